Context: an optimization exercise on an open-source flow, tuned for small area, a short achievable clock period and few clock cycles. The choices shown serve that exercise and are no tape-out recipe.
RTL that was checked went through simulation tests only; none was proved equivalent to the original.
The runs stand in the order in which they began. Some may have run side by side, so a run need not build on the results above it, and the first need not be the original design.
Not every run is shown, and edits may drop behaviour that the tests do not exercise.
Function not checked in runs 3 to 5, 7 and 9 to 17: the RTL went through the layout flow alone.
Power is estimated from default activity; no workload was simulated.

[design/flow/run.sh]
#!/bin/bash
# synth_recipe.tcl (not shown) runs the flow's synth.tcl, then flattens the netlist and writes it again
# the make line also repeats each setting of config.mk as NAME=value (left out here)
make -C /OpenROAD-flow-scripts/flow DESIGN_CONFIG=/design/flow/config.mk WORK_HOME=/design/flow/orfs CLKGATE_MAP_FILE= SYNTH_SCRIPT=/design/flow/synth_recipe.tcl finish
[design/flow/config.mk]
export PLATFORM = sky130hd
export DESIGN_NAME = rope_sim_top
export DESIGN_NICKNAME = rope_sim_top
export VERILOG_FILES = /design/flow/design.v
export SDC_FILE = /design/flow/constraint.sdc
export NUM_CORES = 4
export LEC_CHECK = 0
export CAP_MARGIN = 20
export CORE_MARGIN = 2
export CORE_UTILIZATION = 30
export SLEW_MARGIN = 20
[design/flow/constraint.sdc]
create_clock -name core_clock -period 11.0 [get_ports {clk}]
set_input_delay 2.2000 -clock core_clock [delete_from_list [all_inputs] [get_ports {clk}]]
set_output_delay 2.2000 -clock core_clock [all_outputs]
set_load 0.01 [all_outputs]
[design/flow/design.v]
package rope_pkg;
    typedef logic signed [31:0] fix_t;
    localparam logic [1:0] ALU_ADD = 2'd0;
    localparam logic [1:0] ALU_SUB = 2'd1;
    localparam logic [1:0] ALU_MUL = 2'd2;
    localparam logic CMD_STEP       = 1'b0;
    localparam logic CMD_SET_ANCHOR = 1'b1;
    localparam logic [2:0] ST_IDLE      = 3'd0;
    localparam logic [2:0] ST_VERLET    = 3'd1;
    localparam logic [2:0] ST_CONSTRAIN = 3'd2;
    localparam logic [2:0] ST_REPORT    = 3'd3;
    localparam logic [2:0] ST_DONE      = 3'd4;
endpackage
`timescale 1ns/10ps
module fixed_alu #(
    parameter logic [1:0] OP = rope_pkg::ALU_ADD
) (
    input  logic signed [31:0] a,
    input  logic signed [31:0] b,
    output logic signed [31:0] result
);
    generate
        if (OP == rope_pkg::ALU_MUL) begin : g_mul
            logic signed [63:0] a_wide;
            logic signed [63:0] b_wide;
            logic signed [63:0] product;
            assign a_wide = a;
            assign b_wide = b;
            assign product = a_wide * b_wide;
            assign result = product[47:16];
        end else if (OP == rope_pkg::ALU_SUB) begin : g_sub
            assign result = a - b;
        end else begin : g_add
            assign result = a + b;
        end
    endgenerate
endmodule
`timescale 1ns/10ps
module verlet_node #(
    parameter int node_id = 0
) (
    input  logic                             clk,
    input  logic                             reset,
    input  logic                             verlet_en,
    input  logic                             fix_en,
    input  logic [$clog2(8)-1:0]   fix_sel,
    input  logic signed [31:0]               fix_x,
    input  logic signed [31:0]               fix_y,
    output logic signed [31:0]               pos_x,
    output logic signed [31:0]               pos_y
);
    localparam int                  IDX_W  = $clog2(8);
    localparam logic signed [31:0]  INIT_Y = 32'(32'sh000A_0000 * node_id);
    logic signed [31:0] x;
    logic signed [31:0] y;
    logic signed [31:0] prev_x;
    logic signed [31:0] prev_y;
    logic signed [31:0] x_dbl;
    logic signed [31:0] y_dbl;
    logic signed [31:0] x_next;
    logic signed [31:0] y_verlet;
    logic signed [31:0] y_next;
    logic               selected;
    assign x_dbl = x <<< 1;
    assign y_dbl = y <<< 1;
    fixed_alu #(.OP(rope_pkg::ALU_SUB)) u_x_sub (.a(x_dbl), .b(prev_x), .result(x_next));
    fixed_alu #(.OP(rope_pkg::ALU_SUB)) u_y_sub (.a(y_dbl), .b(prev_y), .result(y_verlet));
    assign y_next = y_verlet + 32'sh0000_4CCC;
    assign selected = fix_en && (fix_sel == IDX_W'(node_id));
    always_ff @(posedge clk) begin
        if (reset) begin
            x      <= 32'sh00C8_0000;
            y      <= INIT_Y;
            prev_x <= 32'sh00C8_0000;
            prev_y <= INIT_Y;
        end else if (verlet_en) begin
            prev_x <= x;
            prev_y <= y;
            x      <= x_next;
            y      <= y_next;
        end else if (selected) begin
            x <= fix_x;
            y <= fix_y;
        end
    end
    assign pos_x = x;
    assign pos_y = y;
endmodule
`timescale 1ns/10ps
module constraint_solver (
    input  logic                                      clk,
    input  logic                                      reset,
    input  logic [8-1:0][31:0]              pos_x,
    input  logic [8-1:0][31:0]              pos_y,
    output logic                                      fix_en,
    output logic [$clog2(8)-1:0]            fix_sel,
    output logic signed [31:0]                        fix_x,
    output logic signed [31:0]                        fix_y,
    input  logic                                      solve_start,
    output logic                                      solve_done,
    input  logic signed [31:0]                        anchor_x,
    input  logic signed [31:0]                        anchor_y
);
    localparam int               IDX_W     = $clog2(8);
    localparam logic [IDX_W-1:0] LAST_NODE = IDX_W'(8 - 1);
    logic               busy;
    logic [IDX_W-1:0]   node_cnt;
    logic signed [31:0] prev_x;
    logic signed [31:0] prev_y;
    logic signed [31:0] dx;
    logic signed [31:0] dy;
    function automatic logic signed [31:0] clamp_axis(input logic signed [31:0] d);
        logic signed [31:0] lim;
        lim = 32'sh000A_0000;
        if (d > lim) begin
            clamp_axis = lim;
        end else if (d < -lim) begin
            clamp_axis = -lim;
        end else begin
            clamp_axis = d;
        end
    endfunction
    fixed_alu #(.OP(rope_pkg::ALU_SUB)) u_dx (.a(pos_x[node_cnt]), .b(prev_x), .result(dx));
    fixed_alu #(.OP(rope_pkg::ALU_SUB)) u_dy (.a(pos_y[node_cnt]), .b(prev_y), .result(dy));
    always_comb begin
        fix_en  = busy;
        fix_sel = node_cnt;
        if (node_cnt == '0) begin
            fix_x = anchor_x;
            fix_y = anchor_y;
        end else begin
            fix_x = prev_x + clamp_axis(dx);
            fix_y = prev_y + clamp_axis(dy);
        end
    end
    assign solve_done = busy && (node_cnt == LAST_NODE);
    always_ff @(posedge clk) begin
        if (reset) begin
            busy     <= 1'b0;
            node_cnt <= '0;
        end else if (busy) begin
            node_cnt <= node_cnt + 1'b1;
            if (node_cnt == LAST_NODE) begin
                busy     <= 1'b0;
                node_cnt <= '0;
            end
        end else if (solve_start) begin
            busy     <= 1'b1;
            node_cnt <= '0;
        end
    end
    always_ff @(posedge clk) begin
        if (busy) begin
            prev_x <= fix_x;
            prev_y <= fix_y;
        end
    end
endmodule
`timescale 1ns/10ps
module sim_controller (
    input  logic                            clk,
    input  logic                            reset,
    input  logic                            cmd_valid,
    input  logic                            cmd_op,
    input  logic signed [31:0]              cmd_x,
    input  logic signed [31:0]              cmd_y,
    output logic                            cmd_credit,
    output logic                            out_valid,
    output logic [$clog2(8)-1:0]  out_node,
    output logic signed [31:0]              out_x,
    output logic signed [31:0]              out_y,
    output logic                            out_last,
    input  logic                            out_credit,
    output logic                            verlet_en,
    input  logic [8-1:0][31:0]    pos_x,
    input  logic [8-1:0][31:0]    pos_y,
    output logic                            solve_start,
    input  logic                            solve_done,
    output logic signed [31:0]              anchor_x,
    output logic signed [31:0]              anchor_y
);
    localparam int               IDX_W     = $clog2(8);
    localparam int               CRD_W     = $clog2(4 + 1);
    localparam logic [IDX_W-1:0] LAST_NODE = IDX_W'(8 - 1);
    logic [2:0]       state;
    logic [IDX_W-1:0] rpt_idx;
    logic [CRD_W-1:0] out_cnt;
    assign verlet_en = (state == rope_pkg::ST_VERLET);
    assign out_valid = (state == rope_pkg::ST_REPORT) && (out_cnt != '0);
    assign out_last  = out_valid && (rpt_idx == LAST_NODE);
    assign out_node  = rpt_idx;
    assign out_x     = pos_x[rpt_idx];
    assign out_y     = pos_y[rpt_idx];
    assign cmd_credit = (state == rope_pkg::ST_DONE);
    always_ff @(posedge clk) begin
        if (reset) begin
            state       <= rope_pkg::ST_IDLE;
            solve_start <= 1'b0;
            rpt_idx     <= '0;
            anchor_x    <= 32'sh00C8_0000;
            anchor_y    <= '0;
        end else begin
            solve_start <= 1'b0;
            case (state)
                rope_pkg::ST_IDLE: begin
                    if (cmd_valid) begin
                        if (cmd_op == rope_pkg::CMD_SET_ANCHOR) begin
                            anchor_x <= cmd_x;
                            anchor_y <= cmd_y;
                            state    <= rope_pkg::ST_DONE;
                        end else begin
                            state <= rope_pkg::ST_VERLET;
                        end
                    end
                end
                rope_pkg::ST_VERLET: begin
                    solve_start <= 1'b1;
                    state       <= rope_pkg::ST_CONSTRAIN;
                end
                rope_pkg::ST_CONSTRAIN: begin
                    if (solve_done) begin
                        rpt_idx <= '0;
                        state   <= rope_pkg::ST_REPORT;
                    end
                end
                rope_pkg::ST_REPORT: begin
                    if (out_valid) begin
                        rpt_idx <= rpt_idx + 1'b1;
                        if (rpt_idx == LAST_NODE) begin
                            state <= rope_pkg::ST_DONE;
                        end
                    end
                end
                rope_pkg::ST_DONE: begin
                    state <= rope_pkg::ST_IDLE;
                end
                default: begin
                    state <= rope_pkg::ST_IDLE;
                end
            endcase
        end
    end
    always_ff @(posedge clk) begin
        if (reset) begin
            out_cnt <= CRD_W'(4);
        end else begin
            case ({out_valid, out_credit})
                2'b10: out_cnt <= out_cnt - 1'b1;
                2'b01: out_cnt <= out_cnt + 1'b1;
                default: out_cnt <= out_cnt;
            endcase
        end
    end
endmodule
`timescale 1ns/10ps
module rope_sim_top (
    input  logic                            clk,
    input  logic                            reset,
    input  logic                            cmd_valid,
    input  logic                            cmd_op,
    input  logic signed [31:0]              cmd_x,
    input  logic signed [31:0]              cmd_y,
    output logic                            cmd_credit,
    output logic                            out_valid,
    output logic [$clog2(8)-1:0]  out_node,
    output logic signed [31:0]              out_x,
    output logic signed [31:0]              out_y,
    output logic                            out_last,
    input  logic                            out_credit
);
    localparam int IDX_W = $clog2(8);
    logic solve_start;
    logic solve_done;
    logic signed [31:0] anchor_x;
    logic signed [31:0] anchor_y;
    logic                            verlet_en;
    logic                            fix_en;
    logic [IDX_W-1:0]                fix_sel;
    logic signed [31:0]              fix_x;
    logic signed [31:0]              fix_y;
    logic [8-1:0][31:0]    pos_x;
    logic [8-1:0][31:0]    pos_y;
    sim_controller u_ctrl (
        .clk         (clk),
        .reset       (reset),
        .cmd_valid   (cmd_valid),
        .cmd_op      (cmd_op),
        .cmd_x       (cmd_x),
        .cmd_y       (cmd_y),
        .cmd_credit  (cmd_credit),
        .out_valid   (out_valid),
        .out_node    (out_node),
        .out_x       (out_x),
        .out_y       (out_y),
        .out_last    (out_last),
        .out_credit  (out_credit),
        .verlet_en   (verlet_en),
        .pos_x       (pos_x),
        .pos_y       (pos_y),
        .solve_start (solve_start),
        .solve_done  (solve_done),
        .anchor_x    (anchor_x),
        .anchor_y    (anchor_y)
    );
    constraint_solver u_solver (
        .clk         (clk),
        .reset       (reset),
        .pos_x       (pos_x),
        .pos_y       (pos_y),
        .fix_en      (fix_en),
        .fix_sel     (fix_sel),
        .fix_x       (fix_x),
        .fix_y       (fix_y),
        .solve_start (solve_start),
        .solve_done  (solve_done),
        .anchor_x    (anchor_x),
        .anchor_y    (anchor_y)
    );
    for (genvar i = 0; i < 8; i++) begin : g_node
        verlet_node #(.node_id(i)) u_node (
            .clk       (clk),
            .reset     (reset),
            .verlet_en (verlet_en),
            .fix_en    (fix_en),
            .fix_sel   (fix_sel),
            .fix_x     (fix_x),
            .fix_y     (fix_y),
            .pos_x     (pos_x[i]),
            .pos_y     (pos_y[i])
        );
    end
endmodule
==> summary.md, run 1 <==
| Metric | Value |
|---|---|
| Synth warn | `10` |
| Vias per cell | `5.44` |
| Post-synthesis register bit count | `1166` |
| Fmax | `97.2 MHz` |
| Family with the most delay on the worst path | `compound AO/OA/AOI/OAI gates` |
| Fill cells | `29600` |
| Die area | `288000 um^2` |
| Worst Path Buf+Inv | `3` |
| Worst vdd ir | `0.194 mV` |
| Antenna violations before repair | `21` |
| Worst hold path class | `flop to flop` |
| Mapped Nets | `11700` |
| Crit-path max FO | `67` |
| Global-route wire length before repair | `470000 um` |
| Number of remaining DRC errors | `0` |
| Layout Area Growth over Synthesis | `12.0%` |
| Delay of the slowest cell on the worst path | `600 ps` |
| Min-delay src | `g_node[0].u_node.prev_x[29]$_SDFFE_PP0P_` |
| Reg clk slew, reported paths | `60 ps` |
| Clk sinks | `1166` |
| DR vias | `78700` |
| Die Ht | `536 um` |
| Root Driver | `clkbuf_16` |
| Clock latency on the worst-skew pair | `850 ps` |
| Syn_area_per_cell | `7.91 um^2` |
| Vias in the first global route | `72000` |
| PortBufs | `138` |
| Synth cell types | `99` |
| Max transition margin | `25.8%` |
| Grt total ovfl | `0` |
| Post-Syn Area | `85000 um^2` |
| Worst-Margin Slew | `1110 ps` |
| Reg2reg start | `u_solver.node_cnt[0]$_SDFFE_PP0P_` |
| # H-tree levels | `4` |
| Total power | `30400 uW` |
| Post-DP HPWL | `231000 um` |
| 1st-iter DRT viols | `8467` |
| Leak | `0.0364 uW` |
| Clock skew | `64.5 ps` |
| # setup viols final | `0` |
| CTS tree | `built` |
| Nets | `11600` |
| Critical Path Source | `u_solver.node_cnt[0]$_SDFFE_PP0P_` |
| Initial Util | `30.1%` |
| Worst Path Required | `11670 ps` |
| Final period util | `93.5%` |
| Total negative slack | `0 ps` |
| Largest net degree at the start of global routing | `185` |
| Routed wire length | `317000 um` |
| Syn Inst Count | `10700` |
| RSZ-0062 raised after global routing | `no` |
| Top post-synthesis cells by area | `dfxtp_1 26%, ha_1 13%, nand2_1 8.1%` |
| Total track usage | `21.3%` |
| Status | `finished clean` |
| CP most frequent cell | `ha_1` |
| EDFF count, synth | `64` |
| Startpoint type of the worst setup path | `flop` |
| Placement Rows | `195` |
| Drt pass-1 iters | `6` |
| Sequential-to-total area share from yosys stat | `28.2%` |
| Core area | `282000 um^2` |
| DIE WIDTH | `536 um` |
| Crit. End Element | `flop` |
| Routability cong. | `0.933` |
| Worst EP arrival | `10950 ps` |
| Top FF cell, synth | `dfxtp_1` |
| Antenna Violating Nets Remaining | `0` |
| Io pins | `139` |
| Drt wl/cell | `21.9 um` |
| CTS Buf Count | `151` |
| Synth top area share | `26.0%` |
| Hold Fails Final Rpt | `0` |
| Async SR Flop Fraction | `0%` |
| Min Hold Slack | `452 ps` |
| Max-cap check violation count | `0` |
| Slowest CP cell | `ha_1` |
| Kind of critical path | `flop to flop` |
| Slew Limit Fails | `0` |
| Longest Clk Path Bufs | `4` |
| Share of layout cells above drive strength 1 | `7.55%` |
| Post-synth top area cell | `dfxtp_1` |
| PwrDens | `320 nW/um^2` |
| Post-layout min period | `10280 ps` |
==> placed cells by master, fill, tap and decap left out, types with 48 or more instances in the layout <==
master	count
nand2_1	1824
a21oi_1	1249
dfxtp_1	1095
nor2_1	886
ha_1	855
inv_1	848
o21ai_0	373
xnor2_1	336
mux4_2	256
a211oi_1	244
a21o_1	238
nor3_1	163
clkbuf_16	157
xor2_1	155
clkdlybuf4s50_1	137
buf_4	118
nand3_1	110
o211ai_1	108
a311oi_1	94
nor2b_1	89
nand2b_1	89
o21a_1	79
o21bai_1	70
mux2_2	69
a31oi_1	66
edfxtp_1	64
or3_1	57
o22ai_1	52
and3_1	48
==> cells in the mapped netlist (89+ instances only) <==
library cell     n
dfxtp_1       1102
nor3_1         165
nand2_1       1835
inv_1          848
nor2b_1         90
xnor2_1        336
mux4_2         256
o21ai_0        375
xor2_1         155
clkbuf_1       467
nand2b_1        89
a21oi_1       1251
nor2_1         889
a211oi_1       246
ha_1           855
a21o_1         238
a311oi_1        94
nand3_1        111
o211ai_1       108
==> per-stage QoR <==
stage	instances	utilization (%)	area (um^2)	setup WS [ps]
after floorplan	10700	-	85000	1570
after global placement	14200	32.0	90200	405
after detailed placement	14200	32.0	90200	427
after CTS	14500	33.7	95200	315
after global routing	14500	33.8	95200	9.19
final	14500	33.8	95200	715
==> cell type report <==
type | instances | area [um^2] | area share (%)
Antenna cell | 5 | 12.5 | 0.0131
Clock buffer | 229 | 4550 | 4.78
Clock inverter | 38 | 399 | 0.419
Inverter | 853 | 3200 | 3.36
Multi-Input combinational cell | 8173 | 55900 | 58.7
Sequential cell | 1166 | 24000 | 25.2
Tap cell | 3743 | 4680 | 4.92
Timing Repair Buffer | 266 | 2470 | 2.60
==> power breakdown <==
| part | internal, uW | total, uW | leakage, uW | switching [uW] |
|---|---|---|---|---|
| clock | 3000 | 5090 | 0.00242 | 2100 |
| sequential | 5130 | 6300 | 0.00955 | 1170 |
| combinational | 7450 | 19000 | 0.0244 | 11600 |
| total | 15600 | 30400 | 0.0364 | 14900 |
==> worst min-delay path, stage by stage, from the launching register on <==
cell and delay, ps:
dfxtp_1 310, nand2_1 50, a21oi_1 50
==> worst paths after layout <==
check             slack [ps]                                       end  cells past startpoint
setup / recovery         720       g_node[5].u_node.x[30]$_SDFFE_PP0P_                     37
hold reg to reg          450  g_node[0].u_node.prev_x[29]$_SDFFE_PP0P_                      2
setup reg to reg         720       g_node[5].u_node.x[30]$_SDFFE_PP0P_                     37
hold / removal           450  g_node[0].u_node.prev_x[29]$_SDFFE_PP0P_                      2
==> routing by layer <==
metal | routed length [um] | global-route usage, % | vias up
met3 | 27000 | 3.96 | 525
li1 | - | - | 37700
met2 | 131000 | 31.4 | 2958
met1 | 146000 | 30.5 | 37500
met5 | 83 | 0 | -
met4 | 12600 | 7.67 | 14
==> logic make-up (layout without fill, tap and decap cells) <==
kind of cell / Yosys count / after routing / share of synthesized area, %
and+or+nand+nor: 3502 / 3502 / 17.6
adders and majority gates: 876 / 876 / 13.1
other: 0 / 5 / 0
AOI/OAI and AO/OA: 2942 / 2942 / 21.7
xor gates and xnor gates: 492 / 492 / 5.08
muxes: 361 / 361 / 8.12
DFF: 1166 / 1166 / 28.2
buffers and inverters: 1407 / 1386 / 6.25
==> state kept, by name, indices dropped and copies added (netlist names) <==
signal	count
u_solver.prev_x	32
u_ctrl.state	3
u_ctrl.anchor_x	32
u_solver.prev_y	32
u_solver.node_cnt	3
u_solver.busy	1
g_node.u_node.prev_x	256
u_ctrl.rpt_idx	3
u_ctrl.anchor_y	32
u_ctrl.solve_start	1
u_ctrl.out_cnt	3
g_node.u_node.x	256
g_node.u_node.prev_y	256
g_node.u_node.y	256
==> what timing repair did <==
action,in CTS,in global routing
hold buffers,0,0
endpoints found under the setup margin,0,60
setup buffers,0,0
resized for setup,0,7
Testbench counts, summed over its fixed seeds: cycles 32,928.
==> run 2, diff against run 1 <==
--- a/design/flow/design.v
+++ b/design/flow/design.v
@@ -270,63 +270,143 @@
 );
-    localparam int IDX_W = $clog2(8);
-    logic solve_start;
-    logic solve_done;
-    logic signed [31:0] anchor_x;
-    logic signed [31:0] anchor_y;
-    logic                            verlet_en;
-    logic                            fix_en;
-    logic [IDX_W-1:0]                fix_sel;
-    logic signed [31:0]              fix_x;
-    logic signed [31:0]              fix_y;
-    logic [8-1:0][31:0]    pos_x;
-    logic [8-1:0][31:0]    pos_y;
-    sim_controller u_ctrl (
-        .clk         (clk),
-        .reset       (reset),
-        .cmd_valid   (cmd_valid),
-        .cmd_op      (cmd_op),
-        .cmd_x       (cmd_x),
-        .cmd_y       (cmd_y),
-        .cmd_credit  (cmd_credit),
-        .out_valid   (out_valid),
-        .out_node    (out_node),
-        .out_x       (out_x),
-        .out_y       (out_y),
-        .out_last    (out_last),
-        .out_credit  (out_credit),
-        .verlet_en   (verlet_en),
-        .pos_x       (pos_x),
-        .pos_y       (pos_y),
-        .solve_start (solve_start),
-        .solve_done  (solve_done),
-        .anchor_x    (anchor_x),
-        .anchor_y    (anchor_y)
-    );
-    constraint_solver u_solver (
-        .clk         (clk),
-        .reset       (reset),
-        .pos_x       (pos_x),
-        .pos_y       (pos_y),
-        .fix_en      (fix_en),
-        .fix_sel     (fix_sel),
-        .fix_x       (fix_x),
-        .fix_y       (fix_y),
-        .solve_start (solve_start),
-        .solve_done  (solve_done),
-        .anchor_x    (anchor_x),
-        .anchor_y    (anchor_y)
-    );
-    for (genvar i = 0; i < 8; i++) begin : g_node
-        verlet_node #(.node_id(i)) u_node (
-            .clk       (clk),
-            .reset     (reset),
-            .verlet_en (verlet_en),
-            .fix_en    (fix_en),
-            .fix_sel   (fix_sel),
-            .fix_x     (fix_x),
-            .fix_y     (fix_y),
-            .pos_x     (pos_x[i]),
-            .pos_y     (pos_y[i])
-        );
+    localparam logic [31:0] REST   = 32'sh000A_0000;
+    localparam logic [31:0] GRAV   = 32'sh0000_4CCC;
+    localparam logic [31:0] BASE_X = 32'sh00C8_0000;
+    logic [2:0]  ph;         
+    logic        act;        
+    logic        pend;       
+    logic [2:0]  nn;         
+    logic        fresh;      
+    logic        stp_r;      
+    logic        anc_r;      
+    logic [2:0]  crd;        
+    logic        v_l;        
+    logic        l0;         
+    logic        v_o;        
+    logic        issue;
+    logic        done7;
+    assign issue = act && (ph == nn) && (crd > {2'b00, v_l} + {2'b00, v_o});
+    assign done7 = issue && (nn == 3'd7);
+    always_ff @(posedge clk) begin
+        if (reset) begin
+            ph    <= '0;
+            act   <= 1'b0;
+            pend  <= 1'b0;
+            nn    <= '0;
+            fresh <= 1'b1;
+            stp_r <= 1'b0;
+            anc_r <= 1'b0;
+            crd   <= 3'(4);
+            v_l   <= 1'b0;
+            l0    <= 1'b0;
+            v_o   <= 1'b0;
+        end else begin
+            ph    <= ph + 3'd1;
+            stp_r <= cmd_valid && !cmd_op;
+            anc_r <= cmd_valid && cmd_op;
+            crd   <= crd - {2'b00, v_o} + {2'b00, out_credit};
+            v_l   <= issue;
+            l0    <= issue && (nn == 3'd0);
+            v_o   <= v_l;
+            if (issue) begin
+                nn <= nn + 3'd1;
+            end
+            if (done7) begin
+                fresh <= 1'b0;
+            end
+            if (!act) begin
+                act <= stp_r;
+            end else if (done7) begin
+                act  <= pend || stp_r;
+                pend <= 1'b0;
+            end else if (stp_r) begin
+                pend <= 1'b1;
+            end
+        end
     end
+    assign cmd_credit = anc_r || (issue && (nn == 3'd0));
+    logic [31:0] ax, ay;
+    always_ff @(posedge clk) begin
+        if (reset) begin
+            ax <= BASE_X;
+            ay <= '0;
+        end else if (cmd_valid && cmd_op) begin
+            ax <= cmd_x;
+            ay <= cmd_y;
+        end
+    end
+    logic [31:0] rx  [8];
+    logic [31:0] rpx [8];
+    logic [31:0] ry  [8];
+    logic [31:0] rpy [8];
+    logic [31:0] xh, pxh, yh, pyh;      
+    logic [31:0] y_init;
+    always_comb begin
+        case (ph)
+            3'd1:    y_init = 32'h000A_0000;
+            3'd2:    y_init = 32'h0014_0000;
+            3'd3:    y_init = 32'h001E_0000;
+            3'd4:    y_init = 32'h0028_0000;
+            3'd5:    y_init = 32'h0032_0000;
+            3'd6:    y_init = 32'h003C_0000;
+            3'd7:    y_init = 32'h0046_0000;
+            default: y_init = 32'h0000_0000;
+        endcase
+    end
+    assign xh  = fresh ? BASE_X : rx[0];
+    assign pxh = fresh ? BASE_X : rpx[0];
+    assign yh  = fresh ? y_init : ry[0];
+    assign pyh = fresh ? y_init : rpy[0];
+    logic [31:0] nx, ny;
+    always_ff @(posedge clk) begin
+        if (ph == 3'd0) begin
+            nx <= ax;
+            ny <= ay;
+        end else begin
+            nx <= (xh << 1) - pxh;
+            ny <= (yh << 1) - pyh + GRAV;
+        end
+    end
+    logic [31:0] fx, fy;
+    function automatic logic [1:0] clamp_sel(input logic [31:0] n, input logic [31:0] f);
+        logic [31:0] d0, d1, d2;
+        d0 = n + ~f + 32'd1;
+        d1 = n + ~f - REST;
+        d2 = n + ~f + 32'd1 + REST;
+        clamp_sel = {!d0[31] && !d1[31], d0[31] && d2[31]};
+    endfunction
+    logic [1:0] sx, sy;
+    assign sx = clamp_sel(nx, fx);
+    assign sy = clamp_sel(ny, fy);
+    always_ff @(posedge clk) begin
+        if (v_l) begin
+            if (l0) begin
+                fx <= nx;
+                fy <= ny;
+            end else begin
+                fx <= sx[1] ? fx + REST : (sx[0] ? fx - REST : nx);
+                fy <= sy[1] ? fy + REST : (sy[0] ? fy - REST : ny);
+            end
+        end
+    end
+    always_ff @(posedge clk) begin
+        for (int k = 0; k < 7; k++) begin
+            rx[k]  <= rx[k+1];
+            ry[k]  <= ry[k+1];
+            rpx[k] <= rpx[k+1];
+            rpy[k] <= rpy[k+1];
+        end
+        rpx[7] <= issue ? xh : rpx[0];
+        rpy[7] <= issue ? yh : rpy[0];
+        rx[7]  <= rx[0];
+        ry[7]  <= ry[0];
+        if (v_o) begin
+            rx[5] <= fx;
+            ry[5] <= fy;
+        end
+    end
+    assign out_valid = v_o;
+    assign out_node  = ph - 3'd2;
+    assign out_last  = v_o && (ph == 3'd1);
+    assign out_x     = fx;
+    assign out_y     = fy;
 endmodule
==> summary.md, run 2 <==
| Metric | Value |
|---|---|
| Multi-input logic area | `12400 um^2` |
| Fin util | `35.7%` |
| Share of layout cells above drive strength 1 | `10.1%` |
| Crit-path max FO | `34` |
| Nets | `3698` |
| Synth warn | `5` |
| Clk sinks | `1233` |
| # H-tree levels | `3` |
| Die Ht | `363 um` |
| Leak | `0.0184 uW` |
| Power share of the sequential group | `49.9%` |
| Slew Limit Fails | `0` |
| Routability cong. | `0.873` |
| Post-Syn Area | `38700 um^2` |
| Post-synth top area cell | `dfxtp_1` |
| Count leader, synth | `dfxtp_1` |
| Worst Hold End | `rpy[0][31]$_DFF_P_` |
| Clock latency on the worst-skew pair | `720 ps` |
| CTS Buf Count | `112` |
| Antenna violations before repair | `4` |
| Syn_area_per_cell | `11.7 um^2` |
| Final period util | `56.5%` |
| Number of remaining DRC errors | `0` |
| Reg2reg start | `fx[5]$_DFFE_PP_` |
| Most instantiated cells after synthesis | `1169 x dfxtp_1, 319 x nand2_1, 206 x a21oi_1` |
| Fmax | `161 MHz` |
| Metal2 WL | `37600 um` |
| Startpoint type of the worst setup path | `flop` |
| Worst vdd ir | `0.137 mV` |
| EDFF count, synth | `64` |
| Syn Inst Count | `3299` |
| Worst EP arrival | `4010 ps` |
| Final std cells w/o fill | `5211` |
| Clock share of power | `40.4%` |
| Post-DP HPWL | `61600 um` |
| Core area | `128000 um^2` |
| Min-delay src | `rpy[1][31]$_DFF_P_` |
| Worst Path Required | `8800 ps` |
| Drt wl/cell | `16.8 um` |
| Dpl cells | `5002` |
| Total track usage | `13.2%` |
| Critical Path Source | `v_l$_SDFF_PP0_` |
| Met3 wire len | `5180 um` |
| PortBufs | `138` |
| Worst hold path class | `flop to flop` |
| Synth top area share | `60.5%` |
| Clock skew | `55.6 ps` |
| DIE WIDTH | `363 um` |
| Initial Util | `30.3%` |
| Io pins | `139` |
| WHS Path Cells | `0` |
| Post-CTS sizing | `0` |
| PwrDens | `211 nW/um^2` |
| Worst-Margin Slew | `1040 ps` |
| Setup repair bufs after CTS | `0` |
| Cts hold-fix bufs | `0` |
| Switch share | `24.3%` |
| RSZ-0062 raised after global routing | `no` |
| Final worst slack | `4790 ps` |
| Sequential cell area | `25300 um^2` |
| Most frequent cells in the layout | `1166 x dfxtp_1, 317 x nand2_1, 206 x a21oi_1, 170 x ha_1, 151 x inv_1` |
| R2R cell count | `15` |
| Kind of critical path | `flop to output pin` |
| Max transition margin | `29.1%` |
| Routed wire length | `87700 um` |
| Hold Fails Final Rpt | `0` |
| DR vias | `23500` |
| Top FF cell, synth | `dfxtp_1` |
| 1st-iter DRT viols | `1622` |
| Layout Area Growth over Synthesis | `18.0%` |
| Status | `finished clean` |
| Antenna Violating Nets Remaining | `0` |
| Placement Rows | `131` |
| Global-route wire length before repair | `134000 um` |
| Combinational Power Share | `9.7%` |
| Die area | `132000 um^2` |
| Vias in the first global route | `23200` |
| Min Hold Slack | `282 ps` |
| CTS tree | `built` |
| Drt pass-1 iters | `6` |
| Sequential-to-total area share from yosys stat | `65.4%` |
| Int Power | `7280 uW` |
| Post-synthesis register bit count | `1233` |
| Fill cells | `12600` |
| Reg clk slew, reported paths | `60 ps` |
| Total negative slack | `0 ps` |
| Crit. End Element | `output pin` |
| Grt total ovfl | `0` |
| FF-to-FF setup slack | `5340 ps` |
| Mapped Nets | `3543` |
| Pre-CTS setup slack | `5450 ps` |
| Post-layout min period | `6210 ps` |
| # setup viols final | `0` |
| Highest metal used | `met4` |
| Synth cell types | `89` |
| Largest net degree at the start of global routing | `66` |
| Crit Reg-Reg Endpoint | `fx[17]$_DFFE_PP_` |
| Async SR Flop Fraction | `0%` |
| Most common cell after layout, fill and taps aside | `dfxtp_1` |
| Vias per cell | `4.50` |
| Max-cap check violation count | `0` |
| Psw | `2330 uW` |
| Longest Clk Path Bufs | `3` |
| M1 WL | `42700 um` |
| Root Driver | `clkbuf_16` |
| Top post-synthesis cells by area | `dfxtp_1 60%, ha_1 5.5%, edfxtp_1 5.0%` |
[run 2: cell count changes in the layout (fill, tap and decap cells not counted), moves of 271 or more]
cell	change
nor2_1	-752
xnor2_1	-282
a21oi_1	-1043
ha_1	-685
inv_1	-697
nand2_1	-1507
o21ai_0	-271
[run 2: cells by family after synthesis]
logic type                 after synthesis  synth area share (%)
AOI/OAI and AO/OA                      611                  10.3
xor gates and xnor gates                98                  2.22
adders and majority gates              175                  5.76
buffers and inverters                  264                  2.69
DFF                                   1233                  65.4
muxes                                  125                  3.62
and+or+nand+nor                        793                  9.93
[run 2: cell type report]
| type | count | area share [%] |
|---|---|---|
| diodes | 2 | 0.0110 |
| repair buffers | 152 | 3.25 |
| well taps | 1662 | 4.56 |
| flip-flops and latches | 1233 | 55.5 |
| multi-input cells | 1802 | 27.1 |
| inverters | 153 | 1.26 |
| clock buffers | 160 | 7.16 |
| clock inverters | 47 | 1.17 |
[run 2: through the flow]
step,cell area [um^2],total power (uW)
final,45600,9610
after global routing,45600,10000
after CTS,45600,9710
after detailed placement,41800,5810
after global placement,41800,5810
after floorplan,38700,5540
[run 2: worst max-delay path: stages (launching register included)]
cell             delay, ps
dfxtp_2               1030
ha_1                   390
ha_1                   270
a21oi_1                250
o2111ai_4              130
o21bai_1               570
clkdlybuf4s50_1        660
[run 2: per-layer routing]
| metal | vias to the layer above | GRT usage, % |
|---|---|---|
| met3 | 140 | 2.99 |
| met1 | 11100 | 18.3 |
| met2 | 588 | 20.2 |
| met4 | 0 | 4.12 |
| met5 | - | 0 |
| li1 | 11700 | - |
[run 2: worst max-delay path by stage]
stage | endpoint | slack (ps) | cells after the start
floorplan | cmd_credit | 6180 | 9
global placement | fx[17]$_DFFE_PP_ | 5510 | 15
detailed placement | fx[17]$_DFFE_PP_ | 5450 | 15
CTS | cmd_credit | 4750 | 6
global route | cmd_credit | 4600 | 8
finish | cmd_credit | 4790 | 6
[run 2: power by group through the flow]
| stage | sequential (uW) | clock (uW) | combinational [uW] |
|---|---|---|---|
| 6_report | 4800 | 3880 | 929 |
| 5_1_grt | 4820 | 4180 | 1020 |
| 4_1_cts | 4800 | 3990 | 922 |
| 3_5_place_dp | 4900 | 0 | 914 |
| 3_3_place_gp | 4890 | 0 | 916 |
| 2_1_floorplan | 4850 | 0 | 687 |
Testbench counts for the RTL of run 2, summed over its fixed seeds: cycles 13,040.
==> run 3, diff against run 2 <==
--- a/design/flow/design.v
+++ b/design/flow/design.v
@@ -279,4 +279,3 @@
     logic        stp_r;      
-    logic        anc_r;      
-    logic [2:0]  crd;        
+    logic [2:0]  cc;         
     logic        v_l;        
@@ -284,5 +283,8 @@
     logic        v_o;        
+    logic        crd_o;      
+    logic [2:0]  node_o;     
+    logic        last_o;
     logic        issue;
     logic        done7;
-    assign issue = act && (ph == nn) && (crd > {2'b00, v_l} + {2'b00, v_o});
+    assign issue = act && (ph == nn) && (cc != 3'd0);
     assign done7 = issue && (nn == 3'd7);
@@ -290,21 +292,25 @@
         if (reset) begin
-            ph    <= '0;
-            act   <= 1'b0;
-            pend  <= 1'b0;
-            nn    <= '0;
-            fresh <= 1'b1;
-            stp_r <= 1'b0;
-            anc_r <= 1'b0;
-            crd   <= 3'(4);
-            v_l   <= 1'b0;
-            l0    <= 1'b0;
-            v_o   <= 1'b0;
+            ph     <= '0;
+            act    <= 1'b0;
+            pend   <= 1'b0;
+            nn     <= '0;
+            fresh  <= 1'b1;
+            stp_r  <= 1'b0;
+            cc     <= 3'(4);
+            v_l    <= 1'b0;
+            l0     <= 1'b0;
+            v_o    <= 1'b0;
+            crd_o  <= 1'b0;
+            node_o <= '0;
+            last_o <= 1'b0;
         end else begin
-            ph    <= ph + 3'd1;
-            stp_r <= cmd_valid && !cmd_op;
-            anc_r <= cmd_valid && cmd_op;
-            crd   <= crd - {2'b00, v_o} + {2'b00, out_credit};
-            v_l   <= issue;
-            l0    <= issue && (nn == 3'd0);
-            v_o   <= v_l;
+            ph     <= ph + 3'd1;
+            stp_r  <= cmd_valid && !cmd_op;
+            cc     <= cc - {2'b00, issue} + {2'b00, out_credit};
+            v_l    <= issue;
+            l0     <= issue && (nn == 3'd0);
+            v_o    <= v_l;
+            node_o <= ph - 3'd1;
+            last_o <= v_l && (ph == 3'd0);
+            crd_o  <= (cmd_valid && cmd_op) || (issue && (nn == 3'd0));
             if (issue) begin
@@ -325,3 +331,3 @@
     end
-    assign cmd_credit = anc_r || (issue && (nn == 3'd0));
+    assign cmd_credit = crd_o;
     logic [31:0] ax, ay;
@@ -336,32 +342,37 @@
     end
-    logic [31:0] rx  [8];
-    logic [31:0] rpx [8];
-    logic [31:0] ry  [8];
-    logic [31:0] rpy [8];
-    logic [31:0] xh, pxh, yh, pyh;      
-    logic [31:0] y_init;
+    localparam int W = 21;
+    logic [W-1:0] rax [8];
+    logic [W-1:0] rbx [8];
+    logic [W-1:0] ray [8];
+    logic [W-1:0] rby [8];
+    logic [W-1:0] axh, bxh, ayh, byh;   
+    logic [W-1:0] x_init, y_init;
     always_comb begin
         case (ph)
-            3'd1:    y_init = 32'h000A_0000;
-            3'd2:    y_init = 32'h0014_0000;
-            3'd3:    y_init = 32'h001E_0000;
-            3'd4:    y_init = 32'h0028_0000;
-            3'd5:    y_init = 32'h0032_0000;
-            3'd6:    y_init = 32'h003C_0000;
-            3'd7:    y_init = 32'h0046_0000;
-            default: y_init = 32'h0000_0000;
+            3'd0:    begin x_init = 21'(BASE_X >> 21); y_init = 21'(REST >> 21); end
+            3'd1:    begin x_init = BASE_X[20:0];      y_init = REST[20:0];      end
+            default: begin x_init = '0;                y_init = REST[20:0];      end
         endcase
     end
-    assign xh  = fresh ? BASE_X : rx[0];
-    assign pxh = fresh ? BASE_X : rpx[0];
-    assign yh  = fresh ? y_init : ry[0];
-    assign pyh = fresh ? y_init : rpy[0];
+    assign axh = fresh ? x_init : rax[0];
+    assign bxh = fresh ? x_init : rbx[0];
+    assign ayh = fresh ? y_init : ray[0];
+    assign byh = fresh ? y_init : rby[0];
+    function automatic logic [31:0] widen(input logic [2:0] p, input logic [W-1:0] v);
+        if (p == 3'd0) begin
+            widen = {v[10:0], 21'd0};
+        end else if (p == 3'd1) begin
+            widen = {11'd0, v};
+        end else begin
+            widen = {{(32-W){v[W-1]}}, v};
+        end
+    endfunction
     logic [31:0] nx, ny;
+    logic [31:0] nx_base, ny_base;
+    assign nx_base = (ph == 3'd0) ? 32'd0 : nx;
+    assign ny_base = (ph == 3'd0) ? 32'd0 : ny;
     always_ff @(posedge clk) begin
-        if (ph == 3'd0) begin
-            nx <= ax;
-            ny <= ay;
-        end else begin
-            nx <= (xh << 1) - pxh;
-            ny <= (yh << 1) - pyh + GRAV;
+        if (issue) begin
+            nx <= nx_base + (widen(ph, axh) << 1) - widen(ph, bxh);
+            ny <= ny_base + (widen(ph, ayh) << 1) - widen(ph, byh) + ((ph == 3'd1) ? GRAV : 32'd0);
         end
@@ -369,5 +380,7 @@
     logic [31:0] fx, fy;
+    logic        l1;        
     function automatic logic [1:0] clamp_sel(input logic [31:0] n, input logic [31:0] f);
-        logic [31:0] d0, d1, d2;
-        d0 = n + ~f + 32'd1;
+        logic [31:0] d1, d2;
+        logic [31:0] d0;
+        d0 = n - f;
         d1 = n + ~f - REST;
@@ -376,13 +389,30 @@
     endfunction
-    logic [1:0] sx, sy;
+    logic [1:0]  sx, sy;
+    logic [31:0] dx, dy;
+    logic [31:0] fx_n, fy_n;    
+    logic [W-1:0] cx, cy;       
     assign sx = clamp_sel(nx, fx);
     assign sy = clamp_sel(ny, fy);
+    assign dx = nx - fx;
+    assign dy = ny - fy;
+    always_comb begin
+        fx_n = sx[1] ? fx + REST : (sx[0] ? fx - REST : nx);
+        fy_n = sy[1] ? fy + REST : (sy[0] ? fy - REST : ny);
+        if (l1) begin
+            cx = fx_n[W-1:0];
+            cy = fy_n[W-1:0];
+        end else begin
+            cx = sx[1] ? REST[W-1:0] : (sx[0] ? W'(-REST) : dx[W-1:0]);
+            cy = sy[1] ? REST[W-1:0] : (sy[0] ? W'(-REST) : dy[W-1:0]);
+        end
+    end
     always_ff @(posedge clk) begin
+        l1 <= issue && (nn == 3'd1);
         if (v_l) begin
             if (l0) begin
-                fx <= nx;
-                fy <= ny;
+                fx <= ax;
+                fy <= ay;
             end else begin
-                fx <= sx[1] ? fx + REST : (sx[0] ? fx - REST : nx);
-                fy <= sy[1] ? fy + REST : (sy[0] ? fy - REST : ny);
+                fx <= fx_n;
+                fy <= fy_n;
             end
@@ -392,14 +422,18 @@
         for (int k = 0; k < 7; k++) begin
-            rx[k]  <= rx[k+1];
-            ry[k]  <= ry[k+1];
-            rpx[k] <= rpx[k+1];
-            rpy[k] <= rpy[k+1];
-        end
-        rpx[7] <= issue ? xh : rpx[0];
-        rpy[7] <= issue ? yh : rpy[0];
-        rx[7]  <= rx[0];
-        ry[7]  <= ry[0];
-        if (v_o) begin
-            rx[5] <= fx;
-            ry[5] <= fy;
+            rax[k] <= rax[k+1];
+            ray[k] <= ray[k+1];
+            rbx[k] <= rbx[k+1];
+            rby[k] <= rby[k+1];
+        end
+        rbx[7] <= issue ? axh : rbx[0];
+        rby[7] <= issue ? ayh : rby[0];
+        rax[7] <= rax[0];
+        ray[7] <= ray[0];
+        if (v_l && !l0) begin
+            rax[6] <= cx;
+            ray[6] <= cy;
+        end
+        if (v_l && l1) begin
+            rax[5] <= W'(fx_n[31:W]);
+            ray[5] <= W'(fy_n[31:W]);
         end
@@ -407,4 +441,4 @@
     assign out_valid = v_o;
-    assign out_node  = ph - 3'd2;
-    assign out_last  = v_o && (ph == 3'd1);
+    assign out_node  = node_o;
+    assign out_last  = last_o;
     assign out_x     = fx;
--- a/design/flow/config.mk
+++ b/design/flow/config.mk
@@ -7,5 +7,7 @@
 export LEC_CHECK = 0
+export ABC_CLOCK_PERIOD_IN_PS = 4000
 export CAP_MARGIN = 20
 export CORE_MARGIN = 2
-export CORE_UTILIZATION = 30
+export CORE_UTILIZATION = 55
+export SETUP_SLACK_MARGIN = 5
 export SLEW_MARGIN = 20
==> summary.md, run 3 <==
| Metric | Value |
|---|---|
| Family with the most delay on the worst path | `compound AO/OA/AOI/OAI gates` |
| Slew Limit Fails | `0` |
| Mapped Nets | `3860` |
| Number of remaining DRC errors | `0` |
| Int Power | `5970 uW` |
| Reg clk slew, reported paths | `70 ps` |
| DIE WIDTH | `261 um` |
| Drt pass-1 iters | `8` |
| Clock latency on the worst-skew pair | `660 ps` |
| Post-Syn Area | `36300 um^2` |
| Largest net degree at the start of global routing | `88` |
| Synth cell types | `102` |
| Fmax | `174 MHz` |
| Placement Rows | `94` |
| Die Ht | `261 um` |
| Pre-CTS setup slack | `4410 ps` |
| Worst Hold End | `rbx[1][4]$_DFF_P_` |
| Delay of the slowest cell on the worst path | `550 ps` |
| Top FF cell, synth | `dfxtp_1` |
| Final worst slack | `5260 ps` |
| Io pins | `139` |
| Worst-Margin Slew | `1100 ps` |
| Adder-Cell Fraction of Synth Area | `9.65%` |
| Kind of critical path | `flop to flop` |
| Psw | `2360 uW` |
| Grt total ovfl | `0` |
| Vias in the first global route | `26300` |
| Share of layout cells above drive strength 1 | `8.30%` |
| Crit Reg-Reg Endpoint | `ny[28]$_DFFE_PP_` |
| PwrDens | `201 nW/um^2` |
| Longest Clk Path Bufs | `3` |
| PortBufs | `138` |
| Syn_area_per_cell | `10.2 um^2` |
| Xor/xnor share of the synthesized area | `4.07%` |
| Global-route wire length before repair | `154000 um` |
| Layout Area Growth over Synthesis | `14.0%` |
| Most frequent cells in the layout | `754 x dfxtp_1, 496 x nand2_1, 235 x a21oi_1, 225 x inv_1, 171 x o21ai_0` |
| Startpoint type of the worst setup path | `flop` |
| Post-DP HPWL | `74000 um` |
| EDFF count, synth | `128` |
| Final period util | `52.2%` |
| FF-to-FF setup slack | `5260 ps` |
| R2R cell count | `27` |
| Async SR Flop Fraction | `0%` |
| WHS Path Cells | `0` |
| Hold Fails Final Rpt | `0` |
| Routability cong. | `0.956` |
| Sequential-to-total area share from yosys stat | `52.3%` |
| Vias per cell | `5.75` |
| Synth warn | `5` |
| Post-synthesis mux area share | `3.01%` |
| Clock share of power | `36.5%` |
| Post-layout min period | `5740 ps` |
| Top post-synthesis cells by area | `dfxtp_1 42%, edfxtp_1 11%, ha_1 5.6%` |
| Compound-Gate Fraction of Synth Area | `14.0%` |
| Simple-Gate Fraction of Synth Area | `12.5%` |
| Worst vdd ir | `0.158 mV` |
| Crit-path max FO | `17` |
| Worst EP arrival | `6140 ps` |
| # setup viols final | `0` |
| Syn Inst Count | `3555` |
| Max-cap check violation count | `0` |
| Most instantiated cells after synthesis | `757 x dfxtp_1, 498 x nand2_1, 237 x a21oi_1` |
| Fin util | `63.1%` |
| RSZ-0062 raised after global routing | `no` |
| Leak | `0.0168 uW` |
| Most common cell after layout, fill and taps aside | `dfxtp_1` |
| Worst Path Buf+Inv | `6` |
| CP most frequent cell | `inv_1` |
| Post-synthesis register bit count | `885` |
| Worst Path Required | `11390 ps` |
| Clk sinks | `885` |
| Combinational Power Share | `19.1%` |
| Slowest CP cell | `fa_1` |
| Nets | `3945` |
| Crit. End Element | `flop` |
| 1st-iter DRT viols | `1977` |
| Initial Util | `55.4%` |
| DR vias | `26300` |
| Power share of the sequential group | `44.4%` |
| Routed wire length | `102000 um` |
| Min-delay src | `rbx[2][4]$_DFF_P_` |
| Clock skew | `29.3 ps` |
| CTS Buf Count | `85` |
| Antenna violations before repair | `1` |
| Total track usage | `29.6%` |
| Antenna Violating Nets Remaining | `0` |
| Die area | `68100 um^2` |
| # H-tree levels | `3` |
| Drt wl/cell | `22.3 um` |
| Cts hold-fix bufs | `0` |
| Core area | `65600 um^2` |
| Total negative slack | `0 ps` |
| Worst hold path class | `flop to flop` |
| Largest family of logic cells by synthesized area | `compound AO/OA/AOI/OAI gates` |
| Status | `finished clean` |
| Switch share | `28.4%` |
| Reg2reg start | `node_o[0]$_SDFF_PP0_` |
| Total power | `8330 uW` |
| Root Driver | `clkbuf_16` |
| Max transition margin | `27.0%` |
| CTS tree | `built` |
| Post-synth top area cell | `dfxtp_1` |
| Synth top area share | `41.7%` |
| Count leader, synth | `dfxtp_1` |
-- run 3: cell count changes in the layout (fill, tap and decap cells not counted), moves of 29 or more --
cell / previous run / this run
a21oi_1: 206 / 235
dfxtp_1: 1166 / 754
edfxtp_1: 64 / 128
fa_1: 5 / 74
inv_1: 151 / 225
mux2_2: 120 / 52
nand2_1: 317 / 496
nor2b_1: 63 / 15
o21ai_0: 102 / 171
o21ai_1: 4 / 38
xnor2_1: 54 / 111
-- run 3: worst register-to-register path, cell delays in order, from the launching register on --
cell	delay (ps)
dfxtp_2	380
inv_1	80
ha_1	240
nor2b_1	140
buf_4	210
nor2_4	180
buf_12	170
nand2_1	80
fa_1	520
inv_1	70
fa_1	550
inv_1	50
ha_1	220
inv_1	70
fa_1	200
nor2b_1	50
o21a_1	180
o21ai_1	250
a21oi_2	140
o2111a_1	290
o21ai_2	180
a21bo_2	170
o311ai_1	110
a31oi_1	260
nor2b_1	80
o21a_1	190
or2_2	290
xor2_1	150
-- run 3: how the worst max path moves through the flow --
stage	from	endpoint	slack [ps]	cells past startpoint
after floorplan	node_o[0]$_SDFF_PP0_	ny[31]$_DFFE_PP_	5260	24
after global placement	node_o[0]$_SDFF_PP0_	ny[31]$_DFFE_PP_	4670	25
after detailed placement	node_o[0]$_SDFF_PP0_	ny[31]$_DFFE_PP_	4410	25
after CTS	node_o[0]$_SDFF_PP0_	ny[30]$_DFFE_PP_	5000	27
after global routing	ph[1]$_SDFF_PP0_	ny[28]$_DFFE_PP_	5000	27
final	node_o[0]$_SDFF_PP0_	ny[28]$_DFFE_PP_	5260	27
-- run 3: power by group through the flow --
stage | clock [uW] | combinational (uW) | sequential, uW
after floorplan | 0 | 1150 | 3690
after global placement | 0 | 1500 | 3760
after detailed placement | 0 | 1530 | 3770
after CTS | 3090 | 1550 | 3700
after global routing | 3200 | 1750 | 3710
final | 3040 | 1590 | 3700
-- run 3: area by class of cell --
class / count / area, um^2
Tap cell: 864 / 1080
Fill cell: 5327 / 24200
Antenna cell: 1 / 2.50
Timing Repair Buffer: 167 / 1650
Sequential cell: 885 / 19000
Clock inverter: 28 / 334
Inverter: 230 / 867
Multi-Input combinational cell: 2271 / 15800
Clock buffer: 131 / 2660
-- run 3: what timing repair did --
item	in CTS	in global routing
resized for setup	7	22
setup endpoints to repair	8	44
cloned	0	2
setup buffers	0	8
pin swaps	0	5
-- run 3: kinds of logic after synthesis --
family          count (synthesis)
mux                            96
flops                         885
xor+xnor                      168
simple gates                  980
compound gates                791
buf+inv                       399
fa+ha+maj                     236
-- run 3: per-stage QoR --
stage / cell area (um^2) / hold slack (ps) / std cells
final: 41400 / 313 / 4577
after detailed placement: 38200 / 312 / 4407
after floorplan: 36300 / 310 / 3555
after global routing: 41400 / 314 / 4577
after CTS: 41300 / 306 / 4566
after global placement: 38200 / 309 / 4407
-- run 3: per-layer routing --
metal	GRT usage, %	vias to the layer above	routed length, um	share of wire [%]
met2	50.6	855	49000	48
met4	17.9	0	6990	6.9
met1	36.0	12800	41200	40
met3	3.61	255	4720	4.6
li1	-	12400	-	-
met5	0	-	0	0
==> run 4, diff against run 3 <==
--- a/design/flow/design.v
+++ b/design/flow/design.v
@@ -360,6 +360,16 @@
     assign byh = fresh ? y_init : rby[0];
-    function automatic logic [31:0] widen(input logic [2:0] p, input logic [W-1:0] v);
-        if (p == 3'd0) begin
+    logic p0, p1;            
+    always_ff @(posedge clk) begin
+        if (reset) begin
+            p0 <= 1'b1;
+            p1 <= 1'b0;
+        end else begin
+            p0 <= (ph == 3'd7);
+            p1 <= (ph == 3'd0);
+        end
+    end
+    function automatic logic [31:0] widen(input logic q0, input logic q1, input logic [W-1:0] v);
+        if (q0) begin
             widen = {v[10:0], 21'd0};
-        end else if (p == 3'd1) begin
+        end else if (q1) begin
             widen = {11'd0, v};
@@ -369,10 +379,14 @@
     endfunction
+    function automatic logic [31:0] acc3(input logic [31:0] base, input logic [31:0] a2,
+                                         input logic [31:0] nb);
+        logic [31:0] s, c;
+        s = base ^ a2 ^ nb;
+        c = (base & a2) | (base & nb) | (a2 & nb);
+        acc3 = s + {c[30:0], 1'b1};
+    endfunction
     logic [31:0] nx, ny;
-    logic [31:0] nx_base, ny_base;
-    assign nx_base = (ph == 3'd0) ? 32'd0 : nx;
-    assign ny_base = (ph == 3'd0) ? 32'd0 : ny;
     always_ff @(posedge clk) begin
         if (issue) begin
-            nx <= nx_base + (widen(ph, axh) << 1) - widen(ph, bxh);
-            ny <= ny_base + (widen(ph, ayh) << 1) - widen(ph, byh) + ((ph == 3'd1) ? GRAV : 32'd0);
+            nx <= acc3(p0 ? 32'd0 : nx, widen(p0, p1, axh) << 1, ~widen(p0, p1, bxh));
+            ny <= acc3(p0 ? GRAV  : ny, widen(p0, p1, ayh) << 1, ~widen(p0, p1, byh));
         end
@@ -381,9 +395,15 @@
     logic        l1;        
+    function automatic logic sgn(input logic [31:0] n, input logic [31:0] f, input logic [31:0] k);
+        logic [31:0] s, c, t;
+        s = n ^ ~f ^ k;
+        c = (n & ~f) | (n & k) | (~f & k);
+        t = s + {c[30:0], 1'b1};
+        sgn = t[31];
+    endfunction
     function automatic logic [1:0] clamp_sel(input logic [31:0] n, input logic [31:0] f);
-        logic [31:0] d1, d2;
-        logic [31:0] d0;
-        d0 = n - f;
-        d1 = n + ~f - REST;
-        d2 = n + ~f + 32'd1 + REST;
-        clamp_sel = {!d0[31] && !d1[31], d0[31] && d2[31]};
+        logic s0, s1, s2;
+        s0 = sgn(n, f, 32'd0);
+        s1 = sgn(n, f, 32'd0 - REST - 32'd1);
+        s2 = sgn(n, f, REST);
+        clamp_sel = {!s0 && !s1, s0 && s2};
     endfunction
@@ -401,4 +421,4 @@
         if (l1) begin
-            cx = fx_n[W-1:0];
-            cy = fy_n[W-1:0];
+            cx = sx[1] ? (fx[W-1:0] + REST[W-1:0]) : (sx[0] ? (fx[W-1:0] - REST[W-1:0]) : nx[W-1:0]);
+            cy = sy[1] ? (fy[W-1:0] + REST[W-1:0]) : (sy[0] ? (fy[W-1:0] - REST[W-1:0]) : ny[W-1:0]);
         end else begin
==> summary.md, run 4 <==
| Metric | Value |
|---|---|
| Status | `finished clean` |
| Crit. End Element | `flop` |
| Critical Path Source | `p0$_SDFF_PP1_` |
| Synth top area share | `39.8%` |
| Placement Rows | `96` |
| CP most frequent cell | `a21oi_1` |
| Drt pass-1 iters | `6` |
| Layout Area Growth over Synthesis | `13.2%` |
| Synth cell types | `92` |
| Clock share of power | `38.1%` |
| Top FF cell, synth | `dfxtp_1` |
| Power share of the sequential group | `49.1%` |
| Async SR Flop Fraction | `0%` |
| Fin util | `62.9%` |
| Family with the most delay on the worst path | `compound AO/OA/AOI/OAI gates` |
| Worst EP arrival | `6030 ps` |
| Die Ht | `267 um` |
| Mapped Nets | `4278` |
| Post-synth top area cell | `dfxtp_1` |
| CTS Buf Count | `84` |
| Max transition margin | `29.2%` |
| # H-tree levels | `3` |
| CTS tree | `built` |
| Post-Syn Area | `38200 um^2` |
| Most common cell after layout, fill and taps aside | `dfxtp_1` |
| Worst Path Required | `11390 ps` |
| Max-cap check violation count | `0` |
| Grt total ovfl | `0` |
| Post-route cell area | `43200 um^2` |
| Kind of critical path | `flop to flop` |
| Count leader, synth | `dfxtp_1` |
| WP depth | `17` |
| Psw | `2040 uW` |
| Io pins | `139` |
| Most frequent cells in the layout | `754 x dfxtp_1, 481 x nand2_1, 391 x inv_1, 329 x ha_1, 220 x a21oi_1` |
| Worst Path Buf+Inv | `3` |
| Routability cong. | `0.918` |
| Antenna Violating Nets Remaining | `0` |
| Die area | `71500 um^2` |
| Worst Setup EP | `nx[31]$_DFFE_PP_` |
| Post-synthesis register bit count | `887` |
| Slew Limit Fails | `0` |
| DR vias | `27200` |
| Total track usage | `30.2%` |
| Worst hold path class | `flop to flop` |
| CP Cell Sequence | `buf_6 > nor2_4 > buf_4 > nand2_1 > fa_1 > inv_1 > ha_1 > and3_1 > a221oi_1 > o21ai_0 > o21a_1 > a21oi_1 > a21oi_1 > a31o_2 > a2111oi_0 > nor3_1 > xnor2_1` |
| Top post-synthesis cells by area | `dfxtp_1 40%, ha_1 11%, edfxtp_1 10%` |
| DP Area | `40400 um^2` |
| Total negative slack | `0 ps` |
| # setup viols final | `0` |
| Switch share | `26.7%` |
| Startpoint type of the worst setup path | `flop` |
| R2R cell count | `17` |
| Most instantiated cells after synthesis | `759 x dfxtp_1, 483 x nand2_1, 391 x inv_1` |
| Vias per cell | `5.57` |
| Core area | `68700 um^2` |
| Crit-path max FO | `65` |
| Reg clk slew, reported paths | `70 ps` |
| Synth warn | `5` |
| Pre-CTS setup slack | `5140 ps` |
| 1st-iter DRT viols | `1872` |
| Int Power | `5590 uW` |
| Clock latency on the worst-skew pair | `640 ps` |
| Leak | `0.0181 uW` |
| Cts hold-fix bufs | `0` |
| Initial Util | `55.6%` |
| Antenna violations before repair | `1` |
| Nets | `4387` |
| Hold Fails Final Rpt | `0` |
| Largest net degree at the start of global routing | `89` |
| Delay of the slowest cell on the worst path | `520 ps` |
| PortBufs | `138` |
| EDFF count, synth | `128` |
| PwrDens | `177 nW/um^2` |
| Ant. Diodes | `0` |
| Syn Inst Count | `3779` |
| Longest Clk Path Bufs | `3` |
| Combinational Power Share | `12.8%` |
| Crit Reg-Reg Endpoint | `nx[31]$_DFFE_PP_` |
| Clock skew | `27.4 ps` |
| Worst-Margin Slew | `1060 ps` |
| Slowest CP cell | `fa_1` |
| DIE WIDTH | `267 um` |
| Reg2reg start | `p0$_SDFF_PP1_` |
| Final period util | `51.3%` |
| Vias in the first global route | `27500` |
| Final worst slack | `5360 ps` |
| RSZ-0062 raised after global routing | `no` |
| Share of layout cells above drive strength 1 | `5.94%` |
| FF-to-FF setup slack | `5360 ps` |
| Post-layout min period | `5640 ps` |
| Global-route wire length before repair | `162000 um` |
| Worst vdd ir | `0.169 mV` |
| Routed wire length | `108000 um` |
| Post-DP HPWL | `79700 um` |
| Syn_area_per_cell | `10.1 um^2` |
| Fmax | `177 MHz` |
| Sequential-to-total area share from yosys stat | `49.9%` |
| Clk sinks | `887` |
| Number of remaining DRC errors | `0` |
| Drt wl/cell | `22.0 um` |
| Root Driver | `clkbuf_16` |
run 4: power by group through the flow:
stage          logic [uW]  registers [uW]  clock network (uW)
2_1_floorplan         685            3720                   0
4_1_cts               969            3750                2950
5_1_grt              1080            3770                3080
3_5_place_dp          959            3820                   0
6_report              974            3750                2910
3_3_place_gp          944            3810                   0
run 4: worst min-delay path by stage:
stage                       startpoint                  to  slack (ps)  cells after the start
finish              ray[4][18]$_DFF_P_  ray[3][18]$_DFF_P_         310                      0
detailed placement   rbx[4][2]$_DFF_P_   rbx[3][2]$_DFF_P_         310                      0
floorplan            rax[1][0]$_DFF_P_   rax[0][0]$_DFF_P_         310                      0
CTS                 rby[5][10]$_DFF_P_  rby[4][10]$_DFF_P_         310                      0
global placement     rbx[6][4]$_DFF_P_   rbx[5][4]$_DFF_P_         310                      0
global route         rby[7][8]$_DFF_P_   rby[6][8]$_DFF_P_         320                      0
run 4: worst reg2reg max path: cells and delay by family, from the launching register on:
| kind | cells | cell delay, ps |
|---|---|---|
| AOI/OAI and AO/OA | 7 | 2050 |
| xor gates and xnor gates | 1 | 140 |
| adders and majority gates | 2 | 860 |
| buffers and inverters | 3 | 850 |
| DFF | 1 | 510 |
| and+or+nand+nor | 4 | 1000 |
run 4: kinds of logic (layout without fill, tap and decap cells):
logic type | count (synthesis) | count (layout) | synth area share [%]
adders and majority gates | 430 | 430 | 16.1
muxes | 21 | 21 | 0.603
and+or+nand+nor | 1031 | 1032 | 12.6
xor gates and xnor gates | 112 | 112 | 2.57
DFF | 887 | 887 | 49.9
buffers and inverters | 533 | 710 | 5.36
AOI/OAI and AO/OA | 765 | 765 | 12.9
run 4: metal layers:
metal	wire length [um]	part of all wire, %	track usage [%]	vias to the layer above
met1	42300	39	35.0	13200
met3	4680	4.3	3.78	259
met2	53500	50	53.2	830
li1	-	-	-	13000
met4	7220	6.7	18.0	0
met5	0	0	0	-
run 4: cell type report:
type                    count  area [um^2]
inverters                 393         1480
fillers                  5657        25500
flip-flops and latches    887        19000
well taps                 931         1160
clock buffers             126         2530
clock inverters            29          288
repair buffers            162         1560
multi-input cells        2360        17200
run 4: what timing repair did:
item	CTS	global route
setup endpoints to repair	0	4
gates resized for setup	0	3
setup buffers	0	0
run 4: per-stage QoR:
stage	instances	total power (uW)	hold slack, ps
after floorplan	3779	4400	310
after global placement	4732	4760	310
after detailed placement	4732	4770	312
after global routing	4888	7920	321
final	4888	7630	311
after CTS	4887	7680	314
==> run 5, diff against run 4 <==
--- a/design/flow/config.mk
+++ b/design/flow/config.mk
@@ -7,3 +7,3 @@
 export LEC_CHECK = 0
-export ABC_CLOCK_PERIOD_IN_PS = 4000
+export ABC_CLOCK_PERIOD_IN_PS = 3000
 export CAP_MARGIN = 20
==> summary.md, run 5 <==
| Metric | Value |
|---|---|
| Vias in the first global route | `27500` |
| CTS Buf Count | `84` |
| Switch share | `26.7%` |
| Multi-input logic area | `17200 um^2` |
| DR vias | `27200` |
| Most instantiated cells after synthesis | `759 x dfxtp_1, 483 x nand2_1, 391 x inv_1` |
| Total track usage | `30.2%` |
| Mapped Nets | `4278` |
| Root Driver | `clkbuf_16` |
| Clk sinks | `887` |
| Compound-Gate Fraction of Synth Area | `12.9%` |
| Max-cap check violation count | `0` |
| Share of layout cells above drive strength 1 | `5.94%` |
| Ant. Diodes | `0` |
| Global-route wire length before repair | `162000 um` |
| Kind of critical path | `flop to flop` |
| Antenna Violating Nets Remaining | `0` |
| Synth warn | `5` |
| Drt pass-1 iters | `6` |
| Reg2reg start | `p0$_SDFF_PP1_` |
| Slew Limit Fails | `0` |
| Die area | `71500 um^2` |
| Worst hold path class | `flop to flop` |
| Delay of the slowest cell on the worst path | `520 ps` |
| WHS Path Cells | `0` |
| Int Power | `5590 uW` |
| Worst EP arrival | `6030 ps` |
| Count leader, synth | `dfxtp_1` |
| # setup viols final | `0` |
| WP depth | `17` |
| RSZ-0062 raised after global routing | `no` |
| Routed wire length | `108000 um` |
| Most common cell after layout, fill and taps aside | `dfxtp_1` |
| Most frequent cells in the layout | `754 x dfxtp_1, 481 x nand2_1, 391 x inv_1, 329 x ha_1, 220 x a21oi_1` |
| Fmax | `177 MHz` |
| Worst Path Buf+Inv | `3` |
| Xor/xnor share of the synthesized area | `2.57%` |
| Crit. End Element | `flop` |
| 1st-iter DRT viols | `1872` |
| CP Cell Sequence | `buf_6 > nor2_4 > buf_4 > nand2_1 > fa_1 > inv_1 > ha_1 > and3_1 > a221oi_1 > o21ai_0 > o21a_1 > a21oi_1 > a21oi_1 > a31o_2 > a2111oi_0 > nor3_1 > xnor2_1` |
| DIE WIDTH | `267 um` |
| Slowest CP cell | `fa_1` |
| Number of remaining DRC errors | `0` |
| Worst Path Required | `11390 ps` |
| Largest family of logic cells by synthesized area | `adder cells` |
| FF-to-FF setup slack | `5360 ps` |
| Crit-path max FO | `65` |
| Nets | `4387` |
| Reg clk slew, reported paths | `70 ps` |
| Fill cells | `5657` |
| Adder-Cell Fraction of Synth Area | `16.1%` |
| Synth cell types | `92` |
| Worst Setup EP | `nx[31]$_DFFE_PP_` |
| Routability cong. | `0.918` |
| Post-DP HPWL | `79700 um` |
| CP most frequent cell | `a21oi_1` |
| Top FF cell, synth | `dfxtp_1` |
| Longest Clk Path Bufs | `3` |
| Crit Reg-Reg Endpoint | `nx[31]$_DFFE_PP_` |
| Clock share of power | `38.1%` |
| Power share of the sequential group | `49.1%` |
| Post-synthesis mux area share | `0.603%` |
| Post-synth top area cell | `dfxtp_1` |
| EDFF count, synth | `128` |
| Initial Util | `55.6%` |
| Placement Rows | `96` |
| Post-layout min period | `5640 ps` |
| Status | `finished clean` |
| Leak | `0.0181 uW` |
| Die Ht | `267 um` |
| CTS tree | `built` |
| R2R cell count | `17` |
| Critical Path Source | `p0$_SDFF_PP1_` |
| Family with the most delay on the worst path | `compound AO/OA/AOI/OAI gates` |
| Top post-synthesis cells by area | `dfxtp_1 40%, ha_1 11%, edfxtp_1 10%` |
| Antenna violations before repair | `1` |
| Syn_area_per_cell | `10.1 um^2` |
| Simple-Gate Fraction of Synth Area | `12.6%` |
| Async SR Flop Fraction | `0%` |
| Sequential cell area | `19000 um^2` |
| PortBufs | `138` |
| Clock skew | `27.4 ps` |
| PwrDens | `177 nW/um^2` |
| Max transition margin | `29.2%` |
| Vias per cell | `5.57` |
| Core area | `68700 um^2` |
| Syn Inst Count | `3779` |
| Startpoint type of the worst setup path | `flop` |
| Worst vdd ir | `0.169 mV` |
| Grt total ovfl | `0` |
| Total power | `7630 uW` |
| Total negative slack | `0 ps` |
| Layout Area Growth over Synthesis | `13.2%` |
| Sequential-to-total area share from yosys stat | `49.9%` |
| Worst-Margin Slew | `1060 ps` |
| Clock latency on the worst-skew pair | `640 ps` |
| Final period util | `51.3%` |
| Cts hold-fix bufs | `0` |
| Hold Fails Final Rpt | `0` |
| Post-synthesis register bit count | `887` |
| Drt wl/cell | `22.0 um` |
| Psw | `2040 uW` |
| Synth top area share | `39.8%` |
| Io pins | `139` |
| Post-Syn Area | `38200 um^2` |
| Combinational Power Share | `12.8%` |
| Largest net degree at the start of global routing | `89` |
| # H-tree levels | `3` |
run 5: cell counts after synthesis:
Identical to the previous run, type by type.
run 5: cells by family after synthesis:
family	Yosys count
buffers and inverters	533
adders and majority gates	430
and+or+nand+nor	1031
muxes	21
xor gates and xnor gates	112
DFF	887
AOI/OAI and AO/OA	765
run 5: power by group through the flow:
stage | Sequential, uW | Combinational, uW | Clock, uW
final | 3750 | 974 | 2910
after global routing | 3770 | 1080 | 3080
after CTS | 3750 | 969 | 2950
after detailed placement | 3820 | 959 | 0
after global placement | 3810 | 944 | 0
after floorplan | 3720 | 685 | 0
run 5: final cells by class:
type / count / area share [%]
sequential: 887 / 44.1
inverter: 393 / 3.41
multi-input combinational: 2360 / 39.7
clock buffer: 126 / 5.85
clock inverter: 29 / 0.666
timing repair buffer: 162 / 3.61
tap: 931 / 2.69
run 5: through the flow:
| stage | area, um^2 | utilization, % | hold slack, ps | worst slack (ps) | instances |
|---|---|---|---|---|---|
| 6_report | 43200 | 62.9 | 311 | 5360 | 4888 |
| 5_1_grt | 43200 | 62.9 | 321 | 5040 | 4888 |
| 4_1_cts | 43200 | 62.9 | 314 | 5130 | 4887 |
| 3_5_place_dp | 40400 | 58.8 | 312 | 5140 | 4732 |
| 3_3_place_gp | 40400 | 58.8 | 310 | 5370 | 4732 |
| 2_1_floorplan | 38200 | - | 310 | 6010 | 3779 |
run 5: worst min-delay path by stage:
stage,startpoint,endpoint,slack (ps)
floorplan,rax[1][0]$_DFF_P_,rax[0][0]$_DFF_P_,310
global placement,rbx[6][4]$_DFF_P_,rbx[5][4]$_DFF_P_,310
detailed placement,rbx[4][2]$_DFF_P_,rbx[3][2]$_DFF_P_,310
CTS,rby[5][10]$_DFF_P_,rby[4][10]$_DFF_P_,310
global route,rby[7][8]$_DFF_P_,rby[6][8]$_DFF_P_,320
finish,ray[4][18]$_DFF_P_,ray[3][18]$_DFF_P_,310
run 5: repair_timing:
action	4_1_cts	5_1_grt
gates resized for setup	0	3
setup buffers	0	0
endpoints found under the setup margin	0	4
run 5: layer usage:
| metal | share of wire (%) | up-vias | global-route usage [%] |
|---|---|---|---|
| li1 | - | 13000 | - |
| met1 | 39 | 13200 | 35.0 |
| met2 | 50 | 830 | 53.2 |
| met3 | 4.3 | 259 | 3.78 |
| met4 | 6.7 | 0 | 18.0 |
| met5 | 0 | - | 0 |
==> run 6, diff against run 5 <==
--- a/design/flow/design.v
+++ b/design/flow/design.v
@@ -379,2 +379,24 @@
     endfunction
+    function automatic logic [31:0] add32(input logic [31:0] a, input logic [31:0] b,
+                                          input logic cin);
+        logic [31:0] p, g, pp, gg;
+        p  = a ^ b;
+        g  = a & b;
+        pp = p;
+        gg = g;
+        gg[0] = g[0] | (p[0] & cin);
+        for (int i = 1; i <= 5; i++) begin
+            for (int j = (1 << i) - 1; j < 32; j += (1 << i)) begin
+                gg[j] = gg[j] | (pp[j] & gg[j - (1 << (i-1))]);
+                pp[j] = pp[j] & pp[j - (1 << (i-1))];
+            end
+        end
+        for (int i = 5; i > 0; i--) begin
+            for (int j = (1 << i) + (1 << (i-1)) - 1; j < 32; j += (1 << i)) begin
+                gg[j] = gg[j] | (pp[j] & gg[j - (1 << (i-1))]);
+                pp[j] = pp[j] & pp[j - (1 << (i-1))];
+            end
+        end
+        add32 = p ^ {gg[30:0], cin};
+    endfunction
     function automatic logic [31:0] acc3(input logic [31:0] base, input logic [31:0] a2,
@@ -384,3 +406,3 @@
         c = (base & a2) | (base & nb) | (a2 & nb);
-        acc3 = s + {c[30:0], 1'b1};
+        acc3 = add32(s, {c[30:0], 1'b1}, 1'b0);
     endfunction
@@ -395,15 +417,7 @@
     logic        l1;        
-    function automatic logic sgn(input logic [31:0] n, input logic [31:0] f, input logic [31:0] k);
-        logic [31:0] s, c, t;
-        s = n ^ ~f ^ k;
-        c = (n & ~f) | (n & k) | (~f & k);
-        t = s + {c[30:0], 1'b1};
-        sgn = t[31];
-    endfunction
-    function automatic logic [1:0] clamp_sel(input logic [31:0] n, input logic [31:0] f);
-        logic s0, s1, s2;
-        s0 = sgn(n, f, 32'd0);
-        s1 = sgn(n, f, 32'd0 - REST - 32'd1);
-        s2 = sgn(n, f, REST);
-        clamp_sel = {!s0 && !s1, s0 && s2};
+    function automatic logic [1:0] clamp_sel(input logic [31:0] d);
+        logic hi, lo;
+        hi = !d[31] && (|d[30:20] || (d[19] && (d[18] || (d[17] && |d[16:0]))));
+        lo =  d[31] && !(&d[30:20] && (d[19] || (d[18] && d[17])));
+        clamp_sel = {hi, lo};
     endfunction
@@ -413,6 +427,6 @@
     logic [W-1:0] cx, cy;       
-    assign sx = clamp_sel(nx, fx);
-    assign sy = clamp_sel(ny, fy);
-    assign dx = nx - fx;
-    assign dy = ny - fy;
+    assign dx = add32(nx, ~fx, 1'b1);
+    assign dy = add32(ny, ~fy, 1'b1);
+    assign sx = clamp_sel(dx);
+    assign sy = clamp_sel(dy);
     always_comb begin
==> design/flow/flow/run.sh (new file) <==
#!/bin/bash
set -euo pipefail
MARGIN=7
bash standard.sh synth > synth.log 2>&1
sed -e "s/SETUP_SLACK_MARGIN=[0-9.]*/SETUP_SLACK_MARGIN=${MARGIN}/" standard.sh > layout.sh
bash layout.sh finish > layout.log 2>&1
==> design/flow/standard.sh (new file) <==
#!/bin/bash
# synth_recipe.tcl (not shown) runs the flow's synth.tcl, then flattens the netlist and writes it again
# the make line also repeats each setting of config.mk as NAME=value (left out here)
make -C /OpenROAD-flow-scripts/flow DESIGN_CONFIG=/design/flow/config.mk WORK_HOME=/design/flow/orfs CLKGATE_MAP_FILE= SYNTH_SCRIPT=/design/flow/synth_recipe.tcl "${@:-finish}"
--- a/design/flow/config.mk
+++ b/design/flow/config.mk
@@ -7,3 +7,3 @@
 export LEC_CHECK = 0
-export ABC_CLOCK_PERIOD_IN_PS = 3000
+export ABC_CLOCK_PERIOD_IN_PS = 4000
 export CAP_MARGIN = 20
removed: design/flow/run.sh
==> summary.md, run 6 <==
| Metric | Value |
|---|---|
| Status | `finished clean` |
| # H-tree levels | `3` |
| DIE WIDTH | `249 um` |
| # setup viols final | `0` |
| Worst hold path class | `flop to flop` |
| Clk sinks | `887` |
| PortBufs | `138` |
| Routed wire length | `100000 um` |
| Routability cong. | `0.909` |
| Most common cell after layout, fill and taps aside | `dfxtp_1` |
| Nets | `3674` |
| Crit-path max FO | `5` |
| Slowest CP cell | `edfxtp_1` |
| Worst-Margin Slew | `1060 ps` |
| Worst EP arrival | `5390 ps` |
| Global-route wire length before repair | `148000 um` |
| Synth top area share | `45.9%` |
| 1st-iter DRT viols | `1685` |
| Clock latency on the worst-skew pair | `640 ps` |
| Drt pass-1 iters | `5` |
| Worst Path Required | `11500 ps` |
| RSZ-0062 raised after global routing | `yes` |
| Hold Fails Final Rpt | `0` |
| Async SR Flop Fraction | `0%` |
| Most instantiated cells after synthesis | `759 x dfxtp_1, 442 x nand2_1, 177 x a21oi_1` |
| Drt wl/cell | `23.9 um` |
| Total negative slack | `0 ps` |
| Synth cell types | `85` |
| Slew Limit Fails | `0` |
| Antenna Violating Nets Remaining | `0` |
| Grt total ovfl | `0` |
| EDFF count, synth | `128` |
| Vias in the first global route | `24200` |
| Sequential-to-total area share from yosys stat | `57.5%` |
| Max-cap check violation count | `0` |
| Post-layout min period | `4890 ps` |
| Post-synth top area cell | `dfxtp_1` |
| Share of layout cells above drive strength 1 | `23.8%` |
| Worst vdd ir | `0.211 mV` |
| Core area | `59200 um^2` |
| Ant. Diodes | `0` |
| Die area | `62200 um^2` |
| CP most frequent cell | `a21o_1` |
| Pre-CTS setup slack | `4850 ps` |
| Most frequent cells in the layout | `751 x dfxtp_1, 403 x nand2_1, 165 x inv_1, 147 x buf_4, 140 x a21oi_1` |
| Final period util | `44.5%` |
| Post-DP HPWL | `64200 um` |
| Antenna violations before repair | `0` |
| Io pins | `139` |
| Vias per cell | `5.65` |
| Startpoint type of the worst setup path | `flop` |
| Top FF cell, synth | `dfxtp_1` |
| Count leader, synth | `dfxtp_1` |
| Syn Inst Count | `2996` |
| Clock skew | `19.1 ps` |
| Leak | `0.0174 uW` |
| Layout Area Growth over Synthesis | `29.9%` |
| Crit. End Element | `flop` |
| Number of remaining DRC errors | `0` |
| Largest net degree at the start of global routing | `87` |
| CTS tree | `built` |
| Mapped Nets | `3321` |
| Max transition margin | `28.6%` |
| Die Ht | `249 um` |
| CP Cell Sequence | `ha_1 > a21o_1 > a21o_1 > a21oi_1 > o221ai_1 > nand2_1 > o211ai_1 > a31oi_1 > fa_1 > nor4bb_1 > nand3b_1 > o41ai_4 > buf_6 > nand3_4 > mux2_4 > a221oi_4 > nor2_1` |
| Kind of critical path | `flop to flop` |
| Post-Syn Area | `33100 um^2` |
| Syn_area_per_cell | `11.0 um^2` |
| Total track usage | `31.7%` |
| Initial Util | `55.9%` |
| DR vias | `23700` |
| Post-synthesis register bit count | `887` |
| Reg clk slew, reported paths | `70 ps` |
| Total power | `7750 uW` |
| Longest Clk Path Bufs | `3` |
| Root Driver | `clkbuf_16` |
| Delay of the slowest cell on the worst path | `510 ps` |
| Placement Rows | `89` |
| PwrDens | `180 nW/um^2` |
| Fmax | `205 MHz` |
| Top post-synthesis cells by area | `dfxtp_1 46%, edfxtp_1 12%, fa_1 7.6%` |
| Final worst slack | `6110 ps` |
| Synth warn | `5` |
| CTS Buf Count | `86` |
-- run 6: changes by cell type after synthesis, moves of 41 or more --
| cell | delta |
|---|---|
| a21oi_1 | -43 |
| ha_1 | -198 |
| inv_1 | -215 |
| nand2_1 | -41 |
| nand3_1 | -57 |
| nor2_1 | -71 |
| o31ai_1 | -43 |
| xnor2_1 | -71 |
-- run 6: final cells by class --
class,count,area [um^2]
Inverter,179,683
Fill cell,4040,16300
Timing Repair Buffer,394,4190
Clock buffer,123,2490
Tap cell,773,967
Multi-Input combinational cell,1801,15200
Clock inverter,35,368
Sequential cell,887,19100
-- run 6: power by group --
part           internal, uW  total (uW)  leakage, uW  switching [uW]
sequential             3550        3690      0.00735             142
combinational           525        1110      0.00866             582
clock                  1670        2960      0.00141            1280
-- run 6: critical path: cells and delay by family, from the launching register on --
family / cells / cell delay, ps
muxes: 1 / 360
adders and majority gates: 2 / 870
and+or+nand+nor: 5 / 900
buffers and inverters: 1 / 180
DFF: 1 / 510
AOI/OAI and AO/OA: 8 / 1940
-- run 6: path summary, 6_finish.rpt --
path | end | from | slack (ps) | cells after the start
max | ray[6][16]$_DFF_P_ | ny[17]$_DFFE_PP_ | 6110 | 17
min reg2reg | ray[1][17]$_DFF_P_ | ray[2][17]$_DFF_P_ | 320 | 0
max reg2reg | ray[6][16]$_DFF_P_ | ny[17]$_DFFE_PP_ | 6110 | 17
min | ray[1][17]$_DFF_P_ | ray[2][17]$_DFF_P_ | 320 | 0
-- run 6: timing repair --
item / in CTS / in global routing
gates cloned: 20 / 2
endpoints found under the setup margin: 228 / 203
pin swaps: 127 / 137
hold buffers: 0 / 0
gates resized for setup: 319 / 218
setup buffers: 153 / 68
-- run 6: cells by family after synthesis --
logic type | Yosys count | synth area share (%)
flops | 887 | 57.5
simple gates | 832 | 11.7
compound gates | 584 | 10.9
buf+inv | 315 | 3.70
fa+ha+maj | 256 | 12.5
xor+xnor | 77 | 2.13
mux | 45 | 1.49
-- run 6: layer usage --
| metal | wire (um) | global-route usage, % | up-vias |
|---|---|---|---|
| li1 | - | - | 10800 |
| met1 | 37800 | 36.7 | 11700 |
| met2 | 50900 | 56.2 | 828 |
| met3 | 4550 | 4.23 | 283 |
| met4 | 6970 | 18.7 | 0 |
| met5 | 0 | 0 | - |
-- run 6: through the flow --
stage	instances	hold slack [ps]	util, %	area (um^2)
2_1_floorplan	2996	310	-	33700
6_report	4192	318	72.5	43000
3_3_place_gp	3790	310	60.0	35600
4_1_cts	4121	319	70.0	41400
5_1_grt	4192	324	72.5	43000
3_5_place_dp	3790	312	60.0	35600
Testbench counts for the RTL of run 6, summed over its fixed seeds: cycles 13,040.
==> run 7, diff against run 6 <==
--- a/design/flow/design.v
+++ b/design/flow/design.v
@@ -273,3 +273,5 @@
     localparam logic [31:0] BASE_X = 32'sh00C8_0000;
+    localparam int          W      = 21;
     logic [2:0]  ph;         
+    logic        fresh;      
     logic        act;        
@@ -277,7 +279,8 @@
     logic [2:0]  nn;         
-    logic        fresh;      
     logic        stp_r;      
     logic [2:0]  cc;         
+    logic        p0, p1;     
     logic        v_l;        
     logic        l0;         
+    logic        l1;         
     logic        v_o;        
@@ -293,2 +296,3 @@
             ph     <= '0;
+            fresh  <= 1'b1;
             act    <= 1'b0;
@@ -296,7 +300,9 @@
             nn     <= '0;
-            fresh  <= 1'b1;
             stp_r  <= 1'b0;
             cc     <= 3'(4);
+            p0     <= 1'b1;
+            p1     <= 1'b0;
             v_l    <= 1'b0;
             l0     <= 1'b0;
+            l1     <= 1'b0;
             v_o    <= 1'b0;
@@ -307,6 +313,12 @@
             ph     <= ph + 3'd1;
+            if (ph == 3'd6) begin
+                fresh <= 1'b0;
+            end
             stp_r  <= cmd_valid && !cmd_op;
             cc     <= cc - {2'b00, issue} + {2'b00, out_credit};
+            p0     <= (ph == 3'd7);
+            p1     <= (ph == 3'd0);
             v_l    <= issue;
             l0     <= issue && (nn == 3'd0);
+            l1     <= issue && (nn == 3'd1);
             v_o    <= v_l;
@@ -318,5 +330,2 @@
             end
-            if (done7) begin
-                fresh <= 1'b0;
-            end
             if (!act) begin
@@ -342,3 +351,2 @@
     end
-    localparam int W = 21;
     logic [W-1:0] rax [8];
@@ -347,25 +355,12 @@
     logic [W-1:0] rby [8];
-    logic [W-1:0] axh, bxh, ayh, byh;   
+    logic [2:0]   ph_in;
     logic [W-1:0] x_init, y_init;
+    assign ph_in = reset ? 3'd0 : ph + 3'd1;
     always_comb begin
-        case (ph)
-            3'd0:    begin x_init = 21'(BASE_X >> 21); y_init = 21'(REST >> 21); end
-            3'd1:    begin x_init = BASE_X[20:0];      y_init = REST[20:0];      end
-            default: begin x_init = '0;                y_init = REST[20:0];      end
+        case (ph_in)
+            3'd0:    begin x_init = W'(BASE_X >> W); y_init = W'(REST >> W); end
+            3'd1:    begin x_init = BASE_X[W-1:0];   y_init = REST[W-1:0];   end
+            default: begin x_init = '0;              y_init = REST[W-1:0];   end
         endcase
     end
-    assign axh = fresh ? x_init : rax[0];
-    assign bxh = fresh ? x_init : rbx[0];
-    assign ayh = fresh ? y_init : ray[0];
-    assign byh = fresh ? y_init : rby[0];
-    logic p0, p1;            
-    always_ff @(posedge clk) begin
-        if (reset) begin
-            p0 <= 1'b1;
-            p1 <= 1'b0;
-        end else begin
-            p0 <= (ph == 3'd7);
-            p1 <= (ph == 3'd0);
-        end
-    end
     function automatic logic [31:0] widen(input logic q0, input logic q1, input logic [W-1:0] v);
@@ -379,24 +374,2 @@
     endfunction
-    function automatic logic [31:0] add32(input logic [31:0] a, input logic [31:0] b,
-                                          input logic cin);
-        logic [31:0] p, g, pp, gg;
-        p  = a ^ b;
-        g  = a & b;
-        pp = p;
-        gg = g;
-        gg[0] = g[0] | (p[0] & cin);
-        for (int i = 1; i <= 5; i++) begin
-            for (int j = (1 << i) - 1; j < 32; j += (1 << i)) begin
-                gg[j] = gg[j] | (pp[j] & gg[j - (1 << (i-1))]);
-                pp[j] = pp[j] & pp[j - (1 << (i-1))];
-            end
-        end
-        for (int i = 5; i > 0; i--) begin
-            for (int j = (1 << i) + (1 << (i-1)) - 1; j < 32; j += (1 << i)) begin
-                gg[j] = gg[j] | (pp[j] & gg[j - (1 << (i-1))]);
-                pp[j] = pp[j] & pp[j - (1 << (i-1))];
-            end
-        end
-        add32 = p ^ {gg[30:0], cin};
-    endfunction
     function automatic logic [31:0] acc3(input logic [31:0] base, input logic [31:0] a2,
@@ -406,3 +379,3 @@
         c = (base & a2) | (base & nb) | (a2 & nb);
-        acc3 = add32(s, {c[30:0], 1'b1}, 1'b0);
+        acc3 = s + {c[30:0], 1'b1};
     endfunction
@@ -411,4 +384,4 @@
         if (issue) begin
-            nx <= acc3(p0 ? 32'd0 : nx, widen(p0, p1, axh) << 1, ~widen(p0, p1, bxh));
-            ny <= acc3(p0 ? GRAV  : ny, widen(p0, p1, ayh) << 1, ~widen(p0, p1, byh));
+            nx <= acc3(p0 ? 32'd0 : nx, widen(p0, p1, rax[0]) << 1, ~widen(p0, p1, rbx[0]));
+            ny <= acc3(p0 ? GRAV  : ny, widen(p0, p1, ray[0]) << 1, ~widen(p0, p1, rby[0]));
         end
@@ -416,17 +389,24 @@
     logic [31:0] fx, fy;
-    logic        l1;        
-    function automatic logic [1:0] clamp_sel(input logic [31:0] d);
-        logic hi, lo;
-        hi = !d[31] && (|d[30:20] || (d[19] && (d[18] || (d[17] && |d[16:0]))));
-        lo =  d[31] && !(&d[30:20] && (d[19] || (d[18] && d[17])));
-        clamp_sel = {hi, lo};
+    function automatic logic sgn(input logic [31:0] n, input logic [31:0] f, input logic [31:0] k);
+        logic [31:0] s, c, t;
+        s = n ^ ~f ^ k;
+        c = (n & ~f) | (n & k) | (~f & k);
+        t = s + {c[30:0], 1'b1};
+        sgn = t[31];
+    endfunction
+    function automatic logic [1:0] clamp_sel(input logic [31:0] n, input logic [31:0] f);
+        logic s0, s1, s2;
+        s0 = sgn(n, f, 32'd0);
+        s1 = sgn(n, f, 32'd0 - REST - 32'd1);
+        s2 = sgn(n, f, REST);
+        clamp_sel = {!s0 && !s1, s0 && s2};
     endfunction
-    logic [1:0]  sx, sy;
-    logic [31:0] dx, dy;
-    logic [31:0] fx_n, fy_n;    
+    logic [1:0]   sx, sy;
+    logic [W-1:0] dx, dy;       
+    logic [31:0]  fx_n, fy_n;   
     logic [W-1:0] cx, cy;       
-    assign dx = add32(nx, ~fx, 1'b1);
-    assign dy = add32(ny, ~fy, 1'b1);
-    assign sx = clamp_sel(dx);
-    assign sy = clamp_sel(dy);
+    assign sx = clamp_sel(nx, fx);
+    assign sy = clamp_sel(ny, fy);
+    assign dx = nx[W-1:0] - fx[W-1:0];
+    assign dy = ny[W-1:0] - fy[W-1:0];
     always_comb begin
@@ -435,7 +415,7 @@
         if (l1) begin
-            cx = sx[1] ? (fx[W-1:0] + REST[W-1:0]) : (sx[0] ? (fx[W-1:0] - REST[W-1:0]) : nx[W-1:0]);
-            cy = sy[1] ? (fy[W-1:0] + REST[W-1:0]) : (sy[0] ? (fy[W-1:0] - REST[W-1:0]) : ny[W-1:0]);
+            cx = fx_n[W-1:0];
+            cy = fy_n[W-1:0];
         end else begin
-            cx = sx[1] ? REST[W-1:0] : (sx[0] ? W'(-REST) : dx[W-1:0]);
-            cy = sy[1] ? REST[W-1:0] : (sy[0] ? W'(-REST) : dy[W-1:0]);
+            cx = sx[1] ? REST[W-1:0] : (sx[0] ? W'(-REST) : dx);
+            cy = sy[1] ? REST[W-1:0] : (sy[0] ? W'(-REST) : dy);
         end
@@ -443,3 +423,2 @@
     always_ff @(posedge clk) begin
-        l1 <= issue && (nn == 3'd1);
         if (v_l) begin
@@ -455,3 +434,3 @@
     always_ff @(posedge clk) begin
-        for (int k = 0; k < 7; k++) begin
+        for (int k = 1; k < 7; k++) begin
             rax[k] <= rax[k+1];
@@ -461,4 +440,15 @@
         end
-        rbx[7] <= issue ? axh : rbx[0];
-        rby[7] <= issue ? ayh : rby[0];
+        if (reset || fresh) begin
+            rax[0] <= x_init;
+            rbx[0] <= x_init;
+            ray[0] <= y_init;
+            rby[0] <= y_init;
+        end else begin
+            rax[0] <= rax[1];
+            rbx[0] <= rbx[1];
+            ray[0] <= ray[1];
+            rby[0] <= rby[1];
+        end
+        rbx[7] <= issue ? rax[0] : rbx[0];
+        rby[7] <= issue ? ray[0] : rby[0];
         rax[7] <= rax[0];
==> summary.md, run 7 <==
| Metric | Value |
|---|---|
| Drt wl/cell | `23.4 um` |
| Post-route cell area | `48200 um^2` |
| Nets | `4406` |
| DIE WIDTH | `266 um` |
| Layout Area Growth over Synthesis | `27.3%` |
| Die Ht | `266 um` |
| Mapped Nets | `4014` |
| Critical Path Source | `fy[11]$_DFFE_PP_` |
| Number of remaining DRC errors | `0` |
| Min-delay src | `rby[2][1]$_DFF_P_` |
| Longest Clk Path Bufs | `3` |
| Routed wire length | `114000 um` |
| Post-DP HPWL | `76000 um` |
| Routability cong. | `0.959` |
| DP Area | `40000 um^2` |
| Worst-Margin Slew | `1110 ps` |
| PwrDens | `168 nW/um^2` |
| Total track usage | `31.5%` |
| Core area | `68300 um^2` |
| CTS Buf Count | `88` |
| Post-layout min period | `4270 ps` |
| DR vias | `27400` |
| Drt pass-1 iters | `7` |
| Post-synthesis register bit count | `888` |
| Clock skew | `28.9 ps` |
| Async SR Flop Fraction | `0%` |
| Dpl cells | `4454` |
| RSZ-0062 raised after global routing | `yes` |
| # H-tree levels | `3` |
| Leak | `0.0203 uW` |
| Io pins | `139` |
| Post-Syn Area | `37800 um^2` |
| Worst Path Buf+Inv | `7` |
| Placement Rows | `96` |
| FF-to-FF setup slack | `6730 ps` |
| Delay of the slowest cell on the worst path | `590 ps` |
| Vias in the first global route | `27900` |
| Syn_area_per_cell | `10.7 um^2` |
| Fmax | `234 MHz` |
| Final period util | `38.8%` |
| Count leader, synth | `dfxtp_1` |
| Crit. End Element | `flop` |
| Post-synth top area cell | `dfxtp_1` |
| Sequential-to-total area share from yosys stat | `50.4%` |
| # setup viols final | `0` |
| Clock latency on the worst-skew pair | `650 ps` |
| Slowest CP cell | `o21bai_1` |
| Root Driver | `clkbuf_16` |
| Crit-path max FO | `5` |
| Most instantiated cells after synthesis | `760 x dfxtp_1, 353 x inv_1, 312 x ha_1` |
| Family with the most delay on the worst path | `compound AO/OA/AOI/OAI gates` |
| Top FF cell, synth | `dfxtp_1` |
| CP most frequent cell | `inv_1` |
| Max transition margin | `25.3%` |
| Most frequent cells in the layout | `756 x dfxtp_1, 327 x inv_1, 269 x ha_1, 262 x nand2_1, 211 x buf_4` |
| EDFF count, synth | `128` |
| Worst Path Required | `11510 ps` |
| Antenna violations before repair | `3` |
| Most common cell after layout, fill and taps aside | `dfxtp_1` |
| Synth cell types | `92` |
| Vias per cell | `5.62` |
| Kind of critical path | `flop to flop` |
| Die area | `70900 um^2` |
| Worst vdd ir | `0.156 mV` |
| CTS tree | `built` |
| Syn Inst Count | `3534` |
| Slew Limit Fails | `0` |
| Final std cells w/o fill | `4882` |
| Global-route wire length before repair | `168000 um` |
| PortBufs | `138` |
| Reg2reg start | `fy[11]$_DFFE_PP_` |
| Total negative slack | `0 ps` |
| Reg clk slew, reported paths | `70 ps` |
| Clk sinks | `888` |
| CP Cell Sequence | `inv_1 > ha_1 > inv_1 > fa_1 > inv_1 > a21o_1 > a21oi_1 > o21bai_1 > o211a_1 > nor2_2 > xnor2_2 > buf_4 > o21ai_4 > buf_12 > buf_8 > buf_16 > mux2i_4 > a221oi_4 > nor2_1` |
| Hold Fails Final Rpt | `0` |
| Synth warn | `5` |
| Synth top area share | `40.2%` |
| Share of layout cells above drive strength 1 | `22.4%` |
| Ant. Diodes | `0` |
| Status | `finished clean` |
| Cts hold-fix bufs | `0` |
| Startpoint type of the worst setup path | `flop` |
| Worst EP arrival | `4780 ps` |
| Top post-synthesis cells by area | `dfxtp_1 40%, ha_1 10%, edfxtp_1 10%` |
| Largest net degree at the start of global routing | `113` |
| Initial Util | `55.3%` |
| 1st-iter DRT viols | `1848` |
| Max-cap check violation count | `0` |
| Antenna Violating Nets Remaining | `0` |
| Worst hold path class | `flop to flop` |
| Grt total ovfl | `0` |
-- run 7: worst paths after layout --
kind,endpoint,depth (start not counted)
worst min register to register,rby[1][1]$_DFF_P_,0
worst max-delay path,ray[6][7]$_DFF_P_,19
worst min-delay path,rby[1][1]$_DFF_P_,0
worst max register to register,ray[6][7]$_DFF_P_,19
-- run 7: worst register-to-register path, delay by kind of cell (launching register included) --
family | cells | cell delay (ps)
buffers and inverters | 7 | 870
and+or+nand+nor | 2 | 130
xor gates and xnor gates | 1 | 200
adders and majority gates | 2 | 680
AOI/OAI and AO/OA | 6 | 1620
DFF | 1 | 450
muxes | 1 | 200
-- run 7: kinds of logic after synthesis --
family | count (synthesis) | share of synthesized area (%)
xor gates and xnor gates | 122 | 2.82
buffers and inverters | 469 | 4.80
muxes | 139 | 3.98
and+or+nand+nor | 894 | 11.6
DFF | 888 | 50.4
AOI/OAI and AO/OA | 606 | 10.7
adders and majority gates | 416 | 15.7
-- run 7: per-layer routing --
metal,vias up,track usage [%],part of all wire (%)
met4,2,18.6,6.4
met2,851,55.5,50
met1,13600,36.6,39
met3,303,4.35,4.2
met5,-,0,0.0079
li1,12700,-,-
-- run 7: timing repair --
action	CTS	global route
pin swaps	137	125
setup buffers	136	103
endpoints found under the setup margin	180	158
cloned	20	5
resized for setup	364	162
-- run 7: layout make-up --
cell class	count	area, um^2
Fill cell	4925	20200
Multi-Input combinational cell	2185	19500
Sequential cell	888	19100
Timing Repair Buffer	409	4170
Clock buffer	119	2580
Inverter	354	1330
Tap cell	882	1100
Clock inverter	45	449
-- run 7: report_power, final --
| part | internal (uW) | leakage [uW] | switching, uW |
|---|---|---|---|
| combinational | 704 | 0.0114 | 818 |
| clock | 1730 | 0.00149 | 1340 |
| sequential | 3440 | 0.00732 | 68.1 |
| total | 5870 | 0.0203 | 2230 |
-- run 7: through the flow --
step | hold slack [ps] | setup WS (ps) | utilization (%) | power (uW)
2_1_floorplan | 310 | 6930 | - | 4240
5_1_grt | 324 | 6620 | 70.5 | 8370
3_5_place_dp | 312 | 4760 | 58.5 | 4570
3_3_place_gp | 310 | 4790 | 58.5 | 4560
4_1_cts | 312 | 6860 | 68.2 | 7980
6_report | 319 | 6730 | 70.5 | 8100
==> run 8, diff against run 7 <==
==> design/flow/design.v: back to that of run 6 <==
==> design/flow/run.sh (new file) <==
#!/bin/bash
# synth_recipe.tcl (not shown) runs the flow's synth.tcl, then flattens the netlist and writes it again
# the make line also repeats each setting of config.mk as NAME=value (left out here)
make -C /OpenROAD-flow-scripts/flow DESIGN_CONFIG=/design/flow/config.mk WORK_HOME=/design/flow/orfs CLKGATE_MAP_FILE= SYNTH_SCRIPT=/design/flow/synth_recipe.tcl finish
removed: design/flow/flow/run.sh
removed: design/flow/standard.sh
==> summary.md, run 8 <==
| Metric | Value |
|---|---|
| Core area | `59200 um^2` |
| Mapped Nets | `3321` |
| Sequential-to-total area share from yosys stat | `57.5%` |
| Number of remaining DRC errors | `0` |
| Total track usage | `29.2%` |
| Final worst slack | `5220 ps` |
| Worst Path Required | `11380 ps` |
| Layout Area Growth over Synthesis | `15.2%` |
| 1st-iter DRT viols | `1541` |
| Clock latency on the worst-skew pair | `640 ps` |
| Worst Path Buf+Inv | `3` |
| Delay of the slowest cell on the worst path | `640 ps` |
| Die Ht | `249 um` |
| Drt pass-1 iters | `5` |
| Status | `finished clean` |
| Final period util | `52.5%` |
| RSZ-0062 raised after global routing | `yes` |
| CP most frequent cell | `a31oi_1` |
| Fmax | `173 MHz` |
| Global-route wire length before repair | `137000 um` |
| WP depth | `19` |
| Max transition margin | `32.3%` |
| Slowest CP cell | `nor2_2` |
| Top post-synthesis cells by area | `dfxtp_1 46%, edfxtp_1 12%, fa_1 7.6%` |
| Most instantiated cells after synthesis | `759 x dfxtp_1, 442 x nand2_1, 177 x a21oi_1` |
| Worst hold path class | `flop to flop` |
| Hold Fails Final Rpt | `0` |
| Worst EP arrival | `6150 ps` |
| Leak | `0.0155 uW` |
| Longest Clk Path Bufs | `3` |
| Post-Syn Area | `33100 um^2` |
| Share of layout cells above drive strength 1 | `8.47%` |
| Cts hold-fix bufs | `0` |
| Most frequent cells in the layout | `755 x dfxtp_1, 440 x nand2_1, 177 x a21oi_1, 176 x inv_1, 147 x o21ai_0` |
| Worst vdd ir | `0.224 mV` |
| Post-synth top area cell | `dfxtp_1` |
| Top FF cell, synth | `dfxtp_1` |
| Routed wire length | `89800 um` |
| Count leader, synth | `dfxtp_1` |
| Family with the most delay on the worst path | `compound AO/OA/AOI/OAI gates` |
| FF-to-FF setup slack | `5220 ps` |
| Max-cap check violation count | `0` |
| Antenna Violating Nets Remaining | `0` |
| Post-DP HPWL | `63700 um` |
| Drt wl/cell | `22.7 um` |
| Reg clk slew, reported paths | `70 ps` |
| Startpoint type of the worst setup path | `flop` |
| Crit. End Element | `flop` |
| Post-synthesis register bit count | `887` |
| Largest net degree at the start of global routing | `86` |
| Synth warn | `5` |
| Root Driver | `clkbuf_16` |
| WHS Path Cells | `0` |
| CP Cell Sequence | `inv_1 > ha_1 > inv_1 > fa_1 > a21o_1 > a21o_1 > a31oi_1 > nor4bb_1 > o21bai_1 > a31oi_1 > a31oi_1 > fa_1 > nand4bb_1 > or4b_1 > o31a_1 > buf_4 > nor2_2 > o21ai_0 > mux2_2` |
| Min Hold Slack | `311 ps` |
| CTS tree | `built` |
| Io pins | `139` |
| Synth cell types | `85` |
| Synth top area share | `45.9%` |
| Syn Inst Count | `2996` |
| Placement Rows | `89` |
| Antenna violations before repair | `3` |
| Total negative slack | `0 ps` |
| Grt total ovfl | `0` |
| EDFF count, synth | `128` |
| R2R cell count | `19` |
| Fin util | `64.4%` |
| Die area | `62200 um^2` |
| CTS Buf Count | `86` |
| Async SR Flop Fraction | `0%` |
| DIE WIDTH | `249 um` |
| DR vias | `22000` |
| Clock skew | `27.3 ps` |
| Clk sinks | `887` |
| Worst-Margin Slew | `1010 ps` |
| PortBufs | `138` |
| Slew Limit Fails | `0` |
| Syn_area_per_cell | `11.0 um^2` |
| # setup viols final | `0` |
| Vias per cell | `5.56` |
| Most common cell after layout, fill and taps aside | `dfxtp_1` |
| Kind of critical path | `flop to flop` |
| Initial Util | `55.9%` |
| # H-tree levels | `3` |
| Nets | `3437` |
| Pre-CTS setup slack | `5020 ps` |
| Routability cong. | `0.916` |
| Vias in the first global route | `22700` |
| PwrDens | `194 nW/um^2` |
| Post-layout min period | `5780 ps` |
| Crit-path max FO | `28` |
-- run 8: cell types whose count changed after synthesis, moves of 46 or more --
| cell | delta |
|---|---|
| and2_1 | -46 |
| nand2_1 | +177 |
| ha_1 | -181 |
| inv_1 | -177 |
| nor2_1 | -97 |
| xnor2_1 | -74 |
| o21ai_0 | +83 |
-- run 8: final timing paths --
kind | to | startpoint
max | fx[17]$_DFFE_PP_ | nx[0]$_DFFE_PP_
min | rby[1][7]$_DFF_P_ | rby[2][7]$_DFF_P_
max reg2reg | fx[17]$_DFFE_PP_ | nx[0]$_DFFE_PP_
min reg2reg | rby[1][7]$_DFF_P_ | rby[2][7]$_DFF_P_
-- run 8: logic make-up (layout without fill, tap and decap cells) --
group	Yosys count	in the layout	share of synthesized area [%]
compound gates	584	584	10.9
buf+inv	315	505	3.70
fa+ha+maj	256	256	12.5
flops	887	887	57.5
mux	45	45	1.49
other cells	0	1	0
xor+xnor	77	77	2.13
simple gates	832	832	11.7
-- run 8: cell type report --
type | instances | area [um^2]
Tap cell | 773 | 967
Clock inverter | 47 | 415
Timing Repair Buffer | 164 | 1580
Clock buffer | 115 | 2530
Multi-Input combinational cell | 1794 | 12900
Antenna cell | 1 | 2.50
Sequential cell | 887 | 19000
Inverter | 179 | 672
Fill cell | 4725 | 21100
-- run 8: through the flow --
step                      instances  cell area [um^2]  total power [uW]
final                          3960             38100              7390
after global routing           3959             38100              7650
after CTS                      3958             38100              7430
after detailed placement       3796             35200              4450
after global placement         3796             35200              4430
after floorplan                2996             33100              4150
-- run 8: timing repair --
action / CTS / global route
resized for setup: 1 / 3
pin swaps: 0 / 1
endpoints found under the setup margin: 1 / 43
setup buffers: 0 / 1
-- run 8: where the power goes --
part / switching [uW] / internal (uW)
clock network: 1290 / 1710
logic: 421 / 286
registers: 136 / 3550
total: 1850 / 5540
-- run 8: layer usage --
layer / global-route usage, % / part of all wire, % / up-vias
met5: 0 / 0.047 / -
met4: 16.4 / 6.2 / 6
met3: 4.01 / 4.2 / 234
met2: 50.4 / 49 / 674
met1: 35.3 / 40 / 10700
li1: - / - / 10300
Testbench counts for the RTL of run 8, summed over its fixed seeds: cycles 13,040.
==> run 9, diff against run 8 <==
--- a/design/flow/design.v
+++ b/design/flow/design.v
@@ -273,3 +273,5 @@
     localparam logic [31:0] BASE_X = 32'sh00C8_0000;
+    localparam int          W      = 21;
     logic [2:0]  ph;         
+    logic        fresh;      
     logic        act;        
@@ -277,7 +279,8 @@
     logic [2:0]  nn;         
-    logic        fresh;      
     logic        stp_r;      
     logic [2:0]  cc;         
+    logic        p0, p1;     
     logic        v_l;        
     logic        l0;         
+    logic        l1;         
     logic        v_o;        
@@ -293,2 +296,3 @@
             ph     <= '0;
+            fresh  <= 1'b1;
             act    <= 1'b0;
@@ -296,7 +300,9 @@
             nn     <= '0;
-            fresh  <= 1'b1;
             stp_r  <= 1'b0;
             cc     <= 3'(4);
+            p0     <= 1'b1;
+            p1     <= 1'b0;
             v_l    <= 1'b0;
             l0     <= 1'b0;
+            l1     <= 1'b0;
             v_o    <= 1'b0;
@@ -307,6 +313,12 @@
             ph     <= ph + 3'd1;
+            if (ph == 3'd6) begin
+                fresh <= 1'b0;
+            end
             stp_r  <= cmd_valid && !cmd_op;
             cc     <= cc - {2'b00, issue} + {2'b00, out_credit};
+            p0     <= (ph == 3'd7);
+            p1     <= (ph == 3'd0);
             v_l    <= issue;
             l0     <= issue && (nn == 3'd0);
+            l1     <= issue && (nn == 3'd1);
             v_o    <= v_l;
@@ -318,5 +330,2 @@
             end
-            if (done7) begin
-                fresh <= 1'b0;
-            end
             if (!act) begin
@@ -342,3 +351,2 @@
     end
-    localparam int W = 21;
     logic [W-1:0] rax [8];
@@ -347,68 +355,42 @@
     logic [W-1:0] rby [8];
-    logic [W-1:0] axh, bxh, ayh, byh;   
+    logic [2:0]   ph_in;
     logic [W-1:0] x_init, y_init;
+    assign ph_in = reset ? 3'd0 : ph + 3'd1;
     always_comb begin
-        case (ph)
-            3'd0:    begin x_init = 21'(BASE_X >> 21); y_init = 21'(REST >> 21); end
-            3'd1:    begin x_init = BASE_X[20:0];      y_init = REST[20:0];      end
-            default: begin x_init = '0;                y_init = REST[20:0];      end
+        case (ph_in)
+            3'd0:    begin x_init = W'(BASE_X >> W); y_init = W'(REST >> W); end
+            3'd1:    begin x_init = BASE_X[W-1:0];   y_init = REST[W-1:0];   end
+            default: begin x_init = '0;              y_init = REST[W-1:0];   end
         endcase
     end
-    assign axh = fresh ? x_init : rax[0];
-    assign bxh = fresh ? x_init : rbx[0];
-    assign ayh = fresh ? y_init : ray[0];
-    assign byh = fresh ? y_init : rby[0];
-    logic p0, p1;            
-    always_ff @(posedge clk) begin
-        if (reset) begin
-            p0 <= 1'b1;
-            p1 <= 1'b0;
-        end else begin
-            p0 <= (ph == 3'd7);
-            p1 <= (ph == 3'd0);
-        end
-    end
-    function automatic logic [31:0] widen(input logic q0, input logic q1, input logic [W-1:0] v);
-        if (q0) begin
-            widen = {v[10:0], 21'd0};
-        end else if (q1) begin
-            widen = {11'd0, v};
-        end else begin
-            widen = {{(32-W){v[W-1]}}, v};
-        end
-    endfunction
-    function automatic logic [31:0] add32(input logic [31:0] a, input logic [31:0] b,
-                                          input logic cin);
-        logic [31:0] p, g, pp, gg;
-        p  = a ^ b;
-        g  = a & b;
-        pp = p;
-        gg = g;
-        gg[0] = g[0] | (p[0] & cin);
-        for (int i = 1; i <= 5; i++) begin
-            for (int j = (1 << i) - 1; j < 32; j += (1 << i)) begin
-                gg[j] = gg[j] | (pp[j] & gg[j - (1 << (i-1))]);
-                pp[j] = pp[j] & pp[j - (1 << (i-1))];
-            end
-        end
-        for (int i = 5; i > 0; i--) begin
-            for (int j = (1 << i) + (1 << (i-1)) - 1; j < 32; j += (1 << i)) begin
-                gg[j] = gg[j] | (pp[j] & gg[j - (1 << (i-1))]);
-                pp[j] = pp[j] & pp[j - (1 << (i-1))];
-            end
-        end
-        add32 = p ^ {gg[30:0], cin};
+    function automatic logic [31:0] ext(input logic uns, input logic [W-1:0] v);
+        ext = {{(32-W){v[W-1] && !uns}}, v};
     endfunction
-    function automatic logic [31:0] acc3(input logic [31:0] base, input logic [31:0] a2,
-                                         input logic [31:0] nb);
-        logic [31:0] s, c;
-        s = base ^ a2 ^ nb;
-        c = (base & a2) | (base & nb) | (a2 & nb);
-        acc3 = add32(s, {c[30:0], 1'b1}, 1'b0);
+    function automatic logic [31:0] acc3(input logic [31:0] base, input logic [31:0] a,
+                                         input logic [31:0] b);
+        logic [31:0] a2, nb, s, c;
+        a2 = a << 1;
+        nb = ~b;
+        s  = base ^ a2 ^ nb;
+        c  = (base & a2) | (base & nb) | (a2 & nb);
+        acc3 = s + {c[30:0], 1'b1};
     endfunction
     logic [31:0] nx, ny;
+    logic [31:0] nx_base, ny_base;
+    always_comb begin
+        if (p0) begin
+            nx_base = '0;
+            ny_base = '0;
+        end else if (p1) begin
+            nx_base = {nx[10:0], 21'd0};
+            ny_base = {ny[10:0], 21'd0} | GRAV;
+        end else begin
+            nx_base = nx;
+            ny_base = ny;
+        end
+    end
     always_ff @(posedge clk) begin
         if (issue) begin
-            nx <= acc3(p0 ? 32'd0 : nx, widen(p0, p1, axh) << 1, ~widen(p0, p1, bxh));
-            ny <= acc3(p0 ? GRAV  : ny, widen(p0, p1, ayh) << 1, ~widen(p0, p1, byh));
+            nx <= acc3(nx_base, ext(p1, rax[0]), ext(p1, rbx[0]));
+            ny <= acc3(ny_base, ext(p1, ray[0]), ext(p1, rby[0]));
         end
@@ -416,3 +398,2 @@
     logic [31:0] fx, fy;
-    logic        l1;        
     function automatic logic [1:0] clamp_sel(input logic [31:0] d);
@@ -423,8 +404,8 @@
     endfunction
-    logic [1:0]  sx, sy;
-    logic [31:0] dx, dy;
-    logic [31:0] fx_n, fy_n;    
+    logic [1:0]   sx, sy;
+    logic [31:0]  dx, dy;       
+    logic [31:0]  fx_n, fy_n;   
     logic [W-1:0] cx, cy;       
-    assign dx = add32(nx, ~fx, 1'b1);
-    assign dy = add32(ny, ~fy, 1'b1);
+    assign dx = nx - fx;
+    assign dy = ny - fy;
     assign sx = clamp_sel(dx);
@@ -435,4 +416,4 @@
         if (l1) begin
-            cx = sx[1] ? (fx[W-1:0] + REST[W-1:0]) : (sx[0] ? (fx[W-1:0] - REST[W-1:0]) : nx[W-1:0]);
-            cy = sy[1] ? (fy[W-1:0] + REST[W-1:0]) : (sy[0] ? (fy[W-1:0] - REST[W-1:0]) : ny[W-1:0]);
+            cx = fx_n[W-1:0];
+            cy = fy_n[W-1:0];
         end else begin
@@ -443,3 +424,2 @@
     always_ff @(posedge clk) begin
-        l1 <= issue && (nn == 3'd1);
         if (v_l) begin
@@ -455,3 +435,3 @@
     always_ff @(posedge clk) begin
-        for (int k = 0; k < 7; k++) begin
+        for (int k = 1; k < 7; k++) begin
             rax[k] <= rax[k+1];
@@ -461,4 +441,15 @@
         end
-        rbx[7] <= issue ? axh : rbx[0];
-        rby[7] <= issue ? ayh : rby[0];
+        if (reset || fresh) begin
+            rax[0] <= x_init;
+            rbx[0] <= x_init;
+            ray[0] <= y_init;
+            rby[0] <= y_init;
+        end else begin
+            rax[0] <= rax[1];
+            rbx[0] <= rbx[1];
+            ray[0] <= ray[1];
+            rby[0] <= rby[1];
+        end
+        rbx[7] <= issue ? rax[0] : rbx[0];
+        rby[7] <= issue ? ray[0] : rby[0];
         rax[7] <= rax[0];
==> design/flow/flow/run.sh (new file) <==
#!/bin/bash
set -euo pipefail
MARGIN=7
bash standard.sh synth > synth.log 2>&1
sed -e "s/SETUP_SLACK_MARGIN=[0-9.]*/SETUP_SLACK_MARGIN=${MARGIN}/" standard.sh > layout.sh
bash layout.sh finish > layout.log 2>&1
==> design/flow/standard.sh (new file) <==
#!/bin/bash
# synth_recipe.tcl (not shown) runs the flow's synth.tcl, then flattens the netlist and writes it again
# the make line also repeats each setting of config.mk as NAME=value (left out here)
make -C /OpenROAD-flow-scripts/flow DESIGN_CONFIG=/design/flow/config.mk WORK_HOME=/design/flow/orfs CLKGATE_MAP_FILE= SYNTH_SCRIPT=/design/flow/synth_recipe.tcl "${@:-finish}"
removed: design/flow/run.sh
==> summary.md, run 9 <==
| Metric | Value |
|---|---|
| Status | `finished clean` |
| Drt pass-1 iters | `8` |
| Sequential-to-total area share from yosys stat | `53.1%` |
| Leak | `0.0186 uW` |
| Vias in the first global route | `27400` |
| Post-DP HPWL | `73300 um` |
| Worst hold path class | `flop to flop` |
| Final period util | `40.5%` |
| Worst EP arrival | `4950 ps` |
| Drt wl/cell | `24.6 um` |
| Clock skew | `34.9 ps` |
| CTS Buf Count | `85` |
| Clk sinks | `888` |
| Synth cell types | `98` |
| Post-synth top area cell | `dfxtp_1` |
| Syn_area_per_cell | `10.2 um^2` |
| FF-to-FF setup slack | `6540 ps` |
| Root Driver | `clkbuf_16` |
| Antenna violations before repair | `2` |
| Count leader, synth | `dfxtp_1` |
| Total track usage | `33.2%` |
| M2 GR Usage | `48.4%` |
| Top post-synthesis cells by area | `dfxtp_1 42%, edfxtp_1 11%, ha_1 4.9%` |
| Layout Area Growth over Synthesis | `32.8%` |
| Most frequent cells in the layout | `755 x dfxtp_1, 352 x nand2_1, 219 x buf_4, 173 x a21oi_1, 164 x nor2_1` |
| Most common cell after layout, fill and taps aside | `dfxtp_1` |
| # setup viols final | `0` |
| DR vias | `29100` |
| Die Ht | `259 um` |
| Slew Limit Fails | `0` |
| # H-tree levels | `3` |
| Antenna Violating Nets Remaining | `0` |
| Vias per cell | `6.02` |
| Largest net degree at the start of global routing | `101` |
| GR peak layer | `met1` |
| Crit-path max FO | `6` |
| Synth top area share | `42.4%` |
| Post-Syn Area | `35900 um^2` |
| Die area | `67300 um^2` |
| Worst-Margin Slew | `1160 ps` |
| Met3 Usage GRT | `6.85%` |
| Core area | `64500 um^2` |
| Nets | `4186` |
| Crit. End Element | `flop` |
| Fin util | `73.9%` |
| Most instantiated cells after synthesis | `760 x dfxtp_1, 360 x nand2_1, 235 x a21oi_1` |
| CTS tree | `built` |
| Max transition margin | `22.3%` |
| Cts hold-fix bufs | `0` |
| Post-synthesis register bit count | `888` |
| Grt total ovfl | `0` |
| Mapped Nets | `3779` |
| Share of layout cells above drive strength 1 | `26.5%` |
| Kind of critical path | `flop to flop` |
| Startpoint type of the worst setup path | `flop` |
| Longest Clk Path Bufs | `3` |
| Global-route wire length before repair | `169000 um` |
| Synth warn | `5` |
| RSZ-0062 raised after global routing | `yes` |
| Hold Fails Final Rpt | `0` |
| Max-cap check violation count | `0` |
| Fmax | `224 MHz` |
| Io pins | `139` |
| Initial Util | `55.7%` |
| Multi-input logic area | `19300 um^2` |
| Async SR Flop Fraction | `0%` |
| Total negative slack | `0 ps` |
| Post-layout min period | `4460 ps` |
| Sequential cell area | `19100 um^2` |
| PwrDens | `165 nW/um^2` |
| PortBufs | `138` |
| Number of remaining DRC errors | `0` |
| Reg clk slew, reported paths | `70 ps` |
| Worst Path Required | `11500 ps` |
| DIE WIDTH | `259 um` |
| Top FF cell, synth | `dfxtp_1` |
| Fill cells | `4256` |
| Clock latency on the worst-skew pair | `660 ps` |
| Syn Inst Count | `3504` |
| Placement Rows | `93` |
| Routability cong. | `0.986` |
| Worst vdd ir | `0.136 mV` |
| Met1 Track Usage GR | `50.0%` |
| 1st-iter DRT viols | `3012` |
| EDFF count, synth | `128` |
| Routed wire length | `119000 um` |
-- run 9: worst max-delay path, cell delays in order, from the launching register on --
cell,delay [ps]
edfxtp_1,540
ha_4,310
nand2_2,80
or4b_4,470
o21ai_4,270
o21bai_1,110
xor2_1,160
or4_4,520
o311ai_4,260
nand4_1,150
buf_6,170
o31ai_4,360
buf_12,170
mux2i_1,90
a311o_1,350
a22o_1,250
-- run 9: metrics by stage --
stage / power, uW / worst slack, ps / hold WS (ps) / instances / instance area, um^2
floorplan: 4190 / 6750 / 310 / 3504 / 36400
global placement: 4450 / 5280 / 309 / 4372 / 38300
detailed placement: 4460 / 5190 / 312 / 4372 / 38300
CTS: 7710 / 6600 / 302 / 4725 / 45100
global route: 8110 / 6460 / 310 / 4836 / 47600
finish: 7880 / 6540 / 303 / 4839 / 47600
-- run 9: where the power goes --
part	total (uW)	switching (uW)	internal [uW]
Sequential	3500	77.7	3420
Combinational	1310	717	596
Clock	3060	1320	1740
-- run 9: final timing paths --
kind,startpoint,to,cells past startpoint
max reg2reg,ny[8]$_DFFE_PP_,ray[6][18]$_DFF_P_,15
max,ny[8]$_DFFE_PP_,ray[6][18]$_DFF_P_,15
min reg2reg,ray[5][9]$_DFF_P_,ray[4][9]$_DFF_P_,0
min,ray[5][9]$_DFF_P_,ray[4][9]$_DFF_P_,0
-- run 9: what timing repair did --
item | 4_1_cts | 5_1_grt
setup buffers | 179 | 108
endpoints found under the setup margin | 182 | 153
gates cloned | 17 | 3
gates resized for setup | 448 | 368
pin swaps | 163 | 175
-- run 9: area by class of cell --
cell class                      count  share of cell area (%)
Tap cell                          855                    2.25
Clock buffer                      124                    5.38
Clock inverter                     33                   0.851
Inverter                          187                    1.51
Sequential cell                   888                    40.0
Timing Repair Buffer              458                    9.52
Multi-Input combinational cell   2291                    40.4
Antenna cell                        3                  0.0158
-- run 9: per-layer routing --
metal | up-vias | part of all wire (%) | wire length (um)
met3 | 289 | 10 | 12100
met5 | - | 0 | 0
met1 | 14200 | 44 | 52100
met2 | 1540 | 43 | 51000
met4 | 0 | 3.1 | 3630
li1 | 13100 | - | -
-- run 9: kinds of logic (layout without fill, tap and decap cells) --
kind of cell | after synthesis | in the layout | share of synthesized area, %
simple gates | 1047 | 1052 | 14.3
other cells | 0 | 3 | 0
buf+inv | 333 | 802 | 3.63
compound gates | 819 | 822 | 14.8
mux | 85 | 85 | 2.52
flops | 888 | 888 | 53.1
fa+ha+maj | 206 | 206 | 8.54
xor+xnor | 126 | 126 | 3.08
==> run 10, diff against run 9 <==
==> design/flow/design.v: back to that of run 7 <==
==> design/flow/run.sh (new file) <==
#!/bin/bash
# synth_recipe.tcl (not shown) runs the flow's synth.tcl, then flattens the netlist and writes it again
# the make line also repeats each setting of config.mk as NAME=value (left out here)
make -C /OpenROAD-flow-scripts/flow DESIGN_CONFIG=/design/flow/config.mk WORK_HOME=/design/flow/orfs CLKGATE_MAP_FILE= SYNTH_SCRIPT=/design/flow/synth_recipe.tcl finish
removed: design/flow/flow/run.sh
removed: design/flow/standard.sh
==> summary.md, run 10 <==
| Metric | Value |
|---|---|
| Status | `finished clean` |
| Most frequent cells in the layout | `756 x dfxtp_1, 353 x inv_1, 312 x ha_1, 263 x nand2_1, 203 x a21oi_1` |
| Leak | `0.0183 uW` |
| Post-synth top area cell | `dfxtp_1` |
| Crit Reg-Reg Endpoint | `fy[29]$_DFFE_PP_` |
| Top FF cell, synth | `dfxtp_1` |
| Core area | `68300 um^2` |
| Synth top area share | `40.2%` |
| Hold Fails Final Rpt | `0` |
| Vias per cell | `5.52` |
| R2R cell count | `16` |
| RSZ-0062 raised after global routing | `no` |
| Mapped Nets | `4014` |
| EDFF count, synth | `128` |
| Clock latency on the worst-skew pair | `660 ps` |
| Startpoint type of the worst setup path | `flop` |
| Final period util | `50.6%` |
| Post-CTS sizing | `0` |
| Io pins | `139` |
| Kind of critical path | `flop to flop` |
| Clock skew | `38.6 ps` |
| Antenna violations before repair | `1` |
| Post-Syn Area | `37800 um^2` |
| Worst vdd ir | `0.150 mV` |
| Antenna Violating Nets Remaining | `0` |
| Largest net degree at the start of global routing | `86` |
| Routed wire length | `103000 um` |
| Placement Rows | `96` |
| Setup repair bufs after CTS | `0` |
| Async SR Flop Fraction | `0%` |
| Crit. End Element | `flop` |
| Worst EP arrival | `5910 ps` |
| 1st-iter DRT viols | `1611` |
| Routability cong. | `0.963` |
| FF-to-FF setup slack | `5430 ps` |
| Global-route wire length before repair | `156000 um` |
| Grt total ovfl | `0` |
| Total negative slack | `0 ps` |
| PortBufs | `138` |
| CTS Buf Count | `89` |
| Most instantiated cells after synthesis | `760 x dfxtp_1, 353 x inv_1, 312 x ha_1` |
| Crit-path max FO | `15` |
| Sequential-to-total area share from yosys stat | `50.4%` |
| DP Area | `40000 um^2` |
| Top post-synthesis cells by area | `dfxtp_1 40%, ha_1 10%, edfxtp_1 10%` |
| Vias in the first global route | `26000` |
| Layout Area Growth over Synthesis | `14.0%` |
| Reg clk slew, reported paths | `70 ps` |
| CTS tree | `built` |
| Syn_area_per_cell | `10.7 um^2` |
| Number of remaining DRC errors | `0` |
| DR vias | `25500` |
| Post-layout min period | `5570 ps` |
| Die Ht | `266 um` |
| Post-DP HPWL | `75800 um` |
| Clk sinks | `888` |
| Longest Clk Path Bufs | `3` |
| Root Driver | `clkbuf_16` |
| Post-route cell area | `43100 um^2` |
| PwrDens | `177 nW/um^2` |
| Synth cell types | `92` |
| # setup viols final | `0` |
| Worst Setup EP | `fy[29]$_DFFE_PP_` |
| Initial Util | `55.3%` |
| Cts hold-fix bufs | `0` |
| Critical Path Source | `ny[15]$_DFFE_PP_` |
| Slew Limit Fails | `0` |
| Worst hold path class | `flop to flop` |
| Share of layout cells above drive strength 1 | `7.86%` |
| Fmax | `180 MHz` |
| Most common cell after layout, fill and taps aside | `dfxtp_1` |
| # H-tree levels | `3` |
| Worst Path Required | `11350 ps` |
| Count leader, synth | `dfxtp_1` |
| DIE WIDTH | `266 um` |
| Drt pass-1 iters | `5` |
| Post-synthesis register bit count | `888` |
| Max transition margin | `22.2%` |
| Reg2reg start | `ny[15]$_DFFE_PP_` |
| Synth warn | `5` |
| Total track usage | `29.2%` |
| Syn Inst Count | `3534` |
| Worst-Margin Slew | `1140 ps` |
| Drt wl/cell | `22.3 um` |
| Max-cap check violation count | `0` |
| Nets | `4146` |
| Die area | `70900 um^2` |
[run 10: cell count changes in the layout (fill, tap and decap cells not counted), moves of 31 or more]
cell	change
buf_6	-62
ha_1	+249
a21oi_2	-49
fa_1	+42
o21ai_2	-46
o21ai_0	-31
a221oi_1	+36
mux2_2	+60
buf_4	-201
nand2b_1	+52
nor2_1	+34
inv_1	+192
nand2_1	-89
ha_4	-55
[run 10: metrics by stage]
step                      cells  util, %  setup slack, ps  power [uW]  hold WS, ps
after floorplan            3534        -             6190        4230          310
after global placement     4456     58.5             5280        4560          310
after detailed placement   4456     58.5             5260        4570          312
after CTS                  4620     63.0             5240        7680          310
after global routing       4621     63.1             5200        7920          316
final                      4622     63.1             5430        7630          306
[run 10: final cells by class]
| type | instances | area (um^2) |
|---|---|---|
| sequential | 888 | 19100 |
| multi-input combinational | 2177 | 17000 |
| clock buffer | 128 | 2680 |
| timing repair buffer | 156 | 1520 |
| inverter | 354 | 1330 |
| antenna | 1 | 2.50 |
| clock inverter | 36 | 397 |
| tap | 882 | 1100 |
| fill | 5567 | 25200 |
[run 10: worst min-delay path by stage]
stage	startpoint	to	slack (ps)	depth (start not counted)
after floorplan	rax[2][0]$_DFF_P_	rax[1][0]$_DFF_P_	310	0
after global placement	rbx[2][13]$_DFF_P_	rbx[1][13]$_DFF_P_	310	0
after detailed placement	rax[3][19]$_DFF_P_	rax[2][19]$_DFF_P_	310	0
after CTS	rbx[2][0]$_DFF_P_	rbx[1][0]$_DFF_P_	310	0
after global routing	rax[2][20]$_DFF_P_	rax[1][20]$_DFF_P_	320	0
final	rax[2][20]$_DFF_P_	rax[1][20]$_DFF_P_	310	0
[run 10: worst max-delay path, cell delays in order, from the launching register on]
cell	delay [ps]
edfxtp_1	510
inv_1	330
ha_1	230
inv_1	50
ha_1	290
a21oi_1	150
a21oi_1	60
o21bai_1	150
a21oi_1	360
o21ai_0	310
and3_1	240
or4_1	580
nor2_2	600
nor2_1	250
buf_4	250
a22oi_1	720
mux2i_1	150
[run 10: per-layer routing]
layer,wire length (um),part of all wire (%),up-vias,global-route usage (%)
li1,-,-,12200,-
met1,41700,41,12400,34.5
met2,51100,50,703,51.5
met3,4370,4.2,215,4.08
met4,5820,5.6,2,15.1
met5,10,0.0097,-,0
[run 10: cells by family after synthesis]
| family | synth area share [%] |
|---|---|
| compound gates | 10.7 |
| xor+xnor | 2.82 |
| mux | 3.98 |
| simple gates | 11.6 |
| flops | 50.4 |
| buf+inv | 4.80 |
| fa+ha+maj | 15.7 |
[run 10: report_power, final]
group          switching, uW  internal [uW]
clock network           1320           1790
registers               76.8           3440
logic                    604            396
==> run 11, diff against run 10 <==
==> design/flow/flow/run.sh (new file) <==
#!/bin/bash
set -euo pipefail
MARGIN=6
bash standard.sh synth > synth.log 2>&1
sed -e "s/SETUP_SLACK_MARGIN=[0-9.]*/SETUP_SLACK_MARGIN=${MARGIN}/" standard.sh > layout.sh
bash layout.sh finish > layout.log 2>&1
==> design/flow/standard.sh (new file) <==
#!/bin/bash
# synth_recipe.tcl (not shown) runs the flow's synth.tcl, then flattens the netlist and writes it again
# the make line also repeats each setting of config.mk as NAME=value (left out here)
make -C /OpenROAD-flow-scripts/flow DESIGN_CONFIG=/design/flow/config.mk WORK_HOME=/design/flow/orfs CLKGATE_MAP_FILE= SYNTH_SCRIPT=/design/flow/synth_recipe.tcl "${@:-finish}"
removed: design/flow/run.sh
==> summary.md, run 11 <==
| Metric | Value |
|---|---|
| Worst EP arrival | `5420 ps` |
| Antenna Violating Nets Remaining | `0` |
| Post-synth top area cell | `dfxtp_1` |
| Top post-synthesis cells by area | `dfxtp_1 40%, ha_1 10%, edfxtp_1 10%` |
| Syn_area_per_cell | `10.7 um^2` |
| Crit-path max FO | `23` |
| Switch share | `26.3%` |
| Vias per cell | `5.52` |
| Initial Util | `55.3%` |
| Vias in the first global route | `26100` |
| WHS Path Cells | `0` |
| Min Hold Slack | `309 ps` |
| Routability cong. | `0.963` |
| Number of remaining DRC errors | `0` |
| Most common cell after layout, fill and taps aside | `dfxtp_1` |
| Die Ht | `266 um` |
| PortBufs | `138` |
| Power share of the sequential group | `45.9%` |
| RSZ-0062 raised after global routing | `yes` |
| Final std cells w/o fill | `4633` |
| Sequential-to-total area share from yosys stat | `50.4%` |
| Leak | `0.0184 uW` |
| CTS Buf Count | `89` |
| Max transition margin | `23.2%` |
| Antenna violations before repair | `3` |
| DR vias | `25600` |
| # H-tree levels | `3` |
| Psw | `2020 uW` |
| CTS tree | `built` |
| Post-DP HPWL | `75800 um` |
| Total negative slack | `0 ps` |
| Total track usage | `29.2%` |
| Grt total ovfl | `0` |
| Combinational Power Share | `13.4%` |
| Core area | `68300 um^2` |
| DIE WIDTH | `266 um` |
| Kind of critical path | `flop to flop` |
| Clock share of power | `40.7%` |
| Async SR Flop Fraction | `0%` |
| Status | `finished clean` |
| Syn Inst Count | `3534` |
| Io pins | `139` |
| Root Driver | `clkbuf_16` |
| R2R cell count | `15` |
| Worst-Margin Slew | `1150 ps` |
| Post-synthesis register bit count | `888` |
| Total power | `7660 uW` |
| Post-Syn Area | `37800 um^2` |
| Worst vdd ir | `0.151 mV` |
| Max-cap check violation count | `0` |
| Int Power | `5640 uW` |
| Hold Fails Final Rpt | `0` |
| Top FF cell, synth | `dfxtp_1` |
| Synth top area share | `40.2%` |
| Global-route wire length before repair | `156000 um` |
| Startpoint type of the worst setup path | `flop` |
| Dpl cells | `4456` |
| Final period util | `44.5%` |
| Largest net degree at the start of global routing | `86` |
| Drt wl/cell | `22.3 um` |
| Drt pass-1 iters | `7` |
| Slew Limit Fails | `0` |
| Fmax | `204 MHz` |
| Synth cell types | `92` |
| Count leader, synth | `dfxtp_1` |
| Crit. End Element | `flop` |
| # setup viols final | `0` |
| Placement Rows | `96` |
| Longest Clk Path Bufs | `3` |
| Most frequent cells in the layout | `756 x dfxtp_1, 353 x inv_1, 312 x ha_1, 263 x nand2_1, 202 x a21oi_1` |
| Fill cells | `5536` |
| Layout Area Growth over Synthesis | `14.6%` |
| Clock skew | `38.6 ps` |
| Nets | `4157` |
| 1st-iter DRT viols | `1658` |
| Most instantiated cells after synthesis | `760 x dfxtp_1, 353 x inv_1, 312 x ha_1` |
| Mapped Nets | `4014` |
| Routed wire length | `104000 um` |
| Worst Path Required | `11530 ps` |
| Worst hold path class | `flop to flop` |
| Reg clk slew, reported paths | `70 ps` |
| Clk sinks | `888` |
| Die area | `70900 um^2` |
| PwrDens | `177 nW/um^2` |
| EDFF count, synth | `128` |
| Clock latency on the worst-skew pair | `660 ps` |
| Share of layout cells above drive strength 1 | `8.56%` |
| Post-layout min period | `4900 ps` |
| Synth warn | `5` |
## run 11: cell counts after synthesis
No cell type changed its count.
## run 11: power by group through the flow
stage / clock network, uW / logic [uW] / registers, uW
2_1_floorplan: 0 / 685 / 3550
3_3_place_gp: 0 / 975 / 3580
3_5_place_dp: 0 / 985 / 3590
4_1_cts: 3170 / 1010 / 3510
5_1_grt: 3300 / 1120 / 3520
6_report: 3120 / 1030 / 3510
## run 11: path summary, 6_finish.rpt
kind,from,to,slack [ps]
worst max-delay path,fy[30]$_DFFE_PP_,ray[6][14]$_DFF_P_,6100
worst max register to register,fy[30]$_DFFE_PP_,ray[6][14]$_DFF_P_,6100
worst min-delay path,rbx[2][0]$_DFF_P_,rbx[1][0]$_DFF_P_,310
worst min register to register,rbx[2][0]$_DFF_P_,rbx[1][0]$_DFF_P_,310
## run 11: what timing repair did
item,CTS,global route
cloned,1,0
gates resized for setup,13,15
endpoints found under the setup margin,73,44
hold buffers,0,0
setup buffers,1,10
pin swaps,1,2
## run 11: worst max-delay path: stages, from the launching register on
cell,delay (ps)
edfxtp_1,480
inv_1,120
ha_1,350
ha_1,340
nand4_1,260
or2_2,420
nor3_1,270
o21ai_0,170
or4b_1,540
and3_2,400
o21ai_4,110
buf_6,320
nor2_2,50
buf_4,240
a221oi_1,610
nor2_1,70
## run 11: per-stage QoR
step | setup slack (ps) | utilization [%] | instance area, um^2
detailed placement | 5260 | 58.5 | 40000
finish | 6100 | 63.4 | 43400
global route | 5980 | 63.4 | 43400
CTS | 6000 | 63.2 | 43200
global placement | 5280 | 58.5 | 40000
floorplan | 6190 | - | 37800
## run 11: cells by family (layout without fill, tap and decap cells)
kind of cell               after synthesis  in the layout  synth area share, %
AOI/OAI and AO/OA                      606            606                 10.7
xor gates and xnor gates               122            122                 2.82
adders and majority gates              416            416                 15.7
buffers and inverters                  469            684                 4.80
DFF                                    888            888                 50.4
muxes                                  139            139                 3.98
other                                    0              1                    0
and+or+nand+nor                        894            895                 11.6
## run 11: cell type report
type / count / area [um^2] / share of cell area [%]
multi-input cells: 2178 / 17100 / 39.5
clock inverters: 36 / 397 / 0.915
flip-flops and latches: 888 / 19100 / 44.0
well taps: 882 / 1100 / 2.55
repair buffers: 166 / 1640 / 3.78
diodes: 1 / 2.50 / 0.00577
clock buffers: 128 / 2680 / 6.19
inverters: 354 / 1330 / 3.06
## run 11: metal layers
layer / up-vias / global-route usage, % / routed length (um)
li1: 12200 / - / -
met1: 12400 / 34.5 / 42100
met2: 692 / 51.7 / 51400
met3: 225 / 4.17 / 4380
met4: 4 / 15.1 / 5690
met5: - / 0 / 22
==> run 12, diff against run 11 <==
--- a/design/flow/flow/run.sh
+++ b/design/flow/flow/run.sh
@@ -2,3 +2,3 @@
 set -euo pipefail
-MARGIN=6
+MARGIN=7.5
 bash standard.sh synth > synth.log 2>&1
==> summary.md, run 12 <==
| Metric | Value |
|---|---|
| Post-route cell area | `50700 um^2` |
| Worst vdd ir | `0.167 mV` |
| DIE WIDTH | `266 um` |
| PwrDens | `164 nW/um^2` |
| DR vias | `28000` |
| PortBufs | `138` |
| Die area | `70900 um^2` |
| Routed wire length | `120000 um` |
| Crit. End Element | `flop` |
| Reg2reg start | `ny[4]$_DFFE_PP_` |
| Placement Rows | `96` |
| R2R cell count | `16` |
| Max-cap check violation count | `0` |
| Crit Reg-Reg Endpoint | `ray[6][11]$_DFF_P_` |
| CTS tree | `built` |
| Max transition margin | `16.5%` |
| Clock latency on the worst-skew pair | `660 ps` |
| DP Area | `40400 um^2` |
| Syn Inst Count | `3534` |
| Core area | `68300 um^2` |
| # H-tree levels | `3` |
| Drt wl/cell | `23.9 um` |
| Global-route wire length before repair | `174000 um` |
| Fin util | `74.2%` |
| Nets | `4533` |
| Synth warn | `5` |
| Worst-Margin Slew | `1250 ps` |
| Drt pass-1 iters | `7` |
| Longest Clk Path Bufs | `3` |
| Fill cells | `4529` |
| Total negative slack | `0 ps` |
| Reg clk slew, reported paths | `60 ps` |
| Most common cell after layout, fill and taps aside | `dfxtp_1` |
| Clk sinks | `888` |
| Top FF cell, synth | `dfxtp_1` |
| Worst Hold End | `rby[4][1]$_DFF_P_` |
| Fmax | `245 MHz` |
| Root Driver | `clkbuf_16` |
| Number of remaining DRC errors | `0` |
| Slew Limit Fails | `0` |
| Count leader, synth | `dfxtp_1` |
| Initial Util | `55.3%` |
| Post-synth top area cell | `dfxtp_1` |
| Mapped Nets | `4014` |
| Cts hold-fix bufs | `0` |
| FF-to-FF setup slack | `6920 ps` |
| Most instantiated cells after synthesis | `760 x dfxtp_1, 353 x inv_1, 312 x ha_1` |
| Min-delay src | `rby[5][1]$_DFF_P_` |
| Synth cell types | `92` |
| Die Ht | `266 um` |
| Pre-CTS setup slack | `5650 ps` |
| Antenna Violating Nets Remaining | `0` |
| Post-synthesis register bit count | `888` |
| Vias in the first global route | `28500` |
| Final worst slack | `6920 ps` |
| Worst hold path class | `flop to flop` |
| Status | `finished clean` |
| Crit-path max FO | `7` |
| Post-DP HPWL | `77600 um` |
| RSZ-0062 raised after global routing | `yes` |
| Worst EP arrival | `4610 ps` |
| Leak | `0.0213 uW` |
| Post-layout min period | `4080 ps` |
| Startpoint type of the worst setup path | `flop` |
| # setup viols final | `0` |
| EDFF count, synth | `128` |
| Routability cong. | `0.935` |
| Sequential-to-total area share from yosys stat | `50.4%` |
| Total track usage | `32.9%` |
| Post-Syn Area | `37800 um^2` |
| Io pins | `139` |
| Most frequent cells in the layout | `756 x dfxtp_1, 303 x inv_1, 258 x nand2_1, 241 x ha_1, 234 x buf_4` |
| Total power | `8340 uW` |
| Worst Path Required | `11530 ps` |
| Largest net degree at the start of global routing | `75` |
| WHS Path Cells | `0` |
| Top post-synthesis cells by area | `dfxtp_1 40%, ha_1 10%, edfxtp_1 10%` |
| Clock skew | `27.3 ps` |
| Antenna violations before repair | `0` |
| Vias per cell | `5.60` |
| Layout Area Growth over Synthesis | `34.0%` |
| CTS Buf Count | `87` |
| Async SR Flop Fraction | `0%` |
| Hold Fails Final Rpt | `0` |
| Grt total ovfl | `0` |
| Kind of critical path | `flop to flop` |
| 1st-iter DRT viols | `1646` |
| Synth top area share | `40.2%` |
| Final period util | `37.1%` |
| Share of layout cells above drive strength 1 | `29.6%` |
| Syn_area_per_cell | `10.7 um^2` |
-- run 12: cell counts after synthesis --
No cell type changed its count.
-- run 12: through the flow --
stage,hold slack [ps],std cells
after floorplan,310,3534
after global placement,310,4453
final,313,5008
after global routing,317,5007
after CTS,310,4899
after detailed placement,312,4453
-- run 12: cell type report --
cell class              instances  area [um^2]  area share (%)
clock buffers                 120         2560            5.05
inverters                     354         1340            2.64
well taps                     882         1100            2.18
flip-flops and latches        888        19100            37.6
multi-input cells            2187        20500            40.5
clock inverters                41          492           0.970
diodes                          1         2.50         0.00494
repair buffers                535         5600            11.0
-- run 12: timing repair --
item / in CTS / in global routing
setup buffers: 259 / 105
gates resized for setup: 734 / 324
pin swaps: 145 / 183
gates cloned: 26 / 2
setup endpoints to repair: 256 / 229
-- run 12: kinds of logic after synthesis --
group	share of synthesized area (%)
fa+ha+maj	15.7
simple gates	11.6
buf+inv	4.80
mux	3.98
xor+xnor	2.82
flops	50.4
compound gates	10.7
-- run 12: routing by layer --
metal | wire length [um] | track usage, %
met3 | 4900 | 4.00
met5 | 0 | 0
met4 | 12300 | 27.9
met2 | 58700 | 57.3
met1 | 43600 | 35.8
-- run 12: worst max path at each step --
| stage | from | cells past startpoint | endpoint |
|---|---|---|---|
| after floorplan | p0$_SDFF_PP1_ | 19 | nx[31]$_DFFE_PP_ |
| after global placement | p0$_SDFF_PP1_ | 16 | nx[30]$_DFFE_PP_ |
| after detailed placement | p0$_SDFF_PP1_ | 16 | nx[30]$_DFFE_PP_ |
| after CTS | p0$_SDFF_PP1_ | 16 | ny[30]$_DFFE_PP_ |
| after global routing | fy[4]$_DFFE_PP_ | 19 | ray[6][2]$_DFF_P_ |
| final | ny[4]$_DFFE_PP_ | 16 | ray[6][11]$_DFF_P_ |
-- run 12: critical path: stages, from the launching register on --
cell      delay [ps]
edfxtp_1         470
ha_4             200
inv_2             50
fa_1             410
and3b_1          230
o211ai_1         140
a221oi_2         300
o31a_1           270
o21ai_2           70
or4b_4           510
and3_4           230
o21ai_4          120
buf_12           160
buf_16           140
nor2_4           110
a221oi_4         440
nor2_1            70
-- run 12: report_power, final --
part / switching (uW) / leakage, uW / internal (uW)
registers: 77.0 / 0.00732 / 3440
logic: 882 / 0.0125 / 832
clock network: 1330 / 0.00151 / 1780
==> run 13, diff against run 12 <==
--- a/design/flow/flow/run.sh
+++ b/design/flow/flow/run.sh
@@ -2,3 +2,3 @@
 set -euo pipefail
-MARGIN=7.5
+MARGIN=6.5
 bash standard.sh synth > synth.log 2>&1
==> summary.md, run 13 <==
| Metric | Value |
|---|---|
| Status | `finished clean` |
| Post-synth top area cell | `dfxtp_1` |
| Core area | `68300 um^2` |
| Final std cells w/o fill | `4674` |
| Total power | `7660 uW` |
| Syn_area_per_cell | `10.7 um^2` |
| Slowest CP cell | `or4_4` |
| CTS Buf Count | `87` |
| 1st-iter DRT viols | `1452` |
| Pre-CTS setup slack | `5340 ps` |
| Async SR Flop Fraction | `0%` |
| Total negative slack | `0 ps` |
| Root Driver | `clkbuf_16` |
| Family with the most delay on the worst path | `compound AO/OA/AOI/OAI gates` |
| Fmax | `229 MHz` |
| Max transition margin | `33.6%` |
| Synth cell types | `92` |
| Hold Fails Final Rpt | `0` |
| Worst-Margin Slew | `996 ps` |
| Synth top area share | `40.2%` |
| Dpl cells | `4455` |
| Antenna violations before repair | `1` |
| Io pins | `139` |
| Post-synthesis register bit count | `888` |
| Worst EP arrival | `4860 ps` |
| Final worst slack | `6630 ps` |
| Vias in the first global route | `26300` |
| Top post-synthesis cells by area | `dfxtp_1 40%, ha_1 10%, edfxtp_1 10%` |
| DIE WIDTH | `266 um` |
| Top FF cell, synth | `dfxtp_1` |
| Drt wl/cell | `22.3 um` |
| # H-tree levels | `3` |
| PwrDens | `173 nW/um^2` |
| Longest Clk Path Bufs | `3` |
| PortBufs | `138` |
| Total track usage | `29.1%` |
| Worst Path Required | `11490 ps` |
| Max-cap check violation count | `0` |
| Routability cong. | `0.921` |
| Worst hold path class | `flop to flop` |
| EDFF count, synth | `128` |
| Drt pass-1 iters | `6` |
| Clock skew | `24.8 ps` |
| # setup viols final | `0` |
| Initial Util | `55.3%` |
| Sequential-to-total area share from yosys stat | `50.4%` |
| Routed wire length | `104000 um` |
| Placement Rows | `96` |
| Largest net degree at the start of global routing | `114` |
| Reg clk slew, reported paths | `70 ps` |
| Count leader, synth | `dfxtp_1` |
| Leak | `0.0186 uW` |
| Worst Path Buf+Inv | `3` |
| CP most frequent cell | `and3_1` |
| Layout Area Growth over Synthesis | `16.9%` |
| Die area | `70900 um^2` |
| Mapped Nets | `4014` |
| Share of layout cells above drive strength 1 | `11.1%` |
| Number of remaining DRC errors | `0` |
| Antenna Violating Nets Remaining | `0` |
| Synth warn | `5` |
| CTS tree | `built` |
| Kind of critical path | `flop to flop` |
| Crit. End Element | `flop` |
| Post-Syn Area | `37800 um^2` |
| Most frequent cells in the layout | `756 x dfxtp_1, 352 x inv_1, 302 x ha_1, 263 x nand2_1` |
| Most instantiated cells after synthesis | `760 x dfxtp_1, 353 x inv_1, 312 x ha_1` |
| Syn Inst Count | `3534` |
| Startpoint type of the worst setup path | `flop` |
| Clock latency on the worst-skew pair | `650 ps` |
| Cts hold-fix bufs | `0` |
| Delay of the slowest cell on the worst path | `590 ps` |
| Nets | `4199` |
| Slew Limit Fails | `0` |
| Post-DP HPWL | `74200 um` |
| CP Cell Sequence | `ha_4 > inv_1 > ha_1 > and3_1 > a31oi_1 > o22ai_2 > a221oi_2 > o211ai_2 > and3_1 > or4_4 > o21ai_4 > buf_12 > clkbuf_16 > mux2i_1 > a32oi_1 > o21ai_1` |
| Post-layout min period | `4370 ps` |
| Worst vdd ir | `0.139 mV` |
| Vias per cell | `5.49` |
| Crit-path max FO | `10` |
| Clk sinks | `888` |
| FF-to-FF setup slack | `6630 ps` |
| Fill cells | `5363` |
| Die Ht | `266 um` |
| Final period util | `39.8%` |
| Most common cell after layout, fill and taps aside | `dfxtp_1` |
| Min Hold Slack | `302 ps` |
| DR vias | `25700` |
| RSZ-0062 raised after global routing | `no` |
| Global-route wire length before repair | `156000 um` |
| Grt total ovfl | `0` |
run 13: layer usage:
layer | global-route usage [%] | vias up | wire length [um]
li1 | - | 12300 | -
met1 | 33.5 | 12500 | 41000
met2 | 52.9 | 617 | 53200
met3 | 3.81 | 259 | 3910
met4 | 14.7 | 0 | 6330
met5 | 0 | - | 0
run 13: cell type report:
type	instances	area, um^2	area share [%]
inverters	354	1330	3.01
well taps	882	1100	2.50
repair buffers	209	2140	4.85
multi-input cells	2179	17600	39.8
diodes	1	2.50	0.00566
clock buffers	120	2550	5.77
clock inverters	41	423	0.957
flip-flops and latches	888	19100	43.1
run 13: what timing repair did:
item,CTS,global route
pin swaps,6,24
gates resized for setup,65,47
endpoints found under the setup margin,158,81
cloned,3,6
setup buffers,10,38
run 13: final timing paths:
check,startpoint,end,depth (start not counted)
max,ny[6]$_DFFE_PP_,ray[6][8]$_DFF_P_,16
min,ray[4][1]$_DFF_P_,ray[3][1]$_DFF_P_,0
max reg2reg,ny[6]$_DFFE_PP_,ray[6][8]$_DFF_P_,16
min reg2reg,ray[4][1]$_DFF_P_,ray[3][1]$_DFF_P_,0
run 13: logic make-up after synthesis:
kind of cell / synth area share, %
and+or+nand+nor: 11.6
adders and majority gates: 15.7
DFF: 50.4
AOI/OAI and AO/OA: 10.7
buffers and inverters: 4.80
muxes: 3.98
xor gates and xnor gates: 2.82
run 13: power by group:
group / switching [uW] / internal [uW] / leakage [uW]
registers: 76.2 / 3440 / 0.00732
logic: 642 / 463 / 0.00986
clock network: 1300 / 1740 / 0.00146
run 13: per-stage QoR:
step | area, um^2 | util (%)
after floorplan | 37800 | -
after global placement | 40000 | 58.5
after detailed placement | 40000 | 58.5
after CTS | 43400 | 63.6
after global routing | 44200 | 64.7
final | 44200 | 64.7
==> run 14, diff against run 13 <==
==> design/flow/flow/run.sh (replaced) <==
#!/bin/bash
set -euo pipefail
MARGIN=6.5
bash standard.sh synth > synth.log 2>&1
sed -e "s/SETUP_SLACK_MARGIN=[0-9.]*/SETUP_SLACK_MARGIN=${MARGIN} BUFFER_PORTS_ARGS='-buffer_cell sky130_fd_sc_hd__buf_2'/" standard.sh > layout.sh
bash layout.sh finish > layout.log 2>&1
==> summary.md, run 14 <==
| Metric | Value |
|---|---|
| Die Ht | `266 um` |
| Vias in the first global route | `26500` |
| Max-cap check violation count | `0` |
| Vias per cell | `5.53` |
| Root Driver | `clkbuf_16` |
| Fmax | `224 MHz` |
| Clock latency on the worst-skew pair | `660 ps` |
| Slew Limit Fails | `0` |
| Grt total ovfl | `0` |
| Drt wl/cell | `22.6 um` |
| RSZ-0062 raised after global routing | `yes` |
| Critical Path Source | `fy[0]$_DFFE_PP_` |
| DR vias | `25800` |
| Sequential-to-total area share from yosys stat | `50.4%` |
| Final worst slack | `6540 ps` |
| 1st-iter DRT viols | `1595` |
| Placement Rows | `96` |
| Worst hold path class | `flop to flop` |
| DIE WIDTH | `266 um` |
| Crit-path max FO | `14` |
| Async SR Flop Fraction | `0%` |
| Kind of critical path | `flop to flop` |
| Clk sinks | `888` |
| Worst Path Required | `11510 ps` |
| Total track usage | `29.9%` |
| Worst-Margin Slew | `1070 ps` |
| Die area | `70900 um^2` |
| Leak | `0.0187 uW` |
| Largest net degree at the start of global routing | `80` |
| Synth top area share | `40.2%` |
| Post-Syn Area | `37800 um^2` |
| Io pins | `139` |
| Total negative slack | `0 ps` |
| Clock skew | `45.6 ps` |
| Routability cong. | `0.939` |
| PwrDens | `178 nW/um^2` |
| Clock share of power | `40.3%` |
| Worst vdd ir | `0.144 mV` |
| Nets | `4186` |
| EDFF count, synth | `128` |
| Top post-synthesis cells by area | `dfxtp_1 40%, ha_1 10%, edfxtp_1 10%` |
| Layout Area Growth over Synthesis | `14.9%` |
| CTS tree | `built` |
| Routed wire length | `105000 um` |
| Startpoint type of the worst setup path | `flop` |
| FF-to-FF setup slack | `6540 ps` |
| Core area | `68300 um^2` |
| Antenna violations before repair | `2` |
| # H-tree levels | `3` |
| Most frequent cells in the layout | `756 x dfxtp_1, 351 x inv_1, 310 x ha_1, 263 x nand2_1, 199 x a21oi_1` |
| Synth cell types | `92` |
| Cts hold-fix bufs | `0` |
| Synth warn | `5` |
| R2R cell count | `14` |
| Most common cell after layout, fill and taps aside | `dfxtp_1` |
| Max transition margin | `28.4%` |
| CTS Buf Count | `87` |
| Syn Inst Count | `3534` |
| Worst Setup EP | `ray[6][13]$_DFF_P_` |
| Post-synth top area cell | `dfxtp_1` |
| Reg clk slew, reported paths | `70 ps` |
| Hold Fails Final Rpt | `0` |
| Final period util | `40.5%` |
| Reg2reg start | `fy[0]$_DFFE_PP_` |
| Switch share | `26.7%` |
| Count leader, synth | `dfxtp_1` |
| Status | `finished clean` |
| Int Power | `5660 uW` |
| Number of remaining DRC errors | `0` |
| Worst EP arrival | `4970 ps` |
| Pre-CTS setup slack | `5350 ps` |
| Drt pass-1 iters | `5` |
| Crit Reg-Reg Endpoint | `ray[6][13]$_DFF_P_` |
| PortBufs | `138` |
| Mapped Nets | `4014` |
| Ant. Diodes | `0` |
| Global-route wire length before repair | `159000 um` |
| Most instantiated cells after synthesis | `760 x dfxtp_1, 353 x inv_1, 312 x ha_1` |
| Post-layout min period | `4460 ps` |
| Power share of the sequential group | `45.5%` |
| Psw | `2060 uW` |
| Initial Util | `55.3%` |
| Longest Clk Path Bufs | `3` |
| # setup viols final | `0` |
| Antenna Violating Nets Remaining | `0` |
| Post-DP HPWL | `75600 um` |
| Share of layout cells above drive strength 1 | `14.2%` |
| Post-synthesis register bit count | `888` |
| Syn_area_per_cell | `10.7 um^2` |
| Combinational Power Share | `14.2%` |
| Crit. End Element | `flop` |
| Top FF cell, synth | `dfxtp_1` |
## run 14: kinds of logic after synthesis
logic type,count (synthesis),synth area share (%)
buffers and inverters,469,4.80
AND/OR/NAND/NOR,894,11.6
adder cells (fa/ha/maj),416,15.7
AO/OA/AOI/OAI,606,10.7
flip-flops,888,50.4
XOR/XNOR,122,2.82
multiplexers,139,3.98
## run 14: layer usage
layer / up-vias / track usage [%] / part of all wire, % / wire length [um]
li1: 12300 / - / - / -
met1: 12600 / 34.6 / 40 / 42000
met2: 637 / 53.9 / 51 / 53300
met3: 242 / 3.83 / 3.5 / 3710
met4: 2 / 15.6 / 6.0 / 6290
met5: - / 0 / 0.010 / 11
## run 14: how the worst min path moves through the flow
| stage | startpoint | end | slack (ps) | depth (start not counted) |
|---|---|---|---|---|
| 2_1_floorplan | rax[2][0]$_DFF_P_ | rax[1][0]$_DFF_P_ | 310 | 0 |
| 3_3_place_gp | rax[3][12]$_DFF_P_ | rax[2][12]$_DFF_P_ | 310 | 0 |
| 3_5_place_dp | rax[5][18]$_SDFF_PP0_ | rax[4][18]$_DFF_P_ | 310 | 0 |
| 4_1_cts | rbx[6][14]$_DFF_P_ | rbx[5][14]$_DFF_P_ | 300 | 0 |
| 5_1_grt | rbx[6][14]$_DFF_P_ | rbx[5][14]$_DFF_P_ | 310 | 0 |
| 6_report | rbx[6][14]$_DFF_P_ | rbx[5][14]$_DFF_P_ | 300 | 0 |
## run 14: through the flow
| stage | util (%) | std cells | power, uW | instance area (um^2) | hold WS, ps |
|---|---|---|---|---|---|
| detailed placement | 57.6 | 4457 | 4550 | 39300 | 312 |
| global placement | 57.5 | 4456 | 4530 | 39300 | 310 |
| floorplan | - | 3534 | 4230 | 37800 | 310 |
| global route | 63.6 | 4662 | 8010 | 43400 | 311 |
| CTS | 63.0 | 4636 | 7730 | 43000 | 301 |
| finish | 63.6 | 4662 | 7720 | 43400 | 295 |
## run 14: critical path, cell delays in order (launching register included)
cell       delay [ps]
edfxtp_1          460
ha_1              280
fa_1              510
a2111oi_4         410
o22ai_2           180
a221oi_2          350
o211ai_2          170
and3_1            170
or4_4             500
o21ai_4           260
buf_12            180
nor2_2             80
buf_6             220
a22oi_1           410
o21ai_1            90
## run 14: power groups by stage
stage / Combinational [uW] / Sequential, uW / Clock, uW
floorplan: 685 / 3550 / 0
global placement: 946 / 3590 / 0
detailed placement: 960 / 3590 / 0
CTS: 1050 / 3520 / 3170
global route: 1190 / 3520 / 3300
finish: 1090 / 3520 / 3110
## run 14: timing repair
| action | in CTS | in global routing |
|---|---|---|
| cloned | 4 | 0 |
| setup buffers | 12 | 26 |
| resized for setup | 63 | 35 |
| pin swaps | 8 | 13 |
| endpoints found under the setup margin | 158 | 112 |
## run 14: cell type report
| class | instances | area [um^2] |
|---|---|---|
| Fill cell | 5418 | 24900 |
| Sequential cell | 888 | 19100 |
| Multi-Input combinational cell | 2179 | 17500 |
| Clock buffer | 121 | 2550 |
| Timing Repair Buffer | 196 | 1330 |
| Inverter | 354 | 1330 |
| Tap cell | 882 | 1100 |
| Clock inverter | 42 | 532 |
==> run 15, diff against run 14 <==
--- a/design/flow/config.mk
+++ b/design/flow/config.mk
@@ -10,3 +10,3 @@
 export CORE_MARGIN = 2
-export CORE_UTILIZATION = 55
+export CORE_UTILIZATION = 70
 export SETUP_SLACK_MARGIN = 5
==> summary.md, run 15 <==
| Metric | Value |
|---|---|
| Combinational Power Share | `14.3%` |
| Post-layout min period | `4540 ps` |
| Slowest CP cell | `or4_4` |
| Initial Util | `70.6%` |
| Longest Clk Path Bufs | `3` |
| Worst EP arrival | `4920 ps` |
| Clock skew | `42.9 ps` |
| Fin util | `80.0%` |
| Placement Rows | `85` |
| Fill cells | `3224` |
| Power share of the sequential group | `46.1%` |
| Routed wire length | `107000 um` |
| Die area | `55900 um^2` |
| Hold Fails Final Rpt | `0` |
| Post-synthesis register bit count | `888` |
| 1st-iter DRT viols | `2226` |
| Nets | `4177` |
| Fmax | `220 MHz` |
| Synth cell types | `92` |
| # setup viols final | `0` |
| Worst vdd ir | `0.171 mV` |
| Crit-path max FO | `7` |
| Syn_area_per_cell | `10.7 um^2` |
| Antenna Violating Nets Remaining | `0` |
| Family with the most delay on the worst path | `compound AO/OA/AOI/OAI gates` |
| Vias in the first global route | `28000` |
| Core area | `53600 um^2` |
| Crit. End Element | `flop` |
| Clock share of power | `39.6%` |
| Worst Path Required | `11380 ps` |
| Int Power | `5540 uW` |
| PortBufs | `138` |
| R2R cell count | `15` |
| Max-cap check violation count | `0` |
| Worst-Margin Slew | `1000 ps` |
| Vias per cell | `6.07` |
| Total power | `7630 uW` |
| Drt pass-1 iters | `10` |
| Top FF cell, synth | `dfxtp_1` |
| Total negative slack | `0 ps` |
| Die Ht | `236 um` |
| Antenna violations before repair | `1` |
| Delay of the slowest cell on the worst path | `490 ps` |
| Post-synth top area cell | `dfxtp_1` |
| Kind of critical path | `flop to flop` |
| Psw | `2080 uW` |
| Share of layout cells above drive strength 1 | `13.9%` |
| Clock latency on the worst-skew pair | `660 ps` |
| Synth warn | `5` |
| DP Area | `39100 um^2` |
| CP most frequent cell | `ha_1` |
| Worst hold path class | `flop to flop` |
| Io pins | `139` |
| RSZ-0062 raised after global routing | `yes` |
| Top post-synthesis cells by area | `dfxtp_1 40%, ha_1 10%, edfxtp_1 10%` |
| Post-route cell area | `42900 um^2` |
| Layout Area Growth over Synthesis | `13.4%` |
| Async SR Flop Fraction | `0%` |
| Slew Limit Fails | `0` |
| Max transition margin | `33.3%` |
| DIE WIDTH | `236 um` |
| Count leader, synth | `dfxtp_1` |
| CP Cell Sequence | `ha_1 > inv_1 > ha_1 > nand2b_1 > a211oi_1 > o22ai_2 > a221oi_2 > o211ai_2 > and3_1 > or4_4 > nor2_4 > nor2_1 > buf_4 > a22oi_2 > mux2i_1` |
| Cts hold-fix bufs | `0` |
| Final period util | `41.2%` |
| CTS tree | `built` |
| Grt total ovfl | `0` |
| Sequential-to-total area share from yosys stat | `50.4%` |
| Leak | `0.0185 uW` |
| Status | `finished clean` |
| Final worst slack | `6460 ps` |
| Total track usage | `37.8%` |
| Routability cong. | `1.03` |
| Root Driver | `clkbuf_16` |
| EDFF count, synth | `128` |
| Syn Inst Count | `3534` |
| Largest net degree at the start of global routing | `79` |
| Post-Syn Area | `37800 um^2` |
| Worst Path Buf+Inv | `2` |
| Switch share | `27.3%` |
| Post-DP HPWL | `73400 um` |
| WHS Path Cells | `0` |
| Reg clk slew, reported paths | `60 ps` |
| CTS Buf Count | `85` |
| Synth top area share | `40.2%` |
| Drt wl/cell | `24.0 um` |
| PwrDens | `178 nW/um^2` |
| Global-route wire length before repair | `161000 um` |
| DR vias | `27100` |
| Number of remaining DRC errors | `0` |
| Ant. Diodes | `0` |
| Startpoint type of the worst setup path | `flop` |
| WP depth | `15` |
| Most instantiated cells after synthesis | `760 x dfxtp_1, 353 x inv_1, 312 x ha_1` |
| Most common cell after layout, fill and taps aside | `dfxtp_1` |
| # H-tree levels | `3` |
| Mapped Nets | `4014` |
| Pre-CTS setup slack | `5310 ps` |
| Most frequent cells in the layout | `756 x dfxtp_1, 352 x inv_1, 310 x ha_1, 263 x nand2_1, 200 x a21oi_1` |
| Clk sinks | `888` |
-- run 15: cell counts after synthesis --
No cell type changed its count.
-- run 15: power groups by stage --
stage               Sequential (uW)  Combinational, uW  Clock, uW
finish                         3510               1090       3020
CTS                            3510               1010       3030
floorplan                      3550                685          0
detailed placement             3580                946          0
global route                   3520               1170       3150
global placement               3580                920          0
-- run 15: per-layer routing --
layer  GRT usage (%)  vias up  wire (um)
met3            5.15      354       6250
met4            25.0        0       7930
li1                -    12300          -
met5               0        -          0
met2            65.8     1187      52700
met1            43.9    13300      40200
-- run 15: worst register-to-register path: cells and delay by family (launching register included) --
kind / cells / cell delay [ps]
compound gates: 5 / 1570
fa+ha+maj: 2 / 590
buf+inv: 2 / 310
flops: 1 / 470
mux: 1 / 140
simple gates: 5 / 1190
-- run 15: path summary, 6_finish.rpt --
| check | start | to | slack [ps] |
|---|---|---|---|
| max | ny[3]$_DFFE_PP_ | fy[27]$_DFFE_PP_ | 6460 |
| min | rax[2][17]$_DFF_P_ | rax[1][17]$_DFF_P_ | 290 |
| max reg2reg | ny[3]$_DFFE_PP_ | fy[27]$_DFFE_PP_ | 6460 |
| min reg2reg | rax[2][17]$_DFF_P_ | rax[1][17]$_DFF_P_ | 290 |
-- run 15: per-stage QoR --
step / cells / hold slack, ps
final: 4462 / 293
after global routing: 4462 / 303
after CTS: 4434 / 295
after detailed placement: 4272 / 312
after global placement: 4272 / 310
after floorplan: 3534 / 310
-- run 15: cell type report --
cell class              count  area [um^2]  area share (%)
clock buffers             116         2520            5.88
inverters                 354         1330            3.10
flip-flops and latches    888        19100            44.5
multi-input cells        2179        17500            40.7
clock inverters            40          430            1.00
well taps                 696          871            2.03
repair buffers            189         1220            2.83
-- run 15: timing repair --
item	CTS	global route
setup endpoints to repair	152	95
pin swaps	5	15
gates cloned	3	1
resized for setup	44	48
setup buffers	3	27
-- run 15: cells by family after synthesis --
kind of cell    synth area share, %
buf+inv                        4.80
flops                          50.4
xor+xnor                       2.82
compound gates                 10.7
simple gates                   11.6
fa+ha+maj                      15.7
mux                            3.98
==> run 16, diff against run 15 <==
--- a/design/flow/design.v
+++ b/design/flow/design.v
@@ -291,7 +291,13 @@
     logic        done7;
-    assign issue = act && (ph == nn) && (cc != 3'd0);
+    assign issue = (act || stp_r) && (ph == nn) && (cc != 3'd0);
     assign done7 = issue && (nn == 3'd7);
+    logic       act_n, stp_n;
+    logic [2:0] nn_n, cc_n;
+    assign stp_n = cmd_valid && !cmd_op;
+    assign nn_n  = issue ? nn + 3'd1 : nn;
+    assign cc_n  = cc - {2'b00, issue} + {2'b00, out_credit};
+    assign act_n = !act ? stp_r : (done7 ? (pend || stp_r) : 1'b1);
     always_ff @(posedge clk) begin
         if (reset) begin
-            ph     <= '0;
+            ph     <= 3'd6;
             fresh  <= 1'b1;
@@ -302,3 +308,3 @@
             cc     <= 3'(4);
-            p0     <= 1'b1;
+            p0     <= 1'b0;
             p1     <= 1'b0;
@@ -313,3 +319,3 @@
             ph     <= ph + 3'd1;
-            if (ph == 3'd6) begin
+            if (ph == 3'd4) begin
                 fresh <= 1'b0;
@@ -317,3 +323,3 @@
             stp_r  <= cmd_valid && !cmd_op;
-            cc     <= cc - {2'b00, issue} + {2'b00, out_credit};
+            cc     <= cc_n;
             p0     <= (ph == 3'd7);
@@ -326,12 +332,9 @@
             last_o <= v_l && (ph == 3'd0);
-            crd_o  <= (cmd_valid && cmd_op) || (issue && (nn == 3'd0));
-            if (issue) begin
-                nn <= nn + 3'd1;
-            end
-            if (!act) begin
-                act <= stp_r;
-            end else if (done7) begin
-                act  <= pend || stp_r;
+            crd_o  <= (cmd_valid && cmd_op) ||
+                      ((act_n || stp_n) && (ph + 3'd1 == nn_n) && (nn_n == 3'd0) && (cc_n != 3'd0));
+            nn     <= nn_n;
+            act    <= act_n;
+            if (act && done7) begin
                 pend <= 1'b0;
-            end else if (stp_r) begin
+            end else if (act && stp_r) begin
                 pend <= 1'b1;
@@ -357,3 +360,3 @@
     logic [W-1:0] x_init, y_init;
-    assign ph_in = reset ? 3'd0 : ph + 3'd1;
+    assign ph_in = reset ? 3'd6 : ph + 3'd1;
     always_comb begin
@@ -365,16 +368,12 @@
     end
-    function automatic logic [31:0] widen(input logic q0, input logic q1, input logic [W-1:0] v);
-        if (q0) begin
-            widen = {v[10:0], 21'd0};
-        end else if (q1) begin
-            widen = {11'd0, v};
-        end else begin
-            widen = {{(32-W){v[W-1]}}, v};
-        end
+    function automatic logic [31:0] ext(input logic uns, input logic [W-1:0] v);
+        ext = {{(32-W){v[W-1] && !uns}}, v};
     endfunction
-    function automatic logic [31:0] acc3(input logic [31:0] base, input logic [31:0] a2,
-                                         input logic [31:0] nb);
-        logic [31:0] s, c;
-        s = base ^ a2 ^ nb;
-        c = (base & a2) | (base & nb) | (a2 & nb);
+    function automatic logic [31:0] acc3(input logic [31:0] base, input logic [31:0] a,
+                                         input logic [31:0] b);
+        logic [31:0] a2, nb, s, c;
+        a2 = a << 1;
+        nb = ~b;
+        s  = base ^ a2 ^ nb;
+        c  = (base & a2) | (base & nb) | (a2 & nb);
         acc3 = s + {c[30:0], 1'b1};
@@ -382,6 +381,19 @@
     logic [31:0] nx, ny;
+    logic [31:0] nx_base, ny_base;
+    always_comb begin
+        if (p0) begin
+            nx_base = '0;
+            ny_base = '0;
+        end else if (p1) begin
+            nx_base = {nx[10:0], 21'd0};
+            ny_base = {ny[10:0], 21'd0} | GRAV;
+        end else begin
+            nx_base = nx;
+            ny_base = ny;
+        end
+    end
     always_ff @(posedge clk) begin
         if (issue) begin
-            nx <= acc3(p0 ? 32'd0 : nx, widen(p0, p1, rax[0]) << 1, ~widen(p0, p1, rbx[0]));
-            ny <= acc3(p0 ? GRAV  : ny, widen(p0, p1, ray[0]) << 1, ~widen(p0, p1, rby[0]));
+            nx <= acc3(nx_base, ext(p1, rax[0]), ext(p1, rbx[0]));
+            ny <= acc3(ny_base, ext(p1, ray[0]), ext(p1, rby[0]));
         end
--- a/design/flow/config.mk
+++ b/design/flow/config.mk
@@ -10,3 +10,3 @@
 export CORE_MARGIN = 2
-export CORE_UTILIZATION = 70
+export CORE_UTILIZATION = 55
 export SETUP_SLACK_MARGIN = 5
==> summary.md, run 16 <==
| Metric | Value |
|---|---|
| Status | `finished clean` |
| Syn_area_per_cell | `10.6 um^2` |
| Clock skew | `48.2 ps` |
| Worst Path Buf+Inv | `2` |
| Total track usage | `30.3%` |
| Synth warn | `5` |
| Async SR Flop Fraction | `0%` |
| Reg2reg start | `fx[17]$_DFFE_PP_` |
| Clock latency on the worst-skew pair | `680 ps` |
| Delay of the slowest cell on the worst path | `640 ps` |
| Top FF cell, synth | `dfxtp_1` |
| Mapped Nets | `4005` |
| Synth cell types | `78` |
| DR vias | `26500` |
| Family with the most delay on the worst path | `compound AO/OA/AOI/OAI gates` |
| # setup viols final | `0` |
| WHS Path Cells | `0` |
| Vias per cell | `5.70` |
| Drt pass-1 iters | `5` |
| Ant. Diodes | `0` |
| Post-route cell area | `43100 um^2` |
| Worst-Margin Slew | `1120 ps` |
| Total negative slack | `0 ps` |
| CTS tree | `built` |
| Worst EP arrival | `4820 ps` |
| EDFF count, synth | `128` |
| Post-layout min period | `4400 ps` |
| R2R cell count | `14` |
| Placement Rows | `95` |
| Crit-path max FO | `15` |
| Slew Limit Fails | `0` |
| Final period util | `40.0%` |
| Drt wl/cell | `23.1 um` |
| DIE WIDTH | `265 um` |
| Post-synth top area cell | `dfxtp_1` |
| Antenna violations before repair | `1` |
| CTS Buf Count | `90` |
| DP Area | `38900 um^2` |
| Root Driver | `clkbuf_16` |
| Reg clk slew, reported paths | `70 ps` |
| Dpl cells | `4436` |
| Number of remaining DRC errors | `0` |
| Min-delay src | `ray[4][7]$_DFF_P_` |
| Switch share | `23.3%` |
| Post-Syn Area | `37400 um^2` |
| Leak | `0.0184 uW` |
| Largest net degree at the start of global routing | `95` |
| Post-synthesis register bit count | `888` |
| Clock share of power | `46.1%` |
| Syn Inst Count | `3524` |
| Die Ht | `265 um` |
| Die area | `70100 um^2` |
| Sequential-to-total area share from yosys stat | `51.0%` |
| Worst Path Required | `11420 ps` |
| Initial Util | `55.6%` |
| Top post-synthesis cells by area | `dfxtp_1 41%, ha_1 10%, edfxtp_1 10%` |
| Fmax | `227 MHz` |
| Hold Fails Final Rpt | `0` |
| PortBufs | `138` |
| PwrDens | `161 nW/um^2` |
| Nets | `4191` |
| Post-DP HPWL | `74900 um` |
| Global-route wire length before repair | `159000 um` |
| Vias in the first global route | `26200` |
| Layout Area Growth over Synthesis | `15.4%` |
| CP most frequent cell | `inv_1` |
| 1st-iter DRT viols | `2442` |
| Grt total ovfl | `0` |
| Core area | `67300 um^2` |
| RSZ-0062 raised after global routing | `no` |
| # H-tree levels | `3` |
| Crit Reg-Reg Endpoint | `fx[27]$_DFFE_PP_` |
| Max transition margin | `25.6%` |
| Share of layout cells above drive strength 1 | `13.6%` |
| Most common cell after layout, fill and taps aside | `dfxtp_1` |
| Int Power | `5330 uW` |
| Worst vdd ir | `0.129 mV` |
| Synth top area share | `40.7%` |
| CP Cell Sequence | `inv_1 > ha_2 > inv_1 > fa_1 > nand2_1 > a221oi_1 > o31ai_1 > a31oi_1 > nor2_1 > a211oi_4 > nand2_4 > o221a_2 > a2bb2oi_2 > mux2_2` |
| Power share of the sequential group | `48.4%` |
| Fin util | `64.1%` |
| FF-to-FF setup slack | `6600 ps` |
| Max-cap check violation count | `0` |
| Startpoint type of the worst setup path | `flop` |
| Io pins | `139` |
| Worst Hold End | `ray[3][7]$_DFF_P_` |
| Crit. End Element | `flop` |
| Clk sinks | `888` |
| Combinational Power Share | `5.5%` |
| Final std cells w/o fill | `4659` |
| Routed wire length | `108000 um` |
| Most instantiated cells after synthesis | `760 x dfxtp_1, 357 x inv_1, 325 x nand2_1` |
| Count leader, synth | `dfxtp_1` |
| Longest Clk Path Bufs | `3` |
| Psw | `1620 uW` |
| Antenna Violating Nets Remaining | `0` |
| Most frequent cells in the layout | `755 x dfxtp_1, 357 x inv_1, 319 x nand2_1, 309 x ha_1, 186 x a21oi_1` |
| Slowest CP cell | `fa_1` |
| Worst hold path class | `flop to flop` |
| Routability cong. | `0.931` |
| Kind of critical path | `flop to flop` |
[run 16: cell type report]
| type | instances | area [um^2] |
|---|---|---|
| fill | 5430 | 24100 |
| sequential | 888 | 19100 |
| multi-input combinational | 2158 | 17000 |
| clock buffer | 127 | 2690 |
| timing repair buffer | 213 | 1440 |
| inverter | 359 | 1350 |
| tap | 873 | 1090 |
| clock inverter | 41 | 512 |
[run 16: metal layers]
metal | vias up | routed length (um) | GRT usage [%] | part of all wire (%)
met1 | 12900 | 49900 | 44.5 | 46
met4 | 0 | 3670 | 11.0 | 3.4
li1 | 12400 | - | - | -
met2 | 1110 | 43800 | 42.6 | 41
met3 | 194 | 10200 | 7.95 | 9.5
met5 | - | 0 | 0.970 | 0
[run 16: worst max path at each step]
stage	startpoint	to	slack [ps]	cells after the start
6_report	fx[17]$_DFFE_PP_	fx[27]$_DFFE_PP_	6600	14
5_1_grt	fx[17]$_DFFE_PP_	rax[6][16]$_DFF_P_	6480	14
4_1_cts	fx[17]$_DFFE_PP_	fx[25]$_DFFE_PP_	6500	14
3_5_place_dp	fx[28]$_DFFE_PP_	rax[6][17]$_DFF_P_	5550	14
3_3_place_gp	fy[4]$_DFFE_PP_	fy[4]$_DFFE_PP_	5730	14
2_1_floorplan	p1$_SDFF_PP0_	ny[29]$_DFFE_PN_	6620	17
[run 16: logic make-up (layout without fill, tap and decap cells)]
group,count (synthesis),count (layout),share of synthesized area (%)
AOI/OAI and AO/OA,681,681,11.9
xor gates and xnor gates,122,122,2.86
adders and majority gates,416,416,15.9
buffers and inverters,478,740,4.88
DFF,888,888,51.0
muxes,93,93,2.61
and+or+nand+nor,846,846,10.8
[run 16: timing repair]
action | 4_1_cts | 5_1_grt
cloned | 1 | 2
pin swaps | 5 | 16
setup endpoints to repair | 148 | 112
hold endpoints to repair | 0 | 0
hold buffers | 0 | 0
setup buffers | 16 | 36
resized for setup | 62 | 45
[run 16: power by group through the flow]
| stage | Sequential [uW] | Clock [uW] | Combinational (uW) |
|---|---|---|---|
| 2_1_floorplan | 3420 | 0 | 250 |
| 3_3_place_gp | 3430 | 0 | 342 |
| 3_5_place_dp | 3430 | 0 | 350 |
| 4_1_cts | 3360 | 3240 | 367 |
| 5_1_grt | 3360 | 3380 | 419 |
| 6_report | 3360 | 3200 | 385 |
[run 16: per-stage QoR]
step / worst slack (ps) / hold WS [ps] / power, uW
6_report: 6600 / 290 / 6940
5_1_grt: 6480 / 304 / 7160
4_1_cts: 6500 / 290 / 6970
3_5_place_dp: 5550 / 312 / 3780
3_3_place_gp: 5730 / 310 / 3770
2_1_floorplan: 6620 / 310 / 3670
==> run 17, diff against run 16 <==
--- a/design/flow/design.v
+++ b/design/flow/design.v
@@ -371,2 +371,16 @@
     endfunction
+    function automatic logic [31:0] add32(input logic [31:0] a, input logic [31:0] b);
+        logic [31:0] g, t;
+        g = a & b;
+        t = a | b;
+        for (int lv = 0; lv < 5; lv++) begin
+            for (int j = 31; j >= 0; j--) begin
+                if (j - (1 << lv) >= 0) begin
+                    g[j] = g[j] | (t[j] & g[j - (1 << lv)]);
+                    t[j] = t[j] & t[j - (1 << lv)];
+                end
+            end
+        end
+        add32 = a ^ b ^ {g[30:0], 1'b0};
+    endfunction
     function automatic logic [31:0] acc3(input logic [31:0] base, input logic [31:0] a,
@@ -378,3 +392,3 @@
         c  = (base & a2) | (base & nb) | (a2 & nb);
-        acc3 = s + {c[30:0], 1'b1};
+        acc3 = add32(s, {c[30:0], 1'b1});
     endfunction
@@ -402,7 +416,19 @@
     function automatic logic sgn(input logic [31:0] n, input logic [31:0] f, input logic [31:0] k);
-        logic [31:0] s, c, t;
+        logic [31:0] s, c, a, b;
+        logic [31:0] g, t;
         s = n ^ ~f ^ k;
         c = (n & ~f) | (n & k) | (~f & k);
-        t = s + {c[30:0], 1'b1};
-        sgn = t[31];
+        a = s;
+        b = {c[30:0], 1'b1};
+        g = a & b;
+        t = a | b;
+        for (int lv = 0; lv < 5; lv++) begin
+            for (int j = 30; j >= 0; j--) begin
+                if (j - (1 << lv) >= 0) begin
+                    g[j] = g[j] | (t[j] & g[j - (1 << lv)]);
+                    t[j] = t[j] & t[j - (1 << lv)];
+                end
+            end
+        end
+        sgn = a[31] ^ b[31] ^ g[30];
     endfunction
==> summary.md, run 17 <==
| Metric | Value |
|---|---|
| EDFF count, synth | `128` |
| Most frequent cells in the layout | `755 x dfxtp_1, 356 x nand2_1, 349 x inv_1, 249 x ha_1, 222 x nor2_1` |
| CP Cell Sequence | `inv_1 > ha_1 > a222oi_1 > nand3_1 > a221oi_4 > o2111ai_1 > or3_1 > mux2i_2 > a2111o_2 > nor2b_4 > nand2_2 > o21ai_0 > a21oi_1 > nor2_1` |
| Routed wire length | `105000 um` |
| Synth top area share | `41.2%` |
| Total track usage | `29.6%` |
| Reg clk slew, reported paths | `60 ps` |
| Min-delay src | `rax[4][20]$_DFF_P_` |
| R2R cell count | `14` |
| Clock skew | `52.0 ps` |
| Worst hold path class | `flop to flop` |
| Layout Area Growth over Synthesis | `14.0%` |
| Final std cells w/o fill | `4761` |
| Crit-path max FO | `10` |
| Mapped Nets | `4052` |
| Synth warn | `5` |
| Number of remaining DRC errors | `0` |
| Root Driver | `clkbuf_16` |
| Delay of the slowest cell on the worst path | `550 ps` |
| Placement Rows | `95` |
| # setup viols final | `0` |
| Worst Hold End | `rax[3][20]$_DFF_P_` |
| Max-cap check violation count | `0` |
| Most common cell after layout, fill and taps aside | `dfxtp_1` |
| Synth cell types | `87` |
| Ant. Diodes | `0` |
| DR vias | `26600` |
| Max transition margin | `25.8%` |
| Routability cong. | `0.967` |
| Antenna violations before repair | `0` |
| Hold Fails Final Rpt | `0` |
| Global-route wire length before repair | `156000 um` |
| Worst vdd ir | `0.181 mV` |
| PortBufs | `138` |
| # H-tree levels | `3` |
| Die area | `69300 um^2` |
| Top FF cell, synth | `dfxtp_1` |
| Critical Path Source | `fx[23]$_DFFE_PP_` |
| PwrDens | `161 nW/um^2` |
| Grt total ovfl | `0` |
| Die Ht | `263 um` |
| WHS Path Cells | `0` |
| 1st-iter DRT viols | `1963` |
| Core area | `66800 um^2` |
| Leak | `0.0177 uW` |
| Crit. End Element | `flop` |
| Fmax | `227 MHz` |
| Crit Reg-Reg Endpoint | `rax[6][9]$_DFF_P_` |
| Worst EP arrival | `4940 ps` |
| Syn Inst Count | `3664` |
| Cts hold-fix bufs | `0` |
| Total negative slack | `0 ps` |
| Clock latency on the worst-skew pair | `660 ps` |
| Top post-synthesis cells by area | `dfxtp_1 41%, edfxtp_1 10%, ha_1 8.6%` |
| Vias in the first global route | `26100` |
| FF-to-FF setup slack | `6590 ps` |
| Startpoint type of the worst setup path | `flop` |
| Slew Limit Fails | `0` |
| Sequential-to-total area share from yosys stat | `51.6%` |
| Post-layout min period | `4410 ps` |
| Largest net degree at the start of global routing | `78` |
| Fill cells | `5445` |
| Clk sinks | `888` |
| Antenna Violating Nets Remaining | `0` |
| RSZ-0062 raised after global routing | `yes` |
| Post-synthesis register bit count | `888` |
| Longest Clk Path Bufs | `3` |
| Most instantiated cells after synthesis | `760 x dfxtp_1, 360 x nand2_1, 352 x inv_1` |
| Post-Syn Area | `37000 um^2` |
| Dpl cells | `4548` |
| Final period util | `40.1%` |
| Share of layout cells above drive strength 1 | `13.0%` |
| Io pins | `139` |
| CTS tree | `built` |
| Async SR Flop Fraction | `0%` |
| DIE WIDTH | `263 um` |
| Post-DP HPWL | `74900 um` |
| Count leader, synth | `dfxtp_1` |
| Kind of critical path | `flop to flop` |
| Status | `finished clean` |
| Slowest CP cell | `edfxtp_1` |
| CTS Buf Count | `87` |
| Reg2reg start | `fx[23]$_DFFE_PP_` |
| Drt wl/cell | `22.1 um` |
| Initial Util | `55.3%` |
| Drt pass-1 iters | `6` |
| Worst Path Required | `11530 ps` |
| Worst-Margin Slew | `1110 ps` |
| Vias per cell | `5.59` |
| Post-synth top area cell | `dfxtp_1` |
| Nets | `4204` |
| Syn_area_per_cell | `10.1 um^2` |
[run 17: cell count changes after synthesis, sizes merged, moves of 29 or more]
| cell | delta |
|---|---|
| nor2 | +88 |
| o21ai | +68 |
| ha | -58 |
| a2bb2oi | -31 |
| fa | -35 |
| a21oi | +29 |
| a21o | -33 |
| nand2 | +36 |
[run 17: how the worst max path moves through the flow]
stage | endpoint | slack [ps] | depth (start not counted)
after floorplan | ny[30]$_DFFE_PN_ | 6580 | 18
after global placement | nx[30]$_DFFE_PN_ | 5600 | 17
after detailed placement | nx[30]$_DFFE_PN_ | 5440 | 17
after CTS | nx[31]$_DFFE_PN_ | 6510 | 16
after global routing | nx[28]$_DFFE_PN_ | 6430 | 18
final | rax[6][9]$_DFF_P_ | 6590 | 14
[run 17: critical path: cells and delay by family (launching register included)]
kind                       cells  cell delay [ps]
DFF                            1              550
AOI/OAI and AO/OA              6             1620
adders and majority gates      1              370
muxes                          1              280
and+or+nand+nor                5             1310
buffers and inverters          1              150
[run 17: kinds of logic (layout without fill, tap and decap cells)]
group / count (synthesis) / after routing / share of synthesized area (%)
AND/OR/NAND/NOR: 989 / 993 / 12.5
flip-flops: 888 / 888 / 51.6
AO/OA/AOI/OAI: 737 / 738 / 12.4
buffers and inverters: 500 / 719 / 5.32
adder cells (fa/ha/maj): 332 / 332 / 12.5
XOR/XNOR: 120 / 120 / 2.84
multiplexers: 98 / 98 / 2.83
[run 17: where the power goes]
group          internal [uW]  switching (uW)
Sequential              3330            23.9
Combinational            161             222
Clock                   1750            1310
[run 17: layer usage]
layer	track usage [%]	share of wire (%)	wire length (um)
met2	52.1	49	51900
met1	35.4	40	42300
met3	4.12	5.1	5400
met5	0	0	0
met4	15.0	5.5	5790
[run 17: final cells by class]
class                      count  area [um^2]  share of cell area [%]
clock inverter                36          465                    1.11
inverter                     354         1330                    3.16
clock buffer                 125         2540                    6.04
timing repair inverter         1         5.00                  0.0119
sequential                   888        19100                    45.3
timing repair buffer         203         1320                    3.14
tap                          873         1090                    2.59
multi-input combinational   2281        16300                    38.7
[run 17: what timing repair did]
item | 4_1_cts | 5_1_grt
setup endpoints to repair | 133 | 110
gates resized for setup | 31 | 45
cloned | 5 | 5
setup buffers | 13 | 29
pin swaps | 4 | 18
[run 17: through the flow]
step                      hold WS, ps  util [%]  cell area [um^2]  setup WS (ps)  power, uW
final                             290      63.0             42100           6590       6800
after floorplan                   310         -             37000           6580       3670
after CTS                         295      62.3             41600           6510       6830
after global routing              304      63.0             42100           6430       7010
after detailed placement          312      57.3             38300           5440       3780
after global placement            310      57.3             38300           5600       3770
==> run 18, diff against run 17 <==
--- a/design/flow/design.v
+++ b/design/flow/design.v
@@ -371,16 +371,2 @@
     endfunction
-    function automatic logic [31:0] add32(input logic [31:0] a, input logic [31:0] b);
-        logic [31:0] g, t;
-        g = a & b;
-        t = a | b;
-        for (int lv = 0; lv < 5; lv++) begin
-            for (int j = 31; j >= 0; j--) begin
-                if (j - (1 << lv) >= 0) begin
-                    g[j] = g[j] | (t[j] & g[j - (1 << lv)]);
-                    t[j] = t[j] & t[j - (1 << lv)];
-                end
-            end
-        end
-        add32 = a ^ b ^ {g[30:0], 1'b0};
-    endfunction
     function automatic logic [31:0] acc3(input logic [31:0] base, input logic [31:0] a,
@@ -392,3 +378,3 @@
         c  = (base & a2) | (base & nb) | (a2 & nb);
-        acc3 = add32(s, {c[30:0], 1'b1});
+        acc3 = s + {c[30:0], 1'b1};
     endfunction
--- a/design/flow/flow/run.sh
+++ b/design/flow/flow/run.sh
@@ -2,3 +2,3 @@
 set -euo pipefail
-MARGIN=6.5
+MARGIN=7
 bash standard.sh synth > synth.log 2>&1
==> summary.md, run 18 <==
| Metric | Value |
|---|---|
| Status | `finished clean` |
| Total negative slack | `0 ps` |
| Placement Rows | `93` |
| Post-Syn Area | `35800 um^2` |
| Mapped Nets | `3800` |
| Drt wl/cell | `24.4 um` |
| Async SR Flop Fraction | `0%` |
| DP Area | `37200 um^2` |
| Fill cells | `4714` |
| Vias per cell | `5.91` |
| Post-synth top area cell | `dfxtp_1` |
| Syn Inst Count | `3462` |
| Worst Path Required | `11360 ps` |
| FF-to-FF setup slack | `6900 ps` |
| Crit-path max FO | `6` |
| PwrDens | `154 nW/um^2` |
| Compound-Gate Fraction of Synth Area | `14.2%` |
| Post-synthesis mux area share | `2.40%` |
| Longest Clk Path Bufs | `3` |
| Reg clk slew, reported paths | `70 ps` |
| Max transition margin | `24.6%` |
| Most instantiated cells after synthesis | `760 x dfxtp_1, 330 x nand2_1, 226 x inv_1` |
| Layout Area Growth over Synthesis | `24.9%` |
| Largest net degree at the start of global routing | `89` |
| Kind of critical path | `flop to flop` |
| Synth cell types | `88` |
| Vias in the first global route | `27000` |
| Die Ht | `259 um` |
| Hold Fails Final Rpt | `0` |
| Io pins | `139` |
| # H-tree levels | `3` |
| Worst-Margin Slew | `1130 ps` |
| Worst Setup EP | `fx[20]$_DFFE_PP_` |
| DIE WIDTH | `259 um` |
| CTS Buf Count | `87` |
| Sequential-to-total area share from yosys stat | `53.2%` |
| Die area | `67200 um^2` |
| Total power | `6880 uW` |
| Share of layout cells above drive strength 1 | `23.3%` |
| DR vias | `27900` |
| Crit Reg-Reg Endpoint | `fx[20]$_DFFE_PP_` |
| 1st-iter DRT viols | `3061` |
| Multi-input logic area | `17600 um^2` |
| Startpoint type of the worst setup path | `flop` |
| Post-layout min period | `4100 ps` |
| Syn_area_per_cell | `10.3 um^2` |
| Worst hold path class | `flop to flop` |
| Largest family of logic cells by synthesized area | `compound AO/OA/AOI/OAI gates` |
| Drt pass-1 iters | `6` |
| R2R cell count | `14` |
| Worst vdd ir | `0.144 mV` |
| Simple-Gate Fraction of Synth Area | `12.7%` |
| Initial Util | `55.6%` |
| Post-synthesis register bit count | `888` |
| Antenna Violating Nets Remaining | `0` |
| EDFF count, synth | `128` |
| Final period util | `37.2%` |
| Crit. End Element | `flop` |
| Top post-synthesis cells by area | `dfxtp_1 42%, edfxtp_1 11%, ha_1 7.1%` |
| CTS tree | `built` |
| RSZ-0062 raised after global routing | `yes` |
| Reg2reg start | `nx[6]$_DFFE_PN_` |
| Antenna violations before repair | `8` |
| Min Hold Slack | `320 ps` |
| Clock latency on the worst-skew pair | `640 ps` |
| Most common cell after layout, fill and taps aside | `dfxtp_1` |
| Count leader, synth | `dfxtp_1` |
| Post-route cell area | `44700 um^2` |
| Worst EP arrival | `4460 ps` |
| Synth warn | `5` |
| Root Driver | `clkbuf_16` |
| Critical Path Source | `nx[6]$_DFFE_PN_` |
| Post-DP HPWL | `76000 um` |
| Routed wire length | `115000 um` |
| Max-cap check violation count | `0` |
| Routability cong. | `0.990` |
| Sequential cell area | `19100 um^2` |
| # setup viols final | `0` |
| Total track usage | `33.3%` |
| Xor/xnor share of the synthesized area | `2.49%` |
| Synth top area share | `42.5%` |
| Global-route wire length before repair | `168000 um` |
| Fmax | `244 MHz` |
| Most frequent cells in the layout | `755 x dfxtp_1, 326 x nand2_1, 208 x buf_4, 207 x inv_1, 178 x nor2_1` |
| Clock skew | `32.5 ps` |
| Clk sinks | `888` |
| Core area | `64500 um^2` |
| Adder-Cell Fraction of Synth Area | `10.9%` |
| Leak | `0.0180 uW` |
| Nets | `4137` |
| Grt total ovfl | `0` |
| Number of remaining DRC errors | `0` |
| PortBufs | `138` |
| Slew Limit Fails | `0` |
| Top FF cell, synth | `dfxtp_1` |
## run 18: area by class of cell
cell class                 count  area share [%]
sequential                   888            42.6
multi-input combinational   2201            39.3
antenna                        3          0.0168
timing repair buffer         395            7.19
clock buffer                 130            5.99
clock inverter                27           0.618
tap                          855            2.39
inverter                     226            1.90
## run 18: per-stage QoR
| step | setup slack, ps | utilization, % | std cells |
|---|---|---|---|
| 2_1_floorplan | 7000 | - | 3462 |
| 3_3_place_gp | 5590 | 57.7 | 4328 |
| 3_5_place_dp | 5570 | 57.7 | 4329 |
| 4_1_cts | 6910 | 66.0 | 4619 |
| 5_1_grt | 6740 | 69.4 | 4722 |
| 6_report | 6900 | 69.4 | 4725 |
## run 18: kinds of logic after synthesis
family | after synthesis
AOI/OAI and AO/OA | 785
xor gates and xnor gates | 102
adders and majority gates | 274
buffers and inverters | 373
DFF | 888
muxes | 81
and+or+nand+nor | 959
## run 18: worst min-delay path by stage
| stage | start | to | slack, ps | cells after the start |
|---|---|---|---|---|
| final | rby[7][9]$_DFF_P_ | rby[6][9]$_DFF_P_ | 320 | 0 |
| after global routing | ray[4][12]$_DFF_P_ | ray[3][12]$_DFF_P_ | 320 | 0 |
| after floorplan | rax[2][0]$_DFF_P_ | rax[1][0]$_DFF_P_ | 310 | 0 |
| after global placement | ray[5][16]$_SDFF_PP0_ | ray[4][16]$_DFF_P_ | 310 | 0 |
| after CTS | rbx[4][3]$_DFF_P_ | rbx[3][3]$_DFF_P_ | 310 | 0 |
| after detailed placement | rax[3][3]$_DFF_P_ | rax[2][3]$_DFF_P_ | 310 | 0 |
## run 18: layer usage
layer	global-route usage [%]	vias to the layer above	wire [um]
met2	49.2	1345	49000
li1	-	12700	-
met4	9.48	0	3460
met1	48.6	13600	51200
met5	0	-	0
met3	7.88	223	11700
## run 18: report_power, final
| part | internal [uW] | switching [uW] |
|---|---|---|
| Sequential | 3340 | 26.3 |
| Combinational | 211 | 274 |
| Clock | 1740 | 1300 |
| Total | 5280 | 1600 |
## run 18: what timing repair did
item,in CTS,in global routing
pin swaps,42,135
setup buffers,125,99
endpoints found under the setup margin,163,145
hold buffers,0,0
gates cloned,8,3
resized for setup,214,293
## run 18: critical path: stages, from the launching register on
cell	delay [ps]
edfxtp_1	460
ha_4	300
o211ai_1	170
nand3_1	140
o311a_1	430
a221oi_2	260
o31a_1	340
mux2_4	370
nor3_4	220
buf_12	140
nand2b_4	210
buf_12	190
o21ai_1	60
or2_1	240
mux2_2	270
Testbench counts for the RTL of run 18, summed over its fixed seeds: cycles 12,976.
==> run 19, diff against run 18 <==
--- a/design/flow/flow/run.sh
+++ b/design/flow/flow/run.sh
@@ -2,3 +2,3 @@
 set -euo pipefail
-MARGIN=7
+MARGIN=6.5
 bash standard.sh synth > synth.log 2>&1
==> summary.md, run 19 <==
| Metric | Value |
|---|---|
| Crit. End Element | `flop` |
| Share of layout cells above drive strength 1 | `12.7%` |
| Synth warn | `5` |
| Hold Fails Final Rpt | `0` |
| Clock skew | `27.1 ps` |
| Total negative slack | `0 ps` |
| Placement Rows | `93` |
| # H-tree levels | `3` |
| Clock latency on the worst-skew pair | `640 ps` |
| PwrDens | `165 nW/um^2` |
| Layout Area Growth over Synthesis | `14.0%` |
| RSZ-0062 raised after global routing | `no` |
| Clk sinks | `888` |
| Antenna violations before repair | `12` |
| Largest net degree at the start of global routing | `89` |
| Post-synthesis register bit count | `888` |
| Kind of critical path | `flop to flop` |
| Nets | `3939` |
| Vias per cell | `5.89` |
| Max transition margin | `22.4%` |
| Startpoint type of the worst setup path | `flop` |
| Routed wire length | `108000 um` |
| Adder-Cell Fraction of Synth Area | `10.9%` |
| Syn_area_per_cell | `10.3 um^2` |
| FF-to-FF setup slack | `6600 ps` |
| Worst-Margin Slew | `1160 ps` |
| Most common cell after layout, fill and taps aside | `dfxtp_1` |
| Synth top area share | `42.5%` |
| DIE WIDTH | `259 um` |
| WHS Path Cells | `0` |
| Drt wl/cell | `23.8 um` |
| Simple-Gate Fraction of Synth Area | `12.7%` |
| Global-route wire length before repair | `161000 um` |
| Largest family of logic cells by synthesized area | `compound AO/OA/AOI/OAI gates` |
| Syn Inst Count | `3462` |
| Post-route cell area | `40800 um^2` |
| Pre-CTS setup slack | `5710 ps` |
| Top post-synthesis cells by area | `dfxtp_1 42%, edfxtp_1 11%, ha_1 7.1%` |
| DP Area | `37200 um^2` |
| Final worst slack | `6600 ps` |
| Routability cong. | `0.944` |
| Vias in the first global route | `25900` |
| DR vias | `26700` |
| Drt pass-1 iters | `6` |
| Root Driver | `clkbuf_16` |
| Top FF cell, synth | `dfxtp_1` |
| Sequential-to-total area share from yosys stat | `53.2%` |
| Worst EP arrival | `4880 ps` |
| Longest Clk Path Bufs | `3` |
| Number of remaining DRC errors | `0` |
| Worst hold path class | `flop to flop` |
| Grt total ovfl | `0` |
| Post-DP HPWL | `75400 um` |
| Slew Limit Fails | `0` |
| Io pins | `139` |
| Worst Path Buf+Inv | `3` |
| Initial Util | `55.6%` |
| Post-Syn Area | `35800 um^2` |
| Post-layout min period | `4400 ps` |
| Post-synth top area cell | `dfxtp_1` |
| Count leader, synth | `dfxtp_1` |
| Antenna Violating Nets Remaining | `0` |
| Most frequent cells in the layout | `755 x dfxtp_1, 328 x nand2_1, 226 x inv_1, 193 x ha_1, 191 x a21oi_1` |
| 1st-iter DRT viols | `3097` |
| Most instantiated cells after synthesis | `760 x dfxtp_1, 330 x nand2_1, 226 x inv_1` |
| Reg2reg start | `fy[1]$_DFFE_PP_` |
| CP Cell Sequence | `inv_1 > ha_1 > maj3_1 > o221a_2 > o21ai_2 > a21o_1 > a211oi_4 > o21a_1 > or3_1 > mux2i_4 > buf_12 > or2_4 > buf_12 > o211ai_1 > o31ai_1` |
| Min-delay src | `ray[5][7]$_DFF_P_` |
| Worst vdd ir | `0.124 mV` |
| # setup viols final | `0` |
| EDFF count, synth | `128` |
| CP most frequent cell | `buf_12` |
| Max-cap check violation count | `0` |
| Delay of the slowest cell on the worst path | `470 ps` |
| CTS Buf Count | `87` |
| Die Ht | `259 um` |
| Status | `finished clean` |
| Die area | `67200 um^2` |
| Critical Path Source | `fy[1]$_DFFE_PP_` |
| Crit-path max FO | `37` |
| Dpl cells | `4327` |
| R2R cell count | `15` |
| Compound-Gate Fraction of Synth Area | `14.2%` |
| Synth cell types | `88` |
| Slowest CP cell | `edfxtp_1` |
| Reg clk slew, reported paths | `60 ps` |
| Leak | `0.0166 uW` |
| PortBufs | `138` |
| Post-synthesis mux area share | `2.40%` |
| Worst Path Required | `11480 ps` |
| Fmax | `227 MHz` |
| Total power | `6740 uW` |
| Final period util | `40.0%` |
| Mapped Nets | `3800` |
| Async SR Flop Fraction | `0%` |
| Final std cells w/o fill | `4530` |
| Total track usage | `31.7%` |
| Xor/xnor share of the synthesized area | `2.49%` |
| WP depth | `15` |
| CTS tree | `built` |
| Family with the most delay on the worst path | `compound AO/OA/AOI/OAI gates` |
| Core area | `64500 um^2` |
-- run 19: timing repair --
action	in CTS	in global routing
endpoints found under the setup margin	138	84
gates resized for setup	43	48
pin swaps	4	8
hold buffers	0	0
gates cloned	2	1
setup buffers	19	18
-- run 19: layout make-up --
cell class / count / area [um^2]
repair buffers: 196 / 1250
diodes: 2 / 5.00
inverters: 226 / 848
clock buffers: 126 / 2560
fillers: 5176 / 23600
well taps: 855 / 1070
flip-flops and latches: 888 / 19100
clock inverters: 35 / 338
multi-input cells: 2202 / 15700
-- run 19: worst register-to-register path: stages, from the launching register on --
cell	delay [ps]
edfxtp_1	470
inv_1	120
ha_1	350
maj3_1	380
o221a_2	260
o21ai_2	240
a21o_1	220
a211oi_4	100
o21a_1	200
or3_1	430
mux2i_4	270
buf_12	210
or2_4	180
buf_12	230
o211ai_1	150
o31ai_1	450
-- run 19: worst paths after layout --
check,to
hold reg to reg,ray[4][7]$_DFF_P_
setup / recovery,ray[5][7]$_DFF_P_
hold / removal,ray[4][7]$_DFF_P_
setup reg to reg,ray[5][7]$_DFF_P_
-- run 19: layer usage --
layer / wire length, um / global-route usage, %
met4: 2230 / 7.39
met1: 50300 / 48.2
met2: 45500 / 46.4
met3: 9950 / 6.32
met5: 0 / 0
-- run 19: logic make-up after synthesis --
logic type / after synthesis
compound gates: 785
xor+xnor: 102
fa+ha+maj: 274
buf+inv: 373
flops: 888
mux: 81
simple gates: 959
-- run 19: where the power goes --
part           internal (uW)  switching [uW]
clock network           1680            1310
logic                    151             234
registers               3340            27.2
-- run 19: through the flow --
stage | util, % | hold WS (ps)
after floorplan | - | 310
after global placement | 57.7 | 310
after detailed placement | 57.7 | 312
after CTS | 62.8 | 310
after global routing | 63.3 | 320
final | 63.3 | 314
==> run 20, diff against run 19 <==
--- a/design/flow/design.v
+++ b/design/flow/design.v
@@ -282,2 +282,3 @@
     logic        p0, p1;     
+    logic        q01;        
     logic        v_l;        
@@ -310,2 +311,3 @@
             p1     <= 1'b0;
+            q01    <= 1'b0;
             v_l    <= 1'b0;
@@ -319,3 +321,3 @@
             ph     <= ph + 3'd1;
-            if (ph == 3'd4) begin
+            if (ph == 3'd5) begin
                 fresh <= 1'b0;
@@ -326,2 +328,3 @@
             p1     <= (ph == 3'd0);
+            q01    <= (ph == 3'd6) || (ph == 3'd7);
             v_l    <= issue;
@@ -360,3 +363,3 @@
     logic [W-1:0] x_init, y_init;
-    assign ph_in = reset ? 3'd6 : ph + 3'd1;
+    assign ph_in = reset ? 3'd7 : ph + 3'd2;
     always_comb begin
@@ -368,14 +371,14 @@
     end
-    function automatic logic [31:0] ext(input logic uns, input logic [W-1:0] v);
-        ext = {{(32-W){v[W-1] && !uns}}, v};
-    endfunction
-    function automatic logic [31:0] acc3(input logic [31:0] base, input logic [31:0] a,
-                                         input logic [31:0] b);
-        logic [31:0] a2, nb, s, c;
-        a2 = a << 1;
-        nb = ~b;
-        s  = base ^ a2 ^ nb;
-        c  = (base & a2) | (base & nb) | (a2 & nb);
-        acc3 = s + {c[30:0], 1'b1};
+    function automatic logic [22:0] twice_less(input logic uns, input logic [W-1:0] a,
+                                               input logic [W-1:0] b);
+        logic [22:0] a2, nb;
+        a2 = {a[W-1] && !uns, a, 1'b0};
+        nb = ~{{2{b[W-1] && !uns}}, b};
+        twice_less = a2 + nb + 23'd1;
     endfunction
+    logic [22:0] tx, ty;
+    always_ff @(posedge clk) begin
+        tx <= twice_less(q01, rax[1], rbx[1]);
+        ty <= twice_less(q01, ray[1], rby[1]);
+    end
     logic [31:0] nx, ny;
@@ -396,4 +399,4 @@
         if (issue) begin
-            nx <= acc3(nx_base, ext(p1, rax[0]), ext(p1, rbx[0]));
-            ny <= acc3(ny_base, ext(p1, ray[0]), ext(p1, rby[0]));
+            nx <= nx_base + {{9{tx[22]}}, tx};
+            ny <= ny_base + {{9{ty[22]}}, ty};
         end
@@ -458,3 +461,3 @@
     always_ff @(posedge clk) begin
-        for (int k = 1; k < 7; k++) begin
+        for (int k = 2; k < 7; k++) begin
             rax[k] <= rax[k+1];
@@ -465,12 +468,16 @@
         if (reset || fresh) begin
-            rax[0] <= x_init;
-            rbx[0] <= x_init;
-            ray[0] <= y_init;
-            rby[0] <= y_init;
+            rax[1] <= x_init;
+            rbx[1] <= x_init;
+            ray[1] <= y_init;
+            rby[1] <= y_init;
         end else begin
-            rax[0] <= rax[1];
-            rbx[0] <= rbx[1];
-            ray[0] <= ray[1];
-            rby[0] <= rby[1];
-        end
+            rax[1] <= rax[2];
+            rbx[1] <= rbx[2];
+            ray[1] <= ray[2];
+            rby[1] <= rby[2];
+        end
+        rax[0] <= rax[1];
+        rbx[0] <= rbx[1];
+        ray[0] <= ray[1];
+        rby[0] <= rby[1];
         rbx[7] <= issue ? rax[0] : rbx[0];
--- a/design/flow/flow/run.sh
+++ b/design/flow/flow/run.sh
@@ -2,3 +2,3 @@
 set -euo pipefail
-MARGIN=6.5
+MARGIN=7.25
 bash standard.sh synth > synth.log 2>&1
==> summary.md, run 20 <==
| Metric | Value |
|---|---|
| # H-tree levels | `3` |
| Post-DP HPWL | `81300 um` |
| Die Ht | `266 um` |
| Syn Inst Count | `3780` |
| Most common cell after layout, fill and taps aside | `dfxtp_1` |
| Worst EP arrival | `4380 ps` |
| Post-route cell area | `45500 um^2` |
| Core area | `68300 um^2` |
| Clock skew | `51.2 ps` |
| Number of remaining DRC errors | `0` |
| Global-route wire length before repair | `174000 um` |
| Nets | `4411` |
| Family with the most delay on the worst path | `compound AO/OA/AOI/OAI gates` |
| CTS tree | `built` |
| Layout Area Growth over Synthesis | `20.4%` |
| Longest Clk Path Bufs | `3` |
| Initial Util | `55.3%` |
| Total track usage | `32.5%` |
| Worst hold path class | `flop to flop` |
| Clk sinks | `932` |
| Routability cong. | `0.974` |
| Root Driver | `clkbuf_16` |
| CP most frequent cell | `buf_4` |
| Drt pass-1 iters | `6` |
| Kind of critical path | `flop to flop` |
| EDFF count, synth | `128` |
| Share of layout cells above drive strength 1 | `19.6%` |
| Async SR Flop Fraction | `0%` |
| Vias per cell | `5.97` |
| Synth cell types | `97` |
| Min Hold Slack | `298 ps` |
| WHS Path Cells | `0` |
| Total negative slack | `0 ps` |
| Largest net degree at the start of global routing | `83` |
| R2R cell count | `16` |
| 1st-iter DRT viols | `2985` |
| Max transition margin | `28.0%` |
| Grt total ovfl | `0` |
| Clock latency on the worst-skew pair | `690 ps` |
| Hold Fails Final Rpt | `0` |
| Mapped Nets | `4104` |
| # setup viols final | `0` |
| CP Cell Sequence | `ha_4 > a222oi_1 > buf_4 > nand3_2 > nor4_2 > o21a_1 > nor4_4 > xnor2_1 > buf_4 > buf_6 > a22oi_4 > buf_12 > buf_16 > a22oi_2 > buf_4 > mux2_4` |
| Top FF cell, synth | `dfxtp_1` |
| Synth top area share | `42.6%` |
| Fill cells | `5323` |
| PortBufs | `138` |
| Post-layout min period | `3840 ps` |
| Top post-synthesis cells by area | `dfxtp_1 43%, edfxtp_1 10%, ha_1 8.2%` |
| Largest regs | `rax: 168 flops, ray: 168 flops` |
| Post-Syn Area | `37800 um^2` |
| Antenna Violating Nets Remaining | `0` |
| Antenna violations before repair | `3` |
| Fmax | `261 MHz` |
| DR vias | `30100` |
| Post-synthesis register bit count | `932` |
| Drt wl/cell | `24.1 um` |
| Syn_area_per_cell | `10.0 um^2` |
| Most instantiated cells after synthesis | `804 x dfxtp_1, 443 x nand2_1, 248 x ha_1` |
| Switch share | `25.3%` |
| Delay of the slowest cell on the worst path | `510 ps` |
| Max-cap check violation count | `0` |
| Reg clk slew, reported paths | `60 ps` |
| Dpl cells | `4662` |
| DP Area | `39100 um^2` |
| Count leader, synth | `dfxtp_1` |
| Power share of the sequential group | `48.4%` |
| Vias in the first global route | `28300` |
| Crit. End Element | `flop` |
| Crit-path max FO | `6` |
| Placement Rows | `96` |
| CTS Buf Count | `90` |
| Synth warn | `5` |
| Slowest CP cell | `edfxtp_1` |
| Worst Path Buf+Inv | `6` |
| Worst vdd ir | `0.143 mV` |
| Die area | `70900 um^2` |
| Routed wire length | `122000 um` |
| DIE WIDTH | `266 um` |
| Io pins | `139` |
| Final period util | `34.9%` |
| Sequential-to-total area share from yosys stat | `52.7%` |
| PwrDens | `165 nW/um^2` |
| Leak | `0.0191 uW` |
| Int Power | `5600 uW` |
| Worst-Margin Slew | `1080 ps` |
| Combinational Power Share | `9.8%` |
| WP depth | `16` |
| Worst Path Required | `11540 ps` |
| Status | `finished clean` |
| Startpoint type of the worst setup path | `flop` |
| Final std cells w/o fill | `5043` |
| Slew Limit Fails | `0` |
| RSZ-0062 raised after global routing | `yes` |
| Post-synth top area cell | `dfxtp_1` |
| Clock share of power | `41.8%` |
| Most frequent cells in the layout | `799 x dfxtp_1, 433 x nand2_1, 228 x nor2_1, 223 x a21oi_1, 220 x inv_1` |
| Psw | `1900 uW` |
==> run 20: worst paths after layout <==
| check | startpoint | to | slack [ps] |
|---|---|---|---|
| setup / recovery | nx[24]$_DFFE_PN_ | rax[5][7]$_DFF_P_ | 7160 |
| hold / removal | rby[7][20]$_DFF_P_ | rby[6][20]$_DFF_P_ | 300 |
| setup reg to reg | nx[24]$_DFFE_PN_ | rax[5][7]$_DFF_P_ | 7160 |
| hold reg to reg | rby[7][20]$_DFF_P_ | rby[6][20]$_DFF_P_ | 300 |
==> run 20: layer usage <==
layer / global-route usage (%) / up-vias / part of all wire [%]
met4: 8.70 / 0 / 2.6
met1: 48.4 / 14800 / 46
met5: 0 / - / 0
met3: 5.32 / 207 / 8.1
li1: - / 13800 / -
met2: 48.8 / 1360 / 43
==> run 20: cell type report <==
class / count / area (um^2) / area share, %
Tap cell: 882 / 1100 / 2.42
Clock inverter: 46 / 541 / 1.19
Inverter: 242 / 936 / 2.06
Clock buffer: 118 / 2520 / 5.54
Sequential cell: 932 / 20000 / 43.8
Timing Repair Buffer: 367 / 2750 / 6.05
Multi-Input combinational cell: 2454 / 17700 / 38.9
Antenna cell: 2 / 5.00 / 0.0110
==> run 20: power groups by stage <==
stage	clock network (uW)	logic (uW)	registers, uW
2_1_floorplan	0	475	3670
3_3_place_gp	0	627	3700
3_5_place_dp	0	640	3700
4_1_cts	3170	679	3620
5_1_grt	3320	793	3630
6_report	3130	736	3620
==> run 20: worst register-to-register path: cells and delay by family (launching register included) <==
kind | cells | cell delay, ps
AO/OA/AOI/OAI | 4 | 1060
XOR/XNOR | 1 | 170
adder cells (fa/ha/maj) | 1 | 310
buffers and inverters | 6 | 990
flip-flops | 1 | 510
multiplexers | 1 | 290
AND/OR/NAND/NOR | 3 | 420
==> run 20: cell families after synthesis <==
kind of cell               Yosys count  synth area share [%]
DFF                                932                  52.7
buffers and inverters              400                  4.34
and+or+nand+nor                   1145                  14.1
xor gates and xnor gates           141                  3.29
AOI/OAI and AO/OA                  836                  15.0
muxes                               63                  1.74
adders and majority gates          263                  8.79
==> run 20: per-stage QoR <==
step	total power (uW)	utilization, %	worst slack, ps
6_report	7500	66.6	7160
4_1_cts	7480	63.5	7250
5_1_grt	7740	66.6	7080
3_3_place_gp	4330	57.2	5020
2_1_floorplan	4140	-	7270
3_5_place_dp	4340	57.2	5540
==> run 20: what timing repair did <==
item                                   4_1_cts  5_1_grt
hold buffers                                 0        0
pin swaps                                   28       90
endpoints found under the hold margin        0        0
setup buffers                               75      127
cloned                                       4        9
setup endpoints to repair                  170      138
resized for setup                          123      200
Testbench counts for the RTL of run 20, summed over its fixed seeds: cycles 12,976.
==> run 21, diff against run 20 <==
--- a/design/flow/flow/run.sh
+++ b/design/flow/flow/run.sh
@@ -2,3 +2,3 @@
 set -euo pipefail
-MARGIN=7.25
+MARGIN=7
 bash standard.sh synth > synth.log 2>&1
==> summary.md, run 21 <==
| Metric | Value |
|---|---|
| # setup viols final | `0` |
| Synth top area share | `42.6%` |
| Worst hold path class | `flop to flop` |
| Die Ht | `266 um` |
| Max-cap check violation count | `0` |
| Antenna Violating Nets Remaining | `0` |
| Adder-Cell Fraction of Synth Area | `8.79%` |
| Reg clk slew, reported paths | `60 ps` |
| Total power | `7620 uW` |
| PortBufs | `138` |
| Fmax | `254 MHz` |
| Multi-input logic area | `16700 um^2` |
| Antenna violations before repair | `7` |
| Post-synth top area cell | `dfxtp_1` |
| Largest net degree at the start of global routing | `65` |
| Syn Inst Count | `3780` |
| DIE WIDTH | `266 um` |
| Mapped Nets | `4104` |
| Global-route wire length before repair | `171000 um` |
| Fill cells | `5582` |
| Xor/xnor share of the synthesized area | `3.29%` |
| Synth warn | `5` |
| Initial Util | `55.3%` |
| Worst vdd ir | `0.196 mV` |
| Worst EP arrival | `4340 ps` |
| 1st-iter DRT viols | `2804` |
| Placement Rows | `96` |
| Worst Path Required | `11400 ps` |
| Crit-path max FO | `19` |
| Cts hold-fix bufs | `0` |
| Share of layout cells above drive strength 1 | `13.7%` |
| Io pins | `139` |
| Most frequent cells in the layout | `799 x dfxtp_1, 439 x nand2_1, 239 x inv_1, 234 x a21oi_1, 231 x nor2_1` |
| Total negative slack | `0 ps` |
| Status | `finished clean` |
| Clk sinks | `932` |
| Most instantiated cells after synthesis | `804 x dfxtp_1, 443 x nand2_1, 248 x ha_1` |
| PwrDens | `175 nW/um^2` |
| Compound-Gate Fraction of Synth Area | `15.0%` |
| Worst-Margin Slew | `984 ps` |
| Crit. End Element | `flop` |
| Core area | `68300 um^2` |
| Simple-Gate Fraction of Synth Area | `14.1%` |
| EDFF count, synth | `128` |
| Final period util | `35.8%` |
| RSZ-0062 raised after global routing | `yes` |
| Grt total ovfl | `0` |
| Post-Syn Area | `37800 um^2` |
| Drt pass-1 iters | `6` |
| Clock skew | `44.4 ps` |
| Largest family of logic cells by synthesized area | `compound AO/OA/AOI/OAI gates` |
| Post-layout min period | `3940 ps` |
| CTS Buf Count | `93` |
| Sequential cell area | `19900 um^2` |
| Die area | `70900 um^2` |
| Most common cell after layout, fill and taps aside | `dfxtp_1` |
| # H-tree levels | `3` |
| Top post-synthesis cells by area | `dfxtp_1 43%, edfxtp_1 10%, ha_1 8.2%` |
| Leak | `0.0184 uW` |
| DR vias | `29100` |
| Slew Limit Fails | `0` |
| Max transition margin | `34.4%` |
| Min Hold Slack | `309 ps` |
| CTS tree | `built` |
| Total track usage | `31.8%` |
| Nets | `4279` |
| Hold Fails Final Rpt | `0` |
| Synth cell types | `97` |
| Async SR Flop Fraction | `0%` |
| Ant. Diodes | `0` |
| Vias per cell | `5.92` |
| Routability cong. | `0.973` |
| Startpoint type of the worst setup path | `flop` |
| Vias in the first global route | `28000` |
| Count leader, synth | `dfxtp_1` |
| Syn_area_per_cell | `10.0 um^2` |
| Number of remaining DRC errors | `0` |
| Sequential-to-total area share from yosys stat | `52.7%` |
| Root Driver | `clkbuf_16` |
| Largest regs | `rax: 168 flops, ray: 168 flops` |
| Drt wl/cell | `23.5 um` |
| Kind of critical path | `flop to flop` |
| Post-route cell area | `43600 um^2` |
| Clock latency on the worst-skew pair | `670 ps` |
| Post-synthesis register bit count | `932` |
| Post-DP HPWL | `80700 um` |
| Top FF cell, synth | `dfxtp_1` |
| Longest Clk Path Bufs | `3` |
| Layout Area Growth over Synthesis | `15.3%` |
| Routed wire length | `115000 um` |
| DP Area | `39100 um^2` |
| Post-synthesis mux area share | `1.74%` |
-- run 21: cell types whose count changed in the layout (fill, tap and decap cells not counted), moves of 8 or more --
cell and change:
inv_2 -18, nor3_1 +8, ha_4 -26, nand2_2 -8, a21oi_2 -11, inv_1 +19
ha_1 +27, buf_4 -113, buf_6 -9, a21oi_1 +11, o22ai_1 +8
-- run 21: path summary, 6_finish.rpt --
path	slack (ps)	startpoint	depth (start not counted)	to
setup / recovery	7060	fy[16]$_DFFE_PP_	12	fy[20]$_DFFE_PP_
hold / removal	310	rby[7][13]$_DFF_P_	0	rby[6][13]$_DFF_P_
setup reg to reg	7060	fy[16]$_DFFE_PP_	12	fy[20]$_DFFE_PP_
hold reg to reg	310	rby[7][13]$_DFF_P_	0	rby[6][13]$_DFF_P_
-- run 21: through the flow --
| stage | std cells | util (%) | setup slack, ps |
|---|---|---|---|
| 6_report | 4916 | 63.8 | 7060 |
| 5_1_grt | 4916 | 63.8 | 6940 |
| 4_1_cts | 4858 | 62.7 | 7000 |
| 3_5_place_dp | 4663 | 57.2 | 5710 |
| 3_3_place_gp | 4662 | 57.2 | 5660 |
| 2_1_floorplan | 3780 | - | 7020 |
-- run 21: power breakdown --
part / internal, uW / switching [uW] / total, uW
logic: 285 / 408 / 693
clock network: 1910 / 1400 / 3300
registers: 3560 / 60.2 / 3620
total: 5760 / 1860 / 7620
-- run 21: metal layers --
| layer | share of wire (%) | GRT usage [%] |
|---|---|---|
| met5 | 0 | 0 |
| met2 | 42 | 47.1 |
| met1 | 47 | 47.7 |
| met4 | 3.0 | 9.54 |
| met3 | 7.9 | 4.87 |
-- run 21: final cells by class --
| class | count | share of cell area [%] |
|---|---|---|
| flip-flops and latches | 932 | 45.7 |
| multi-input cells | 2450 | 38.4 |
| clock buffers | 133 | 6.44 |
| repair buffers | 236 | 3.70 |
| well taps | 882 | 2.53 |
| inverters | 242 | 2.09 |
| clock inverters | 41 | 1.10 |
-- run 21: cell families after synthesis --
kind of cell | count (synthesis)
flip-flops | 932
AND/OR/NAND/NOR | 1145
AO/OA/AOI/OAI | 836
buffers and inverters | 400
XOR/XNOR | 141
multiplexers | 63
adder cells (fa/ha/maj) | 263
-- run 21: repair_timing --
item / in CTS / in global routing
setup endpoints to repair: 146 / 134
resized for setup: 62 / 62
cloned: 1 / 3
pin swaps: 7 / 23
setup buffers: 20 / 55
-- run 21: critical path: stages (launching register included) --
cell       delay, ps
edfxtp_1         430
inv_1            120
ha_4             340
o22ai_1          140
or4_4            570
a2111oi_2        380
a211o_2          240
a22oi_1          100
o211ai_2         360
and2_4           410
o311ai_1         210
nor4bb_1         350
a21oi_1           60
==> run 22, diff against run 21 <==
--- a/design/flow/design.v
+++ b/design/flow/design.v
@@ -336,3 +336,5 @@
             crd_o  <= (cmd_valid && cmd_op) ||
-                      ((act_n || stp_n) && (ph + 3'd1 == nn_n) && (nn_n == 3'd0) && (cc_n != 3'd0));
+                      ((ph == 3'd7) && (act_n || stp_n) &&
+                       ((nn == 3'd0) || ((nn == 3'd7) && issue)) &&
+                       ((cc > 3'd1) || ((cc == 3'd1) && !issue) || out_credit));
             nn     <= nn_n;
--- a/design/flow/config.mk
+++ b/design/flow/config.mk
@@ -11,2 +11,4 @@
 export CORE_UTILIZATION = 55
+export CTS_CLUSTER_DIAMETER = 60
+export CTS_CLUSTER_SIZE = 26
 export SETUP_SLACK_MARGIN = 5
==> summary.md, run 22 <==
| Metric | Value |
|---|---|
| Vias per cell | `5.93` |
| DR vias | `28800` |
| CTS tree | `built` |
| Nets | `4279` |
| Layout Area Growth over Synthesis | `13.6%` |
| Worst-Margin Slew | `1110 ps` |
| Reg clk slew, reported paths | `100 ps` |
| Global-route wire length before repair | `165000 um` |
| Grt total ovfl | `0` |
| Mapped Nets | `4109` |
| Largest net degree at the start of global routing | `91` |
| Placement Rows | `95` |
| Clk sinks | `932` |
| Metal2 WL | `54000 um` |
| Most frequent cells in the layout | `799 x dfxtp_1, 447 x nand2_1, 245 x nor2_1, 235 x ha_1, 229 x inv_1` |
| Die Ht | `265 um` |
| Syn Inst Count | `3784` |
| DIE WIDTH | `265 um` |
| M1 WL | `45200 um` |
| Leak | `0.0179 uW` |
| Post-layout min period | `4040 ps` |
| Drt pass-1 iters | `8` |
| Antenna violations before repair | `1` |
| Post-DP HPWL | `78200 um` |
| Sequential-to-total area share from yosys stat | `53.1%` |
| PwrDens | `155 nW/um^2` |
| Vias in the first global route | `27800` |
| Synth warn | `5` |
| Max transition margin | `25.8%` |
| Longest Clk Path Bufs | `3` |
| Share of layout cells above drive strength 1 | `12.7%` |
| Final period util | `36.7%` |
| Drt wl/cell | `23.3 um` |
| Worst vdd ir | `0.178 mV` |
| Routability cong. | `0.969` |
| EDFF count, synth | `128` |
| Multi-input logic area | `16700 um^2` |
| Kind of critical path | `flop to flop` |
| Clock skew | `39.3 ps` |
| Cts hold-fix bufs | `0` |
| Worst hold path class | `flop to flop` |
| CTS Buf Count | `56` |
| Largest regs | `rax: 168 flops, ray: 168 flops` |
| Most instantiated cells after synthesis | `804 x dfxtp_1, 460 x nand2_1, 249 x ha_1, 249 x nor2_1, 236 x inv_1` |
| Worst Path Required | `11570 ps` |
| Core area | `67400 um^2` |
| Post-synthesis register bit count | `932` |
| Met3 wire len | `6310 um` |
| Crit. End Element | `flop` |
| Async SR Flop Fraction | `0%` |
| Fin util | `63.3%` |
| # H-tree levels | `2` |
| Count leader, synth | `dfxtp_1` |
| PortBufs | `138` |
| Number of remaining DRC errors | `0` |
| Hold Fails Final Rpt | `0` |
| Post-synth top area cell | `dfxtp_1` |
| Initial Util | `55.7%` |
| Root Driver | `clkbuf_16` |
| Synth cell types | `88` |
| Total negative slack | `0 ps` |
| Top FF cell, synth | `dfxtp_1` |
| Total track usage | `30.7%` |
| Worst EP arrival | `4610 ps` |
| 1st-iter DRT viols | `2434` |
| Post-Syn Area | `37600 um^2` |
| Sequential cell area | `20000 um^2` |
| Crit-path max FO | `5` |
| RSZ-0062 raised after global routing | `yes` |
| Slew Limit Fails | `0` |
| Clock latency on the worst-skew pair | `670 ps` |
| Max-cap check violation count | `0` |
| FF-to-FF setup slack | `6960 ps` |
| Synth top area share | `42.9%` |
| Io pins | `139` |
| Highest metal used | `met5` |
| Most common cell after layout, fill and taps aside | `dfxtp_1` |
| Die area | `70400 um^2` |
| Antenna Violating Nets Remaining | `0` |
| Fill cells | `5561` |
| Syn_area_per_cell | `9.92 um^2` |
| Status | `finished clean` |
| # setup viols final | `0` |
| Fmax | `247 MHz` |
| Top post-synthesis cells by area | `dfxtp_1 43%, edfxtp_1 10%, ha_1 8.3%` |
| Startpoint type of the worst setup path | `flop` |
| Routed wire length | `113000 um` |
## run 22: changes by cell type in the layout (fill, tap and decap cells not counted), sizes merged, moves of 10 or more
cell | previous run | this run
clkbuf | 135 | 71
mux2 | 21 | 5
a221o | 13 | 3
nand2 | 445 | 460
o32ai | 3 | 13
xor2 | 43 | 33
o21ai | 100 | 128
or3 | 37 | 12
nor2 | 236 | 249
a32oi | 1 | 32
o31ai | 41 | 20
buf | 234 | 266
xnor2 | 98 | 119
clkinv | 25 | 11
## run 22: logic make-up after synthesis
kind of cell / share of synthesized area [%]
flops: 53.1
buf+inv: 4.29
xor+xnor: 3.52
simple gates: 13.8
fa+ha+maj: 8.78
mux: 1.51
compound gates: 15.0
## run 22: critical path, cell delays in order (launching register included)
cell and delay [ps]:
edfxtp_1 530, ha_4 330, buf_4 100, buf_4 100, nor2_1 40, nor2_1 240
nand3_1 210, or3_1 500, o31ai_1 200, o41a_1 350, a21oi_4 60, buf_12 180
buf_4 150, a21oi_4 280, buf_12 160, clkbuf_16 160, a31oi_1 80, a31oi_1 260
## run 22: layer usage
| metal | up-vias | track usage, % |
|---|---|---|
| li1 | 13500 | - |
| met1 | 13900 | 36.9 |
| met2 | 1088 | 52.7 |
| met3 | 330 | 3.89 |
| met4 | 2 | 18.3 |
| met5 | - | 0 |
## run 22: layout make-up
| class | count | share of cell area, % |
|---|---|---|
| diodes | 1 | 0.00586 |
| clock buffers | 62 | 3.48 |
| clock inverters | 31 | 1.02 |
| inverters | 238 | 2.10 |
| multi-input cells | 2450 | 39.2 |
| flip-flops and latches | 932 | 46.8 |
| well taps | 873 | 2.56 |
| repair buffers | 276 | 4.89 |
## run 22: final timing paths
kind | start | endpoint | cells after the start
worst max-delay path | ny[30]$_DFFE_PN_ | ray[6][10]$_DFF_P_ | 17
worst min-delay path | rbx[3][20]$_DFF_P_ | rbx[2][20]$_DFF_P_ | 0
worst max register to register | ny[30]$_DFFE_PN_ | ray[6][10]$_DFF_P_ | 17
worst min register to register | rbx[3][20]$_DFF_P_ | rbx[2][20]$_DFF_P_ | 0
## run 22: stage by stage
step / instance area (um^2) / power [uW] / worst slack [ps] / std cells / hold WS (ps)
after CTS: 41300 / 6610 / 7000 / 4776 / 313
after global placement: 38900 / 4300 / 6240 / 4652 / 310
after floorplan: 37600 / 4120 / 7050 / 3784 / 310
after global routing: 42700 / 6840 / 6850 / 4862 / 326
final: 42700 / 6610 / 6960 / 4863 / 311
after detailed placement: 38900 / 4320 / 6150 / 4653 / 312
## run 22: power breakdown
part	total, uW	leakage (uW)	switching (uW)	internal (uW)
registers	3610	0.00767	53.9	3560
clock network	2310	0.000930	1260	1050
logic	689	0.00929	405	284
## run 22: repair_timing
action,CTS,global route
hold endpoints to repair,0,0
setup buffers,27,74
gates cloned,3,12
resized for setup,53,104
endpoints found under the setup margin,145,127
pin swaps,10,51
Testbench counts for the RTL of run 22, summed over its fixed seeds: cycles 12,976.
==> run 23, diff against run 22 <==
--- a/design/flow/config.mk
+++ b/design/flow/config.mk
@@ -11,4 +11,4 @@
 export CORE_UTILIZATION = 55
-export CTS_CLUSTER_DIAMETER = 60
-export CTS_CLUSTER_SIZE = 26
+export CTS_CLUSTER_DIAMETER = 90
+export CTS_CLUSTER_SIZE = 22
 export SETUP_SLACK_MARGIN = 5
==> summary.md, run 23 <==
| Metric | Value |
|---|---|
| Status | `finished clean` |
| Leak | `0.0175 uW` |
| Longest Clk Path Bufs | `3` |
| Routed wire length | `112000 um` |
| Post-synth top area cell | `dfxtp_1` |
| Routability cong. | `0.969` |
| Async SR Flop Fraction | `0%` |
| Pre-CTS setup slack | `6150 ps` |
| Io pins | `139` |
| Crit Reg-Reg Endpoint | `ray[5][8]$_DFF_P_` |
| Xor/xnor share of the synthesized area | `3.52%` |
| Layout Area Growth over Synthesis | `11.1%` |
| Metal2 WL | `53000 um` |
| 1st-iter DRT viols | `2365` |
| Adder-Cell Fraction of Synth Area | `8.78%` |
| Kind of critical path | `flop to flop` |
| Root Driver | `clkbuf_16` |
| Post-DP HPWL | `78200 um` |
| Count leader, synth | `dfxtp_1` |
| M1 WL | `44400 um` |
| Total negative slack | `0 ps` |
| Worst Hold End | `ray[2][16]$_DFF_P_` |
| Worst EP arrival | `4440 ps` |
| FF-to-FF setup slack | `7030 ps` |
| Nets | `4246` |
| Worst vdd ir | `0.158 mV` |
| Total track usage | `30.5%` |
| Post-synthesis mux area share | `1.51%` |
| Most instantiated cells after synthesis | `804 x dfxtp_1, 460 x nand2_1, 249 x ha_1, 249 x nor2_1, 236 x inv_1` |
| Largest net degree at the start of global routing | `91` |
| Largest regs | `rax: 168 flops, ray: 168 flops` |
| Vias per cell | `5.90` |
| Drt wl/cell | `23.2 um` |
| Share of layout cells above drive strength 1 | `11.0%` |
| Compound-Gate Fraction of Synth Area | `15.0%` |
| Max transition margin | `23.6%` |
| Synth top area share | `42.9%` |
| Fin util | `61.9%` |
| Top post-synthesis cells by area | `dfxtp_1 43%, edfxtp_1 10%, ha_1 8.3%` |
| Clock latency on the worst-skew pair | `660 ps` |
| Worst-Margin Slew | `1130 ps` |
| Final worst slack | `7030 ps` |
| # H-tree levels | `2` |
| CTS tree | `built` |
| PwrDens | `153 nW/um^2` |
| Initial Util | `55.7%` |
| Crit. End Element | `flop` |
| Grt total ovfl | `0` |
| Drt pass-1 iters | `8` |
| Met3 wire len | `6250 um` |
| DR vias | `28400` |
| EDFF count, synth | `128` |
| DIE WIDTH | `265 um` |
| # setup viols final | `0` |
| Simple-Gate Fraction of Synth Area | `13.8%` |
| Core area | `67400 um^2` |
| Post-Syn Area | `37600 um^2` |
| PortBufs | `138` |
| Final period util | `36.1%` |
| Die area | `70400 um^2` |
| Post-synthesis register bit count | `932` |
| Syn_area_per_cell | `9.92 um^2` |
| Slew Limit Fails | `0` |
| Fill cells | `5681` |
| Hold Fails Final Rpt | `0` |
| Die Ht | `265 um` |
| Most common cell after layout, fill and taps aside | `dfxtp_1` |
| Worst hold path class | `flop to flop` |
| Fmax | `252 MHz` |
| Crit-path max FO | `8` |
| Synth warn | `5` |
| Antenna violations before repair | `2` |
| Min-delay src | `ray[3][16]$_DFF_P_` |
| Top FF cell, synth | `dfxtp_1` |
| Synth cell types | `88` |
| WHS Path Cells | `0` |
| Syn Inst Count | `3784` |
| Global-route wire length before repair | `165000 um` |
| Post-layout min period | `3970 ps` |
| Reg clk slew, reported paths | `100 ps` |
| Clock skew | `35.0 ps` |
| Placement Rows | `95` |
| Mapped Nets | `4109` |
| Most frequent cells in the layout | `799 x dfxtp_1, 456 x nand2_1, 245 x nor2_1, 234 x ha_1, 233 x inv_1` |
| RSZ-0062 raised after global routing | `yes` |
| Worst Path Required | `11470 ps` |
| CTS Buf Count | `52` |
| Antenna Violating Nets Remaining | `0` |
| Number of remaining DRC errors | `0` |
| Clk sinks | `932` |
| Sequential-to-total area share from yosys stat | `53.1%` |
| Vias in the first global route | `27800` |
| R2R cell count | `13` |
| Highest metal used | `met5` |
| Reg2reg start | `fy[4]$_DFFE_PP_` |
| Max-cap check violation count | `0` |
| Cts hold-fix bufs | `0` |
| Startpoint type of the worst setup path | `flop` |
| Largest family of logic cells by synthesized area | `compound AO/OA/AOI/OAI gates` |
==> run 23: cell counts after synthesis <==
Identical to the previous run, type by type.
==> run 23: critical path, cell delays in order, from the launching register on <==
cell,delay (ps)
edfxtp_1,450
inv_1,70
ha_1,410
a22o_1,280
a211o_1,270
o32ai_1,120
o211a_1,270
nor4b_1,100
o41a_1,500
a21oi_4,290
buf_4,200
mux2i_1,90
o21ai_1,480
o21ai_1,250
==> run 23: routing by layer <==
layer | vias to the layer above | global-route usage (%)
li1 | 13400 | -
met1 | 13600 | 36.8
met2 | 1085 | 52.3
met3 | 309 | 3.72
met4 | 2 | 18.8
met5 | - | 0
==> run 23: through the flow <==
step,cells,hold WS (ps),area (um^2),total power [uW]
2_1_floorplan,3784,310,37600,4120
3_3_place_gp,4652,310,38900,4300
3_5_place_dp,4653,312,38900,4320
4_1_cts,4760,330,41000,6390
5_1_grt,4820,332,41700,6600
6_report,4820,316,41700,6370
==> run 23: kinds of logic after synthesis <==
group | after synthesis
AND/OR/NAND/NOR | 1134
flip-flops | 932
AO/OA/AOI/OAI | 846
buffers and inverters | 405
adder cells (fa/ha/maj) | 260
XOR/XNOR | 151
multiplexers | 56
==> run 23: timing repair <==
| action | in CTS | in global routing |
|---|---|---|
| endpoints found under the setup margin | 146 | 110 |
| pin swaps | 10 | 18 |
| gates resized for setup | 54 | 57 |
| gates cloned | 3 | 5 |
| setup buffers | 25 | 54 |
==> run 23: report_power, final <==
| part | internal [uW] | leakage, uW | switching [uW] |
|---|---|---|---|
| sequential | 3560 | 0.00767 | 53.3 |
| combinational | 274 | 0.00905 | 398 |
| clock | 946 | 0.000774 | 1140 |
| total | 4780 | 0.0175 | 1590 |
==> run 23: worst max-delay path by stage <==
| stage | from | endpoint | depth (start not counted) | slack (ps) |
|---|---|---|---|---|
| 3_3_place_gp | fy[27]$_DFFE_PP_ | ray[5][0]$_DFF_P_ | 13 | 6240 |
| 3_5_place_dp | fx[22]$_DFFE_PP_ | fx[0]$_DFFE_PP_ | 13 | 6150 |
| 6_report | fy[4]$_DFFE_PP_ | ray[5][8]$_DFF_P_ | 13 | 7030 |
| 2_1_floorplan | ph[2]$_SDFF_PP1_ | cc[2]$_SDFF_PP1_ | 15 | 7050 |
| 4_1_cts | fy[17]$_DFFE_PP_ | fy[27]$_DFFE_PP_ | 12 | 7010 |
| 5_1_grt | fy[11]$_DFFE_PP_ | fy[20]$_DFFE_PP_ | 13 | 6910 |
==> run 23: area by class of cell <==
class	instances	area, um^2	area share [%]
antenna	1	2.50	0.00600
clock buffer	69	1440	3.45
clock inverter	10	149	0.357
inverter	238	896	2.15
multi-input combinational	2449	16500	39.5
sequential	932	20000	47.8
tap	873	1090	2.62
timing repair buffer	248	1730	4.16
==> run 24, diff against run 23 <==
--- a/design/flow/config.mk
+++ b/design/flow/config.mk
@@ -8,3 +8,3 @@
 export ABC_CLOCK_PERIOD_IN_PS = 4000
-export CAP_MARGIN = 20
+export CAP_MARGIN = 10
 export CORE_MARGIN = 2
@@ -14,2 +14,2 @@
 export SETUP_SLACK_MARGIN = 5
-export SLEW_MARGIN = 20
+export SLEW_MARGIN = 10
==> summary.md, run 24 <==
| Metric | Value |
|---|---|
| Status | `finished clean` |
| Most frequent cells in the layout | `799 x dfxtp_1, 456 x nand2_1, 245 x nor2_1, 234 x ha_1, 233 x inv_1` |
| Syn_area_per_cell | `9.92 um^2` |
| Vias in the first global route | `28000` |
| Top FF cell, synth | `dfxtp_1` |
| Cts hold-fix bufs | `0` |
| Initial Util | `55.7%` |
| Clock share of power | `32.7%` |
| Startpoint type of the worst setup path | `flop` |
| Clock latency on the worst-skew pair | `670 ps` |
| Combinational Power Share | `10.6%` |
| Share of layout cells above drive strength 1 | `11.5%` |
| Worst Path Required | `11420 ps` |
| Synth cell types | `88` |
| Worst Hold End | `rax[4][7]$_DFF_P_` |
| Antenna violations before repair | `2` |
| Io pins | `139` |
| Routed wire length | `112000 um` |
| Antenna Violating Nets Remaining | `0` |
| FF-to-FF setup slack | `7010 ps` |
| Worst-Margin Slew | `1090 ps` |
| Max-cap check violation count | `0` |
| Psw | `1590 uW` |
| Post-route cell area | `42000 um^2` |
| Core area | `67400 um^2` |
| Total track usage | `30.9%` |
| Worst EP arrival | `4410 ps` |
| PortBufs | `138` |
| Top post-synthesis cells by area | `dfxtp_1 43%, edfxtp_1 10%, ha_1 8.3%` |
| Min-delay src | `rax[5][7]$_DFF_P_` |
| DIE WIDTH | `265 um` |
| Layout Area Growth over Synthesis | `11.8%` |
| Switch share | `24.9%` |
| Placement Rows | `95` |
| Largest regs | `rax: 168 flops, ray: 168 flops` |
| Synth warn | `5` |
| CP most frequent cell | `nand3_1` |
| Root Driver | `clkbuf_16` |
| Clock skew | `38.9 ps` |
| Most common cell after layout, fill and taps aside | `dfxtp_1` |
| Drt wl/cell | `23.1 um` |
| Global-route wire length before repair | `166000 um` |
| Count leader, synth | `dfxtp_1` |
| CTS Buf Count | `52` |
| RSZ-0062 raised after global routing | `yes` |
| Number of remaining DRC errors | `0` |
| Family with the most delay on the worst path | `compound AO/OA/AOI/OAI gates` |
| Total power | `6370 uW` |
| R2R cell count | `14` |
| CP Cell Sequence | `buf_4 > buf_12 > nor3_1 > ha_1 > nand3_1 > a2111oi_1 > o221ai_1 > nand3_1 > o31a_1 > nand2_1 > a31oi_1 > a211o_1 > a21oi_1 > xnor2_1` |
| # H-tree levels | `2` |
| Reg2reg start | `p0$_SDFF_PP0_` |
| 1st-iter DRT viols | `2300` |
| Vias per cell | `5.92` |
| Reg clk slew, reported paths | `100 ps` |
| Largest net degree at the start of global routing | `91` |
| Routability cong. | `0.969` |
| Post-synthesis mux area share | `1.51%` |
| Leak | `0.0176 uW` |
| Async SR Flop Fraction | `0%` |
| Fmax | `251 MHz` |
| Final worst slack | `7010 ps` |
| Power share of the sequential group | `56.7%` |
| Hold Fails Final Rpt | `0` |
| Worst vdd ir | `0.159 mV` |
| Slowest CP cell | `a2111oi_1` |
| DR vias | `28700` |
| Post-DP HPWL | `78200 um` |
| Crit-path max FO | `15` |
| Max transition margin | `27.0%` |
| Final period util | `36.3%` |
| CTS tree | `built` |
| Total negative slack | `0 ps` |
| Syn Inst Count | `3784` |
| Most instantiated cells after synthesis | `804 x dfxtp_1, 460 x nand2_1, 249 x ha_1, 249 x nor2_1, 236 x inv_1` |
| PwrDens | `152 nW/um^2` |
| Worst hold path class | `flop to flop` |
| Grt total ovfl | `0` |
| Pre-CTS setup slack | `6060 ps` |
| Mapped Nets | `4109` |
| Int Power | `4780 uW` |
| Clk sinks | `932` |
| Crit Reg-Reg Endpoint | `nx[31]$_DFFE_PN_` |
| DP Area | `38900 um^2` |
| Sequential-to-total area share from yosys stat | `53.1%` |
| Post-layout min period | `3990 ps` |
| Adder-Cell Fraction of Synth Area | `8.78%` |
| Largest family of logic cells by synthesized area | `compound AO/OA/AOI/OAI gates` |
| Nets | `4260` |
| Kind of critical path | `flop to flop` |
| Post-synthesis register bit count | `932` |
| # setup viols final | `0` |
| Delay of the slowest cell on the worst path | `480 ps` |
| Dpl cells | `4652` |
| Xor/xnor share of the synthesized area | `3.52%` |
| Synth top area share | `42.9%` |
| WHS Path Cells | `0` |
| Longest Clk Path Bufs | `3` |
| Post-Syn Area | `37600 um^2` |
| Die Ht | `265 um` |
| Crit. End Element | `flop` |
| Drt pass-1 iters | `8` |
| Worst Path Buf+Inv | `2` |
| Die area | `70400 um^2` |
| Slew Limit Fails | `0` |
| Post-synth top area cell | `dfxtp_1` |
| EDFF count, synth | `128` |
| Simple-Gate Fraction of Synth Area | `13.8%` |
| Compound-Gate Fraction of Synth Area | `15.0%` |
| Final std cells w/o fill | `4837` |
| WP depth | `14` |
## run 24: cell counts after synthesis
No cell type changed its count.
## run 24: power by group through the flow
stage / logic (uW) / clock network [uW] / registers, uW
floorplan: 459 / 0 / 3670
global route: 733 / 2250 / 3620
CTS: 652 / 2130 / 3610
global placement: 612 / 0 / 3690
detailed placement: 624 / 0 / 3690
finish: 675 / 2090 / 3610
## run 24: per-stage QoR
stage / hold WS [ps] / utilization (%)
4_1_cts: 312 / 60.9
5_1_grt: 319 / 62.3
6_report: 308 / 62.3
3_3_place_gp: 310 / 57.7
2_1_floorplan: 310 / -
3_5_place_dp: 312 / 57.7
## run 24: worst reg2reg max path: cells and delay by family, from the launching register on
family          cells  cell delay [ps]
compound gates      6             1660
simple gates        4              960
flops               1              380
buf+inv             2              320
fa+ha+maj           1              310
xor+xnor            1              130
## run 24: layer usage
| layer | GRT usage, % | part of all wire [%] | vias to the layer above |
|---|---|---|---|
| met5 | 0 | 0.012 | - |
| met4 | 18.5 | 7.1 | 2 |
| met3 | 3.87 | 5.5 | 312 |
| met2 | 53.1 | 48 | 1057 |
| met1 | 37.2 | 40 | 13800 |
| li1 | - | - | 13400 |
## run 24: layout make-up
type                            count  area (um^2)
Tap cell                          873         1090
Multi-Input combinational cell   2450        16600
Clock inverter                     11          155
Antenna cell                        2         5.00
Fill cell                        5678        25400
Inverter                          238          896
Timing Repair Buffer              261         1820
Sequential cell                   932        20000
Clock buffer                       70         1440
## run 24: logic make-up (layout without fill, tap and decap cells)
family / Yosys count / after routing
xor+xnor: 151 / 153
compound gates: 846 / 847
mux: 56 / 56
simple gates: 1134 / 1134
buf+inv: 405 / 580
flops: 932 / 932
other cells: 0 / 2
fa+ha+maj: 260 / 260
## run 24: how the worst max path moves through the flow
stage                startpoint           endpoint
4_1_cts        fx[22]$_DFFE_PP_   fx[23]$_DFFE_PP_
6_report          p0$_SDFF_PP0_   nx[31]$_DFFE_PN_
3_5_place_dp   fx[22]$_DFFE_PP_    fx[0]$_DFFE_PP_
5_1_grt        fy[10]$_DFFE_PP_   fy[11]$_DFFE_PP_
2_1_floorplan  ph[2]$_SDFF_PP1_   cc[2]$_SDFF_PP1_
3_3_place_gp   fy[27]$_DFFE_PP_  ray[5][0]$_DFF_P_
## run 24: timing repair
action	in CTS	in global routing
setup buffers	22	74
resized for setup	59	69
pin swaps	8	18
gates cloned	4	2
endpoints found under the setup margin	144	134
==> run 25, diff against run 24 <==
--- a/design/flow/config.mk
+++ b/design/flow/config.mk
@@ -8,8 +8,8 @@
 export ABC_CLOCK_PERIOD_IN_PS = 4000
-export CAP_MARGIN = 10
+export CAP_MARGIN = 20
 export CORE_MARGIN = 2
-export CORE_UTILIZATION = 55
+export CORE_UTILIZATION = 65
 export CTS_CLUSTER_DIAMETER = 90
-export CTS_CLUSTER_SIZE = 22
+export CTS_CLUSTER_SIZE = 26
 export SETUP_SLACK_MARGIN = 5
-export SLEW_MARGIN = 10
+export SLEW_MARGIN = 20
==> summary.md, run 25 <==
| Metric | Value |
|---|---|
| Startpoint type of the worst setup path | `flop` |
| Critical Path Source | `p0$_SDFF_PP0_` |
| Fin util | `72.0%` |
| CP Cell Sequence | `buf_12 > nor3_2 > ha_2 > inv_1 > fa_1 > nor2b_2 > o31a_1 > o21ai_1 > a21oi_2 > a221o_1 > a41oi_4 > o311a_1 > a21oi_2 > o41ai_2 > xnor2_1` |
| Worst EP arrival | `4370 ps` |
| Antenna violations before repair | `1` |
| Hold Fails Final Rpt | `0` |
| Routability cong. | `0.956` |
| Share of layout cells above drive strength 1 | `10.2%` |
| Worst-Margin Slew | `1010 ps` |
| Grt total ovfl | `0` |
| PwrDens | `150 nW/um^2` |
| Leak | `0.0173 uW` |
| Reg2reg start | `p0$_SDFF_PP0_` |
| Crit. End Element | `flop` |
| Pre-CTS setup slack | `6160 ps` |
| Longest Clk Path Bufs | `3` |
| Sequential-to-total area share from yosys stat | `53.1%` |
| Status | `finished clean` |
| Syn_area_per_cell | `9.92 um^2` |
| CTS Buf Count | `45` |
| Reg clk slew, reported paths | `100 ps` |
| Most frequent cells in the layout | `799 x dfxtp_1, 457 x nand2_1, 244 x nor2_1, 243 x ha_1, 233 x inv_1` |
| Async SR Flop Fraction | `0%` |
| Antenna Violating Nets Remaining | `0` |
| Largest net degree at the start of global routing | `91` |
| 1st-iter DRT viols | `2947` |
| Die area | `59700 um^2` |
| Kind of critical path | `flop to flop` |
| Synth warn | `5` |
| Min Hold Slack | `327 ps` |
| Initial Util | `65.5%` |
| Post-synth top area cell | `dfxtp_1` |
| Clk sinks | `932` |
| Total track usage | `37.6%` |
| Min-delay src | `rbx[3][16]$_DFF_P_` |
| Synth cell types | `88` |
| Die Ht | `244 um` |
| Worst Setup EP | `ny[30]$_DFFE_PN_` |
| Routed wire length | `115000 um` |
| Post-layout min period | `3990 ps` |
| Number of remaining DRC errors | `0` |
| Post-DP HPWL | `79300 um` |
| Clock skew | `42.0 ps` |
| Top post-synthesis cells by area | `dfxtp_1 43%, edfxtp_1 10%, ha_1 8.3%` |
| # setup viols final | `0` |
| FF-to-FF setup slack | `7010 ps` |
| Io pins | `139` |
| Placement Rows | `88` |
| EDFF count, synth | `128` |
| CTS tree | `built` |
| Synth top area share | `42.9%` |
| Syn Inst Count | `3784` |
| Max-cap check violation count | `0` |
| DIE WIDTH | `244 um` |
| Worst hold path class | `flop to flop` |
| Drt pass-1 iters | `6` |
| Crit-path max FO | `32` |
| Drt wl/cell | `24.6 um` |
| Crit Reg-Reg Endpoint | `ny[30]$_DFFE_PN_` |
| Vias per cell | `6.25` |
| Post-synthesis register bit count | `932` |
| Delay of the slowest cell on the worst path | `460 ps` |
| Max transition margin | `32.9%` |
| R2R cell count | `15` |
| Final worst slack | `7010 ps` |
| Mapped Nets | `4109` |
| Fmax | `250 MHz` |
| Global-route wire length before repair | `171000 um` |
| Root Driver | `clkbuf_16` |
| Cts hold-fix bufs | `0` |
| Nets | `4228` |
| Largest regs | `rax: 168 flops, ray: 168 flops` |
| Slew Limit Fails | `0` |
| Final period util | `36.3%` |
| Top FF cell, synth | `dfxtp_1` |
| Core area | `57400 um^2` |
| Worst vdd ir | `0.234 mV` |
| CP most frequent cell | `a21oi_2` |
| DR vias | `29300` |
| Layout Area Growth over Synthesis | `9.98%` |
| Worst Path Required | `11380 ps` |
| WHS Path Cells | `0` |
| Post-Syn Area | `37600 um^2` |
| Vias in the first global route | `28900` |
| # H-tree levels | `2` |
| Most instantiated cells after synthesis | `804 x dfxtp_1, 460 x nand2_1, 249 x ha_1, 249 x nor2_1, 236 x inv_1` |
| RSZ-0062 raised after global routing | `yes` |
| Most common cell after layout, fill and taps aside | `dfxtp_1` |
| Clock latency on the worst-skew pair | `660 ps` |
| Slowest CP cell | `fa_1` |
| Total negative slack | `0 ps` |
| PortBufs | `138` |
| Count leader, synth | `dfxtp_1` |
run 25: cell types whose count changed in the layout (fill, tap and decap cells not counted), sizes merged:
| cell | before | now |
|---|---|---|
| xnor2 | 120 | 118 |
| clkinv | 2 | 6 |
| o21a | 18 | 20 |
| buf | 258 | 230 |
| diode | 2 | 1 |
| inv | 247 | 243 |
| a21oi | 233 | 236 |
| clkbuf | 72 | 59 |
run 25: kinds of logic (layout without fill, tap and decap cells):
logic type                 after synthesis  count (layout)  synth area share, %
AOI/OAI and AO/OA                      846             852                 15.0
xor gates and xnor gates               151             151                 3.52
adders and majority gates              260             260                 8.78
buffers and inverters                  405             539                 4.29
DFF                                    932             932                 53.1
muxes                                   56              56                 1.51
other                                    0               1                    0
and+or+nand+nor                       1134            1134                 13.8
run 25: worst max-delay path, delay by kind of cell, from the launching register on:
family                   cells  cell delay, ps
flip-flops                   1             360
buffers and inverters        2             260
AND/OR/NAND/NOR              2             370
adder cells (fa/ha/maj)      2             700
AO/OA/AOI/OAI                8            1700
XOR/XNOR                     1             340
run 25: repair_timing:
action	in CTS	in global routing
endpoints found under the setup margin	143	127
gates resized for setup	48	60
cloned	6	3
endpoints found under the hold margin	0	0
pin swaps	12	18
setup buffers	15	54
run 25: worst min-delay path by stage:
stage	to	slack, ps
after floorplan	rax[2][0]$_DFF_P_	310
after global placement	rax[4][6]$_DFF_P_	310
after detailed placement	rbx[3][13]$_DFF_P_	310
after CTS	rby[6][20]$_DFF_P_	330
after global routing	rby[6][20]$_DFF_P_	320
final	rbx[2][16]$_DFF_P_	330
run 25: metal layers:
metal  up-vias  track usage (%)  wire length (um)
li1      13400                -                 -
met1     14100             43.8             43400
met5         -                0                 0
met3       407             5.32              7570
met2      1384             63.4             54700
met4         0             27.2              9710
run 25: power by group:
| group | switching [uW] | leakage [uW] | internal (uW) | total [uW] |
|---|---|---|---|---|
| Sequential | 59.7 | 0.00767 | 3560 | 3620 |
| Combinational | 388 | 0.00896 | 276 | 664 |
| Clock | 1130 | 0.000652 | 789 | 1920 |
| Total | 1580 | 0.0173 | 4620 | 6200 |
run 25: final cells by class:
| class | instances | area, um^2 |
|---|---|---|
| fill | 4018 | 16100 |
| multi-input combinational | 2453 | 16500 |
| clock inverter | 11 | 185 |
| clock buffer | 57 | 1170 |
| tap | 765 | 957 |
| timing repair buffer | 233 | 1630 |
| sequential | 932 | 20000 |
| inverter | 238 | 897 |
| antenna | 1 | 2.50 |
run 25: stage by stage:
| stage | std cells | cell area, um^2 | power [uW] |
|---|---|---|---|
| after floorplan | 3784 | 37600 | 4120 |
| after global placement | 4543 | 38700 | 4280 |
| after detailed placement | 4543 | 38700 | 4310 |
| after CTS | 4632 | 40500 | 6170 |
| after global routing | 4689 | 41300 | 6390 |
| final | 4690 | 41300 | 6200 |
==> run 26, diff against run 25 <==
--- a/design/flow/flow/run.sh
+++ b/design/flow/flow/run.sh
@@ -2,3 +2,3 @@
 set -euo pipefail
-MARGIN=7
+MARGIN=6.75
 bash standard.sh synth > synth.log 2>&1
--- a/design/flow/config.mk
+++ b/design/flow/config.mk
@@ -10,5 +10,5 @@
 export CORE_MARGIN = 2
-export CORE_UTILIZATION = 65
+export CORE_UTILIZATION = 55
 export CTS_CLUSTER_DIAMETER = 90
-export CTS_CLUSTER_SIZE = 26
+export CTS_CLUSTER_SIZE = 22
 export SETUP_SLACK_MARGIN = 5
==> summary.md, run 26 <==
| Metric | Value |
|---|---|
| Highest metal used | `met4` |
| Switch share | `24.5%` |
| 1st-iter DRT viols | `2275` |
| Clock skew | `41.6 ps` |
| Initial Util | `55.7%` |
| Drt pass-1 iters | `8` |
| Synth warn | `5` |
| Power share of the sequential group | `58.0%` |
| Delay of the slowest cell on the worst path | `460 ps` |
| Drt wl/cell | `23.1 um` |
| Total track usage | `30.8%` |
| Synth top area share | `42.9%` |
| Crit-path max FO | `63` |
| Count leader, synth | `dfxtp_1` |
| Crit Reg-Reg Endpoint | `ny[31]$_DFFE_PN_` |
| Post-DP HPWL | `79400 um` |
| Max-cap check violation count | `0` |
| Pre-CTS setup slack | `5840 ps` |
| WHS Path Cells | `0` |
| Combinational Power Share | `10.2%` |
| Clock latency on the worst-skew pair | `650 ps` |
| Syn_area_per_cell | `9.92 um^2` |
| Nets | `4196` |
| Kind of critical path | `flop to flop` |
| Startpoint type of the worst setup path | `flop` |
| Largest regs | `rax: 168 flops, ray: 168 flops` |
| Clock share of power | `31.8%` |
| Cts hold-fix bufs | `0` |
| Root Driver | `clkbuf_16` |
| Vias in the first global route | `28000` |
| Final worst slack | `6800 ps` |
| Vias per cell | `5.88` |
| Met3 wire len | `5210 um` |
| Post-synthesis register bit count | `932` |
| Placement Rows | `95` |
| Reg clk slew, reported paths | `90 ps` |
| # H-tree levels | `2` |
| Longest Clk Path Bufs | `3` |
| Io pins | `139` |
| Antenna violations before repair | `1` |
| CP most frequent cell | `a211oi_1` |
| Metal2 WL | `52500 um` |
| FF-to-FF setup slack | `6800 ps` |
| Crit. End Element | `flop` |
| Worst EP arrival | `4590 ps` |
| Final period util | `38.1%` |
| Worst hold path class | `flop to flop` |
| Worst-Margin Slew | `1190 ps` |
| Number of remaining DRC errors | `0` |
| CTS tree | `built` |
| CTS Buf Count | `50` |
| Core area | `67400 um^2` |
| Post-Syn Area | `37600 um^2` |
| EDFF count, synth | `128` |
| Top FF cell, synth | `dfxtp_1` |
| Mapped Nets | `4109` |
| DIE WIDTH | `265 um` |
| Sequential-to-total area share from yosys stat | `53.1%` |
| PwrDens | `152 nW/um^2` |
| Ant. Diodes | `0` |
| Async SR Flop Fraction | `0%` |
| Most instantiated cells after synthesis | `804 x dfxtp_1, 460 x nand2_1, 249 x ha_1, 249 x nor2_1, 236 x inv_1` |
| CP Cell Sequence | `buf_12 > nor2_2 > nand2_1 > inv_1 > ha_1 > a211oi_1 > o211a_1 > nor4bb_2 > o211ai_1 > a31oi_4 > a41oi_2 > a211oi_1 > a41o_1 > o41ai_2 > xnor2_1` |
| Status | `finished clean` |
| Worst vdd ir | `0.151 mV` |
| Synth cell types | `88` |
| Fmax | `238 MHz` |
| Leak | `0.0171 uW` |
| M1 WL | `44100 um` |
| Share of layout cells above drive strength 1 | `8.94%` |
| Routability cong. | `0.942` |
| Post-layout min period | `4200 ps` |
| Die Ht | `265 um` |
| Reg2reg start | `p0$_SDFF_PP0_` |
| Worst Hold End | `ray[2][16]$_DFF_P_` |
| Hold Fails Final Rpt | `0` |
| Routed wire length | `110000 um` |
| R2R cell count | `15` |
| Grt total ovfl | `0` |
| Post-synth top area cell | `dfxtp_1` |
| Max transition margin | `19.5%` |
| DR vias | `28000` |
| Layout Area Growth over Synthesis | `9.03%` |
| Int Power | `4700 uW` |
| Most common cell after layout, fill and taps aside | `dfxtp_1` |
| Die area | `70400 um^2` |
| Most frequent cells in the layout | `799 x dfxtp_1, 457 x nand2_1, 248 x ha_1, 245 x nor2_1, 235 x inv_1` |
| Top post-synthesis cells by area | `dfxtp_1 43%, edfxtp_1 10%, ha_1 8.3%` |
| Min-delay src | `ray[3][16]$_DFF_P_` |
| Worst Path Required | `11390 ps` |
| Total negative slack | `0 ps` |
| RSZ-0062 raised after global routing | `yes` |
| Psw | `1530 uW` |
| Clk sinks | `932` |
| Global-route wire length before repair | `167000 um` |
| Fin util | `60.8%` |
| Largest net degree at the start of global routing | `90` |
| # setup viols final | `0` |
| PortBufs | `138` |
| Slowest CP cell | `o211ai_1` |
| Syn Inst Count | `3784` |
| Critical Path Source | `p0$_SDFF_PP0_` |
| Slew Limit Fails | `0` |
| Antenna Violating Nets Remaining | `0` |
## run 26: cell counts after synthesis
No cell type changed its count.
## run 26: critical path: cells and delay by family (launching register included)
| family | cells | cell delay, ps |
|---|---|---|
| AOI/OAI and AO/OA | 8 | 2390 |
| xor gates and xnor gates | 1 | 110 |
| adders and majority gates | 1 | 240 |
| buffers and inverters | 2 | 300 |
| DFF | 1 | 350 |
| and+or+nand+nor | 3 | 520 |
## run 26: cell families after synthesis
family,after synthesis,share of synthesized area (%)
AO/OA/AOI/OAI,846,15.0
AND/OR/NAND/NOR,1134,13.8
adder cells (fa/ha/maj),260,8.78
multiplexers,56,1.51
flip-flops,932,53.1
buffers and inverters,405,4.29
XOR/XNOR,151,3.52
## run 26: worst max path at each step
stage                                    to
after floorplan            cc[2]$_SDFF_PP1_
after global placement     fy[17]$_DFFE_PP_
after detailed placement   fy[17]$_DFFE_PP_
after CTS                 rax[5][9]$_DFF_P_
after global routing       ny[31]$_DFFE_PN_
final                      ny[31]$_DFFE_PN_
## run 26: timing repair
action                                  in CTS  in global routing
resized for setup                           38                 28
setup buffers                               10                 25
gates cloned                                 2                  0
pin swaps                                    3                  5
endpoints found under the setup margin     119                111
## run 26: per-layer routing
layer | vias to the layer above | GRT usage [%]
met4 | 0 | 21.2
met1 | 13500 | 36.6
met3 | 294 | 3.68
met2 | 899 | 52.5
li1 | 13300 | -
met5 | - | 0
## run 26: cell type report
| type | count | area, um^2 |
|---|---|---|
| fill | 5727 | 26500 |
| tap | 873 | 1090 |
| multi-input combinational | 2449 | 16300 |
| sequential | 932 | 19900 |
| timing repair buffer | 200 | 1250 |
| clock buffer | 65 | 1340 |
| inverter | 238 | 897 |
| clock inverter | 9 | 118 |
## run 26: per-stage QoR
step           cells  total power [uW]  area (um^2)  hold WS (ps)
2_1_floorplan   3784              4120        37600           310
3_3_place_gp    4655              4280        38900           309
3_5_place_dp    4655              4300        38900           312
4_1_cts         4741              6250        40600           324
5_1_grt         4766              6450        40900           330
6_report        4766              6230        40900           316
## run 26: power groups by stage
stage	clock (uW)	sequential, uW	combinational, uW
after CTS	2010	3610	622
after global placement	0	3690	587
final	1980	3610	632
after global routing	2140	3620	697
after detailed placement	0	3690	608
after floorplan	0	3670	459

-- re-timing with driven ports --
The results above use ideal ports. As a check the final layouts listed here were re-extracted and re-timed, cells and wires unchanged. Step 1 sets driving cells, clkbuf_16 on the clock port and buf_2 on the other inputs (assumed; they add their load-dependent delay and slew). Step 2 also shifts input and output timing later by t, the mid clock arrival at the registers, as if the neighbouring blocks saw the same clock. Three values: ideal ports, drivers, drivers and shift; two values: the first two.
| run | t (ns) | setup WS [ns] | hold WS [ns] | worst setup path at the end | worst register clock-pin slew, ns |
|---|---|---|---|---|---|
| run 1 | 0.918 | 0.715 / 0.715 / 0.715 | 0.452 / 0.452 / 0.452 | register to register | 0.07 / 0.07 |
| run 2 | 0.760 | 4.787 / 4.716 / 5.336 | 0.282 / 0.282 / 0.282 | register to register | 0.07 / 0.07 |
| run 3 | 0.708 | 5.255 / 5.255 / 5.255 | 0.313 / 0.313 / 0.313 | register to register | 0.07 / 0.07 |
| run 4 | 0.699 | 5.357 / 5.357 / 5.357 | 0.311 / 0.311 / 0.311 | register to register | 0.07 / 0.07 |
| run 5 | 0.699 | 5.357 / 5.357 / 5.357 | 0.311 / 0.311 / 0.311 | register to register | 0.07 / 0.07 |
| run 6 | 0.697 | 6.110 / 6.110 / 6.110 | 0.318 / 0.318 / 0.318 | register to register | 0.07 / 0.07 |
| run 7 | 0.701 | 6.732 / 6.732 / 6.681 | 0.319 / 0.319 / 0.319 | input to register | 0.07 / 0.07 |
| run 8 | 0.686 | 5.223 / 5.223 / 5.223 | 0.311 / 0.311 / 0.311 | register to register | 0.07 / 0.07 |
| run 9 | 0.713 | 6.541 / 6.541 / 6.482 | 0.303 / 0.303 / 0.303 | input to register | 0.08 / 0.08 |
| run 10 | 0.712 | 5.432 / 5.432 / 5.432 | 0.306 / 0.306 / 0.306 | register to register | 0.07 / 0.07 |
| run 11 | 0.710 | 6.102 / 6.102 / 6.102 | 0.309 / 0.309 / 0.309 | register to register | 0.07 / 0.07 |
| run 12 | 0.710 | 6.923 / 6.923 / 6.923 | 0.313 / 0.313 / 0.313 | register to register | 0.07 / 0.07 |
| run 13 | 0.698 | 6.625 / 6.625 / 6.559 | 0.302 / 0.302 / 0.302 | input to register | 0.07 / 0.07 |
| run 14 | 0.704 | 6.542 / 6.542 / 6.542 | 0.295 / 0.295 / 0.295 | register to register | 0.07 / 0.07 |
| run 15 | 0.698 | 6.463 / 6.463 / 6.463 | 0.293 / 0.293 / 0.293 | register to register | 0.07 / 0.07 |
| run 16 | 0.722 | 6.599 / 6.599 / 6.491 | 0.290 / 0.290 / 0.290 | input to register | 0.07 / 0.07 |
| run 17 | 0.706 | 6.593 / 6.593 / 6.593 | 0.290 / 0.290 / 0.290 | register to register | 0.07 / 0.07 |
| run 18 | 0.697 | 6.903 / 6.903 / 6.903 | 0.320 / 0.320 / 0.320 | register to register | 0.07 / 0.07 |
| run 19 | 0.695 | 6.598 / 6.598 / 6.598 | 0.314 / 0.314 / 0.314 | register to register | 0.07 / 0.07 |
| run 20 | 0.728 | 7.163 / 7.163 / 6.993 | 0.298 / 0.298 / 0.298 | input to register | 0.07 / 0.07 |
| run 21 | 0.716 | 7.059 / 7.059 / 6.980 | 0.309 / 0.309 / 0.309 | input to register | 0.07 / 0.07 |
| run 22 | 0.714 | 6.959 / 6.959 / 6.959 | 0.311 / 0.311 / 0.311 | register to register | 0.10 / 0.10 |
| run 23 | 0.701 | 7.031 / 7.031 / 7.031 | 0.316 / 0.316 / 0.316 | register to register | 0.10 / 0.10 |
| run 24 | 0.710 | 7.010 / 7.010 / 7.010 | 0.308 / 0.308 / 0.308 | register to register | 0.10 / 0.10 |
| run 25 | 0.694 | 7.007 / 7.007 / 7.007 | 0.327 / 0.327 / 0.327 | register to register | 0.12 / 0.12 |
| run 26 | 0.696 | 6.804 / 6.804 / 6.804 | 0.316 / 0.316 / 0.316 | register to register | 0.10 / 0.10 |
After both steps every run listed still meets setup and hold. For run 20, which loses most, drivers alone change the setup slack by 0.000 ns; drivers and shift together by -0.170 ns.
